Source: an optimization exercise on an open RTL-to-GDS flow (aim: small area, a short achievable clock period and few clock cycles per item). Production flows keep margins and buffers that such runs may drop. The RTL was checked by simulation tests, not by an equivalence proof against the original design. Runs are listed by start time; runs that overlapped did not see each other's results, and the first one shown may already differ from the original design. The series may have gaps, and a smaller design here may also do less where the tests do not look.

$ cat flow/run.sh
#!/bin/bash
# synth_recipe.tcl (not shown) runs the flow's synth.tcl, then flattens the netlist and writes it again
# the make line also repeats each setting of config.mk as NAME=value (left out here)
make -C /OpenROAD-flow-scripts/flow DESIGN_CONFIG=/design/flow/config.mk WORK_HOME=/design/flow/orfs CLKGATE_MAP_FILE= SYNTH_SCRIPT=/design/flow/synth_recipe.tcl finish
$ cat flow/config.mk
export PLATFORM = sky130hd
export DESIGN_NAME = edge_reader_top
export DESIGN_NICKNAME = edge_reader_top
export VERILOG_FILES = /design/flow/design.v
export SDC_FILE = /design/flow/constraint.sdc
export NUM_CORES = 4
export LEC_CHECK = 0
export CAP_MARGIN = 20
export CORE_MARGIN = 2
export CORE_UTILIZATION = 40
export SLEW_MARGIN = 20
$ cat flow/constraint.sdc
create_clock -name core_clock -period 5.5 [get_ports {clk}]
set_input_delay 1.1000 -clock core_clock [delete_from_list [all_inputs] [get_ports {clk}]]
set_output_delay 1.1000 -clock core_clock [all_outputs]
set_load 0.01 [all_outputs]
$ cat flow/design.v
package edge_reader_pkg;
    localparam int CORE_NUM = 4;
    localparam int CACHELINE_LEN_WIDTH = 3;
    localparam int CACHELINE_LEN = 1 << CACHELINE_LEN_WIDTH;
    localparam int FIFO_AWIDTH = 2;
    localparam int FIFO_PROG_FULL = 3;
    localparam int WAIT_END_DELAY = 20;
    typedef logic [16-1:0] vertex_id_t;
    typedef logic [22-1:0] offset_t;
    typedef logic [22-CACHELINE_LEN_WIDTH-1:0] line_addr_t;
    typedef logic [CACHELINE_LEN-1:0] edge_mask_t;
    typedef logic [$clog2(CORE_NUM)-1:0] lane_idx_t;
    typedef struct packed {
        line_addr_t addr;
        edge_mask_t mask;
        vertex_id_t v_id;
    } edge_req_t;
    typedef enum logic {
        split_idle,
        split_walk
    } split_state_e;
endpackage
`timescale 1ns/1ps
module vertex_fifo (
    input  logic       clk,
    input  logic       rst,
    input  edge_reader_pkg::vertex_id_t din_v_id,
    input  edge_reader_pkg::offset_t    din_loffset,
    input  edge_reader_pkg::offset_t    din_roffset,
    input  logic       wr_en,
    input  logic       rd_en,
    output edge_reader_pkg::vertex_id_t dout_v_id,
    output edge_reader_pkg::offset_t    dout_loffset,
    output edge_reader_pkg::offset_t    dout_roffset,
    output logic       empty,
    output logic       prog_full
);
    localparam int DEPTH = 1 << edge_reader_pkg::FIFO_AWIDTH;
    edge_reader_pkg::vertex_id_t mem_v_id [DEPTH];
    edge_reader_pkg::offset_t mem_loffset [DEPTH];
    edge_reader_pkg::offset_t mem_roffset [DEPTH];
    logic [edge_reader_pkg::FIFO_AWIDTH-1:0] wr_ptr;
    logic [edge_reader_pkg::FIFO_AWIDTH-1:0] rd_ptr;
    logic [edge_reader_pkg::FIFO_AWIDTH:0] count;
    logic do_wr;
    logic do_rd;
    assign do_wr = wr_en && (count != DEPTH);
    assign do_rd = rd_en && (count != 0);
    always_ff @(posedge clk) begin
        if (rst) begin
            wr_ptr <= '0;
            rd_ptr <= '0;
            count <= '0;
        end else begin
            if (do_wr)
                wr_ptr <= wr_ptr + 1'b1;
            if (do_rd)
                rd_ptr <= rd_ptr + 1'b1;
            if (do_wr && !do_rd)
                count <= count + 1'b1;
            else if (do_rd && !do_wr)
                count <= count - 1'b1;
        end
    end
    always_ff @(posedge clk) begin
        if (do_wr) begin
            mem_v_id[wr_ptr] <= din_v_id;
            mem_loffset[wr_ptr] <= din_loffset;
            mem_roffset[wr_ptr] <= din_roffset;
        end
    end
    assign dout_v_id = mem_v_id[rd_ptr];
    assign dout_loffset = mem_loffset[rd_ptr];
    assign dout_roffset = mem_roffset[rd_ptr];
    assign empty = (count == 0);
    assign prog_full = (count >= edge_reader_pkg::FIFO_PROG_FULL);
endmodule
`timescale 1ns/1ps
module cacheline_splitter (
    input  logic       clk,
    input  logic       rst,
    input  edge_reader_pkg::vertex_id_t head_v_id,
    input  edge_reader_pkg::offset_t    head_loffset,
    input  edge_reader_pkg::offset_t    head_roffset,
    input  logic       head_present,
    output logic       pop,
    input  logic       stall,
    output edge_reader_pkg::edge_req_t  req,
    output logic       req_valid,
    output logic       idle
);
    localparam int SLOT_W = edge_reader_pkg::CACHELINE_LEN_WIDTH;
    localparam int OFF_W = 22;
    edge_reader_pkg::split_state_e state;
    edge_reader_pkg::line_addr_t cur_line;
    edge_reader_pkg::line_addr_t first_line;
    edge_reader_pkg::line_addr_t last_line;
    edge_reader_pkg::line_addr_t line;
    edge_reader_pkg::offset_t last_edge;
    edge_reader_pkg::edge_mask_t mask;
    logic empty_range;
    logic last;
    logic issue;
    assign empty_range = (head_loffset >= head_roffset);
    assign last_edge = head_roffset - 1'b1;
    assign first_line = head_loffset[OFF_W-1:SLOT_W];
    assign last_line = last_edge[OFF_W-1:SLOT_W];
    assign line = (state == edge_reader_pkg::split_walk) ? cur_line : first_line;
    assign last = (line == last_line);
    assign issue = head_present && !stall && !empty_range;
    assign pop = head_present && (empty_range || (!stall && last));
    always_comb begin
        edge_reader_pkg::offset_t slot;
        for (int i = 0; i < edge_reader_pkg::CACHELINE_LEN; i++) begin
            slot = {line, SLOT_W'(i)};
            mask[i] = (slot >= head_loffset) && (slot < head_roffset);
        end
    end
    always_ff @(posedge clk) begin
        if (rst) begin
            state <= edge_reader_pkg::split_idle;
            req_valid <= 1'b0;
        end else begin
            req_valid <= issue;
            case (state)
                edge_reader_pkg::split_idle: begin
                    if (issue && !last)
                        state <= edge_reader_pkg::split_walk;
                end
                edge_reader_pkg::split_walk: begin
                    if (issue && last)
                        state <= edge_reader_pkg::split_idle;
                end
                default: state <= edge_reader_pkg::split_idle;
            endcase
        end
    end
    always_ff @(posedge clk) begin
        if (issue) begin
            req <= {line, mask, head_v_id};
            cur_line <= line + 1'b1;
        end
    end
    assign idle = (state == edge_reader_pkg::split_idle) && !head_present && !req_valid;
endmodule
`timescale 1ns/1ps
module edge_reader_lane (
    input  logic       clk,
    input  logic       rst,
    input  edge_reader_pkg::vertex_id_t vin_v_id,
    input  edge_reader_pkg::offset_t    vin_loffset,
    input  edge_reader_pkg::offset_t    vin_roffset,
    input  logic       vin_valid,
    output logic       vin_full,
    input  logic       stall,
    output edge_reader_pkg::edge_req_t  req,
    output logic       req_valid,
    output logic       idle
);
    edge_reader_pkg::vertex_id_t head_v_id;
    edge_reader_pkg::offset_t head_loffset;
    edge_reader_pkg::offset_t head_roffset;
    logic fifo_empty;
    logic pop;
    logic split_idle_flag;
    vertex_fifo u_fifo (
        .clk          (clk),
        .rst          (rst),
        .din_v_id     (vin_v_id),
        .din_loffset  (vin_loffset),
        .din_roffset  (vin_roffset),
        .wr_en        (vin_valid),
        .rd_en        (pop),
        .dout_v_id    (head_v_id),
        .dout_loffset (head_loffset),
        .dout_roffset (head_roffset),
        .empty        (fifo_empty),
        .prog_full    (vin_full)
    );
    cacheline_splitter u_splitter (
        .clk          (clk),
        .rst          (rst),
        .head_v_id    (head_v_id),
        .head_loffset (head_loffset),
        .head_roffset (head_roffset),
        .head_present (!fifo_empty),
        .pop          (pop),
        .stall        (stall),
        .req          (req),
        .req_valid    (req_valid),
        .idle         (split_idle_flag)
    );
    assign idle = split_idle_flag && !vin_valid;
endmodule
`timescale 1ns/1ps
module vertex_dispatcher (
    input  logic                clk,
    input  logic                rst,
    input  edge_reader_pkg::vertex_id_t          in_v_id,
    input  edge_reader_pkg::offset_t             in_loffset,
    input  edge_reader_pkg::offset_t             in_roffset,
    input  logic                in_valid,
    output logic                in_ready,
    output edge_reader_pkg::vertex_id_t          out_v_id,
    output edge_reader_pkg::offset_t             out_loffset,
    output edge_reader_pkg::offset_t             out_roffset,
    output logic [edge_reader_pkg::CORE_NUM-1:0] out_valid,
    input  logic [edge_reader_pkg::CORE_NUM-1:0] lane_full,
    output logic                empty
);
    localparam int LANE_W = $clog2(4);
    edge_reader_pkg::vertex_id_t stage_v_id;
    edge_reader_pkg::offset_t stage_loffset;
    edge_reader_pkg::offset_t stage_roffset;
    logic stage_valid;
    edge_reader_pkg::lane_idx_t stage_lane;
    logic [edge_reader_pkg::CORE_NUM-1:0] lane_full_q;
    logic send;
    logic accept;
    for (genvar i = 0; i < edge_reader_pkg::CORE_NUM; i++) begin : g_lane
        assign out_valid[i] = send && (stage_lane == LANE_W'(i));
    end
    assign out_v_id = stage_v_id;
    assign out_loffset = stage_loffset;
    assign out_roffset = stage_roffset;
    assign stage_lane = stage_v_id[LANE_W-1:0];
    assign send = stage_valid && !lane_full_q[stage_lane];
    assign in_ready = !stage_valid || !lane_full_q[stage_lane];
    assign accept = in_valid && in_ready;
    assign empty = !stage_valid;
    always_ff @(posedge clk) begin
        if (rst) begin
            stage_valid <= 1'b0;
            lane_full_q <= '0;
        end else begin
            lane_full_q <= lane_full;
            if (accept)
                stage_valid <= 1'b1;
            else if (send)
                stage_valid <= 1'b0;
        end
    end
    always_ff @(posedge clk) begin
        if (accept) begin
            stage_v_id <= in_v_id;
            stage_loffset <= in_loffset;
            stage_roffset <= in_roffset;
        end
    end
endmodule
`timescale 1ns/1ps
module iteration_end_detector (
    input  logic                clk,
    input  logic                rst,
    input  logic                front_iteration_end,
    input  logic                dispatch_empty,
    input  logic [edge_reader_pkg::CORE_NUM-1:0] lane_idle,
    output logic                iteration_end
);
    localparam int CNT_W = $clog2(edge_reader_pkg::WAIT_END_DELAY + 1);
    logic [CNT_W-1:0] settle_cnt;
    logic settled;
    assign settled = front_iteration_end && dispatch_empty && (&lane_idle);
    always_ff @(posedge clk) begin
        if (rst || !settled) begin
            settle_cnt <= '0;
            iteration_end <= 1'b0;
        end else if (settle_cnt >= edge_reader_pkg::WAIT_END_DELAY) begin
            iteration_end <= 1'b1;
        end else begin
            settle_cnt <= settle_cnt + 1'b1;
            iteration_end <= 1'b0;
        end
    end
endmodule
`timescale 1ns/1ps
module edge_reader_top (
    input  logic                           clk,
    input  logic                           rst,
    input  edge_reader_pkg::vertex_id_t                     in_v_id,
    input  edge_reader_pkg::offset_t                        in_loffset,
    input  edge_reader_pkg::offset_t                        in_roffset,
    input  logic                           in_valid,
    output logic                           in_ready,
    input  logic                           front_iteration_end,
    input  logic       [4-1:0]     edge_stall,
    output edge_reader_pkg::line_addr_t [4-1:0]     edge_addr,
    output edge_reader_pkg::edge_mask_t [4-1:0]     edge_mask,
    output edge_reader_pkg::vertex_id_t [4-1:0]     edge_v_id,
    output logic       [4-1:0]     edge_valid,
    output logic                           iteration_end
);
    edge_reader_pkg::vertex_id_t disp_v_id;
    edge_reader_pkg::offset_t disp_loffset;
    edge_reader_pkg::offset_t disp_roffset;
    logic [edge_reader_pkg::CORE_NUM-1:0] disp_valid;
    logic [edge_reader_pkg::CORE_NUM-1:0] lane_full;
    logic [edge_reader_pkg::CORE_NUM-1:0] lane_idle;
    logic dispatch_empty;
    vertex_dispatcher u_dispatcher (
        .clk         (clk),
        .rst         (rst),
        .in_v_id     (in_v_id),
        .in_loffset  (in_loffset),
        .in_roffset  (in_roffset),
        .in_valid    (in_valid),
        .in_ready    (in_ready),
        .out_v_id    (disp_v_id),
        .out_loffset (disp_loffset),
        .out_roffset (disp_roffset),
        .out_valid   (disp_valid),
        .lane_full   (lane_full),
        .empty       (dispatch_empty)
    );
    for (genvar g = 0; g < edge_reader_pkg::CORE_NUM; g++) begin : g_core
        edge_reader_lane u_lane (
            .clk         (clk),
            .rst         (rst),
            .vin_v_id    (disp_v_id),
            .vin_loffset (disp_loffset),
            .vin_roffset (disp_roffset),
            .vin_valid   (disp_valid[g]),
            .vin_full    (lane_full[g]),
            .stall       (edge_stall[g]),
            .req         ({edge_addr[g], edge_mask[g], edge_v_id[g]}),
            .req_valid   (edge_valid[g]),
            .idle        (lane_idle[g])
        );
    end
    iteration_end_detector u_end_detector (
        .clk                 (clk),
        .rst                 (rst),
        .front_iteration_end (front_iteration_end),
        .dispatch_empty      (dispatch_empty),
        .lane_idle           (lane_idle),
        .iteration_end       (iteration_end)
    );
endmodule
==> results of run 1 <==
-- placed cells by master, fill, tap and decap left out, drive strengths merged, types with 77 or more instances in the layout --
cell / n
mux2i: 77
mux4: 241
buf: 96
clkdlybuf4s50: 244
xnor2: 129
a21o: 122
a21oi: 102
nor2: 137
inv: 280
clkbuf: 173
nand2: 123
edfxtp: 1268
ha: 274
-- state kept, by name, indices dropped and copies added, names as in the netlist, named ones only --
register                            flops
g_core.u_lane.u_fifo.mem_loffset      352
g_core.u_lane.u_fifo.mem_roffset      352
g_core.u_lane.u_fifo.mem_v_id         256
g_core.u_lane.u_splitter.req          172
g_core.u_lane.u_splitter.cur_line      76
u_dispatcher.stage_loffset             22
u_dispatcher.stage_roffset             22
u_dispatcher.stage_v_id                16
g_core.u_lane.u_fifo.count             12
g_core.u_lane.u_fifo.rd_ptr             8
g_core.u_lane.u_fifo.wr_ptr             8
u_end_detector.settle_cnt               5
g_core.u_lane.u_splitter.req_valid      4
u_dispatcher.lane_full_q                4
u_dispatcher.stage_valid                1
u_end_detector.iteration_end            1
-- layer usage --
metal / track usage (%) / share of wire, %
met1: 30.3 / 45
met2: 30.8 / 45
met3: 4.21 / 7.9
met4: 5.05 / 2.0
met5: 0 / 0.027
-- Yosys cell counts (13+ instances only) --
library cell               count  area share, %
sky130_fd_sc_hd__edfxtp_1   1268             65
sky130_fd_sc_hd__ha_1        274            5.9
sky130_fd_sc_hd__inv_1       268            1.7
sky130_fd_sc_hd__mux4_2      239            9.2
sky130_fd_sc_hd__nor2_1      137           0.88
sky130_fd_sc_hd__xnor2_1     129            1.9
sky130_fd_sc_hd__nand2_1     123           0.79
sky130_fd_sc_hd__a21o_1      122            1.6
sky130_fd_sc_hd__a21oi_1     102           0.88
sky130_fd_sc_hd__mux2i_1      71            1.2
sky130_fd_sc_hd__nand4_1      59           0.63
sky130_fd_sc_hd__nand3_1      58           0.50
sky130_fd_sc_hd__dfxtp_1      55            1.9
sky130_fd_sc_hd__nor3_1       52           0.45
sky130_fd_sc_hd__o21ai_0      46           0.40
sky130_fd_sc_hd__nor4_1       35           0.38
sky130_fd_sc_hd__and2_1       34           0.37
sky130_fd_sc_hd__a211oi_1     32           0.41
sky130_fd_sc_hd__clkbuf_1     30           0.19
sky130_fd_sc_hd__or3_1        28           0.30
sky130_fd_sc_hd__a221oi_1     27           0.41
sky130_fd_sc_hd__nand2b_1     25           0.27
sky130_fd_sc_hd__and3_1       24           0.26
sky130_fd_sc_hd__nor2b_1      20           0.21
sky130_fd_sc_hd__buf_2        15           0.13
sky130_fd_sc_hd__and4_1       14           0.21
sky130_fd_sc_hd__buf_4        14           0.18
sky130_fd_sc_hd__xor2_1       13           0.20
-- cell families after synthesis --
kind of cell    count (synthesis)
xor+xnor                      142
simple gates                  665
compound gates                426
flops                        1323
mux                           324
fa+ha+maj                     278
buf+inv                       350
-- through the flow --
| stage | hold slack [ns] | setup slack [ns] |
|---|---|---|
| after global routing | 0.574 | 0.108 |
| after global placement | 0.518 | 0.501 |
| after CTS | 0.545 | 0.335 |
| after floorplan | 0.484 | 0.234 |
| final | 0.549 | 0.405 |
| after detailed placement | 0.513 | 0.424 |
-- worst max-delay path: cells and delay by family, from the launching register on --
kind	cells	cell delay (ns)
buffers and inverters	3	0.48
adders and majority gates	3	0.83
xor gates and xnor gates	1	0.18
muxes	1	0.55
and+or+nand+nor	1	0.31
DFF	1	0.48
AOI/OAI and AO/OA	8	2.17
-- worst min path at each step --
stage | start | endpoint | slack [ns]
floorplan | g_core[3].u_lane.u_fifo.count[2]$_SDFFE_PP0P_ | g_core[3].u_lane.u_fifo.count[2]$_SDFFE_PP0P_ | 0.48
global placement | g_core[1].u_lane.u_fifo.count[2]$_SDFFE_PP0P_ | g_core[1].u_lane.u_fifo.count[2]$_SDFFE_PP0P_ | 0.52
detailed placement | g_core[3].u_lane.u_fifo.count[2]$_SDFFE_PP0P_ | g_core[3].u_lane.u_fifo.count[2]$_SDFFE_PP0P_ | 0.51
CTS | g_core[1].u_lane.u_fifo.count[2]$_SDFFE_PP0P_ | g_core[1].u_lane.u_fifo.count[2]$_SDFFE_PP0P_ | 0.55
global route | g_core[1].u_lane.u_fifo.count[2]$_SDFFE_PP0P_ | g_core[1].u_lane.u_fifo.count[2]$_SDFFE_PP0P_ | 0.57
finish | u_end_detector.settle_cnt[4]$_SDFFE_PP0N_ | u_end_detector.settle_cnt[2]$_SDFFE_PP0N_ | 0.55
-- layout make-up --
class                   count  area, µm²  area share (%)
multi-input cells        1835      17600            25.8
inverters                 270       1010            1.48
well taps                1917       2400            3.51
flip-flops and latches   1323      39200            57.4
clock inverters            85        785            1.15
clock buffers             173       3790            5.55
diodes                      4       10.0          0.0147
repair buffers            340       3460            5.07
==> results.toml, run 1 <==
[die]
die-height_um = 386
core_area_um2 = 145000
top_level_i_o_count = 246
placement_rows = 140
initial_core_util_pct = 40.1
die_width_um = 386
die_area_um2 = 149000

[layout]
final_cells = 5947
fin_nets = 4257
postLayoutCellArea_um2 = 68300
final_core_utilization_pct = 47.1
layout-area-overhead-vs-synth_pct = 17.2
final_layout_size_suffix_gt1_share_pct = 15.2
number_of_filler_instances_in_the_final_layout = 12400

[clock_tree]
clock_tree.htree_level_count = 4
post_cts_gate_resize_count = 0
quantity_of_hold_fixing_buffers_added_after_cts = 0
clock_tree_from_tritoncts = "built"
clk-insertion-delay-late_ns = 0.78
cts_buffers = 141
cts.sinks = 1323
postcts_setup_bufs = 0
max-clock-path-buffers = 3
clk_pin_slew_ns = 0.06
clock_tree.root_cell = "sky130_fd_sc_hd__clkbuf_16"

[drt]
post_drt_wl_per_cell_um = 25.5
route.detailed.drc = 0
drt.antenna.violating_nets = 0
dr_total_vias = 32800
via_per_inst = 5.51
drt_pre_antenna_iters = 7
wl_um = 151000
drt_iter0_drc = 2997

[yosys]
syn_area_per_cell_um2 = 16.6
syn_area_um2 = 58200
ys_ff_latch = 1323
yosysWarnings = 4
yosysUniqueCellTypes = 86
synth_xor_area_share_pct = 2.14
synth-async-reset-ratio_pct = 0
synthesized_area_fraction_occupied_by_ao_oa_aoi_and_oai_cells_pct = 5.05
primary_flip_flop_cell_chosen_by_synthesis_mapping = "sky130_fd_sc_hd__edfxtp_1"
synth.yosys.seq_area_share_pct = 67.3
yosys.area_share.adder_pct = 6.03
post_synth_and_or_nand_nor_area_fraction_pct = 6.13
cells_after_synth = 3508
main_combinational_cell_family_by_area_after_synthesis = "multiplexers"
number_of_enable_flip_flop_cells_after_synthesis = 1268
synth.mux.area_fraction_pct = 10.8

[critical_path]
timing_worst_setup_path_type = "flop to flop"
timing.critical_path.fanout_max = 8
worst-r2r-setup-slack_ns = 0.41
crit_top_cell = "sky130_fd_sc_hd__a221oi_1"
critical_path.slowest_cell = "sky130_fd_sc_hd__a221oi_1"
rr_worst_depth = 17
reg2reg_to = "g_core[3].u_lane.u_fifo.count[2]$_SDFFE_PP0P_"
crit_path_dat_ns = 5.78
cp_cell_sequence = "buf_4, mux4_2, inv_1, ha_1, a21o_1, a221oi_1, o21ai_0, a221oi_1, o21ai_0, a221oi_1, o21ba_4, ha_1, inv_1, fa_1, xor2_1, or3_1, a21oi_1"
worst_setup_path_start_kind = "flop"
worst_setup_path_end_kind = "flop"
timing.critical_path.required_ns = 6.19
worst_setup_path_endpoint = "g_core[3].u_lane.u_fifo.count[2]$_SDFFE_PP0P_"
cpPeakStageDelay_ns = 0.56

[timing]
fmax_ghz = 0.196
timing.final.max_slew_violations = 0
finalSetupViolCount = 0
grt_setup_unrepaired = "false"
finClkSkew_ns = 0.0357
max_slew.worst_pin.slew_ns = 1.12
setup_total_neg_slack_ns = 0
slew-limit-headroom_pct = 25.3
hold_viol_final = 0
timing.final.crit_share_pct = 92.6
post_route_minimum_period_ns = 5.09

[worst_hold_path]
hold_path_depth = 2
hold_path_class = "flop to flop"

[grt]
track_usage_pct = 20.4
grt_first_pass_wirelength_um = 220000
remaining_overflow_grt = 0
grt_start_max_net_pins = 61
vias_in_the_first_global_route = 32300
grt_antenna_before_repair = 11

[placed_design]
hpwlAfterDp_um = 102000
routabilityCongestion = 0.898
portBuffers = 245
placement.cell_area_um2 = 63600
post-place-cells = 5682

[run]
max_cap_violations = 0

[outcome]
outcome = "finished clean"
Testbench counts, summed over its fixed seeds: cycles 18,983, items 38,351.
Power of run 1 is not shown: the default activity estimate is doubtful for this run.
==> run 2, diff against run 1 <==
==> flow/design.v (replaced) <==
package edge_reader_pkg;
    localparam int CORE_NUM = 4;
    localparam int CACHELINE_LEN_WIDTH = 3;
    localparam int CACHELINE_LEN = 1 << CACHELINE_LEN_WIDTH;
    localparam int WAIT_END_DELAY = 20;
    typedef logic [16-1:0] vertex_id_t;
    typedef logic [22-1:0] offset_t;
    typedef logic [22-CACHELINE_LEN_WIDTH-1:0] line_addr_t;
    typedef logic [CACHELINE_LEN-1:0] edge_mask_t;
    typedef logic [$clog2(CORE_NUM)-1:0] lane_idx_t;
    typedef struct packed {
        line_addr_t addr;
        edge_mask_t mask;
        vertex_id_t v_id;
    } edge_req_t;
endpackage
`timescale 1ns/1ps
module edge_reader_top (
    input  logic                           clk,
    input  logic                           rst,
    input  edge_reader_pkg::vertex_id_t                     in_v_id,
    input  edge_reader_pkg::offset_t                        in_loffset,
    input  edge_reader_pkg::offset_t                        in_roffset,
    input  logic                           in_valid,
    output logic                           in_ready,
    input  logic                           front_iteration_end,
    input  logic       [4-1:0]     edge_stall,
    output edge_reader_pkg::line_addr_t [4-1:0]     edge_addr,
    output edge_reader_pkg::edge_mask_t [4-1:0]     edge_mask,
    output edge_reader_pkg::vertex_id_t [4-1:0]     edge_v_id,
    output logic       [4-1:0]     edge_valid,
    output logic                           iteration_end
);
    localparam int NL = 4;
    localparam int OW = 22;
    localparam int SW = 3;
    localparam int LW = OW - SW;
    localparam int VW = 16;
    function automatic logic inc_eq(input logic [LW-1:0] a, input logic [LW-1:0] b);
        logic [LW-1:0] y;
        logic [LW-1:0] t;
        y = ~a;
        t = (b ^ y) ~^ {(b[LW-2:0] | y[LW-2:0]), 1'b0};
        inc_eq = &t;
    endfunction
    function automatic logic inc2_eq(input logic [LW-1:0] a, input logic [LW-1:0] b);
        logic [LW-1:0] y;
        logic [LW-1:0] c;
        y = ~a;
        c = {(b[LW-2:1] | y[LW-2:1]), (b[0] & y[0]), 1'b1};
        c = (b ^ y) ~^ c;
        inc2_eq = &c;
    endfunction
    logic          s1_valid;
    logic [VW-1:0] s1_vid;
    logic [OW-1:0] s1_lo;
    logic [OW-1:0] s1_ro;
    logic [LW-1:0] d_lo_hi, d_ro_hi;
    logic [SW-1:0] d_ro_lo;
    logic          d_nz;
    logic          d_empty;
    logic          d_single;
    assign d_lo_hi = s1_lo[OW-1:SW];
    assign d_ro_hi = s1_ro[OW-1:SW];
    assign d_ro_lo = s1_ro[SW-1:0];
    assign d_nz = |d_ro_lo;
    assign d_empty = !(s1_lo < s1_ro);
    assign d_single = d_nz ? (d_ro_hi == d_lo_hi) : inc_eq(d_lo_hi, d_ro_hi);
    logic          s_valid;
    logic [VW-1:0] s_vid;
    logic [LW-1:0] s_addr;
    logic [LW-1:0] s_ro_hi;
    logic          s_nz;
    logic [SW-1:0] s_lo_lo;
    logic [SW-1:0] s_hi;
    logic          s_single;
    logic [7:0]    s_mask;
    logic [1:0]    s_lane;
    assign s_lane = s_vid[1:0];
    always_comb begin
        for (int b = 0; b < 8; b++)
            s_mask[b] = (SW'(b) >= s_lo_lo) && (!s_single || (SW'(b) <= s_hi));
    end
    logic [NL-1:0]   h_valid;
    logic [NL-1:0]   h_last;
    logic [NL-1:0]   e_valid;
    logic [LW-1:0]   h_addr [NL];
    logic [LW-1:0]   h_ro_hi [NL];
    logic [NL-1:0]   h_nz;
    logic [VW-3:0]   h_vid  [NL];
    logic [SW-1:0]   h_hi   [NL];
    logic [7:0]      h_mask [NL];
    logic [NL-1:0]   h_free;
    logic [NL-1:0]   load;
    logic            s_leave;
    logic [NL-1:0]   hv_next, hl_next, ev_next, hf_next;
    logic [NL-1:0]   near_end;
    logic            s_open;
    logic [NL-1:0]   load_r;
    always_comb begin
        for (int i = 0; i < NL; i++) begin
            h_free[i] = !h_valid[i] || (e_valid[i] && h_last[i]);
            load[i] = s_valid && load_r[i];
            near_end[i] = h_nz[i] ? inc_eq(h_addr[i], h_ro_hi[i]) : inc2_eq(h_addr[i], h_ro_hi[i]);
            hv_next[i] = load[i] || (h_valid[i] && !h_free[i]);
            ev_next[i] = hv_next[i] && !edge_stall[i];
            if (load[i])
                hl_next[i] = s_single;
            else if (e_valid[i])
                hl_next[i] = near_end[i];
            else
                hl_next[i] = h_last[i];
            hf_next[i] = !hv_next[i] || (ev_next[i] && hl_next[i]);
        end
        s_leave = |load;
    end
    logic take;
    logic s1v_next, sv_next, sv_pred;
    logic [1:0] lane_next;
    logic s_open_next;
    logic [NL-1:0] load_r_next;
    assign take = in_valid && in_ready;
    assign s1v_next = (s1_valid && !s_open) || take;
    assign sv_next = (s_valid && !s_leave) || (s1_valid && s_open && !d_empty);
    assign sv_pred = (s_valid && !s_leave) || (s1_valid && s_open);
    assign lane_next = (s1_valid && s_open) ? s1_vid[1:0] : s_lane;
    assign s_open_next = !sv_pred || hf_next[lane_next];
    always_comb
        for (int i = 0; i < NL; i++)
            load_r_next[i] = (lane_next == 2'(i)) && hf_next[i];
    always_ff @(posedge clk) begin
        if (rst) begin
            s1_valid <= 1'b0;
            s_valid <= 1'b0;
            in_ready <= 1'b0;
            s_open <= 1'b0;
            load_r <= '0;
        end else begin
            s1_valid <= s1v_next;
            s_valid <= sv_next;
            in_ready <= !s1v_next || s_open_next;
            s_open <= s_open_next;
            load_r <= load_r_next;
        end
    end
    always_ff @(posedge clk) begin
        if (in_ready) begin
            s1_vid <= in_v_id;
            s1_lo <= in_loffset;
            s1_ro <= in_roffset;
        end
    end
    always_ff @(posedge clk) begin
        if (s_open) begin
            s_vid <= s1_vid;
            s_addr <= d_lo_hi;
            s_ro_hi <= d_ro_hi;
            s_nz <= d_nz;
            s_lo_lo <= s1_lo[SW-1:0];
            s_hi <= d_ro_lo - 1'b1;
            s_single <= d_single;
        end
    end
    always_ff @(posedge clk) begin
        if (rst) begin
            h_valid <= '0;
            e_valid <= '0;
        end else begin
            h_valid <= hv_next;
            e_valid <= ev_next;
        end
    end
    always_ff @(posedge clk) h_last <= hl_next;
    always_ff @(posedge clk) begin
        for (int i = 0; i < NL; i++) begin
            if (load_r[i]) begin
                h_addr[i] <= s_addr;
                h_ro_hi[i] <= s_ro_hi;
                h_nz[i] <= s_nz;
                h_vid[i] <= s_vid[VW-1:2];
                h_hi[i] <= s_hi;
                h_mask[i] <= s_mask;
            end else if (e_valid[i] && !h_last[i]) begin
                h_addr[i] <= h_addr[i] + 1'b1;
                for (int b = 0; b < 8; b++)
                    h_mask[i][b] <= !near_end[i] || (SW'(b) <= h_hi[i]);
            end
        end
    end
    for (genvar i = 0; i < NL; i++) begin : g_out
        assign edge_addr[i] = h_addr[i];
        assign edge_mask[i] = h_mask[i];
        assign edge_v_id[i] = {h_vid[i], 2'(i)};
        assign edge_valid[i] = e_valid[i];
    end
    localparam int CNT_W = $clog2(20 + 1);
    logic [CNT_W-1:0] settle_cnt;
    logic settled;
    logic idle;
    always_ff @(posedge clk)
        if (rst)
            idle <= 1'b0;
        else
            idle <= !s1v_next && !sv_next && !(|hv_next);
    assign settled = front_iteration_end && !take && idle;
    always_ff @(posedge clk) begin
        if (rst || !settled) begin
            settle_cnt <= '0;
            iteration_end <= 1'b0;
        end else if (settle_cnt >= CNT_W'(20)) begin
            iteration_end <= 1'b1;
        end else begin
            settle_cnt <= settle_cnt + 1'b1;
            iteration_end <= 1'b0;
        end
    end
endmodule
==> results.toml, run 2 <==
[critical_path]
worst_setup_path_end_kind = "flop"
worstReg2RegStart = "h_addr[2][8]$_DFFE_PP_"
setup.worst_path.start = "h_addr[2][8]$_DFFE_PP_"
timing_worst_setup_path_type = "flop to flop"
reg2reg_to = "h_mask[2][3]$_DFFE_PP_"
worst_setup_path_endpoint = "h_mask[2][3]$_DFFE_PP_"
worst_setup_path_start_kind = "flop"
critical_path.slowest_cell = "sky130_fd_sc_hd__nor4_1"
worst-r2r-setup-slack_ns = 2.60
crit_path_dat_ns = 3.17
timing.critical_path.required_ns = 5.77
cp_cell_sequence = "ha_1, xnor2_1, nor4_1, nand4_1, or2_2, a2111oi_0, a21oi_1"
timing.critical_path.fanout_max = 7
rr_worst_depth = 7
cpPeakStageDelay_ns = 0.55

[die]
die-height_um = 218
top_level_i_o_count = 246
initial_core_util_pct = 40.4
die_width_um = 218
placement_rows = 78
core_area_um2 = 45200
die_area_um2 = 47300

[clock_tree]
post_cts_gate_resize_count = 0
clk_pin_slew_ns = 0.06
quantity_of_hold_fixing_buffers_added_after_cts = 0
cts_buffers = 44
cts.sinks = 405
clock_tree.htree_level_count = 2
max-clock-path-buffers = 3
clk-insertion-delay-late_ns = 0.58
clock_tree_from_tritoncts = "built"
postcts_setup_bufs = 0
clock_tree.root_cell = "sky130_fd_sc_hd__clkbuf_16"

[timing]
max_slew.worst_pin.slew_ns = 1.04
hold_slack_ns = 0.415
setup_total_neg_slack_ns = 0
slew-limit-headroom_pct = 30.4
finClkSkew_ns = 0.0260
timing.final.crit_share_pct = 52.8
hold_viol_final = 0
grt_setup_unrepaired = "false"
finalSetupViolCount = 0
fmax_ghz = 0.344
post_route_minimum_period_ns = 2.90
timing.final.max_slew_violations = 0

[layout]
postLayoutCellArea_um2 = 22600
multi_input_comb_area_um2 = 5700
final_common_cell = "sky130_fd_sc_hd__edfxtp_1"
number_of_filler_instances_in_the_final_layout = 3956
num_antenna_cells = 0
layout-area-overhead-vs-synth_pct = 24.1
sequential_cell_area_um2 = 11900
fin_nets = 1804
layout_top_registers = "h_addr: 76 flops, h_ro_hi: 76 flops, h_vid: 56 flops"
most_frequent_cells_in_the_layout = "sky130_fd_sc_hd__edfxtp_1, sky130_fd_sc_hd__clkdlybuf4s50_1, sky130_fd_sc_hd__inv_1"
final_layout_size_suffix_gt1_share_pct = 5.09

[worst_hold_path]
hold_path_class = "flop to flop"

[drt]
drt_iter0_drc = 933
drt_pre_antenna_iters = 5
route.detailed.drc = 0
via_per_inst = 5.01
post_drt_wl_per_cell_um = 20.1
dr_total_vias = 11300
wl_um = 45300
drt.antenna.violating_nets = 0

[grt]
grt_first_pass_wirelength_um = 67900
track_usage_pct = 19.3
vias_in_the_first_global_route = 11300
grt_start_max_net_pins = 91
grt_antenna_before_repair = 0
remaining_overflow_grt = 0

[yosys]
primary_flip_flop_cell_chosen_by_synthesis_mapping = "sky130_fd_sc_hd__edfxtp_1"
syn_area_per_cell_um2 = 13.3
yosysTopAreaCell = "sky130_fd_sc_hd__edfxtp_1"
synth.cells.most_frequent = "sky130_fd_sc_hd__edfxtp_1, sky130_fd_sc_hd__inv_1, sky130_fd_sc_hd__nand2_1, sky130_fd_sc_hd__ha_1, sky130_fd_sc_hd__xnor2_1"
cells_after_synth = 1366
syn_area_um2 = 18200
synth_top_cells_by_area = "sky130_fd_sc_hd__edfxtp_1, sky130_fd_sc_hd__ha_1, sky130_fd_sc_hd__xnor2_1"
yosysUniqueCellTypes = 62
synth.yosys.seq_area_share_pct = 65.2
synth_top_area_share_pct = 62.3
synth-async-reset-ratio_pct = 0
number_of_enable_flip_flop_cells_after_synthesis = 378
ys_ff_latch = 405
yosysWarnings = 6
most_common_cell_in_the_synthesized_netlist = "sky130_fd_sc_hd__edfxtp_1"

[placed_design]
hpwlAfterDp_um = 34300
placement.cell_area_um2 = 21300
routabilityCongestion = 0.883
portBuffers = 237

[outcome]
outcome = "finished clean"

[run]
max_cap_violations = 0
-- run 2: cells by family after synthesis --
logic type	Yosys count	share of synthesized area, %
flops	405	65.2
mux	11	0.679
fa+ha+maj	114	8.19
simple gates	326	8.88
compound gates	184	5.86
other cells	2	0.0412
xor+xnor	156	7.49
buf+inv	168	3.64
-- run 2: cell type report --
type	instances	share of cell area [%]
Clock buffer	55	5.09
Multi-Input combinational cell	799	25.2
Tap cell	600	3.32
Inverter	126	2.09
Sequential cell	405	52.6
Timing Repair Buffer	246	10.8
Clock inverter	20	0.857
-- run 2: per-layer routing --
layer	wire [µm]	track usage, %
met1	20100	26.7
met2	21300	30.6
met3	2670	3.47
met4	1220	7.03
met5	0	0
-- run 2: metrics by stage --
step	util, %	setup slack (ns)	std cells
2_1_floorplan	-	2.30	1372
3_3_place_gp	47.1	2.59	2176
3_5_place_dp	47.1	2.57	2176
4_1_cts	50.1	2.52	2251
5_1_grt	50.1	2.49	2251
6_report	50.1	2.60	2251
-- run 2: worst min-delay path by stage --
stage                               from                  end  depth (start not counted)  slack [ns]
floorplan           s1_vid[10]$_DFFE_PP_  s_vid[10]$_DFFE_PP_                          0        0.40
global placement    s1_vid[15]$_DFFE_PP_  s_vid[15]$_DFFE_PP_                          0        0.40
detailed placement  s1_vid[15]$_DFFE_PP_  s_vid[15]$_DFFE_PP_                          0        0.41
CTS                 s1_vid[13]$_DFFE_PP_  s_vid[13]$_DFFE_PP_                          0        0.42
global route        s1_vid[13]$_DFFE_PP_  s_vid[13]$_DFFE_PP_                          0        0.42
finish               s1_vid[4]$_DFFE_PP_   s_vid[4]$_DFFE_PP_                          0        0.42
-- run 2: critical path, delay by kind of cell, from the launching register on --
kind            cells  cell delay, ns
simple gates        3            1.20
compound gates      2            0.48
flops               1            0.44
fa+ha+maj           1            0.33
xor+xnor            1            0.14
Testbench counts for the RTL of run 2, summed over its fixed seeds: cycles 27,123, items 38,351.
Power of run 2 is not shown: the default activity estimate is doubtful for this run.
==> run 3, diff against run 2 <==
==> flow/design.v (replaced) <==
package edge_reader_pkg;
    localparam int CORE_NUM = 4;
    localparam int CACHELINE_LEN_WIDTH = 3;
    localparam int CACHELINE_LEN = 1 << CACHELINE_LEN_WIDTH;
    localparam int WAIT_END_DELAY = 20;
    typedef logic [16-1:0] vertex_id_t;
    typedef logic [22-1:0] offset_t;
    typedef logic [22-CACHELINE_LEN_WIDTH-1:0] line_addr_t;
    typedef logic [CACHELINE_LEN-1:0] edge_mask_t;
    typedef logic [$clog2(CORE_NUM)-1:0] lane_idx_t;
    typedef struct packed {
        line_addr_t addr;
        edge_mask_t mask;
        vertex_id_t v_id;
    } edge_req_t;
endpackage
`timescale 1ns/1ps
module edge_reader_top (
    input  logic                           clk,
    input  logic                           rst,
    input  edge_reader_pkg::vertex_id_t                     in_v_id,
    input  edge_reader_pkg::offset_t                        in_loffset,
    input  edge_reader_pkg::offset_t                        in_roffset,
    input  logic                           in_valid,
    output logic                           in_ready,
    input  logic                           front_iteration_end,
    input  logic       [4-1:0]     edge_stall,
    output edge_reader_pkg::line_addr_t [4-1:0]     edge_addr,
    output edge_reader_pkg::edge_mask_t [4-1:0]     edge_mask,
    output edge_reader_pkg::vertex_id_t [4-1:0]     edge_v_id,
    output logic       [4-1:0]     edge_valid,
    output logic                           iteration_end
);
    localparam int NL = 4;
    localparam int OW = 22;
    localparam int SW = 3;
    localparam int LW = OW - SW;
    localparam int VW = 16;
    function automatic logic add_eq(input logic [LW-1:0] a, input logic [LW-1:0] b, input logic [1:0] k);
        logic [LW-1:0] y, c, t;
        y = ~a;
        c = LW'(k - 2'd1);
        t = (b ^ y ^ c) ~^ {((b[LW-2:0] & y[LW-2:0]) | ((b[LW-2:0] | y[LW-2:0]) & ~c[LW-2:0])), 1'b0};
        add_eq = &t;
    endfunction
    logic [LW-1:0] i_lo_hi, i_ro_hi;
    logic          i_nz;
    logic          i_single;    
    logic          i_two;       
    assign i_lo_hi = in_loffset[OW-1:SW];
    assign i_ro_hi = in_roffset[OW-1:SW];
    assign i_nz = |in_roffset[SW-1:0];
    assign i_single = i_nz ? (i_ro_hi == i_lo_hi) : add_eq(i_lo_hi, i_ro_hi, 2'd1);
    assign i_two = i_nz ? add_eq(i_lo_hi, i_ro_hi, 2'd1) : add_eq(i_lo_hi, i_ro_hi, 2'd2);
    typedef struct packed {
        logic [VW-1:0] vid;
        logic [LW-1:0] addr;      
        logic [SW-1:0] lo_lo;
        logic [LW-1:0] ro_hi;
        logic [SW-1:0] ro_lo;
        logic          single;
        logic          two;
    } vtx_t;
    logic  s_valid, b_valid;
    vtx_t  s_q, b_q;
    logic  s_empty;
    logic  s_nz;
    logic [SW-1:0] s_hi;          
    logic [7:0]    s_mask;        
    assign s_empty = !({s_q.addr, s_q.lo_lo} < {s_q.ro_hi, s_q.ro_lo});
    assign s_nz = |s_q.ro_lo;
    assign s_hi = s_q.ro_lo - 1'b1;
    always_comb begin
        for (int b = 0; b < 8; b++)
            s_mask[b] = (SW'(b) >= s_q.lo_lo) && (!s_q.single || (SW'(b) <= s_hi));
    end
    logic [VW-1:0] b_vid;
    logic [LW-1:0] b_addr;
    logic [LW-1:0] b_ro_hi;
    logic          b_nz;
    logic [SW-1:0] b_hi;
    logic          b_single;
    logic          b_two;
    logic [7:0]    b_mask;
    logic          b_empty;
    logic          xfer_b_r;      
    logic          xfer_s_r;      
    logic          b_open_r;      
    logic [NL-1:0] load_r;        
    logic [VW-1:0] c_vid;
    logic [LW-1:0] c_addr;
    logic [LW-1:0] c_ro_hi;
    logic          c_nz;
    logic [SW-1:0] c_hi;
    logic          c_single;
    logic          c_two;
    logic [7:0]    c_mask;
    logic          c_empty;
    assign c_vid = xfer_b_r ? b_vid : s_q.vid;
    assign c_addr = xfer_b_r ? b_addr : s_q.addr;
    assign c_ro_hi = xfer_b_r ? b_ro_hi : s_q.ro_hi;
    assign c_nz = xfer_b_r ? b_nz : s_nz;
    assign c_hi = xfer_b_r ? b_hi : s_hi;
    assign c_single = xfer_b_r ? b_single : s_q.single;
    assign c_two = xfer_b_r ? b_two : s_q.two;
    assign c_mask = xfer_b_r ? b_mask : s_mask;
    assign c_empty = xfer_b_r ? b_empty : s_empty;
    logic [NL-1:0]   h_valid;
    logic [NL-1:0]   h_last;
    logic [NL-1:0]   e_valid;
    logic [LW-1:0]   h_addr [NL];
    logic [LW-1:0]   h_ro_hi [NL];
    logic [NL-1:0]   h_nz;
    logic [NL-1:0]   h_ne;        
    logic [VW-3:0]   h_vid  [NL];
    logic [SW-1:0]   h_hi   [NL];
    logic [7:0]      h_mask [NL];
    logic [NL-1:0]   h_free;
    logic [NL-1:0]   load;
    logic [NL-1:0]   hv_next, hl_next, ev_next;
    logic [NL-1:0]   hv_pred, hf_pred;
    always_comb begin
        for (int i = 0; i < NL; i++) begin
            h_free[i] = !h_valid[i] || (e_valid[i] && h_last[i]);
            load[i] = load_r[i];
            hv_next[i] = load[i] ? !c_empty : (h_valid[i] && !h_free[i]);
            ev_next[i] = hv_next[i] && !edge_stall[i];
            if (load[i])
                hl_next[i] = c_single;
            else if (e_valid[i])
                hl_next[i] = h_ne[i];
            else
                hl_next[i] = h_last[i];
            hv_pred[i] = load[i] || (h_valid[i] && !h_free[i]);
            hf_pred[i] = !hv_pred[i] || (!edge_stall[i] && hl_next[i]);
        end
    end
    logic take;
    logic s_to_b;
    logic sv_next, bv_next;
    logic [1:0] sl_next, bl_next;
    logic xb_n, xs_n;
    assign take = in_valid && in_ready;
    assign s_to_b = s_valid && !xfer_s_r && b_open_r;
    assign bv_next = (b_valid && !xfer_b_r) || s_to_b;
    assign sv_next = (s_valid && !xfer_s_r && !s_to_b) || take;
    assign bl_next = s_to_b ? s_q.vid[1:0] : b_vid[1:0];
    assign sl_next = take ? in_v_id[1:0] : s_q.vid[1:0];
    assign xb_n = bv_next && hf_pred[bl_next];
    assign xs_n = sv_next && hf_pred[sl_next] && !xb_n && !(bv_next && (bl_next == sl_next));
    always_ff @(posedge clk) begin
        if (rst) begin
            s_valid <= 1'b0;
            b_valid <= 1'b0;
            in_ready <= 1'b0;
            xfer_b_r <= 1'b0;
            xfer_s_r <= 1'b0;
            b_open_r <= 1'b0;
            load_r <= '0;
        end else begin
            s_valid <= sv_next;
            b_valid <= bv_next;
            xfer_b_r <= xb_n;
            xfer_s_r <= xs_n;
            b_open_r <= !bv_next || xb_n;
            in_ready <= !sv_next || xs_n || !bv_next || xb_n;
            for (int i = 0; i < NL; i++)
                load_r[i] <= (xb_n && (bl_next == 2'(i))) || (xs_n && (sl_next == 2'(i)));
        end
    end
    always_ff @(posedge clk) begin
        if (in_ready)
            s_q <= {in_v_id, i_lo_hi, in_loffset[SW-1:0], i_ro_hi, in_roffset[SW-1:0],
                    i_single, i_two};
    end
    always_ff @(posedge clk) begin
        if (b_open_r) begin
            b_vid <= s_q.vid;
            b_addr <= s_q.addr;
            b_ro_hi <= s_q.ro_hi;
            b_nz <= s_nz;
            b_hi <= s_hi;
            b_single <= s_q.single;
            b_two <= s_q.two;
            b_mask <= s_mask;
            b_empty <= s_empty;
        end
    end
    always_ff @(posedge clk) begin
        if (rst) begin
            h_valid <= '0;
            e_valid <= '0;
        end else begin
            h_valid <= hv_next;
            e_valid <= ev_next;
        end
    end
    always_ff @(posedge clk) h_last <= hl_next;
    always_ff @(posedge clk) begin
        for (int i = 0; i < NL; i++) begin
            if (load[i]) begin
                h_addr[i] <= c_addr;
                h_ro_hi[i] <= c_ro_hi;
                h_nz[i] <= c_nz;
                h_ne[i] <= c_two;
                h_vid[i] <= c_vid[VW-1:2];
                h_hi[i] <= c_hi;
                h_mask[i] <= c_mask;
            end else if (e_valid[i] && !h_last[i]) begin
                h_addr[i] <= h_addr[i] + 1'b1;
                h_ne[i] <= h_nz[i] ? add_eq(h_addr[i], h_ro_hi[i], 2'd2) : add_eq(h_addr[i], h_ro_hi[i], 2'd3);
                for (int b = 0; b < 8; b++)
                    h_mask[i][b] <= !h_ne[i] || (SW'(b) <= h_hi[i]);
            end
        end
    end
    for (genvar i = 0; i < NL; i++) begin : g_out
        assign edge_addr[i] = h_addr[i];
        assign edge_mask[i] = h_mask[i];
        assign edge_v_id[i] = {h_vid[i], 2'(i)};
        assign edge_valid[i] = e_valid[i];
    end
    localparam int CNT_W = $clog2(20 + 1);
    logic [CNT_W-1:0] settle_cnt;
    logic settled;
    logic idle;
    always_ff @(posedge clk)
        if (rst)
            idle <= 1'b0;
        else
            idle <= !sv_next && !bv_next && !(|hv_next);
    assign settled = front_iteration_end && !take && idle;
    always_ff @(posedge clk) begin
        if (rst || !settled) begin
            settle_cnt <= '0;
            iteration_end <= 1'b0;
        end else if (settle_cnt >= CNT_W'(20)) begin
            iteration_end <= 1'b1;
        end else begin
            settle_cnt <= settle_cnt + 1'b1;
            iteration_end <= 1'b0;
        end
    end
endmodule
==> results.toml, run 3 <==
[timing]
post_route_minimum_period_ns = 2.89
setup_total_neg_slack_ns = 0
max_slew.worst_pin.slew_ns = 1.02
timing.final.max_slew_violations = 0
grt_setup_unrepaired = "false"
timing.final.crit_share_pct = 52.5
hold_viol_final = 0
finalSetupViolCount = 0
finClkSkew_ns = 0.0233
fmax_ghz = 0.346
slew-limit-headroom_pct = 31.7

[critical_path]
worst_setup_path_end_kind = "output port"
worstReg2RegStart = "xfer_b_r$_SDFF_PP0_"
worst-r2r-setup-slack_ns = 2.65
worst-path-stages = 1
reg2reg_to = "load_r[2]$_SDFF_PP0_"
path_buf_inv = 1
critical_path.slowest_cell = "sky130_fd_sc_hd__clkdlybuf4s50_1"
delay_heaviest_family_cp = "buffers and inverters"
cp_cell_sequence = "clkdlybuf4s50_1"
timing.critical_path.fanout_max = 8
worst_setup_path_start_kind = "flop"
rr_worst_depth = 8
cpPeakStageDelay_ns = 0.68
timing_worst_setup_path_type = "flop to output port"
timing.critical_path.required_ns = 4.40
crit_path_dat_ns = 1.79

[layout]
sequential_cell_area_um2 = 12300
multi_input_comb_area_um2 = 6980
layout-area-overhead-vs-synth_pct = 23.1
final_layout_size_suffix_gt1_share_pct = 6.88
number_of_filler_instances_in_the_final_layout = 4251
final_common_cell = "sky130_fd_sc_hd__edfxtp_1"
fin_nets = 2022
num_antenna_cells = 0
most_frequent_cells_in_the_layout = "sky130_fd_sc_hd__edfxtp_1, sky130_fd_sc_hd__clkdlybuf4s50_1, sky130_fd_sc_hd__nand2_1"
layout_top_registers = "h_addr: 76 flops, h_ro_hi: 76 flops, s_q: 62 flops"

[worst_hold_path]
hold_path_class = "flop to flop"
worstHoldStart = "s_q[58]$_DFFE_PP_"
hold_path_depth = 0
timing.hold.worst_endpoint = "b_vid[12]$_DFFE_PP_"

[drt]
drt.antenna.violating_nets = 0
drt_pre_antenna_iters = 5
post_drt_wl_per_cell_um = 19.8
via_per_inst = 5.08
drt_iter0_drc = 1086
dr_total_vias = 12800
wl_um = 50100
route.detailed.drc = 0

[die]
top_level_i_o_count = 246
die_width_um = 228
core_area_um2 = 49200
die_area_um2 = 51900
initial_core_util_pct = 40.7
placement_rows = 81
die-height_um = 228

[grt]
grt_util_met3_pct = 4.66
track_usage_pct = 19.2
busiest_layer = "met2"
remaining_overflow_grt = 0
grt_util_met2_pct = 30.6
vias_in_the_first_global_route = 12800
grt_start_max_net_pins = 78
use_met1_pct = 26.0
grt_first_pass_wirelength_um = 76600
grt_antenna_before_repair = 1

[clock_tree]
clk_pin_slew_ns = 0.06
cts.sinks = 420
quantity_of_hold_fixing_buffers_added_after_cts = 0
cts_buffers = 46
clk-insertion-delay-late_ns = 0.60
post_cts_gate_resize_count = 0
clock_tree.htree_level_count = 2
postcts_setup_bufs = 0
max-clock-path-buffers = 3
clock_tree_from_tritoncts = "built"
clock_tree.root_cell = "sky130_fd_sc_hd__clkbuf_16"

[yosys]
synth-async-reset-ratio_pct = 0
synth.cells.most_frequent = "sky130_fd_sc_hd__edfxtp_1, sky130_fd_sc_hd__nand2_1, sky130_fd_sc_hd__inv_1, sky130_fd_sc_hd__ha_1, sky130_fd_sc_hd__xor2_1"
syn_area_um2 = 20000
yosysWarnings = 6
most_common_cell_in_the_synthesized_netlist = "sky130_fd_sc_hd__edfxtp_1"
cells_after_synth = 1567
ys_ff_latch = 420
synth.yosys.seq_area_share_pct = 61.6
yosysUniqueCellTypes = 64
yosysTopAreaCell = "sky130_fd_sc_hd__edfxtp_1"
synth_top_area_share_pct = 58.7
synth_top_cells_by_area = "sky130_fd_sc_hd__edfxtp_1, sky130_fd_sc_hd__ha_1, sky130_fd_sc_hd__xor2_1"
syn_area_per_cell_um2 = 12.8
number_of_enable_flip_flop_cells_after_synthesis = 391
primary_flip_flop_cell_chosen_by_synthesis_mapping = "sky130_fd_sc_hd__edfxtp_1"

[placed_design]
hpwlAfterDp_um = 37000
routabilityCongestion = 0.859
portBuffers = 237

[run]
max_cap_violations = 0

[outcome]
outcome = "finished clean"
-- run 3: layer usage --
metal  share of wire [%]  vias up
li1                    -     6194
met1                  45     6173
met2                  46      374
met3                 6.9       82
met4                 2.6        0
met5                   0        -
-- run 3: how the worst max path moves through the flow --
stage / startpoint / endpoint / slack [ns]
5_1_grt: xfer_b_r$_SDFF_PP0_ / load_r[2]$_SDFF_PP0_ / 2.43
3_3_place_gp: in_roffset[19] / s_q[1]$_DFFE_PP_ / 2.15
3_5_place_dp: in_roffset[19] / s_q[1]$_DFFE_PP_ / 2.15
2_1_floorplan: in_ready$_SDFF_PP0_ / load_r[0]$_SDFF_PP0_ / 2.16
6_report: h_addr[2][0]$_DFFE_PP_ / edge_addr[38] / 2.61
4_1_cts: h_addr[2][0]$_DFFE_PP_ / edge_addr[38] / 2.57
-- run 3: per-stage QoR --
stage	setup WS [ns]	area [µm²]	cells	utilization, %	hold WS (ns)
2_1_floorplan	2.16	20000	1573	-	0.422
3_3_place_gp	2.15	23100	2440	47.1	0.426
3_5_place_dp	2.15	23100	2440	47.1	0.432
4_1_cts	2.57	24600	2525	50.1	0.439
5_1_grt	2.43	24600	2525	50.1	0.454
6_report	2.61	24600	2525	50.1	0.441
-- run 3: kinds of logic after synthesis --
kind of cell	synth area share, %
flip-flops	61.6
adder cells (fa/ha/maj)	8.12
multiplexers	2.97
AO/OA/AOI/OAI	6.94
XOR/XNOR	7.44
other	0.0375
buffers and inverters	3.72
AND/OR/NAND/NOR	9.22
-- run 3: final cells by class --
class,instances,share of cell area [%]
Clock buffer,59,4.91
Clock inverter,26,1.19
Inverter,144,2.19
Multi-Input combinational cell,965,28.3
Sequential cell,420,50.1
Tap cell,664,3.37
Timing Repair Buffer,247,9.93
Testbench counts for the RTL of run 3, summed over its fixed seeds: cycles 22,408, items 38,351.
Power of run 3 is not shown: the default activity estimate is doubtful for this run.
==> run 4, diff against run 3 <==
--- a/flow/config.mk
+++ b/flow/config.mk
@@ -9,3 +9,3 @@
 export CORE_MARGIN = 2
-export CORE_UTILIZATION = 40
+export CORE_UTILIZATION = 65
 export SLEW_MARGIN = 20
==> results.toml, run 4 <==
[clock_tree]
quantity_of_hold_fixing_buffers_added_after_cts = 0
postcts_setup_bufs = 0
clock_tree_from_tritoncts = "built"
clk-insertion-delay-late_ns = 0.55
cts.sinks = 420
clock_tree.root_cell = "sky130_fd_sc_hd__clkbuf_16"
cts_buffers = 42
clk_pin_slew_ns = 0.06
clock_tree.htree_level_count = 2
max-clock-path-buffers = 3
post_cts_gate_resize_count = 0

[placed_design]
post-place-cells = 2170
placement.cell_area_um2 = 22800
portBuffers = 237
routabilityCongestion = 0.904
hpwlAfterDp_um = 33400

[critical_path]
timing.critical_path.fanout_max = 2
path_buf_inv = 2
crit_path_dat_ns = 3.20
timing_worst_setup_path_type = "input pin to flop"
crit_top_cell = "sky130_fd_sc_hd__nand2_1"
setup.worst_path.start = "in_roffset[6]"
worst_setup_path_start_kind = "input pin"
worst_setup_path_end_kind = "flop"
cp_cell_sequence = "clkdlybuf4s50_1, inv_1, ha_1, xor2_1, nand4_1, nor4_1, nand2_1, nor3_1, nand2_1, o41ai_1"
timing.critical_path.required_ns = 5.83
rr_worst_depth = 8
delay_heaviest_family_cp = "simple AND/OR/NAND/NOR gates"
critical_path.slowest_cell = "sky130_fd_sc_hd__clkdlybuf4s50_1"
worstReg2RegStart = "xfer_b_r$_SDFF_PP0_"
worst-path-stages = 10
cpPeakStageDelay_ns = 0.48

[yosys]
yosysTopAreaCell = "sky130_fd_sc_hd__edfxtp_1"
synth.cells.most_frequent = "sky130_fd_sc_hd__edfxtp_1, sky130_fd_sc_hd__nand2_1, sky130_fd_sc_hd__inv_1, sky130_fd_sc_hd__ha_1, sky130_fd_sc_hd__xor2_1"
syn_area_per_cell_um2 = 12.8
synth_top_area_share_pct = 58.7
yosysWarnings = 6
synth_top_cells_by_area = "sky130_fd_sc_hd__edfxtp_1, sky130_fd_sc_hd__ha_1, sky130_fd_sc_hd__xor2_1"
most_common_cell_in_the_synthesized_netlist = "sky130_fd_sc_hd__edfxtp_1"
synth.yosys.seq_area_share_pct = 61.6
cells_after_synth = 1567
synth-async-reset-ratio_pct = 0
ys_ff_latch = 420
yosysUniqueCellTypes = 64
primary_flip_flop_cell_chosen_by_synthesis_mapping = "sky130_fd_sc_hd__edfxtp_1"
syn_area_um2 = 20000
number_of_enable_flip_flop_cells_after_synthesis = 391

[drt]
post_drt_wl_per_cell_um = 20.8
route.detailed.drc = 0
via_per_inst = 5.93
wl_um = 46700
drt_iter0_drc = 1285
drt_pre_antenna_iters = 5
drt.antenna.violating_nets = 0
dr_total_vias = 13300

[layout]
final_common_cell = "sky130_fd_sc_hd__edfxtp_1"
postLayoutCellArea_um2 = 24200
most_frequent_cells_in_the_layout = "sky130_fd_sc_hd__edfxtp_1, sky130_fd_sc_hd__clkdlybuf4s50_1, sky130_fd_sc_hd__nand2_1"
multi_input_comb_area_um2 = 6980
num_antenna_cells = 0
sequential_cell_area_um2 = 12300
final_cells = 2245
layout_top_registers = "h_addr: 76 flops, h_ro_hi: 76 flops, s_q: 62 flops"
number_of_filler_instances_in_the_final_layout = 1858
final_layout_size_suffix_gt1_share_pct = 6.92
fin_nets = 2016
layout-area-overhead-vs-synth_pct = 20.8

[die]
placement_rows = 64
initial_core_util_pct = 65.8
core_area_um2 = 30400
top_level_i_o_count = 246
die_width_um = 179
die_area_um2 = 32200
die-height_um = 179

[timing]
finalSetupViolCount = 0
timing.final.max_slew_violations = 0
grt_setup_unrepaired = "false"
max_slew.worst_pin.slew_ns = 1.04
finClkSkew_ns = 0.0187
setup_total_neg_slack_ns = 0
post_route_minimum_period_ns = 2.86
hold_viol_final = 0
slew-limit-headroom_pct = 30.7
timing.final.crit_share_pct = 52.1
hold_slack_ns = 0.447
fmax_ghz = 0.349

[grt]
grt_start_max_net_pins = 94
grt_first_pass_wirelength_um = 72300
track_usage_pct = 28.7
remaining_overflow_grt = 0
grt_antenna_before_repair = 0
vias_in_the_first_global_route = 13000

[worst_hold_path]
hold_path_class = "flop to flop"
hold_path_depth = 0
worstHoldStart = "s_q[5]$_DFFE_PP_"

[run]
max_cap_violations = 0

[outcome]
outcome = "finished clean"
## run 4: cell types whose count changed in the layout (fill, tap and decap cells not counted), moves of 2 or more
cell	previous run	this run
sky130_fd_sc_hd__clkbuf_1	12	3
sky130_fd_sc_hd__clkinvlp_4	0	4
sky130_fd_sc_hd__clkbuf_16	46	43
sky130_fd_sc_hd__a21o_1	9	7
sky130_fd_sc_hd__a21o_2	0	2
sky130_fd_sc_hd__buf_4	10	8
sky130_fd_sc_hd__dfxtp_2	1	3
sky130_fd_sc_hd__dfxtp_4	6	4
sky130_fd_sc_hd__inv_6	2	0
## run 4: metal layers
| metal | track usage [%] | up-vias | part of all wire [%] |
|---|---|---|---|
| met2 | 46.5 | 602 | 48 |
| met1 | 39.8 | 6462 | 42 |
| met5 | 0 | - | 0 |
| met4 | 8.55 | 0 | 2.7 |
| met3 | 5.43 | 80 | 7.8 |
| li1 | - | 6163 | - |
## run 4: kinds of logic after synthesis
kind of cell	share of synthesized area (%)
flops	61.6
simple gates	9.22
compound gates	6.94
buf+inv	3.72
xor+xnor	7.44
fa+ha+maj	8.12
mux	2.97
other cells	0.0375
## run 4: cell type report
cell class | instances | area share [%]
sequential | 420 | 51.0
multi-input combinational | 965 | 28.8
timing repair buffer | 245 | 10.1
clock buffer | 48 | 4.61
inverter | 144 | 2.23
tap | 396 | 2.05
clock inverter | 27 | 1.18
## run 4: worst paths after layout
path	end	slack, ns
worst max-delay path	s_q[1]$_DFFE_PP_	2.64
worst min-delay path	b_ro_hi[0]$_DFFE_PP_	0.45
worst max register to register	load_r[0]$_SDFF_PP0_	2.71
worst min register to register	b_ro_hi[0]$_DFFE_PP_	0.45
## run 4: per-stage QoR
stage               worst slack (ns)  utilization (%)
detailed placement              2.18             74.9
CTS                             2.65             79.5
global placement                2.26             74.9
finish                          2.64             79.5
floorplan                       2.16                -
global route                    2.49             79.5
Power of run 4 is not shown: the default activity estimate is doubtful for this run.
==> run 5, diff against run 4 <==
==> flow/flow/run.sh (new file) <==
#!/bin/bash
# The standard layout, with plain buf_1 cells as the port buffers instead of
# the default delay buffers: every input and output port still gets its own
# buffer. Each step's full output goes to standard.log here (and ORFS's own
# per-step logs under orfs/logs).
set -euo pipefail
echo "export BUFFER_PORTS_ARGS = -buffer_cell sky130_fd_sc_hd__buf_1" >> config.mk
bash standard.sh > standard.log 2>&1
==> flow/standard.sh (new file) <==
#!/bin/bash
# synth_recipe.tcl (not shown) runs the flow's synth.tcl, then flattens the netlist and writes it again
# the make line also repeats each setting of config.mk as NAME=value (left out here)
make -C /OpenROAD-flow-scripts/flow DESIGN_CONFIG=/design/flow/config.mk WORK_HOME=/design/flow/orfs CLKGATE_MAP_FILE= SYNTH_SCRIPT=/design/flow/synth_recipe.tcl "${@:-finish}"
--- a/flow/config.mk
+++ b/flow/config.mk
@@ -11 +11,2 @@
 export SLEW_MARGIN = 20
+export BUFFER_PORTS_ARGS = -buffer_cell sky130_fd_sc_hd__buf_1
removed: flow/run.sh
==> results.toml, run 5 <==
[outcome]
outcome = "finished clean"

[layout]
layout-area-overhead-vs-synth_pct = 13.0
most_frequent_cells_in_the_layout = "sky130_fd_sc_hd__edfxtp_1, sky130_fd_sc_hd__buf_1, sky130_fd_sc_hd__nand2_1"
final_layout_size_suffix_gt1_share_pct = 6.68
layout_top_registers = "h_addr: 76 flops, h_ro_hi: 76 flops, s_q: 62 flops"
fin_nets = 2020
number_of_filler_instances_in_the_final_layout = 2084
num_antenna_cells = 0
final_common_cell = "sky130_fd_sc_hd__edfxtp_1"

[yosys]
synth_top_cells_by_area = "sky130_fd_sc_hd__edfxtp_1, sky130_fd_sc_hd__ha_1, sky130_fd_sc_hd__xor2_1"
primary_flip_flop_cell_chosen_by_synthesis_mapping = "sky130_fd_sc_hd__edfxtp_1"
synth-async-reset-ratio_pct = 0
yosysUniqueCellTypes = 64
synth_top_area_share_pct = 58.7
synth.yosys.seq_area_share_pct = 61.6
syn_area_um2 = 20000
syn_area_per_cell_um2 = 12.8
most_common_cell_in_the_synthesized_netlist = "sky130_fd_sc_hd__edfxtp_1"
synth.cells.most_frequent = "sky130_fd_sc_hd__edfxtp_1, sky130_fd_sc_hd__nand2_1, sky130_fd_sc_hd__inv_1, sky130_fd_sc_hd__ha_1, sky130_fd_sc_hd__xor2_1"
yosysWarnings = 6
ys_ff_latch = 420
number_of_enable_flip_flop_cells_after_synthesis = 391
cells_after_synth = 1567
yosysTopAreaCell = "sky130_fd_sc_hd__edfxtp_1"

[timing]
finClkSkew_ns = 0.0197
post_route_minimum_period_ns = 2.55
setup_total_neg_slack_ns = 0
hold_viol_final = 0
finalSetupViolCount = 0
timing.final.crit_share_pct = 46.4
slew-limit-headroom_pct = 29.3
max_slew.worst_pin.slew_ns = 1.06
timing.final.max_slew_violations = 0
grt_setup_unrepaired = "false"
fmax_ghz = 0.392
hold_slack_ns = 0.443

[clock_tree]
cts_buffers = 44
clk-insertion-delay-late_ns = 0.55
cts.sinks = 420
clock_tree.root_cell = "sky130_fd_sc_hd__clkbuf_16"
post_cts_gate_resize_count = 0
clock_tree.htree_level_count = 2
quantity_of_hold_fixing_buffers_added_after_cts = 0
max-clock-path-buffers = 3
postcts_setup_bufs = 0
clock_tree_from_tritoncts = "built"
clk_pin_slew_ns = 0.06

[critical_path]
timing.critical_path.required_ns = 5.86
worst_setup_path_end_kind = "flop"
rr_worst_depth = 8
timing.critical_path.fanout_max = 7
timing_worst_setup_path_type = "flop to flop"
crit_path_dat_ns = 2.92
worst_setup_path_start_kind = "flop"

[die]
die_width_um = 179
die-height_um = 179
initial_core_util_pct = 65.8
placement_rows = 64
die_area_um2 = 32200
top_level_i_o_count = 246
core_area_um2 = 30400

[drt]
drt.antenna.violating_nets = 0
drt_iter0_drc = 1129
drt_pre_antenna_iters = 5
dr_total_vias = 13000
wl_um = 43700
via_per_inst = 5.79
post_drt_wl_per_cell_um = 19.4
route.detailed.drc = 0

[run]
max_cap_violations = 0

[placed_design]
portBuffers = 237
routabilityCongestion = 0.928
hpwlAfterDp_um = 32200

[worst_hold_path]
hold_path_class = "flop to flop"
hold_path_depth = 0

[grt]
grt_start_max_net_pins = 97
grt_antenna_before_repair = 0
vias_in_the_first_global_route = 12500
track_usage_pct = 27.1
remaining_overflow_grt = 0
grt_first_pass_wirelength_um = 68500
## run 5: cell counts after synthesis
Identical to the previous run, type by type.
## run 5: per-layer routing
metal	vias to the layer above	global-route usage (%)	wire length, µm
met5	-	0	0
met4	0	7.67	1120
met3	85	4.62	3410
met2	551	41.9	19700
met1	6217	40.2	19500
li1	6187	-	-
## run 5: through the flow
| step | setup slack, ns | util (%) | std cells | cell area [µm²] |
|---|---|---|---|---|
| finish | 2.95 | 74.4 | 2252 | 22600 |
| global route | 2.77 | 74.4 | 2252 | 22600 |
| CTS | 2.99 | 74.4 | 2252 | 22600 |
| detailed placement | 2.54 | 70.1 | 2172 | 21300 |
| global placement | 2.63 | 70.1 | 2172 | 21300 |
| floorplan | 2.16 | - | 1573 | 20000 |
## run 5: cells by family after synthesis
family,count (synthesis),share of synthesized area [%]
and+or+nand+nor,378,9.22
AOI/OAI and AO/OA,225,6.94
muxes,54,2.97
DFF,420,61.6
xor gates and xnor gates,170,7.44
adders and majority gates,130,8.12
buffers and inverters,188,3.72
other,2,0.0375
## run 5: path summary, 6_finish.rpt
check	start	to	slack [ns]
setup / recovery	s_q[2]$_DFFE_PP_	h_mask[3][6]$_DFFE_PP_	2.95
hold / removal	s_q[50]$_DFFE_PP_	b_vid[4]$_DFFE_PP_	0.44
setup reg to reg	s_q[2]$_DFFE_PP_	h_mask[3][6]$_DFFE_PP_	2.95
hold reg to reg	s_q[50]$_DFFE_PP_	b_vid[4]$_DFFE_PP_	0.44
## run 5: area by class of cell
cell class,count,area (µm²),area share [%]
Sequential cell,420,12300,54.5
Multi-Input combinational cell,965,6980,30.8
Clock buffer,59,1160,5.11
Timing Repair Buffer,247,965,4.26
Inverter,144,541,2.39
Tap cell,396,495,2.19
Clock inverter,21,153,0.675
## run 5: critical path, stage by stage, from the launching register on
cell                       delay (ns)
sky130_fd_sc_hd__edfxtp_1        0.49
sky130_fd_sc_hd__inv_1           0.14
sky130_fd_sc_hd__ha_1            0.37
sky130_fd_sc_hd__inv_1           0.10
sky130_fd_sc_hd__nand2_1         0.07
sky130_fd_sc_hd__and3b_1         0.20
sky130_fd_sc_hd__a311oi_1        0.38
sky130_fd_sc_hd__mux2i_1         0.32
sky130_fd_sc_hd__a22oi_1         0.29
Power of run 5 is not shown: the default activity estimate is doubtful for this run.
==> run 6, diff against run 5 <==
--- a/flow/design.v
+++ b/flow/design.v
@@ -45,2 +45,12 @@
     endfunction
+    function automatic logic [LW-1:0] lm2_of(input logic [LW-1:0] x, input logic nz);
+        logic [LW-1:0] r;
+        logic bo;
+        r[0] = nz ? x[0] : !x[0];
+        r[1] = nz ? !x[1] : (x[1] ^ x[0]);
+        bo = nz ? !x[1] : !(x[1] && x[0]);
+        for (int i = 2; i < LW; i++)
+            r[i] = x[i] ^ (bo && !(|(x & ((LW'(1) << i) - LW'(4)))));
+        lm2_of = r;
+    endfunction
     logic [LW-1:0] i_lo_hi, i_ro_hi;
@@ -60,2 +70,3 @@
         logic [SW-1:0] ro_lo;
+        logic          nz;
         logic          single;
@@ -70,4 +81,6 @@
     assign s_empty = !({s_q.addr, s_q.lo_lo} < {s_q.ro_hi, s_q.ro_lo});
-    assign s_nz = |s_q.ro_lo;
+    assign s_nz = s_q.nz;
     assign s_hi = s_q.ro_lo - 1'b1;
+    logic [LW-1:0] s_lm2;
+    assign s_lm2 = lm2_of(s_q.ro_hi, s_q.nz);
     always_comb begin
@@ -78,4 +91,3 @@
     logic [LW-1:0] b_addr;
-    logic [LW-1:0] b_ro_hi;
-    logic          b_nz;
+    logic [LW-1:0] b_lm2;
     logic [SW-1:0] b_hi;
@@ -91,4 +103,3 @@
     logic [LW-1:0] c_addr;
-    logic [LW-1:0] c_ro_hi;
-    logic          c_nz;
+    logic [LW-1:0] c_lm2;
     logic [SW-1:0] c_hi;
@@ -100,4 +111,3 @@
     assign c_addr = xfer_b_r ? b_addr : s_q.addr;
-    assign c_ro_hi = xfer_b_r ? b_ro_hi : s_q.ro_hi;
-    assign c_nz = xfer_b_r ? b_nz : s_nz;
+    assign c_lm2 = xfer_b_r ? b_lm2 : s_lm2;
     assign c_hi = xfer_b_r ? b_hi : s_hi;
@@ -111,4 +121,3 @@
     logic [LW-1:0]   h_addr [NL];
-    logic [LW-1:0]   h_ro_hi [NL];
-    logic [NL-1:0]   h_nz;
+    logic [LW-1:0]   h_lm2 [NL];
     logic [NL-1:0]   h_ne;        
@@ -172,3 +181,3 @@
         if (in_ready)
-            s_q <= {in_v_id, i_lo_hi, in_loffset[SW-1:0], i_ro_hi, in_roffset[SW-1:0],
+            s_q <= {in_v_id, i_lo_hi, in_loffset[SW-1:0], i_ro_hi, in_roffset[SW-1:0], i_nz,
                     i_single, i_two};
@@ -179,4 +188,3 @@
             b_addr <= s_q.addr;
-            b_ro_hi <= s_q.ro_hi;
-            b_nz <= s_nz;
+            b_lm2 <= s_lm2;
             b_hi <= s_hi;
@@ -202,4 +210,3 @@
                 h_addr[i] <= c_addr;
-                h_ro_hi[i] <= c_ro_hi;
-                h_nz[i] <= c_nz;
+                h_lm2[i] <= c_lm2;
                 h_ne[i] <= c_two;
@@ -210,3 +217,3 @@
                 h_addr[i] <= h_addr[i] + 1'b1;
-                h_ne[i] <= h_nz[i] ? add_eq(h_addr[i], h_ro_hi[i], 2'd2) : add_eq(h_addr[i], h_ro_hi[i], 2'd3);
+                h_ne[i] <= (h_addr[i] == h_lm2[i]);
                 for (int b = 0; b < 8; b++)
--- a/flow/config.mk
+++ b/flow/config.mk
@@ -10,2 +10,3 @@
 export CORE_UTILIZATION = 65
+export SETUP_SLACK_MARGIN = 3.2
 export SLEW_MARGIN = 20
==> results.toml, run 6 <==
[timing]
post_route_minimum_period_ns = 2.53
hold_viol_final = 0
slew-limit-headroom_pct = 37.5
finClkSkew_ns = 0.0181
timing.final.max_slew_violations = 0
grt_setup_unrepaired = "true"
hold_slack_ns = 0.442
finalSetupViolCount = 0
max_slew.worst_pin.slew_ns = 0.938
timing.final.crit_share_pct = 46.0
setup_total_neg_slack_ns = 0
fmax_ghz = 0.395

[layout]
layout-area-overhead-vs-synth_pct = 20.4
final_common_cell = "sky130_fd_sc_hd__edfxtp_1"
final_layout_size_suffix_gt1_share_pct = 17.4
most_frequent_cells_in_the_layout = "sky130_fd_sc_hd__edfxtp_1, sky130_fd_sc_hd__buf_1, sky130_fd_sc_hd__nand2_1"
fin_nets = 1870
num_antenna_cells = 0
layout_top_registers = "h_addr: 76 flops, h_lm2: 76 flops, s_q: 63 flops"
number_of_filler_instances_in_the_final_layout = 1783
final_core_utilization_pct = 78.9
final_cells = 2168

[critical_path]
worst-r2r-setup-slack_ns = 2.97
timing_worst_setup_path_type = "flop to flop"
cpPeakStageDelay_ns = 0.41
worstReg2RegStart = "s_q[6]$_DFFE_PP_"
worst_setup_path_start_kind = "flop"
critical_path.slowest_cell = "sky130_fd_sc_hd__edfxtp_1"
rr_worst_depth = 9
worst_setup_path_end_kind = "flop"
path_buf_inv = 1
crit_path_dat_ns = 2.79
cp_cell_sequence = "ha_2, mux2_4, nand4b_4, buf_4, nor2_4, nand2_2, nor3_2, xnor2_1, mux2_4"
timing.critical_path.required_ns = 5.76
timing.critical_path.fanout_max = 4
reg2reg_to = "h_lm2[3][12]$_DFFE_PP_"
crit_top_cell = "sky130_fd_sc_hd__mux2_4"
delay_heaviest_family_cp = "simple AND/OR/NAND/NOR gates"

[die]
die_width_um = 173
die_area_um2 = 30100
initial_core_util_pct = 65.5
top_level_i_o_count = 246
placement_rows = 62
core_area_um2 = 28500
die-height_um = 173

[yosys]
yosysUniqueCellTypes = 58
yosysWarnings = 6
yosysTopAreaCell = "sky130_fd_sc_hd__edfxtp_1"
synth_top_area_share_pct = 62.3
synth.yosys.seq_area_share_pct = 65.4
synth-async-reset-ratio_pct = 0
primary_flip_flop_cell_chosen_by_synthesis_mapping = "sky130_fd_sc_hd__edfxtp_1"
number_of_enable_flip_flop_cells_after_synthesis = 387
synth.cells.most_frequent = "sky130_fd_sc_hd__edfxtp_1, sky130_fd_sc_hd__nand2_1, sky130_fd_sc_hd__xnor2_1, sky130_fd_sc_hd__o21ai_0, sky130_fd_sc_hd__xor2_1"
syn_area_um2 = 18600
ys_ff_latch = 416
syn_area_per_cell_um2 = 13.4
cells_after_synth = 1393
synth_top_cells_by_area = "sky130_fd_sc_hd__edfxtp_1, sky130_fd_sc_hd__xnor2_1, sky130_fd_sc_hd__xor2_1"
most_common_cell_in_the_synthesized_netlist = "sky130_fd_sc_hd__edfxtp_1"

[run]
max_cap_violations = 0

[worst_hold_path]
hold_path_depth = 0
hold_path_class = "flop to flop"
worstHoldStart = "s_q[52]$_DFFE_PP_"
timing.hold.worst_endpoint = "b_vid[5]$_DFFE_PP_"

[placed_design]
post-place-cells = 1984
hpwlAfterDp_um = 30200
portBuffers = 237
routabilityCongestion = 0.913

[drt]
drt_iter0_drc = 1240
drt.antenna.violating_nets = 0
dr_total_vias = 12600
wl_um = 45100
post_drt_wl_per_cell_um = 20.8
drt_pre_antenna_iters = 6
route.detailed.drc = 0
via_per_inst = 5.82

[clock_tree]
cts_buffers = 42
cts.sinks = 416
clk_pin_slew_ns = 0.06
max-clock-path-buffers = 3
clk-insertion-delay-late_ns = 0.54
quantity_of_hold_fixing_buffers_added_after_cts = 0
clock_tree_from_tritoncts = "built"
clock_tree.root_cell = "sky130_fd_sc_hd__clkbuf_16"
clock_tree.htree_level_count = 2

[outcome]
outcome = "finished clean"

[grt]
remaining_overflow_grt = 0
grt_antenna_before_repair = 0
grt_start_max_net_pins = 78
vias_in_the_first_global_route = 11900
track_usage_pct = 29.3
grt_first_pass_wirelength_um = 67000
==> run 6: cell count changes after synthesis, moves of 6 or more <==
cell,before,now
sky130_fd_sc_hd__a31oi_1,8,0
sky130_fd_sc_hd__and3_1,15,8
sky130_fd_sc_hd__ha_1,130,52
sky130_fd_sc_hd__inv_1,144,63
sky130_fd_sc_hd__mux2_2,34,51
sky130_fd_sc_hd__nand2_1,149,133
sky130_fd_sc_hd__nand4_1,41,35
sky130_fd_sc_hd__nor2_1,53,59
sky130_fd_sc_hd__o21ai_0,102,92
sky130_fd_sc_hd__xnor2_1,65,95
sky130_fd_sc_hd__xor2_1,105,88
==> run 6: cell type report <==
type	count	area [µm²]	area share (%)
clock buffers	55	1110	4.94
clock inverters	23	196	0.875
inverters	63	236	1.05
multi-input cells	877	6390	28.5
flip-flops and latches	416	12200	54.5
well taps	384	480	2.14
repair buffers	350	1810	8.04
==> run 6: logic make-up (layout without fill, tap and decap cells) <==
kind of cell,count (synthesis),after routing,share of synthesized area [%]
compound gates,202,202,6.42
buf+inv,106,491,2.30
other cells,2,8,0.0403
mux,73,73,4.32
fa+ha+maj,52,52,3.49
flops,416,416,65.4
xor+xnor,183,183,8.60
simple gates,359,359,9.40
==> run 6: what timing repair did <==
item | 4_1_cts | 5_1_grt
gates resized for setup | 40 | 61
pin swaps | 11 | 16
endpoints found under the setup margin | 151 | 124
cloned | 0 | 0
setup buffers | 71 | 35
==> run 6: worst max-delay path by stage <==
| stage | start | endpoint | slack (ns) | cells past startpoint |
|---|---|---|---|---|
| after global placement | in_roffset[8] | s_q[1]$_DFFE_PP_ | 2.76 | 8 |
| final | s_q[6]$_DFFE_PP_ | h_lm2[3][12]$_DFFE_PP_ | 2.97 | 9 |
| after floorplan | in_roffset[11] | s_q[1]$_DFFE_PP_ | 3.11 | 7 |
| after detailed placement | in_roffset[8] | s_q[1]$_DFFE_PP_ | 2.69 | 8 |
| after CTS | s_q[6]$_DFFE_PP_ | h_lm2[1][16]$_DFFE_PP_ | 2.98 | 8 |
| after global routing | s_q[6]$_DFFE_PP_ | h_lm2[3][12]$_DFFE_PP_ | 2.88 | 9 |
==> run 6: metal layers <==
| layer | GRT usage [%] | up-vias | share of wire, % | wire, µm |
|---|---|---|---|---|
| met1 | 41.9 | 6035 | 41 | 18600 |
| met3 | 5.24 | 120 | 8.2 | 3680 |
| li1 | - | 5845 | - | - |
| met2 | 45.7 | 620 | 47 | 21100 |
| met5 | 0 | - | 0 | 0 |
| met4 | 10.6 | 0 | 3.8 | 1700 |
==> run 6: per-stage QoR <==
stage / worst slack (ns) / area, µm²
5_1_grt: 2.88 / 22500
3_5_place_dp: 2.69 / 20000
2_1_floorplan: 3.11 / 18700
6_report: 2.97 / 22500
3_3_place_gp: 2.76 / 20000
4_1_cts: 2.98 / 21900
Testbench counts for the RTL of run 6, summed over its fixed seeds: cycles 22,408, items 38,351.
Power of run 6 is not shown: the default activity estimate is doubtful for this run.
==> run 7, diff against run 6 <==
--- a/flow/config.mk
+++ b/flow/config.mk
@@ -10,3 +10,3 @@
 export CORE_UTILIZATION = 65
-export SETUP_SLACK_MARGIN = 3.2
+export SETUP_SLACK_MARGIN = 3.6
 export SLEW_MARGIN = 20
==> results.toml, run 7 <==
[grt]
track_usage_pct = 31.8
grt_start_max_net_pins = 97
remaining_overflow_grt = 0
grt_first_pass_wirelength_um = 72900
grt_antenna_before_repair = 0
vias_in_the_first_global_route = 13000

[layout]
num_antenna_cells = 0
fin_nets = 2004
most_frequent_cells_in_the_layout = "sky130_fd_sc_hd__edfxtp_1, sky130_fd_sc_hd__buf_4, sky130_fd_sc_hd__nand2_1"
final_common_cell = "sky130_fd_sc_hd__edfxtp_1"
layout-area-overhead-vs-synth_pct = 34.4
number_of_filler_instances_in_the_final_layout = 1254
postLayoutCellArea_um2 = 25100
final_layout_size_suffix_gt1_share_pct = 37.7
layout_top_registers = "h_addr: 76 flops, h_lm2: 76 flops, s_q: 63 flops"

[yosys]
synth.cells.most_frequent = "sky130_fd_sc_hd__edfxtp_1, sky130_fd_sc_hd__nand2_1, sky130_fd_sc_hd__xnor2_1, sky130_fd_sc_hd__o21ai_0, sky130_fd_sc_hd__xor2_1"
cells_after_synth = 1393
synth_top_cells_by_area = "sky130_fd_sc_hd__edfxtp_1, sky130_fd_sc_hd__xnor2_1, sky130_fd_sc_hd__xor2_1"
syn_area_per_cell_um2 = 13.4
primary_flip_flop_cell_chosen_by_synthesis_mapping = "sky130_fd_sc_hd__edfxtp_1"
syn_area_um2 = 18600
yosysWarnings = 6
ys_ff_latch = 416
most_common_cell_in_the_synthesized_netlist = "sky130_fd_sc_hd__edfxtp_1"
yosysUniqueCellTypes = 58
number_of_enable_flip_flop_cells_after_synthesis = 387
synth.yosys.seq_area_share_pct = 65.4
yosysTopAreaCell = "sky130_fd_sc_hd__edfxtp_1"
synth_top_area_share_pct = 62.3
synth-async-reset-ratio_pct = 0

[die]
top_level_i_o_count = 246
die_width_um = 173
die-height_um = 173
placement_rows = 62
initial_core_util_pct = 65.5
core_area_um2 = 28500
die_area_um2 = 30100

[drt]
wl_um = 52800
detailroute.wirelength.met2_um = 25700
route.detailed.drc = 0
post_drt_wl_per_cell_um = 23.0
via_per_inst = 6.07
detailroute.wirelength.met3_um = 5080
max_used_layer = "met4"
dr_total_vias = 14000
drt_iter0_drc = 1596
wl_met1_um = 19800
drt.antenna.violating_nets = 0
drt_pre_antenna_iters = 5

[timing]
timing.final.max_slew_violations = 0
post_route_minimum_period_ns = 2.48
hold_slack_ns = 0.445
grt_setup_unrepaired = "true"
setup_total_neg_slack_ns = 0
finalSetupViolCount = 0
finClkSkew_ns = 0.0125
max_slew.worst_pin.slew_ns = 0.949
hold_viol_final = 0
fmax_ghz = 0.403
slew-limit-headroom_pct = 36.7
timing.final.crit_share_pct = 45.2

[clock_tree]
clock_tree_from_tritoncts = "built"
clk-insertion-delay-late_ns = 0.54
cts_buffers = 43
clk_pin_slew_ns = 0.06
quantity_of_hold_fixing_buffers_added_after_cts = 0
clock_tree.htree_level_count = 2
max-clock-path-buffers = 3
cts.sinks = 416
clock_tree.root_cell = "sky130_fd_sc_hd__clkbuf_16"

[run]
max_cap_violations = 0

[critical_path]
timing.critical_path.fanout_max = 4
timing_worst_setup_path_type = "flop to flop"
worst_setup_path_end_kind = "flop"
worst_setup_path_start_kind = "flop"
timing.critical_path.required_ns = 5.78
crit_path_dat_ns = 2.76

[placed_design]
hpwlAfterDp_um = 30300
portBuffers = 237
routabilityCongestion = 0.912
placement.cell_area_um2 = 20200

[outcome]
outcome = "finished clean"

[worst_hold_path]
hold_path_class = "flop to flop"
run 7: kinds of logic after synthesis:
| kind of cell | share of synthesized area [%] |
|---|---|
| adder cells (fa/ha/maj) | 3.49 |
| XOR/XNOR | 8.60 |
| AO/OA/AOI/OAI | 6.42 |
| buffers and inverters | 2.30 |
| multiplexers | 4.32 |
| AND/OR/NAND/NOR | 9.40 |
| flip-flops | 65.4 |
| other | 0.0403 |
run 7: per-stage QoR:
stage | setup slack (ns) | utilization (%) | std cells
after floorplan | 3.15 | - | 1399
after global placement | 2.73 | 71.1 | 1984
after detailed placement | 2.66 | 71.1 | 1984
after CTS | 3.05 | 83.1 | 2219
after global routing | 2.94 | 88.0 | 2300
final | 3.02 | 88.0 | 2300
run 7: critical path: stages, from the launching register on:
cell	delay (ns)
sky130_fd_sc_hd__edfxtp_1	0.40
sky130_fd_sc_hd__ha_2	0.19
sky130_fd_sc_hd__mux2_4	0.28
sky130_fd_sc_hd__nand4b_4	0.18
sky130_fd_sc_hd__or2_4	0.25
sky130_fd_sc_hd__or3_4	0.36
sky130_fd_sc_hd__o21ai_2	0.17
sky130_fd_sc_hd__nand2_2	0.09
sky130_fd_sc_hd__mux2_4	0.31
run 7: path summary, 6_finish.rpt:
| path | start | end | slack, ns | cells past startpoint |
|---|---|---|---|---|
| worst max-delay path | s_q[7]$_DFFE_PP_ | h_lm2[2][16]$_DFFE_PP_ | 3.02 | 8 |
| worst min-delay path | s_q[59]$_DFFE_PP_ | b_vid[12]$_DFFE_PP_ | 0.44 | 0 |
| worst max register to register | s_q[7]$_DFFE_PP_ | h_lm2[2][16]$_DFFE_PP_ | 3.02 | 8 |
| worst min register to register | s_q[59]$_DFFE_PP_ | b_vid[12]$_DFFE_PP_ | 0.44 | 0 |
run 7: area by class of cell:
type	instances	area, µm²	share of cell area, %
Sequential cell	416	12200	48.8
Inverter	63	269	1.07
Tap cell	384	480	1.92
Clock buffer	49	1100	4.38
Multi-Input combinational cell	877	7320	29.2
Clock inverter	28	303	1.21
Timing Repair Buffer	483	3350	13.4
run 7: metal layers:
metal / GRT usage (%) / vias up
li1: - / 6098
met1: 43.3 / 6782
met2: 52.6 / 931
met3: 5.57 / 160
met4: 10.7 / 0
met5: 0 / -
run 7: what timing repair did:
item	in CTS	in global routing
pin swaps	52	86
gates resized for setup	192	295
endpoints found under the setup margin	404	328
cloned	2	0
setup buffers	156	81
Power of run 7 is not shown: the default activity estimate is doubtful for this run.
==> run 8, diff against run 7 <==
--- a/flow/config.mk
+++ b/flow/config.mk
@@ -10,3 +10,4 @@
 export CORE_UTILIZATION = 65
-export SETUP_SLACK_MARGIN = 3.6
+export CTS_BUF_LIST = sky130_fd_sc_hd__clkbuf_8
+export SETUP_SLACK_MARGIN = 3.2
 export SLEW_MARGIN = 20
==> results.toml, run 8 <==
[outcome]
outcome = "finished clean"

[grt]
vias_in_the_first_global_route = 12300
track_usage_pct = 30.0
grt_first_pass_wirelength_um = 68400
remaining_overflow_grt = 0
grt_antenna_before_repair = 0
grt_start_max_net_pins = 78

[timing]
finClkSkew_ns = 0.0319
finalSetupViolCount = 0
hold_viol_final = 0
max_slew.worst_pin.slew_ns = 0.949
fmax_ghz = 0.396
slew-limit-headroom_pct = 36.8
setup_total_neg_slack_ns = 0
timing.final.max_slew_violations = 0
timing.final.crit_share_pct = 45.9
grt_setup_unrepaired = "true"
post_route_minimum_period_ns = 2.52

[clock_tree]
max-clock-path-buffers = 3
clock_tree.htree_level_count = 3
clock_tree.root_cell = "sky130_fd_sc_hd__clkbuf_8"
clk_pin_slew_ns = 0.06
cts.sinks = 416
cts_buffers = 67
clock_tree_from_tritoncts = "built"
clk-insertion-delay-late_ns = 0.61

[yosys]
primary_flip_flop_cell_chosen_by_synthesis_mapping = "sky130_fd_sc_hd__edfxtp_1"
ys_ff_latch = 416
synth_top_cells_by_area = "sky130_fd_sc_hd__edfxtp_1, sky130_fd_sc_hd__xnor2_1, sky130_fd_sc_hd__xor2_1"
synth-async-reset-ratio_pct = 0
most_common_cell_in_the_synthesized_netlist = "sky130_fd_sc_hd__edfxtp_1"
number_of_enable_flip_flop_cells_after_synthesis = 387
yosysWarnings = 6
synth_top_area_share_pct = 62.3
yosysUniqueCellTypes = 58
cells_after_synth = 1393
yosysTopAreaCell = "sky130_fd_sc_hd__edfxtp_1"
syn_area_um2 = 18600
syn_area_per_cell_um2 = 13.4
synth.cells.most_frequent = "sky130_fd_sc_hd__edfxtp_1, sky130_fd_sc_hd__nand2_1, sky130_fd_sc_hd__xnor2_1, sky130_fd_sc_hd__o21ai_0, sky130_fd_sc_hd__xor2_1"
synth.yosys.seq_area_share_pct = 65.4

[layout]
layout_top_registers = "h_addr: 76 flops, h_lm2: 76 flops, s_q: 63 flops"
final_common_cell = "sky130_fd_sc_hd__edfxtp_1"
fin_nets = 1920
multi_input_comb_area_um2 = 6440
number_of_filler_instances_in_the_final_layout = 1755
layout-area-overhead-vs-synth_pct = 21.2
final_layout_size_suffix_gt1_share_pct = 20.8
sequential_cell_area_um2 = 12200
most_frequent_cells_in_the_layout = "sky130_fd_sc_hd__edfxtp_1, sky130_fd_sc_hd__buf_1, sky130_fd_sc_hd__buf_4"

[drt]
drt_pre_antenna_iters = 5
drt.antenna.violating_nets = 0
post_drt_wl_per_cell_um = 20.5
wl_um = 45800
route.detailed.drc = 0
drt_iter0_drc = 1278
via_per_inst = 5.74
dr_total_vias = 12800

[die]
die-height_um = 173
die_width_um = 173
initial_core_util_pct = 65.5
top_level_i_o_count = 246
placement_rows = 62
core_area_um2 = 28500
die_area_um2 = 30100

[run]
max_cap_violations = 0

[critical_path]
timing.critical_path.required_ns = 5.81
crit_path_dat_ns = 2.84
timing_worst_setup_path_type = "flop to flop"
worst_setup_path_start_kind = "flop"
worst_setup_path_end_kind = "flop"
timing.critical_path.fanout_max = 4

[worst_hold_path]
hold_path_class = "flop to flop"

[placed_design]
hpwlAfterDp_um = 30200
routabilityCongestion = 0.913
portBuffers = 237
[run 8: cells by family after synthesis]
| group | after synthesis | share of synthesized area, % |
|---|---|---|
| flip-flops | 416 | 65.4 |
| AND/OR/NAND/NOR | 359 | 9.40 |
| AO/OA/AOI/OAI | 202 | 6.42 |
| XOR/XNOR | 183 | 8.60 |
| buffers and inverters | 106 | 2.30 |
| multiplexers | 73 | 4.32 |
| adder cells (fa/ha/maj) | 52 | 3.49 |
| other | 2 | 0.0403 |
[run 8: per-layer routing]
layer | up-vias | part of all wire (%) | global-route usage [%] | wire [µm]
li1 | 5954 | - | - | -
met1 | 6124 | 41 | 41.7 | 18600
met2 | 658 | 47 | 46.5 | 21500
met3 | 102 | 9.2 | 6.18 | 4210
met4 | 0 | 3.3 | 13.2 | 1510
met5 | - | 0 | 0 | 0
[run 8: worst paths after layout]
check / start / to / slack [ns] / cells past startpoint
setup / recovery: s_q[6]$_DFFE_PP_ / h_lm2[0][12]$_DFFE_PP_ / 2.98 / 9
hold / removal: s_q[50]$_DFFE_PP_ / b_vid[3]$_DFFE_PP_ / 0.44 / 0
setup reg to reg: s_q[6]$_DFFE_PP_ / h_lm2[0][12]$_DFFE_PP_ / 2.98 / 9
hold reg to reg: s_q[50]$_DFFE_PP_ / b_vid[3]$_DFFE_PP_ / 0.44 / 0
[run 8: critical path: stages (launching register included)]
cell,delay (ns)
sky130_fd_sc_hd__edfxtp_1,0.42
sky130_fd_sc_hd__ha_2,0.20
sky130_fd_sc_hd__mux2_4,0.28
sky130_fd_sc_hd__nand4b_4,0.20
sky130_fd_sc_hd__buf_4,0.18
sky130_fd_sc_hd__nor2_4,0.15
sky130_fd_sc_hd__nand2_2,0.11
sky130_fd_sc_hd__nor3_2,0.23
sky130_fd_sc_hd__xnor2_1,0.14
sky130_fd_sc_hd__mux2_4,0.33
[run 8: cell type report]
type	count	share of cell area, %
antenna	1	0.0111
tap	384	2.13
sequential	416	54.1
inverter	63	1.05
clock inverter	52	1.06
timing repair buffer	375	9.04
clock buffer	67	4.08
multi-input combinational	877	28.5
[run 8: repair_timing]
action	CTS	global route
gates resized for setup	45	92
pin swaps	12	17
setup buffers	100	31
hold buffers	0	0
setup endpoints to repair	166	133
[run 8: metrics by stage]
step	util [%]	hold WS, ns	cell area, µm²	worst slack (ns)	cells
3_5_place_dp	70.1	0.430	20000	2.69	1984
5_1_grt	79.4	0.451	22600	2.89	2234
2_1_floorplan	-	0.422	18700	3.11	1399
4_1_cts	77.3	0.443	22000	2.99	2203
6_report	79.4	0.440	22600	2.98	2235
3_3_place_gp	70.1	0.423	20000	2.76	1984
Power of run 8 is not shown: the default activity estimate is doubtful for this run.
==> run 9, diff against run 8 <==
--- a/flow/config.mk
+++ b/flow/config.mk
@@ -10,3 +10,3 @@
 export CORE_UTILIZATION = 65
-export CTS_BUF_LIST = sky130_fd_sc_hd__clkbuf_8
+export CTS_BUF_LIST = sky130_fd_sc_hd__clkbuf_4
 export SETUP_SLACK_MARGIN = 3.2
==> results.toml, run 9 <==
[die]
die-height_um = 173
die_width_um = 173
core_area_um2 = 28500
die_area_um2 = 30100
initial_core_util_pct = 65.5
top_level_i_o_count = 246
placement_rows = 62

[drt]
max_used_layer = "met4"
wl_um = 47700
route.detailed.drc = 0
drt_iter0_drc = 1279
detailroute.wirelength.met2_um = 22900
detailroute.wirelength.met3_um = 4120
wl_met1_um = 19200
post_drt_wl_per_cell_um = 20.5
drt_pre_antenna_iters = 10
drt.antenna.violating_nets = 0
dr_total_vias = 13300
via_per_inst = 5.72

[placed_design]
hpwlAfterDp_um = 30200
portBuffers = 237
routabilityCongestion = 0.913

[timing]
timing.final.max_slew_violations = 0
timing.final.crit_share_pct = 46.5
grt_setup_unrepaired = "true"
slew-limit-headroom_pct = 42.2
finalSetupViolCount = 0
post_route_minimum_period_ns = 2.56
finClkSkew_ns = 0.0684
fmax_ghz = 0.391
hold_viol_final = 0
max_slew.worst_pin.slew_ns = 0.868
setup_total_neg_slack_ns = 0

[critical_path]
crit_path_dat_ns = 2.98
crit_top_cell = "sky130_fd_sc_hd__mux2_4"
timing.critical_path.required_ns = 5.92
timing.critical_path.fanout_max = 4
path_buf_inv = 0
worst_setup_path_end_kind = "flop"
cpPeakStageDelay_ns = 0.42
cp_cell_sequence = "ha_2, mux2_4, nand4b_4, or2_4, or3_4, o21ai_2, nand2_2, mux2_4"
worst_setup_path_start_kind = "flop"
worst-path-stages = 8
timing_worst_setup_path_type = "flop to flop"
delay_heaviest_family_cp = "simple AND/OR/NAND/NOR gates"
rr_worst_depth = 8
critical_path.slowest_cell = "sky130_fd_sc_hd__edfxtp_1"

[yosys]
synth-async-reset-ratio_pct = 0
ys_ff_latch = 416
yosysTopAreaCell = "sky130_fd_sc_hd__edfxtp_1"
synth.yosys.seq_area_share_pct = 65.4
syn_area_per_cell_um2 = 13.4
primary_flip_flop_cell_chosen_by_synthesis_mapping = "sky130_fd_sc_hd__edfxtp_1"
yosysWarnings = 6
number_of_enable_flip_flop_cells_after_synthesis = 387
yosysUniqueCellTypes = 58
synth.cells.most_frequent = "sky130_fd_sc_hd__edfxtp_1, sky130_fd_sc_hd__nand2_1, sky130_fd_sc_hd__xnor2_1, sky130_fd_sc_hd__o21ai_0, sky130_fd_sc_hd__xor2_1"
syn_area_um2 = 18600
synth_top_cells_by_area = "sky130_fd_sc_hd__edfxtp_1, sky130_fd_sc_hd__xnor2_1, sky130_fd_sc_hd__xor2_1"
cells_after_synth = 1393
most_common_cell_in_the_synthesized_netlist = "sky130_fd_sc_hd__edfxtp_1"
synth_top_area_share_pct = 62.3

[clock_tree]
clock_tree_from_tritoncts = "built"
clk_pin_slew_ns = 0.07
clock_tree.htree_level_count = 3
clock_tree.root_cell = "sky130_fd_sc_hd__clkbuf_4"
max-clock-path-buffers = 3
cts_buffers = 103
cts.sinks = 416
clk-insertion-delay-late_ns = 0.74

[layout]
final_common_cell = "sky130_fd_sc_hd__edfxtp_1"
layout_top_registers = "h_addr: 76 flops, h_lm2: 76 flops, s_q: 63 flops"
fin_nets = 1985
sequential_cell_area_um2 = 12200
most_frequent_cells_in_the_layout = "sky130_fd_sc_hd__edfxtp_1, sky130_fd_sc_hd__buf_4, sky130_fd_sc_hd__clkbuf_4"
multi_input_comb_area_um2 = 6490
layout-area-overhead-vs-synth_pct = 24.7
final_layout_size_suffix_gt1_share_pct = 31.5
number_of_filler_instances_in_the_final_layout = 1673

[grt]
remaining_overflow_grt = 0
grt_start_max_net_pins = 78
grt_antenna_before_repair = 1
track_usage_pct = 30.4
grt_first_pass_wirelength_um = 69700
vias_in_the_first_global_route = 12700

[run]
max_cap_violations = 0

[worst_hold_path]
hold_path_depth = 0
hold_path_class = "flop to flop"

[outcome]
outcome = "finished clean"
## run 9: per-stage QoR
stage	worst slack, ns	util [%]	hold WS, ns	instances	area (µm²)
after global placement	2.76	70.1	0.423	1984	20000
final	2.94	81.7	0.443	2331	23200
after CTS	2.94	78.9	0.444	2275	22500
after floorplan	3.11	-	0.422	1399	18700
after global routing	2.87	81.6	0.462	2330	23200
after detailed placement	2.69	70.1	0.430	1984	20000
## run 9: worst paths after layout
kind	slack (ns)	from	endpoint
setup / recovery	2.94	s_q[6]$_DFFE_PP_	h_lm2[3][16]$_DFFE_PP_
hold reg to reg	0.44	s_q[52]$_DFFE_PP_	b_vid[5]$_DFFE_PP_
hold / removal	0.44	s_q[52]$_DFFE_PP_	b_vid[5]$_DFFE_PP_
setup reg to reg	2.94	s_q[6]$_DFFE_PP_	h_lm2[3][16]$_DFFE_PP_
## run 9: what timing repair did
| action | in CTS | in global routing |
|---|---|---|
| pin swaps | 15 | 15 |
| setup endpoints to repair | 266 | 275 |
| gates resized for setup | 101 | 177 |
| hold buffers | 0 | 0 |
| setup buffers | 106 | 54 |
| gates cloned | 0 | 0 |
## run 9: cells by family after synthesis
family / synth area share [%]
DFF: 65.4
and+or+nand+nor: 9.40
muxes: 4.32
other: 0.0403
xor gates and xnor gates: 8.60
buffers and inverters: 2.30
adders and majority gates: 3.49
AOI/OAI and AO/OA: 6.42
## run 9: area by class of cell
cell class | count | area share, %
flip-flops and latches | 416 | 52.6
multi-input cells | 877 | 27.9
repair buffers | 404 | 10.6
clock buffers | 150 | 4.84
well taps | 384 | 2.07
inverters | 63 | 1.02
clock inverters | 35 | 0.915
diodes | 2 | 0.0215
## run 9: worst reg2reg max path, cell delays in order (launching register included)
cell and delay (ns):
sky130_fd_sc_hd__edfxtp_1 0.42, sky130_fd_sc_hd__ha_2 0.20, sky130_fd_sc_hd__mux2_4 0.28, sky130_fd_sc_hd__nand4b_4 0.20, sky130_fd_sc_hd__or2_4 0.26, sky130_fd_sc_hd__or3_4 0.36
sky130_fd_sc_hd__o21ai_2 0.14, sky130_fd_sc_hd__nand2_2 0.08, sky130_fd_sc_hd__mux2_4 0.31
## run 9: metal layers
metal  vias to the layer above  GRT usage [%]
li1                       6154              -
met1                      6338           41.7
met2                       719           48.4
met3                       111           6.14
met4                         0           12.5
met5                         -              0
Power of run 9 is not shown: the default activity estimate is doubtful for this run.
==> run 10, diff against run 9 <==
--- a/flow/design.v
+++ b/flow/design.v
@@ -64,2 +64,12 @@
     assign i_two = i_nz ? add_eq(i_lo_hi, i_ro_hi, 2'd1) : add_eq(i_lo_hi, i_ro_hi, 2'd2);
+    logic          i_lt;
+    always_comb begin
+        logic above;
+        above = 1'b1;
+        i_lt = 1'b0;
+        for (int i = OW - 1; i >= 0; i--) begin
+            i_lt = i_lt | (above & in_roffset[i] & !in_loffset[i]);
+            above = above & (in_roffset[i] == in_loffset[i]);
+        end
+    end
     typedef struct packed {
@@ -68,5 +78,5 @@
         logic [SW-1:0] lo_lo;
-        logic [LW-1:0] ro_hi;
-        logic [SW-1:0] ro_lo;
-        logic          nz;
+        logic [LW-1:0] lm2;       
+        logic [SW-1:0] hi;        
+        logic          empty;
         logic          single;
@@ -77,10 +87,8 @@
     logic  s_empty;
-    logic  s_nz;
     logic [SW-1:0] s_hi;          
     logic [7:0]    s_mask;        
-    assign s_empty = !({s_q.addr, s_q.lo_lo} < {s_q.ro_hi, s_q.ro_lo});
-    assign s_nz = s_q.nz;
-    assign s_hi = s_q.ro_lo - 1'b1;
+    assign s_empty = s_q.empty;
+    assign s_hi = s_q.hi;
     logic [LW-1:0] s_lm2;
-    assign s_lm2 = lm2_of(s_q.ro_hi, s_q.nz);
+    assign s_lm2 = s_q.lm2;
     always_comb begin
@@ -181,3 +189,3 @@
         if (in_ready)
-            s_q <= {in_v_id, i_lo_hi, in_loffset[SW-1:0], i_ro_hi, in_roffset[SW-1:0], i_nz,
+            s_q <= {in_v_id, i_lo_hi, in_loffset[SW-1:0], lm2_of(i_ro_hi, i_nz), in_roffset[SW-1:0] - 1'b1, !i_lt,
                     i_single, i_two};
--- a/flow/config.mk
+++ b/flow/config.mk
@@ -10,3 +10,2 @@
 export CORE_UTILIZATION = 65
-export CTS_BUF_LIST = sky130_fd_sc_hd__clkbuf_4
 export SETUP_SLACK_MARGIN = 3.2
==> results.toml, run 10 <==
[drt]
route.detailed.drc = 0
drt_iter0_drc = 1598
post_drt_wl_per_cell_um = 21.3
via_per_inst = 5.91
wl_um = 45000
drt_pre_antenna_iters = 6
dr_total_vias = 12500
drt.antenna.violating_nets = 0

[clock_tree]
clk-insertion-delay-late_ns = 0.54
clock_tree_from_tritoncts = "built"
cts.sinks = 416
clk_pin_slew_ns = 0.06
cts_buffers = 42
quantity_of_hold_fixing_buffers_added_after_cts = 0
clock_tree.htree_level_count = 2
max-clock-path-buffers = 3
clock_tree.root_cell = "sky130_fd_sc_hd__clkbuf_16"

[yosys]
cells_after_synth = 1363
most_common_cell_in_the_synthesized_netlist = "sky130_fd_sc_hd__edfxtp_1"
synth-async-reset-ratio_pct = 0
syn_area_per_cell_um2 = 13.5
number_of_enable_flip_flop_cells_after_synthesis = 387
yosysWarnings = 6
ys_ff_latch = 416
synth.cells.most_frequent = "sky130_fd_sc_hd__edfxtp_1, sky130_fd_sc_hd__nand2_1, sky130_fd_sc_hd__xnor2_1, sky130_fd_sc_hd__o21ai_0, sky130_fd_sc_hd__xor2_1"
yosysUniqueCellTypes = 60
yosysTopAreaCell = "sky130_fd_sc_hd__edfxtp_1"
synth.yosys.seq_area_share_pct = 66.1
synth_top_cells_by_area = "sky130_fd_sc_hd__edfxtp_1, sky130_fd_sc_hd__xnor2_1, sky130_fd_sc_hd__xor2_1"
primary_flip_flop_cell_chosen_by_synthesis_mapping = "sky130_fd_sc_hd__edfxtp_1"
synth_top_area_share_pct = 63.0
syn_area_um2 = 18400

[die]
initial_core_util_pct = 66.2
top_level_i_o_count = 246
die-height_um = 172
die_width_um = 172
core_area_um2 = 27900
die_area_um2 = 29700
placement_rows = 61

[placed_design]
post-place-cells = 1944
routabilityCongestion = 0.900
portBuffers = 237
hpwlAfterDp_um = 29700

[layout]
sequential_cell_area_um2 = 12200
final_cells = 2117
fin_nets = 1804
final_common_cell = "sky130_fd_sc_hd__edfxtp_1"
most_frequent_cells_in_the_layout = "sky130_fd_sc_hd__edfxtp_1, sky130_fd_sc_hd__buf_1, sky130_fd_sc_hd__nand2_1"
final_layout_size_suffix_gt1_share_pct = 17.8
layout_top_registers = "h_addr: 76 flops, h_lm2: 76 flops, s_q: 63 flops"
num_antenna_cells = 0
number_of_filler_instances_in_the_final_layout = 1582
multi_input_comb_area_um2 = 6150
layout-area-overhead-vs-synth_pct = 20.7

[critical_path]
timing.critical_path.fanout_max = 4
worstReg2RegStart = "xfer_s_r$_SDFF_PP0_"
worst_setup_path_start_kind = "input pin"
crit_path_dat_ns = 3.04
worst_setup_path_end_kind = "flop"
critical_path.slowest_cell = "sky130_fd_sc_hd__or4_4"
cp_cell_sequence = "buf_12, inv_16, ha_4, nand2b_4, a2111oi_4, nand4_4, or4_4, buf_6, nor3_4, xnor2_1"
worst-r2r-setup-slack_ns = 3.30
timing.critical_path.required_ns = 5.79
timing_worst_setup_path_type = "input pin to flop"
setup.worst_path.start = "in_roffset[1]"
path_buf_inv = 3
delay_heaviest_family_cp = "simple AND/OR/NAND/NOR gates"
cpPeakStageDelay_ns = 0.56

[timing]
setup_total_neg_slack_ns = 0
finClkSkew_ns = 0.0140
fmax_ghz = 0.363
hold_viol_final = 0
grt_setup_unrepaired = "true"
finalSetupViolCount = 0
slew-limit-headroom_pct = 44.3
max_slew.worst_pin.slew_ns = 0.835
timing.final.crit_share_pct = 50.1
post_route_minimum_period_ns = 2.75
timing.final.max_slew_violations = 0

[outcome]
outcome = "finished clean"

[grt]
grt_start_max_net_pins = 82
track_usage_pct = 29.6
vias_in_the_first_global_route = 11700
grt_antenna_before_repair = 0
remaining_overflow_grt = 0
grt_first_pass_wirelength_um = 65300

[worst_hold_path]
hold_path_class = "flop to flop"
worstHoldStart = "s_q[51]$_DFFE_PP_"

[run]
max_cap_violations = 0
run 10: metal layers:
metal  routed length, µm  global-route usage, %  vias up  part of all wire, %
met5                   0                      0        -                    0
met4                1040                   9.39        0                  2.3
met3                4400                   5.91       80                  9.8
met2               21200                   47.0      676                   47
met1               18300                   41.5     6040                   41
li1                    -                      -     5726                    -
run 10: cells by family after synthesis:
kind of cell,after synthesis,share of synthesized area [%]
fa+ha+maj,30,2.03
other cells,2,0.0407
simple gates,366,10.0
buf+inv,91,2.06
xor+xnor,181,8.59
flops,416,66.1
compound gates,197,6.38
mux,80,4.71
run 10: metrics by stage:
step                cell area (µm²)  hold slack, ns  utilization, %  setup WS, ns
floorplan                     18600           0.422               -          2.30
global placement              19800           0.424            71.0          1.84
detailed placement            19800           0.434            71.0          1.81
CTS                           21900           0.447            78.7          2.66
global route                  22300           0.454            79.9          2.70
finish                        22300           0.448            79.9          2.75
run 10: worst paths after layout:
| check | cells after the start | to |
|---|---|---|
| max reg2reg | 6 | load_r[0]$_SDFF_PP0_ |
| max | 10 | s_q[22]$_DFFE_PP_ |
| min | 0 | b_vid[4]$_DFFE_PP_ |
| min reg2reg | 0 | b_vid[4]$_DFFE_PP_ |
run 10: layout make-up:
cell class | instances | area share (%)
clock buffers | 51 | 4.92
well taps | 378 | 2.12
flip-flops and latches | 416 | 54.9
clock inverters | 26 | 1.17
inverters | 44 | 0.865
multi-input cells | 862 | 27.6
repair buffers | 340 | 8.37
run 10: repair_timing:
item                       CTS  global route
setup buffers               71            24
resized for setup           63            36
gates cloned                 0             1
setup endpoints to repair   84            29
pin swaps                   14            16
Testbench counts for the RTL of run 10, summed over its fixed seeds: cycles 22,408, items 38,351.
Power of run 10 is not shown: the default activity estimate is doubtful for this run.
==> run 11, diff against run 10 <==
--- a/flow/config.mk
+++ b/flow/config.mk
@@ -7,2 +7,3 @@
 export LEC_CHECK = 0
+export ABC_AREA = 1
 export CAP_MARGIN = 20
==> results.toml, run 11 <==
[drt]
dr_total_vias = 14700
route.detailed.drc = 0
via_per_inst = 5.88
post_drt_wl_per_cell_um = 20.7
drt_pre_antenna_iters = 5
drt_iter0_drc = 1695
drt.antenna.violating_nets = 0
wl_um = 51700

[yosys]
synth.cells.most_frequent = "sky130_fd_sc_hd__nand2_1, sky130_fd_sc_hd__edfxtp_1, sky130_fd_sc_hd__inv_1, sky130_fd_sc_hd__o21ai_0, sky130_fd_sc_hd__nor2_1"
ys_ff_latch = 416
syn_area_per_cell_um2 = 11.0
yosysTopAreaCell = "sky130_fd_sc_hd__edfxtp_1"
yosysUniqueCellTypes = 56
synth_top_cells_by_area = "sky130_fd_sc_hd__edfxtp_1, sky130_fd_sc_hd__nand2_1, sky130_fd_sc_hd__inv_1"
yosysWarnings = 6
syn_area_um2 = 19200
synth-async-reset-ratio_pct = 0
most_common_cell_in_the_synthesized_netlist = "sky130_fd_sc_hd__nand2_1"
synth.yosys.seq_area_share_pct = 63.7
synth_top_area_share_pct = 60.7
number_of_enable_flip_flop_cells_after_synthesis = 387
cells_after_synth = 1744
primary_flip_flop_cell_chosen_by_synthesis_mapping = "sky130_fd_sc_hd__edfxtp_1"

[timing]
timing.final.crit_share_pct = 44.3
timing.final.max_slew_violations = 0
finalSetupViolCount = 0
grt_setup_unrepaired = "true"
slew-limit-headroom_pct = 47.1
post_route_minimum_period_ns = 2.44
fmax_ghz = 0.411
finClkSkew_ns = 0.0169
hold_viol_final = 0
setup_ws_ns = 3.06
setup_total_neg_slack_ns = 0
max_slew.worst_pin.slew_ns = 0.771

[clock_tree]
quantity_of_hold_fixing_buffers_added_after_cts = 0
clk-insertion-delay-late_ns = 0.55
max-clock-path-buffers = 3
cts.sinks = 416
clk_pin_slew_ns = 0.06
clock_tree.root_cell = "sky130_fd_sc_hd__clkbuf_16"
clock_tree.htree_level_count = 2
clock_tree_from_tritoncts = "built"
cts_buffers = 43

[layout]
final_layout_size_suffix_gt1_share_pct = 13.5
layout_top_registers = "h_addr: 76 flops, h_lm2: 76 flops, s_q: 63 flops"
postLayoutCellArea_um2 = 22600
layout-area-overhead-vs-synth_pct = 17.8
final_common_cell = "sky130_fd_sc_hd__nand2_1"
final_core_utilization_pct = 78.2
most_frequent_cells_in_the_layout = "sky130_fd_sc_hd__nand2_1, sky130_fd_sc_hd__edfxtp_1, sky130_fd_sc_hd__buf_1"
fin_nets = 2178

[die]
die_width_um = 176
placement_rows = 62
initial_core_util_pct = 66.4
die-height_um = 176
die_area_um2 = 30900
top_level_i_o_count = 246
core_area_um2 = 28900

[placed_design]
pre_cts_slack_ns = 2.55
portBuffers = 237
routabilityCongestion = 0.971
placement.cell_area_um2 = 20500
hpwlAfterDp_um = 34800

[critical_path]
worst_setup_path_start_kind = "flop"
timing_worst_setup_path_type = "flop to output port"
worst_setup_path_end_kind = "output port"
timing.critical_path.fanout_max = 17
timing.critical_path.required_ns = 4.40
crit_path_dat_ns = 1.34

[grt]
remaining_overflow_grt = 0
track_usage_pct = 32.7
vias_in_the_first_global_route = 13600
grt_first_pass_wirelength_um = 76200
grt_start_max_net_pins = 71
grt_antenna_before_repair = 0

[run]
max_cap_violations = 0

[worst_hold_path]
hold_path_class = "flop to flop"

[outcome]
outcome = "finished clean"
-- run 11: repair_timing --
action	CTS	global route
endpoints found under the hold margin	0	0
setup buffers	40	30
gates cloned	2	2
resized for setup	35	22
pin swaps	2	3
endpoints found under the setup margin	221	74
-- run 11: stage by stage --
stage / std cells / hold slack (ns)
2_1_floorplan: 1750 / 0.421
5_1_grt: 2495 / 0.462
4_1_cts: 2463 / 0.452
3_3_place_gp: 2345 / 0.427
6_report: 2498 / 0.451
3_5_place_dp: 2345 / 0.434
-- run 11: kinds of logic (layout without fill, tap and decap cells) --
group / after synthesis / after routing / synth area share (%)
mux: 27 / 27 / 1.41
fa+ha+maj: 30 / 30 / 1.96
simple gates: 716 / 716 / 17.4
buf+inv: 240 / 601 / 5.04
xor+xnor: 74 / 74 / 3.38
other cells: 2 / 11 / 0.0392
compound gates: 239 / 239 / 7.07
flops: 416 / 416 / 63.7
-- run 11: cell type report --
class	instances	area [µm²]
sequential	416	12200
fill	1859	6280
multi-input combinational	1094	6120
timing repair buffer	326	1660
clock buffer	59	1170
inverter	197	782
tap	384	480
clock inverter	17	126
timing repair inverter	2	10.0
antenna	3	7.51
-- run 11: path summary, 6_finish.rpt --
check             slack (ns)                endpoint  depth (start not counted)           startpoint
hold reg to reg         0.45      b_vid[2]$_DFFE_PP_                          0    s_q[49]$_DFFE_PP_
hold / removal          0.45      b_vid[2]$_DFFE_PP_                          0    s_q[49]$_DFFE_PP_
setup / recovery        3.06                in_ready                          2  in_ready$_SDFF_PP0_
setup reg to reg        3.25  h_addr[0][0]$_DFFE_PP_                          3  xfer_b_r$_SDFF_PP0_
-- run 11: routing by layer --
| layer | vias to the layer above | GRT usage (%) | wire [µm] |
|---|---|---|---|
| li1 | 6718 | - | - |
| met1 | 6900 | 45.6 | 20000 |
| met2 | 924 | 51.4 | 23900 |
| met3 | 135 | 5.74 | 5530 |
| met4 | 0 | 14.0 | 2230 |
| met5 | - | 0 | 0 |
-- run 11: critical path, cell delays in order (launching register included) --
cell                      delay [ns]
sky130_fd_sc_hd__dfxtp_4        0.44
sky130_fd_sc_hd__buf_16         0.19
sky130_fd_sc_hd__buf_1          0.17
Power of run 11 is not shown: the default activity estimate is doubtful for this run.
==> run 12, diff against run 11 <==
--- a/flow/design.v
+++ b/flow/design.v
@@ -45,12 +45,2 @@
     endfunction
-    function automatic logic [LW-1:0] lm2_of(input logic [LW-1:0] x, input logic nz);
-        logic [LW-1:0] r;
-        logic bo;
-        r[0] = nz ? x[0] : !x[0];
-        r[1] = nz ? !x[1] : (x[1] ^ x[0]);
-        bo = nz ? !x[1] : !(x[1] && x[0]);
-        for (int i = 2; i < LW; i++)
-            r[i] = x[i] ^ (bo && !(|(x & ((LW'(1) << i) - LW'(4)))));
-        lm2_of = r;
-    endfunction
     logic [LW-1:0] i_lo_hi, i_ro_hi;
@@ -78,3 +68,4 @@
         logic [SW-1:0] lo_lo;
-        logic [LW-1:0] lm2;       
+        logic [LW-1:0] ro_hi;
+        logic          nz;        
         logic [SW-1:0] hi;        
@@ -91,4 +82,2 @@
     assign s_hi = s_q.hi;
-    logic [LW-1:0] s_lm2;
-    assign s_lm2 = s_q.lm2;
     always_comb begin
@@ -99,3 +88,4 @@
     logic [LW-1:0] b_addr;
-    logic [LW-1:0] b_lm2;
+    logic [LW-1:0] b_ro_hi;
+    logic          b_nz;
     logic [SW-1:0] b_hi;
@@ -111,3 +101,4 @@
     logic [LW-1:0] c_addr;
-    logic [LW-1:0] c_lm2;
+    logic [LW-1:0] c_ro_hi;
+    logic          c_nz;
     logic [SW-1:0] c_hi;
@@ -119,3 +110,4 @@
     assign c_addr = xfer_b_r ? b_addr : s_q.addr;
-    assign c_lm2 = xfer_b_r ? b_lm2 : s_lm2;
+    assign c_ro_hi = xfer_b_r ? b_ro_hi : s_q.ro_hi;
+    assign c_nz = xfer_b_r ? b_nz : s_q.nz;
     assign c_hi = xfer_b_r ? b_hi : s_hi;
@@ -129,3 +121,4 @@
     logic [LW-1:0]   h_addr [NL];
-    logic [LW-1:0]   h_lm2 [NL];
+    logic [LW-1:0]   h_ro_hi [NL];
+    logic [NL-1:0]   h_nz;
     logic [NL-1:0]   h_ne;        
@@ -189,3 +182,3 @@
         if (in_ready)
-            s_q <= {in_v_id, i_lo_hi, in_loffset[SW-1:0], lm2_of(i_ro_hi, i_nz), in_roffset[SW-1:0] - 1'b1, !i_lt,
+            s_q <= {in_v_id, i_lo_hi, in_loffset[SW-1:0], i_ro_hi, i_nz, in_roffset[SW-1:0] - 1'b1, !i_lt,
                     i_single, i_two};
@@ -196,3 +189,4 @@
             b_addr <= s_q.addr;
-            b_lm2 <= s_lm2;
+            b_ro_hi <= s_q.ro_hi;
+            b_nz <= s_q.nz;
             b_hi <= s_hi;
@@ -218,3 +212,4 @@
                 h_addr[i] <= c_addr;
-                h_lm2[i] <= c_lm2;
+                h_ro_hi[i] <= c_ro_hi;
+                h_nz[i] <= c_nz;
                 h_ne[i] <= c_two;
@@ -225,3 +220,3 @@
                 h_addr[i] <= h_addr[i] + 1'b1;
-                h_ne[i] <= (h_addr[i] == h_lm2[i]);
+                h_ne[i] <= add_eq(h_addr[i], h_ro_hi[i], h_nz[i] ? 2'd2 : 2'd3);
                 for (int b = 0; b < 8; b++)
==> results.toml, run 12 <==
[outcome]
outcome = "finished clean"

[timing]
finalSetupViolCount = 0
hold_slack_ns = 0.452
max_slew.worst_pin.slew_ns = 1.13
finClkSkew_ns = 0.0231
setup_ws_ns = 3.12
timing.final.max_slew_violations = 0
timing.final.crit_share_pct = 43.2
hold_viol_final = 0
setup_total_neg_slack_ns = 0
fmax_ghz = 0.421
slew-limit-headroom_pct = 22.4
post_route_minimum_period_ns = 2.38
grt_setup_unrepaired = "true"

[grt]
grt_antenna_before_repair = 1
grt_first_pass_wirelength_um = 81900
vias_in_the_first_global_route = 14300
track_usage_pct = 34.6
remaining_overflow_grt = 0
grt_start_max_net_pins = 71

[critical_path]
delay_heaviest_family_cp = "flip-flops"
cp_cell_sequence = "buf_2"
worstReg2RegStart = "h_addr[2][1]$_DFFE_PP_"
setup.worst_path.start = "h_addr[1][14]$_DFFE_PP_"
timing.critical_path.required_ns = 4.40
worst_setup_path_start_kind = "flop"
cpPeakStageDelay_ns = 0.53
path_buf_inv = 1
worst_setup_path_end_kind = "output port"
critical_path.slowest_cell = "sky130_fd_sc_hd__edfxtp_1"
rr_worst_depth = 11
timing.critical_path.fanout_max = 4
worst-r2r-setup-slack_ns = 3.25
reg2reg_to = "h_ne[2]$_DFFE_PP_"
timing_worst_setup_path_type = "flop to output port"
crit_path_dat_ns = 1.28

[yosys]
synth.yosys.seq_area_share_pct = 62.0
primary_flip_flop_cell_chosen_by_synthesis_mapping = "sky130_fd_sc_hd__edfxtp_1"
yosysWarnings = 6
syn_area_per_cell_um2 = 11.1
syn_area_um2 = 20000
most_common_cell_in_the_synthesized_netlist = "sky130_fd_sc_hd__edfxtp_1"
cells_after_synth = 1798
number_of_enable_flip_flop_cells_after_synthesis = 393
ys_ff_latch = 422
synth_top_area_share_pct = 59.1
synth_top_cells_by_area = "sky130_fd_sc_hd__edfxtp_1, sky130_fd_sc_hd__nand2_1, sky130_fd_sc_hd__ha_1"
synth.cells.most_frequent = "sky130_fd_sc_hd__edfxtp_1, sky130_fd_sc_hd__nand2_1, sky130_fd_sc_hd__inv_1, sky130_fd_sc_hd__o21ai_0, sky130_fd_sc_hd__nor2_1"
yosysUniqueCellTypes = 54
yosysTopAreaCell = "sky130_fd_sc_hd__edfxtp_1"
synth-async-reset-ratio_pct = 0

[clock_tree]
quantity_of_hold_fixing_buffers_added_after_cts = 0
clock_tree_from_tritoncts = "built"
max-clock-path-buffers = 3
clk_pin_slew_ns = 0.06
clock_tree.root_cell = "sky130_fd_sc_hd__clkbuf_16"
cts_buffers = 42
clock_tree.htree_level_count = 2
cts.sinks = 422
clk-insertion-delay-late_ns = 0.53

[layout]
layout-area-overhead-vs-synth_pct = 17.5
final_core_utilization_pct = 77.2
final_common_cell = "sky130_fd_sc_hd__edfxtp_1"
most_frequent_cells_in_the_layout = "sky130_fd_sc_hd__edfxtp_1, sky130_fd_sc_hd__nand2_1, sky130_fd_sc_hd__buf_1"
final_layout_size_suffix_gt1_share_pct = 11.3
num_antenna_cells = 0
fin_nets = 2312
layout_top_registers = "h_addr: 76 flops, h_ro_hi: 76 flops, s_q: 64 flops"

[worst_hold_path]
timing.hold.worst_endpoint = "b_ro_hi[10]$_DFFE_PP_"
worstHoldStart = "s_q[17]$_DFFE_PP_"
hold_path_depth = 0
hold_path_class = "flop to flop"

[die]
placement_rows = 64
initial_core_util_pct = 65.6
die_width_um = 179
die_area_um2 = 32100
die-height_um = 179
core_area_um2 = 30400
top_level_i_o_count = 246

[drt]
drt.antenna.violating_nets = 0
post_drt_wl_per_cell_um = 21.8
wl_um = 55900
route.detailed.drc = 0
via_per_inst = 5.86
drt_iter0_drc = 1866
drt_pre_antenna_iters = 6
dr_total_vias = 15000

[placed_design]
hpwlAfterDp_um = 38200
pre_cts_slack_ns = 2.76
routabilityCongestion = 0.979
portBuffers = 237

[run]
max_cap_violations = 0
-- run 12: metrics by stage --
step / instance area [µm²] / cells
finish: 23500 / 2570
global route: 23500 / 2570
CTS: 23200 / 2539
detailed placement: 21400 / 2414
global placement: 21400 / 2413
floorplan: 20100 / 1804
-- run 12: worst max path at each step --
stage,end,cells after the start
6_report,edge_addr[33],1
5_1_grt,edge_addr[33],1
4_1_cts,edge_addr[33],1
3_5_place_dp,s_q[1]$_DFFE_PP_,10
3_3_place_gp,s_q[1]$_DFFE_PP_,10
2_1_floorplan,s_q[2]$_DFFE_PP_,9
-- run 12: layout make-up --
class	count	area (µm²)
repair buffers	337	1700
fillers	1985	6950
flip-flops and latches	422	12400
clock buffers	56	1170
clock inverters	18	216
well taps	396	495
inverters	225	852
multi-input cells	1116	6650
-- run 12: cell families (layout without fill, tap and decap cells) --
kind of cell	count (synthesis)	after routing	synth area share, %
AND/OR/NAND/NOR	673	673	14.8
buffers and inverters	266	636	5.25
XOR/XNOR	75	75	3.33
flip-flops	422	422	62.0
AO/OA/AOI/OAI	231	231	6.55
other	2	8	0.0376
adder cells (fa/ha/maj)	100	100	6.57
multiplexers	29	29	1.45
-- run 12: timing repair --
action	4_1_cts	5_1_grt
resized for setup	21	17
setup buffers	51	31
setup endpoints to repair	139	41
endpoints found under the hold margin	0	0
pin swaps	0	2
-- run 12: routing by layer --
layer | up-vias | part of all wire (%) | track usage [%] | routed length, µm
li1 | 6909 | - | - | -
met1 | 7046 | 39 | 48.1 | 21600
met2 | 926 | 45 | 53.0 | 25300
met3 | 163 | 12 | 7.78 | 6490
met4 | 4 | 4.6 | 14.3 | 2550
met5 | - | 0.054 | 0 | 30
Testbench counts for the RTL of run 12, summed over its fixed seeds: cycles 22,408, items 38,351.
Power of run 12 is not shown: the default activity estimate is doubtful for this run.
==> run 13, diff against run 12 <==
==> flow/design.v: back to that of run 6 <==
==> results.toml, run 13 <==
[layout]
final_common_cell = "sky130_fd_sc_hd__edfxtp_1"
layout_top_registers = "h_addr: 76 flops, h_lm2: 76 flops, s_q: 63 flops"
num_antenna_cells = 0
fin_nets = 2142
layout-area-overhead-vs-synth_pct = 18.8
most_frequent_cells_in_the_layout = "sky130_fd_sc_hd__edfxtp_1, sky130_fd_sc_hd__nand2_1, sky130_fd_sc_hd__buf_1"
final_layout_size_suffix_gt1_share_pct = 13.4

[drt]
post_drt_wl_per_cell_um = 20.1
route.detailed.drc = 0
wl_um = 49000
drt_iter0_drc = 1730
dr_total_vias = 14100
drt_pre_antenna_iters = 6
drt.antenna.violating_nets = 0
via_per_inst = 5.77

[clock_tree]
quantity_of_hold_fixing_buffers_added_after_cts = 0
clock_tree_from_tritoncts = "built"
clock_tree.root_cell = "sky130_fd_sc_hd__clkbuf_16"
clk-insertion-delay-late_ns = 0.54
cts_buffers = 42
cts.sinks = 416
clock_tree.htree_level_count = 2
clk_pin_slew_ns = 0.06
max-clock-path-buffers = 3

[grt]
remaining_overflow_grt = 0
grt_start_max_net_pins = 70
grt_first_pass_wirelength_um = 72400
grt_antenna_before_repair = 1
track_usage_pct = 31.1
vias_in_the_first_global_route = 13300

[timing]
slew-limit-headroom_pct = 18.0
post_route_minimum_period_ns = 2.36
timing.final.max_slew_violations = 0
finalSetupViolCount = 0
grt_setup_unrepaired = "true"
hold_viol_final = 0
finClkSkew_ns = 0.0225
timing.final.crit_share_pct = 42.9
fmax_ghz = 0.424
setup_total_neg_slack_ns = 0
max_slew.worst_pin.slew_ns = 1.20

[placed_design]
hpwlAfterDp_um = 33200
routabilityCongestion = 0.912
portBuffers = 237

[critical_path]
timing.critical_path.fanout_max = 16
crit_path_dat_ns = 1.26
worst_setup_path_start_kind = "flop"
worst_setup_path_end_kind = "output port"
worstReg2RegStart = "s_q[4]$_DFFE_PP_"
reg2reg_to = "h_mask[3][2]$_DFFE_PP_"
setup.worst_path.start = "in_ready$_SDFF_PP0_"
worst-r2r-setup-slack_ns = 3.21
timing.critical_path.required_ns = 4.40
timing_worst_setup_path_type = "flop to output port"
rr_worst_depth = 7

[yosys]
yosysTopAreaCell = "sky130_fd_sc_hd__edfxtp_1"
synth-async-reset-ratio_pct = 0
cells_after_synth = 1693
most_common_cell_in_the_synthesized_netlist = "sky130_fd_sc_hd__edfxtp_1"
synth.yosys.seq_area_share_pct = 63.8
syn_area_um2 = 19100
ys_ff_latch = 416
number_of_enable_flip_flop_cells_after_synthesis = 387
syn_area_per_cell_um2 = 11.3
yosysUniqueCellTypes = 55
yosysWarnings = 6
synth_top_area_share_pct = 60.8
synth_top_cells_by_area = "sky130_fd_sc_hd__edfxtp_1, sky130_fd_sc_hd__nand2_1, sky130_fd_sc_hd__ha_1"
synth.cells.most_frequent = "sky130_fd_sc_hd__edfxtp_1, sky130_fd_sc_hd__nand2_1, sky130_fd_sc_hd__inv_1, sky130_fd_sc_hd__nor2_1, sky130_fd_sc_hd__o21ai_0"
primary_flip_flop_cell_chosen_by_synthesis_mapping = "sky130_fd_sc_hd__edfxtp_1"

[run]
max_cap_violations = 0

[outcome]
outcome = "finished clean"

[die]
core_area_um2 = 28900
die_area_um2 = 30800
top_level_i_o_count = 246
placement_rows = 62
die-height_um = 176
initial_core_util_pct = 66.3
die_width_um = 176

[worst_hold_path]
worstHoldStart = "s_q[47]$_DFFE_PP_"
timing.hold.worst_endpoint = "b_vid[0]$_DFFE_PP_"
hold_path_depth = 0
hold_path_class = "flop to flop"
==> run 13: layer usage <==
metal	share of wire (%)	track usage, %	routed length [µm]
met3	9.7	6.49	4730
met2	46	48.6	22700
met4	4.1	12.7	2010
met1	40	43.1	19600
met5	0.027	0	13
==> run 13: how the worst max path moves through the flow <==
stage | depth (start not counted) | slack (ns) | to
4_1_cts | 2 | 2.97 | in_ready
6_report | 2 | 3.14 | in_ready
3_5_place_dp | 10 | 2.68 | s_q[1]$_DFFE_PP_
5_1_grt | 2 | 3.11 | in_ready
2_1_floorplan | 9 | 3.16 | s_q[1]$_DFFE_PP_
3_3_place_gp | 10 | 2.73 | s_q[1]$_DFFE_PP_
==> run 13: worst max-delay path: stages (launching register included) <==
cell and delay (ns):
sky130_fd_sc_hd__dfxtp_4 0.38, sky130_fd_sc_hd__buf_16 0.16, sky130_fd_sc_hd__buf_1 0.17
==> run 13: cell families (layout without fill, tap and decap cells) <==
logic type,after synthesis,after routing,share of synthesized area [%]
buffers and inverters,216,573,4.51
AND/OR/NAND/NOR,658,658,15.5
adder cells (fa/ha/maj),52,52,3.40
other,2,8,0.0393
XOR/XNOR,103,103,4.76
AO/OA/AOI/OAI,218,218,6.55
flip-flops,416,416,63.8
multiplexers,28,28,1.47
==> run 13: per-stage QoR <==
stage / cell area, µm² / hold slack, ns / utilization [%] / std cells / worst slack, ns
floorplan: 19200 / 0.426 / - / 1699 / 3.16
global placement: 20500 / 0.428 / 71.0 / 2293 / 2.73
detailed placement: 20500 / 0.435 / 71.0 / 2293 / 2.68
CTS: 22400 / 0.449 / 77.5 / 2416 / 2.97
global route: 22700 / 0.448 / 78.8 / 2440 / 3.11
finish: 22700 / 0.449 / 78.8 / 2440 / 3.14
==> run 13: area by class of cell <==
| type | count | area [µm²] |
|---|---|---|
| fillers | 1853 | 6130 |
| well taps | 384 | 480 |
| flip-flops and latches | 416 | 12200 |
| repair buffers | 320 | 1630 |
| clock inverters | 29 | 327 |
| clock buffers | 49 | 1080 |
| multi-input cells | 1067 | 6330 |
| inverters | 175 | 671 |
==> run 13: what timing repair did <==
item,CTS,global route
setup endpoints to repair,160,112
endpoints found under the hold margin,0,0
pin swaps,0,2
gates cloned,0,3
resized for setup,36,35
setup buffers,45,21
Testbench counts for the RTL of run 13, summed over its fixed seeds: cycles 22,408, items 38,351.
Power of run 13 is not shown: the default activity estimate is doubtful for this run.
==> run 14, diff against run 13 <==
--- a/flow/design.v
+++ b/flow/design.v
@@ -64,2 +64,12 @@
     assign i_two = i_nz ? add_eq(i_lo_hi, i_ro_hi, 2'd1) : add_eq(i_lo_hi, i_ro_hi, 2'd2);
+    logic          i_lt;
+    always_comb begin
+        logic above;
+        above = 1'b1;
+        i_lt = 1'b0;
+        for (int i = OW - 1; i >= 0; i--) begin
+            i_lt = i_lt | (above & in_roffset[i] & !in_loffset[i]);
+            above = above & (in_roffset[i] == in_loffset[i]);
+        end
+    end
     typedef struct packed {
@@ -68,5 +78,5 @@
         logic [SW-1:0] lo_lo;
-        logic [LW-1:0] ro_hi;
-        logic [SW-1:0] ro_lo;
-        logic          nz;
+        logic [LW-1:0] lm2;       
+        logic [SW-1:0] hi;        
+        logic          empty;
         logic          single;
@@ -77,10 +87,8 @@
     logic  s_empty;
-    logic  s_nz;
     logic [SW-1:0] s_hi;          
     logic [7:0]    s_mask;        
-    assign s_empty = !({s_q.addr, s_q.lo_lo} < {s_q.ro_hi, s_q.ro_lo});
-    assign s_nz = s_q.nz;
-    assign s_hi = s_q.ro_lo - 1'b1;
+    assign s_empty = s_q.empty;
+    assign s_hi = s_q.hi;
     logic [LW-1:0] s_lm2;
-    assign s_lm2 = lm2_of(s_q.ro_hi, s_q.nz);
+    assign s_lm2 = s_q.lm2;
     always_comb begin
@@ -152,2 +160,6 @@
     assign take = in_valid && in_ready;
+    logic s_open_next;
+    assign s_open_next = !sv_next || xs_n || !bv_next || xb_n;
+    logic s_en;
+    always_ff @(posedge clk) s_en <= s_open_next;
     assign s_to_b = s_valid && !xfer_s_r && b_open_r;
@@ -174,3 +186,3 @@
             b_open_r <= !bv_next || xb_n;
-            in_ready <= !sv_next || xs_n || !bv_next || xb_n;
+            in_ready <= s_open_next;
             for (int i = 0; i < NL; i++)
@@ -180,4 +192,4 @@
     always_ff @(posedge clk) begin
-        if (in_ready)
-            s_q <= {in_v_id, i_lo_hi, in_loffset[SW-1:0], i_ro_hi, in_roffset[SW-1:0], i_nz,
+        if (s_en)
+            s_q <= {in_v_id, i_lo_hi, in_loffset[SW-1:0], lm2_of(i_ro_hi, i_nz), in_roffset[SW-1:0] - 1'b1, !i_lt,
                     i_single, i_two};
==> results.toml, run 14 <==
[yosys]
cells_after_synth = 1712
synth.yosys.seq_area_share_pct = 64.5
yosysWarnings = 6
number_of_enable_flip_flop_cells_after_synthesis = 387
primary_flip_flop_cell_chosen_by_synthesis_mapping = "sky130_fd_sc_hd__edfxtp_1"
yosysTopAreaCell = "sky130_fd_sc_hd__edfxtp_1"
synth_top_area_share_pct = 61.4
syn_area_um2 = 18900
yosysUniqueCellTypes = 50
most_common_cell_in_the_synthesized_netlist = "sky130_fd_sc_hd__nand2_1"
syn_area_per_cell_um2 = 11.1
synth.cells.most_frequent = "sky130_fd_sc_hd__nand2_1, sky130_fd_sc_hd__edfxtp_1, sky130_fd_sc_hd__inv_1, sky130_fd_sc_hd__o21ai_0, sky130_fd_sc_hd__nor2_1"
synth_top_cells_by_area = "sky130_fd_sc_hd__edfxtp_1, sky130_fd_sc_hd__nand2_1, sky130_fd_sc_hd__inv_1"
ys_ff_latch = 417
synth-async-reset-ratio_pct = 0

[timing]
fmax_ghz = 0.435
slew-limit-headroom_pct = 24.9
setup_total_neg_slack_ns = 0
timing.final.max_slew_violations = 0
hold_viol_final = 0
post_route_minimum_period_ns = 2.30
finalSetupViolCount = 0
timing.final.crit_share_pct = 41.8
max_slew.worst_pin.slew_ns = 1.10
grt_setup_unrepaired = "true"
finClkSkew_ns = 0.0150

[grt]
grt_start_max_net_pins = 70
remaining_overflow_grt = 0
grt_first_pass_wirelength_um = 74900
vias_in_the_first_global_route = 13600
grt_antenna_before_repair = 0
track_usage_pct = 32.2

[critical_path]
cp_cell_sequence = "buf_1"
timing.critical_path.fanout_max = 3
critical_path.slowest_cell = "sky130_fd_sc_hd__edfxtp_1"
worst_setup_path_end_kind = "output port"
worst-r2r-setup-slack_ns = 3.34
delay_heaviest_family_cp = "flip-flops"
worst-path-stages = 1
setup.worst_path.start = "h_addr[3][0]$_DFFE_PP_"
timing_worst_setup_path_type = "flop to output port"
worst_setup_path_endpoint = "edge_addr[57]"
cpPeakStageDelay_ns = 0.49
worstReg2RegStart = "h_addr[0][1]$_DFFE_PP_"
rr_worst_depth = 10
path_buf_inv = 1
worst_setup_path_start_kind = "flop"
timing.critical_path.required_ns = 4.40
reg2reg_to = "h_addr[0][12]$_DFFE_PP_"
crit_path_dat_ns = 1.20

[clock_tree]
clock_tree.root_cell = "sky130_fd_sc_hd__clkbuf_16"
cts_buffers = 43
clock_tree.htree_level_count = 2
max-clock-path-buffers = 3
clk-insertion-delay-late_ns = 0.55
clock_tree_from_tritoncts = "built"
quantity_of_hold_fixing_buffers_added_after_cts = 0
cts.sinks = 417
clk_pin_slew_ns = 0.06

[drt]
drt_pre_antenna_iters = 6
dr_total_vias = 14300
via_per_inst = 5.82
post_drt_wl_per_cell_um = 20.3
drt_iter0_drc = 1595
wl_um = 49700
route.detailed.drc = 0
drt.antenna.violating_nets = 0

[layout]
num_antenna_cells = 0
final_layout_size_suffix_gt1_share_pct = 11.5
fin_nets = 2131
layout-area-overhead-vs-synth_pct = 17.7
final_common_cell = "sky130_fd_sc_hd__nand2_1"
final_core_utilization_pct = 77.6
layout_top_registers = "h_addr: 76 flops, h_lm2: 76 flops, s_q: 63 flops"
most_frequent_cells_in_the_layout = "sky130_fd_sc_hd__nand2_1, sky130_fd_sc_hd__edfxtp_1, sky130_fd_sc_hd__buf_1"
number_of_filler_instances_in_the_final_layout = 1863

[die]
die_width_um = 175
core_area_um2 = 28700
die_area_um2 = 30500
placement_rows = 62
die-height_um = 175
top_level_i_o_count = 246
initial_core_util_pct = 66.0

[worst_hold_path]
hold_path_class = "flop to flop"

[run]
max_cap_violations = 0

[placed_design]
hpwlAfterDp_um = 34400
routabilityCongestion = 0.926
portBuffers = 237

[outcome]
outcome = "finished clean"
-- run 14: cell count changes in the layout (fill, tap and decap cells not counted), moves of 9 or more --
cell                      previous run  this run
sky130_fd_sc_hd__nand3_1            48        58
sky130_fd_sc_hd__xor2_1             62        47
sky130_fd_sc_hd__nand2_1           366       392
sky130_fd_sc_hd__o21ai_0            90       101
sky130_fd_sc_hd__inv_1             165       174
sky130_fd_sc_hd__ha_1               50        27
-- run 14: how the worst min path moves through the flow --
stage,from,endpoint,slack [ns],depth (start not counted)
2_1_floorplan,s_q[44]$_DFFE_PP_,b_addr[16]$_DFFE_PP_,0.42,0
4_1_cts,s_q[60]$_DFFE_PP_,b_vid[13]$_DFFE_PP_,0.45,0
6_report,s_q[60]$_DFFE_PP_,b_vid[13]$_DFFE_PP_,0.45,0
3_3_place_gp,s_q[56]$_DFFE_PP_,b_vid[9]$_DFFE_PP_,0.43,0
3_5_place_dp,s_q[57]$_DFFE_PP_,b_vid[10]$_DFFE_PP_,0.43,0
5_1_grt,s_q[22]$_DFFE_PP_,b_lm2[16]$_DFFE_PP_,0.46,0
-- run 14: kinds of logic (layout without fill, tap and decap cells) --
logic type      Yosys count  after routing  synth area share (%)
other cells               2              8                0.0397
buf+inv                 229            576                  4.79
flops                   417            417                  64.5
simple gates            696            696                  16.3
mux                      30             30                  1.59
fa+ha+maj                30             30                  1.98
compound gates          222            222                  6.73
xor+xnor                 86             86                  3.98
-- run 14: area by class of cell --
class,instances,area (µm²),area share [%]
repair buffers,313,1560,6.99
clock buffers,52,1110,4.98
multi-input cells,1072,5920,26.6
well taps,384,480,2.16
clock inverters,25,265,1.19
flip-flops and latches,417,12200,54.9
inverters,186,723,3.25
-- run 14: routing by layer --
metal  GRT usage [%]  wire (µm)  vias up  share of wire, %
met5               0          0        -                 0
met4            12.2       1900        0               3.8
met3            5.50       4530      128               9.1
met2            52.6      23800      803                48
met1            43.7      19500     6762                39
li1                -          -     6572                 -
-- run 14: timing repair --
| action | 4_1_cts | 5_1_grt |
|---|---|---|
| setup buffers | 49 | 13 |
| pin swaps | 2 | 5 |
| endpoints found under the setup margin | 76 | 32 |
| resized for setup | 17 | 26 |
-- run 14: per-stage QoR --
stage	setup slack [ns]	instance area, µm²	hold slack (ns)	instances
final	3.20	22300	0.448	2449
after global routing	3.14	22300	0.457	2449
after CTS	3.19	22100	0.448	2436
after detailed placement	2.55	20300	0.435	2310
after global placement	2.60	20300	0.429	2308
after floorplan	3.00	19000	0.421	1718
Testbench counts for the RTL of run 14, summed over its fixed seeds: cycles 22,408, items 38,351.
Power of run 14 is not shown: the default activity estimate is doubtful for this run.
==> run 15, diff against run 14 <==
--- a/flow/design.v
+++ b/flow/design.v
@@ -64,12 +64,2 @@
     assign i_two = i_nz ? add_eq(i_lo_hi, i_ro_hi, 2'd1) : add_eq(i_lo_hi, i_ro_hi, 2'd2);
-    logic          i_lt;
-    always_comb begin
-        logic above;
-        above = 1'b1;
-        i_lt = 1'b0;
-        for (int i = OW - 1; i >= 0; i--) begin
-            i_lt = i_lt | (above & in_roffset[i] & !in_loffset[i]);
-            above = above & (in_roffset[i] == in_loffset[i]);
-        end
-    end
     typedef struct packed {
@@ -78,5 +68,5 @@
         logic [SW-1:0] lo_lo;
-        logic [LW-1:0] lm2;       
-        logic [SW-1:0] hi;        
-        logic          empty;
+        logic [LW-1:0] ro_hi;
+        logic [SW-1:0] ro_lo;
+        logic          nz;
         logic          single;
@@ -87,8 +77,10 @@
     logic  s_empty;
+    logic  s_nz;
     logic [SW-1:0] s_hi;          
     logic [7:0]    s_mask;        
-    assign s_empty = s_q.empty;
-    assign s_hi = s_q.hi;
+    assign s_empty = !({s_q.addr, s_q.lo_lo} < {s_q.ro_hi, s_q.ro_lo});
+    assign s_nz = s_q.nz;
+    assign s_hi = s_q.ro_lo - 1'b1;
     logic [LW-1:0] s_lm2;
-    assign s_lm2 = s_q.lm2;
+    assign s_lm2 = lm2_of(s_q.ro_hi, s_q.nz);
     always_comb begin
@@ -193,3 +185,3 @@
         if (s_en)
-            s_q <= {in_v_id, i_lo_hi, in_loffset[SW-1:0], lm2_of(i_ro_hi, i_nz), in_roffset[SW-1:0] - 1'b1, !i_lt,
+            s_q <= {in_v_id, i_lo_hi, in_loffset[SW-1:0], i_ro_hi, in_roffset[SW-1:0], i_nz,
                     i_single, i_two};
==> results.toml, run 15 <==
[critical_path]
cp_cell_sequence = "buf_2"
timing.critical_path.required_ns = 4.40
worst_setup_path_start_kind = "flop"
worst_setup_path_end_kind = "output port"
path_buf_inv = 1
crit_path_dat_ns = 1.18
timing.critical_path.fanout_max = 2
timing_worst_setup_path_type = "flop to output port"
critical_path.slowest_cell = "sky130_fd_sc_hd__edfxtp_1"
delay_heaviest_family_cp = "flip-flops"
cpPeakStageDelay_ns = 0.45

[yosys]
most_common_cell_in_the_synthesized_netlist = "sky130_fd_sc_hd__edfxtp_1"
yosysWarnings = 6
synth.yosys.seq_area_share_pct = 64.0
primary_flip_flop_cell_chosen_by_synthesis_mapping = "sky130_fd_sc_hd__edfxtp_1"
synth-async-reset-ratio_pct = 0
synth_top_cells_by_area = "sky130_fd_sc_hd__edfxtp_1, sky130_fd_sc_hd__nand2_1, sky130_fd_sc_hd__inv_1"
syn_area_per_cell_um2 = 11.3
syn_area_um2 = 19100
yosysUniqueCellTypes = 49
yosysTopAreaCell = "sky130_fd_sc_hd__edfxtp_1"
synth.cells.most_frequent = "sky130_fd_sc_hd__edfxtp_1, sky130_fd_sc_hd__nand2_1, sky130_fd_sc_hd__inv_1, sky130_fd_sc_hd__o21ai_0, sky130_fd_sc_hd__nor2_1"
synth_top_area_share_pct = 60.9
ys_ff_latch = 417
cells_after_synth = 1691
number_of_enable_flip_flop_cells_after_synthesis = 387

[grt]
grt_first_pass_wirelength_um = 69800
remaining_overflow_grt = 0
grt_start_max_net_pins = 62
track_usage_pct = 29.5
vias_in_the_first_global_route = 13100
grt_antenna_before_repair = 0

[drt]
drt.antenna.violating_nets = 0
post_drt_wl_per_cell_um = 18.7
drt_pre_antenna_iters = 5
route.detailed.drc = 0
dr_total_vias = 13800
wl_um = 45400
via_per_inst = 5.67
drt_iter0_drc = 1101

[die]
die-height_um = 175
die_area_um2 = 30800
placement_rows = 62
top_level_i_o_count = 246
die_width_um = 175
initial_core_util_pct = 66.4
core_area_um2 = 28800

[layout]
sequential_cell_area_um2 = 12200
multi_input_comb_area_um2 = 6160
postLayoutCellArea_um2 = 22500
layout_top_registers = "h_addr: 76 flops, h_lm2: 76 flops, s_q: 63 flops"
final_cells = 2432
most_frequent_cells_in_the_layout = "sky130_fd_sc_hd__edfxtp_1, sky130_fd_sc_hd__nand2_1, sky130_fd_sc_hd__buf_1"
num_antenna_cells = 0
final_layout_size_suffix_gt1_share_pct = 12.5
final_common_cell = "sky130_fd_sc_hd__edfxtp_1"
layout-area-overhead-vs-synth_pct = 17.8
number_of_filler_instances_in_the_final_layout = 1913
fin_nets = 2134

[clock_tree]
clk-insertion-delay-late_ns = 0.55
cts_buffers = 42
clock_tree.htree_level_count = 2
clock_tree_from_tritoncts = "built"
max-clock-path-buffers = 3
clock_tree.root_cell = "sky130_fd_sc_hd__clkbuf_16"
clk_pin_slew_ns = 0.06
quantity_of_hold_fixing_buffers_added_after_cts = 0
cts.sinks = 417

[placed_design]
post-place-cells = 2288
routabilityCongestion = 0.910
hpwlAfterDp_um = 31900
portBuffers = 237
placement.cell_area_um2 = 20500

[timing]
max_slew.worst_pin.slew_ns = 0.847
slew-limit-headroom_pct = 42.9
finClkSkew_ns = 0.0192
timing.final.crit_share_pct = 41.4
hold_slack_ns = 0.447
post_route_minimum_period_ns = 2.28
finalSetupViolCount = 0
hold_viol_final = 0
fmax_ghz = 0.439
grt_setup_unrepaired = "true"
timing.final.max_slew_violations = 0
setup_total_neg_slack_ns = 0

[run]
max_cap_violations = 0

[worst_hold_path]
hold_path_class = "flop to flop"

[outcome]
outcome = "finished clean"
## run 15: worst paths after layout
check | startpoint | end | slack, ns | depth (start not counted)
max | h_addr[1][5]$_DFFE_PP_ | edge_addr[24] | 3.22 | 1
max reg2reg | s_q[4]$_DFFE_PP_ | h_mask[1][7]$_DFFE_PP_ | 3.34 | 9
min | s_q[48]$_DFFE_PP_ | b_vid[1]$_DFFE_PP_ | 0.45 | 0
min reg2reg | s_q[48]$_DFFE_PP_ | b_vid[1]$_DFFE_PP_ | 0.45 | 0
## run 15: metal layers
| metal | global-route usage (%) | part of all wire (%) | wire [µm] | vias to the layer above |
|---|---|---|---|---|
| met5 | 0 | 0 | 0 | - |
| met4 | 10.9 | 3.5 | 1600 | 0 |
| met3 | 5.63 | 8.2 | 3720 | 100 |
| met2 | 47.0 | 47 | 21100 | 647 |
| li1 | - | - | - | 6527 |
| met1 | 41.0 | 42 | 19000 | 6508 |
## run 15: cell families (layout without fill, tap and decap cells)
logic type | count (synthesis) | after routing | synth area share (%)
simple gates | 643 | 643 | 15.2
flops | 417 | 417 | 64.0
compound gates | 233 | 233 | 7.04
buf+inv | 229 | 580 | 4.81
xor+xnor | 86 | 86 | 3.94
fa+ha+maj | 52 | 52 | 3.41
mux | 29 | 29 | 1.52
other cells | 2 | 8 | 0.0393
## run 15: layout make-up
| cell class | instances | area share (%) |
|---|---|---|
| sequential | 417 | 54.4 |
| clock buffer | 57 | 5.06 |
| multi-input combinational | 1051 | 27.4 |
| inverter | 188 | 3.20 |
| tap | 384 | 2.14 |
| clock inverter | 21 | 0.879 |
| timing repair buffer | 314 | 6.91 |
## run 15: through the flow
step                utilization, %  setup slack (ns)
finish                        78.1              3.22
detailed placement            71.1              2.88
floorplan                        -              3.20
global route                  78.1              3.15
global placement              71.1              2.89
CTS                           77.3              3.20
## run 15: timing repair
action | CTS | global route
pin swaps | 1 | 3
setup buffers | 49 | 17
setup endpoints to repair | 123 | 89
gates resized for setup | 25 | 28
Testbench counts for the RTL of run 15, summed over its fixed seeds: cycles 22,408, items 38,351.
Power of run 15 is not shown: the default activity estimate is doubtful for this run.
==> run 16, diff against run 15 <==
--- a/flow/design.v
+++ b/flow/design.v
@@ -64,2 +64,12 @@
     assign i_two = i_nz ? add_eq(i_lo_hi, i_ro_hi, 2'd1) : add_eq(i_lo_hi, i_ro_hi, 2'd2);
+    logic          i_lt;
+    always_comb begin
+        logic above;
+        above = 1'b1;
+        i_lt = 1'b0;
+        for (int i = OW - 1; i >= 0; i--) begin
+            i_lt = i_lt | (above & in_roffset[i] & !in_loffset[i]);
+            above = above & (in_roffset[i] == in_loffset[i]);
+        end
+    end
     typedef struct packed {
@@ -68,5 +78,5 @@
         logic [SW-1:0] lo_lo;
-        logic [LW-1:0] ro_hi;
-        logic [SW-1:0] ro_lo;
-        logic          nz;
+        logic [LW-1:0] lm2;       
+        logic [SW-1:0] hi;        
+        logic          empty;
         logic          single;
@@ -77,10 +87,8 @@
     logic  s_empty;
-    logic  s_nz;
     logic [SW-1:0] s_hi;          
     logic [7:0]    s_mask;        
-    assign s_empty = !({s_q.addr, s_q.lo_lo} < {s_q.ro_hi, s_q.ro_lo});
-    assign s_nz = s_q.nz;
-    assign s_hi = s_q.ro_lo - 1'b1;
+    assign s_empty = s_q.empty;
+    assign s_hi = s_q.hi;
     logic [LW-1:0] s_lm2;
-    assign s_lm2 = lm2_of(s_q.ro_hi, s_q.nz);
+    assign s_lm2 = s_q.lm2;
     always_comb begin
@@ -96,3 +104,2 @@
     logic [7:0]    b_mask;
-    logic          b_empty;
     logic          xfer_b_r;      
@@ -116,3 +123,3 @@
     assign c_mask = xfer_b_r ? b_mask : s_mask;
-    assign c_empty = xfer_b_r ? b_empty : s_empty;
+    assign c_empty = !xfer_b_r && s_empty;
     logic [NL-1:0]   h_valid;
@@ -156,5 +163,5 @@
     always_ff @(posedge clk) s_en <= s_open_next;
-    assign s_to_b = s_valid && !xfer_s_r && b_open_r;
+    assign s_to_b = s_valid && !s_empty && !xfer_s_r && b_open_r;
     assign bv_next = (b_valid && !xfer_b_r) || s_to_b;
-    assign sv_next = (s_valid && !xfer_s_r && !s_to_b) || take;
+    assign sv_next = (s_valid && !s_empty && !xfer_s_r && !s_to_b) || take;
     assign bl_next = s_to_b ? s_q.vid[1:0] : b_vid[1:0];
@@ -185,3 +192,3 @@
         if (s_en)
-            s_q <= {in_v_id, i_lo_hi, in_loffset[SW-1:0], i_ro_hi, in_roffset[SW-1:0], i_nz,
+            s_q <= {in_v_id, i_lo_hi, in_loffset[SW-1:0], lm2_of(i_ro_hi, i_nz), in_roffset[SW-1:0] - 1'b1, !i_lt,
                     i_single, i_two};
@@ -197,3 +204,2 @@
             b_mask <= s_mask;
-            b_empty <= s_empty;
         end
==> results.toml, run 16 <==
[timing]
post_route_minimum_period_ns = 2.38
finalSetupViolCount = 0
grt_setup_unrepaired = "true"
max_slew.worst_pin.slew_ns = 1.16
timing.final.max_slew_violations = 0
setup_total_neg_slack_ns = 0
hold_viol_final = 0
fmax_ghz = 0.421
hold_slack_ns = 0.449
slew-limit-headroom_pct = 20.3
finClkSkew_ns = 0.0195
timing.final.crit_share_pct = 43.2

[layout]
final_common_cell = "sky130_fd_sc_hd__nand2_1"
layout_top_registers = "h_addr: 76 flops, h_lm2: 76 flops, s_q: 63 flops"
postLayoutCellArea_um2 = 22500
final_layout_size_suffix_gt1_share_pct = 14.3
num_antenna_cells = 0
fin_nets = 2135
most_frequent_cells_in_the_layout = "sky130_fd_sc_hd__nand2_1, sky130_fd_sc_hd__edfxtp_1, sky130_fd_sc_hd__buf_1"
layout-area-overhead-vs-synth_pct = 18.6

[grt]
track_usage_pct = 33.2
grt_first_pass_wirelength_um = 76600
remaining_overflow_grt = 0
grt_start_max_net_pins = 72
grt_antenna_before_repair = 0
vias_in_the_first_global_route = 13700

[worst_hold_path]
worstHoldStart = "s_q[58]$_DFFE_PP_"
hold_path_class = "flop to flop"
hold_path_depth = 0

[yosys]
yosysUniqueCellTypes = 49
cells_after_synth = 1710
synth-async-reset-ratio_pct = 0
syn_area_per_cell_um2 = 11.1
synth.cells.most_frequent = "sky130_fd_sc_hd__nand2_1, sky130_fd_sc_hd__edfxtp_1, sky130_fd_sc_hd__inv_1, sky130_fd_sc_hd__o21ai_0, sky130_fd_sc_hd__nor2_1"
most_common_cell_in_the_synthesized_netlist = "sky130_fd_sc_hd__nand2_1"
synth_top_cells_by_area = "sky130_fd_sc_hd__edfxtp_1, sky130_fd_sc_hd__nand2_1, sky130_fd_sc_hd__inv_1"
syn_area_um2 = 18900
yosysWarnings = 6
number_of_enable_flip_flop_cells_after_synthesis = 386
primary_flip_flop_cell_chosen_by_synthesis_mapping = "sky130_fd_sc_hd__edfxtp_1"
ys_ff_latch = 416
synth_top_area_share_pct = 61.2
synth.yosys.seq_area_share_pct = 64.3
yosysTopAreaCell = "sky130_fd_sc_hd__edfxtp_1"

[drt]
route.detailed.drc = 0
drt_iter0_drc = 1661
post_drt_wl_per_cell_um = 21.1
drt.antenna.violating_nets = 0
dr_total_vias = 14500
via_per_inst = 5.90
wl_um = 51900
drt_pre_antenna_iters = 5

[critical_path]
timing.critical_path.required_ns = 4.40
critical_path.slowest_cell = "sky130_fd_sc_hd__edfxtp_1"
delay_heaviest_family_cp = "flip-flops"
rr_worst_depth = 3
crit_path_dat_ns = 1.28
worst-path-stages = 2
timing_worst_setup_path_type = "flop to output port"
cp_cell_sequence = "buf_6, buf_6"
worst_setup_path_end_kind = "output port"
worst_setup_path_start_kind = "flop"
worstReg2RegStart = "xfer_b_r$_SDFF_PP0_"
timing.critical_path.fanout_max = 3
crit_top_cell = "sky130_fd_sc_hd__buf_6"
setup.worst_path.start = "h_addr[2][0]$_DFFE_PP_"
cpPeakStageDelay_ns = 0.46
path_buf_inv = 2

[clock_tree]
quantity_of_hold_fixing_buffers_added_after_cts = 0
clock_tree_from_tritoncts = "built"
clk_pin_slew_ns = 0.06
clock_tree.htree_level_count = 2
cts.sinks = 416
clock_tree.root_cell = "sky130_fd_sc_hd__clkbuf_16"
clk-insertion-delay-late_ns = 0.54
cts_buffers = 42
max-clock-path-buffers = 3

[placed_design]
portBuffers = 237
placement.cell_area_um2 = 20400
routabilityCongestion = 0.919
hpwlAfterDp_um = 34300

[die]
initial_core_util_pct = 66.0
die-height_um = 175
top_level_i_o_count = 246
die_area_um2 = 30500
die_width_um = 175
placement_rows = 62
core_area_um2 = 28700

[outcome]
outcome = "finished clean"

[run]
max_cap_violations = 0
==> run 16: cell types whose count changed in the layout (fill, tap and decap cells not counted), sizes merged, moves of 6 or more <==
cell    before  now
nand2      374  406
o22ai       38   26
nand4       29   43
a31oi       11    1
nor3        16   36
ha          52   30
nor4         7   14
xnor2       28   22
nor2       126  115
o21ai      115  127
clkbuf      58   67
==> run 16: stage by stage <==
stage	std cells	utilization, %	worst slack, ns
floorplan	1716	-	3.00
global placement	2305	70.9	2.52
detailed placement	2305	70.9	2.50
CTS	2421	77.0	3.19
global route	2454	78.3	3.06
finish	2454	78.3	3.12
==> run 16: final timing paths <==
path                                          endpoint  slack (ns)
worst max-delay path                     edge_addr[38]        3.12
worst min-delay path               b_vid[11]$_DFFE_PP_        0.45
worst max register to register  h_addr[0][8]$_DFFE_PP_        3.24
worst min register to register     b_vid[11]$_DFFE_PP_        0.45
==> run 16: kinds of logic after synthesis <==
logic type      share of synthesized area [%]
simple gates                             16.8
xor+xnor                                 3.79
mux                                      1.74
buf+inv                                  4.89
fa+ha+maj                                1.98
other cells                            0.0396
flops                                    64.3
compound gates                           6.41
==> run 16: layout make-up <==
type	count	area (µm²)
clock buffers	57	1170
clock inverters	20	141
fillers	1850	6230
inverters	185	741
multi-input cells	1072	6150
flip-flops and latches	416	12200
well taps	384	480
repair buffers	320	1580
==> run 16: worst register-to-register path, cell delays in order (launching register included) <==
cell and delay (ns):
sky130_fd_sc_hd__dfxtp_4 0.55, sky130_fd_sc_hd__buf_4 0.49, sky130_fd_sc_hd__mux2i_2 0.75, sky130_fd_sc_hd__o21ai_0 0.18
==> run 16: per-layer routing <==
layer	track usage [%]	wire length, µm	vias to the layer above
li1	-	-	6578
met3	6.20	4980	151
met1	45.4	20300	6887
met2	51.9	23800	867
met5	0	0	-
met4	16.1	2760	0
==> run 16: timing repair <==
action / 4_1_cts / 5_1_grt
resized for setup: 44 / 37
pin swaps: 5 / 15
setup buffers: 39 / 33
endpoints found under the setup margin: 135 / 89
Testbench counts for the RTL of run 16, summed over its fixed seeds: cycles 21,876, items 38,351.
Power of run 16 is not shown: the default activity estimate is doubtful for this run.
==> run 17, diff against run 16 <==
--- a/flow/design.v
+++ b/flow/design.v
@@ -64,12 +64,2 @@
     assign i_two = i_nz ? add_eq(i_lo_hi, i_ro_hi, 2'd1) : add_eq(i_lo_hi, i_ro_hi, 2'd2);
-    logic          i_lt;
-    always_comb begin
-        logic above;
-        above = 1'b1;
-        i_lt = 1'b0;
-        for (int i = OW - 1; i >= 0; i--) begin
-            i_lt = i_lt | (above & in_roffset[i] & !in_loffset[i]);
-            above = above & (in_roffset[i] == in_loffset[i]);
-        end
-    end
     typedef struct packed {
@@ -78,5 +68,5 @@
         logic [SW-1:0] lo_lo;
-        logic [LW-1:0] lm2;       
-        logic [SW-1:0] hi;        
-        logic          empty;
+        logic [LW-1:0] ro_hi;
+        logic [SW-1:0] ro_lo;
+        logic          nz;
         logic          single;
@@ -87,8 +77,10 @@
     logic  s_empty;
+    logic  s_nz;
     logic [SW-1:0] s_hi;          
     logic [7:0]    s_mask;        
-    assign s_empty = s_q.empty;
-    assign s_hi = s_q.hi;
+    assign s_empty = !({s_q.addr, s_q.lo_lo} < {s_q.ro_hi, s_q.ro_lo});
+    assign s_nz = s_q.nz;
+    assign s_hi = s_q.ro_lo - 1'b1;
     logic [LW-1:0] s_lm2;
-    assign s_lm2 = s_q.lm2;
+    assign s_lm2 = lm2_of(s_q.ro_hi, s_q.nz);
     always_comb begin
@@ -192,3 +184,3 @@
         if (s_en)
-            s_q <= {in_v_id, i_lo_hi, in_loffset[SW-1:0], lm2_of(i_ro_hi, i_nz), in_roffset[SW-1:0] - 1'b1, !i_lt,
+            s_q <= {in_v_id, i_lo_hi, in_loffset[SW-1:0], i_ro_hi, in_roffset[SW-1:0], i_nz,
                     i_single, i_two};
==> results.toml, run 17 <==
[critical_path]
timing.critical_path.required_ns = 5.93
worst-r2r-setup-slack_ns = 2.94
worst_setup_path_start_kind = "flop"
crit_path_dat_ns = 2.99
setup.worst_path.start = "s_q[41]$_DFFE_PP_"
worstReg2RegStart = "s_q[41]$_DFFE_PP_"
worst_setup_path_endpoint = "in_ready$_SDFF_PP0_"
cp_cell_sequence = "ha_1, nand2_2, inv_1, nand2_1, nand2_2, a21oi_4, nand2_2, nor2_4, nand4_1, nand2_2, nand2_2, nand2_2, nand2_4, nand2_2, nand4_1, nand2_1, inv_1"
reg2reg_to = "in_ready$_SDFF_PP0_"
timing_worst_setup_path_type = "flop to flop"
cpPeakStageDelay_ns = 0.45
crit_top_cell = "sky130_fd_sc_hd__nand2_2"
critical_path.slowest_cell = "sky130_fd_sc_hd__edfxtp_1"
timing.critical_path.fanout_max = 6
worst_setup_path_end_kind = "flop"
rr_worst_depth = 17

[die]
top_level_i_o_count = 246
die_area_um2 = 30200
placement_rows = 62
die-height_um = 174
core_area_um2 = 28500
initial_core_util_pct = 65.7
die_width_um = 174

[timing]
fmax_ghz = 0.391
post_route_minimum_period_ns = 2.56
slew-limit-headroom_pct = 40.3
finalSetupViolCount = 0
setup_total_neg_slack_ns = 0
timing.final.crit_share_pct = 46.5
max_slew.worst_pin.slew_ns = 0.886
finClkSkew_ns = 0.0121
setup_ws_ns = 2.94
grt_setup_unrepaired = "true"
timing.final.max_slew_violations = 0
hold_viol_final = 0

[yosys]
synth.yosys.seq_area_share_pct = 65.0
synth.cells.most_frequent = "sky130_fd_sc_hd__edfxtp_1, sky130_fd_sc_hd__nand2_1, sky130_fd_sc_hd__inv_1, sky130_fd_sc_hd__o21ai_0, sky130_fd_sc_hd__xor2_1"
synth_top_area_share_pct = 61.8
yosysUniqueCellTypes = 53
synth-async-reset-ratio_pct = 0
yosysTopAreaCell = "sky130_fd_sc_hd__edfxtp_1"
main_combinational_cell_family_by_area_after_synthesis = "simple AND/OR/NAND/NOR gates"
most_common_cell_in_the_synthesized_netlist = "sky130_fd_sc_hd__edfxtp_1"
syn_area_um2 = 18700
synth.mux.area_fraction_pct = 1.66
synth_top_cells_by_area = "sky130_fd_sc_hd__edfxtp_1, sky130_fd_sc_hd__nand2_1, sky130_fd_sc_hd__xor2_1"
number_of_enable_flip_flop_cells_after_synthesis = 386
synthesized_area_fraction_occupied_by_ao_oa_aoi_and_oai_cells_pct = 7.44
synth_xor_area_share_pct = 5.09
yosys.area_share.adder_pct = 3.47
yosysWarnings = 6
cells_after_synth = 1597
post_synth_and_or_nand_nor_area_fraction_pct = 12.7
syn_area_per_cell_um2 = 11.7
ys_ff_latch = 416
primary_flip_flop_cell_chosen_by_synthesis_mapping = "sky130_fd_sc_hd__edfxtp_1"

[placed_design]
hpwlAfterDp_um = 31400
pre_cts_slack_ns = 2.52
post-place-cells = 2195
portBuffers = 237
routabilityCongestion = 0.956

[grt]
track_usage_pct = 30.1
remaining_overflow_grt = 0
grt_first_pass_wirelength_um = 70400
grt_antenna_before_repair = 0
vias_in_the_first_global_route = 12900
grt_start_max_net_pins = 61

[layout]
num_antenna_cells = 0
final_common_cell = "sky130_fd_sc_hd__edfxtp_1"
layout_top_registers = "h_addr: 76 flops, h_lm2: 76 flops, s_q: 63 flops"
final_cells = 2452
final_layout_size_suffix_gt1_share_pct = 23.6
fin_nets = 2154
most_frequent_cells_in_the_layout = "sky130_fd_sc_hd__edfxtp_1, sky130_fd_sc_hd__nand2_1, sky130_fd_sc_hd__buf_1"
layout-area-overhead-vs-synth_pct = 27.9

[outcome]
outcome = "finished clean"

[drt]
drt_pre_antenna_iters = 6
drt.antenna.violating_nets = 0
drt_iter0_drc = 1653
via_per_inst = 5.78
route.detailed.drc = 0
post_drt_wl_per_cell_um = 20.2
dr_total_vias = 14200
wl_um = 49600

[worst_hold_path]
hold_path_class = "flop to flop"
hold_path_depth = 0

[clock_tree]
clk_pin_slew_ns = 0.06
cts.sinks = 416
clock_tree.htree_level_count = 2
cts_buffers = 42
clk-insertion-delay-late_ns = 0.53
clock_tree_from_tritoncts = "built"
max-clock-path-buffers = 3
quantity_of_hold_fixing_buffers_added_after_cts = 0
clock_tree.root_cell = "sky130_fd_sc_hd__clkbuf_16"

[run]
max_cap_violations = 0
run 17: critical path, delay by kind of cell (launching register included):
kind,cells,cell delay [ns]
DFF,1,0.45
AOI/OAI and AO/OA,1,0.15
buffers and inverters,2,0.10
and+or+nand+nor,13,1.44
adders and majority gates,1,0.32
run 17: cell type report:
class                   instances  area, µm²
clock inverters                25        196
clock buffers                  53       1180
flip-flops and latches        416      12200
multi-input cells             966       6710
well taps                     384        480
fillers                      1505       4570
inverters                     177        678
repair buffers                431       2530
run 17: routing by layer:
| layer | wire [µm] | track usage, % | share of wire (%) |
|---|---|---|---|
| met5 | 0 | 0 | 0 |
| met4 | 1870 | 11.2 | 3.8 |
| met3 | 4120 | 4.19 | 8.3 |
| met2 | 23500 | 46.7 | 47 |
| met1 | 20100 | 44.0 | 41 |
run 17: timing repair:
action	CTS	global route
resized for setup	110	175
setup buffers	94	85
pin swaps	43	79
endpoints found under the setup margin	138	175
run 17: worst min-delay path by stage:
stage | start | slack [ns] | end
detailed placement | s_q[52]$_DFFE_PP_ | 0.43 | b_vid[5]$_DFFE_PP_
CTS | s_q[48]$_DFFE_PP_ | 0.45 | b_vid[1]$_DFFE_PP_
floorplan | s_q[0]$_DFFE_PP_ | 0.43 | b_two$_DFFE_PP_
global placement | s_q[57]$_DFFE_PP_ | 0.43 | b_vid[10]$_DFFE_PP_
global route | s_q[54]$_DFFE_PP_ | 0.46 | b_vid[7]$_DFFE_PP_
finish | s_q[48]$_DFFE_PP_ | 0.45 | b_vid[1]$_DFFE_PP_
run 17: through the flow:
step / cell area [µm²] / util, % / hold WS (ns)
after floorplan: 18900 / - / 0.426
after global placement: 20100 / 70.6 / 0.430
after detailed placement: 20100 / 70.6 / 0.434
after CTS: 22600 / 79.3 / 0.451
after global routing: 24000 / 84.0 / 0.460
final: 24000 / 84.0 / 0.450
run 17: logic make-up after synthesis:
group,after synthesis
mux,31
other cells,2
compound gates,245
buf+inv,221
xor+xnor,108
fa+ha+maj,52
flops,416
simple gates,522
Testbench counts for the RTL of run 17, summed over its fixed seeds: cycles 21,876, items 38,351.
Power of run 17 is not shown: the default activity estimate is doubtful for this run.
==> run 18, diff against run 17 <==
--- a/flow/design.v
+++ b/flow/design.v
@@ -64,2 +64,12 @@
     assign i_two = i_nz ? add_eq(i_lo_hi, i_ro_hi, 2'd1) : add_eq(i_lo_hi, i_ro_hi, 2'd2);
+    logic          i_lt;
+    always_comb begin
+        logic above;
+        above = 1'b1;
+        i_lt = 1'b0;
+        for (int i = OW - 1; i >= 0; i--) begin
+            i_lt = i_lt | (above & in_roffset[i] & !in_loffset[i]);
+            above = above & (in_roffset[i] == in_loffset[i]);
+        end
+    end
     typedef struct packed {
@@ -69,4 +79,5 @@
         logic [LW-1:0] ro_hi;
-        logic [SW-1:0] ro_lo;
-        logic          nz;
+        logic [SW-1:0] hi;        
+        logic          nz;        
+        logic          empty;
         logic          single;
@@ -77,8 +88,6 @@
     logic  s_empty;
-    logic  s_nz;
     logic [SW-1:0] s_hi;          
     logic [7:0]    s_mask;        
-    assign s_empty = !({s_q.addr, s_q.lo_lo} < {s_q.ro_hi, s_q.ro_lo});
-    assign s_nz = s_q.nz;
-    assign s_hi = s_q.ro_lo - 1'b1;
+    assign s_empty = s_q.empty;
+    assign s_hi = s_q.hi;
     logic [LW-1:0] s_lm2;
@@ -184,3 +193,3 @@
         if (s_en)
-            s_q <= {in_v_id, i_lo_hi, in_loffset[SW-1:0], i_ro_hi, in_roffset[SW-1:0], i_nz,
+            s_q <= {in_v_id, i_lo_hi, in_loffset[SW-1:0], i_ro_hi, in_roffset[SW-1:0] - 1'b1, i_nz, !i_lt,
                     i_single, i_two};
==> results.toml, run 18 <==
[drt]
post_drt_wl_per_cell_um = 20.9
via_per_inst = 5.90
route.detailed.drc = 0
wl_um = 51500
dr_total_vias = 14500
drt.antenna.violating_nets = 0
drt_pre_antenna_iters = 5
drt_iter0_drc = 1936

[layout]
final_layout_size_suffix_gt1_share_pct = 14.0
layout_top_registers = "h_addr: 76 flops, h_lm2: 76 flops, s_q: 64 flops"
sequential_cell_area_um2 = 12200
number_of_filler_instances_in_the_final_layout = 1832
num_antenna_cells = 0
multi_input_comb_area_um2 = 6100
fin_nets = 2141
layout-area-overhead-vs-synth_pct = 18.8
final_common_cell = "sky130_fd_sc_hd__edfxtp_1"
most_frequent_cells_in_the_layout = "sky130_fd_sc_hd__edfxtp_1, sky130_fd_sc_hd__nand2_1, sky130_fd_sc_hd__buf_1"

[critical_path]
path_buf_inv = 1
timing.critical_path.required_ns = 4.40
timing.critical_path.fanout_max = 2
crit_path_dat_ns = 1.19
timing_worst_setup_path_type = "flop to output port"
cp_cell_sequence = "buf_1"
worst_setup_path_start_kind = "flop"
critical_path.slowest_cell = "sky130_fd_sc_hd__edfxtp_1"
cpPeakStageDelay_ns = 0.47
worst_setup_path_end_kind = "output port"
delay_heaviest_family_cp = "flip-flops"

[die]
die-height_um = 175
initial_core_util_pct = 66.2
top_level_i_o_count = 246
placement_rows = 62
die_width_um = 175
die_area_um2 = 30600
core_area_um2 = 28700

[grt]
grt_start_max_net_pins = 72
grt_antenna_before_repair = 2
track_usage_pct = 33.3
vias_in_the_first_global_route = 13700
grt_first_pass_wirelength_um = 76900
remaining_overflow_grt = 0

[yosys]
yosysTopAreaCell = "sky130_fd_sc_hd__edfxtp_1"
synth-async-reset-ratio_pct = 0
yosysWarnings = 6
syn_area_per_cell_um2 = 11.1
most_common_cell_in_the_synthesized_netlist = "sky130_fd_sc_hd__edfxtp_1"
syn_area_um2 = 19000
cells_after_synth = 1708
synth_top_area_share_pct = 61.2
primary_flip_flop_cell_chosen_by_synthesis_mapping = "sky130_fd_sc_hd__edfxtp_1"
synth.cells.most_frequent = "sky130_fd_sc_hd__edfxtp_1, sky130_fd_sc_hd__nand2_1, sky130_fd_sc_hd__inv_1, sky130_fd_sc_hd__o21ai_0, sky130_fd_sc_hd__nor2_1"
ys_ff_latch = 417
synth.yosys.seq_area_share_pct = 64.3
yosysUniqueCellTypes = 55
number_of_enable_flip_flop_cells_after_synthesis = 387
synth_top_cells_by_area = "sky130_fd_sc_hd__edfxtp_1, sky130_fd_sc_hd__nand2_1, sky130_fd_sc_hd__inv_1"

[outcome]
outcome = "finished clean"

[timing]
grt_setup_unrepaired = "true"
finClkSkew_ns = 0.0321
post_route_minimum_period_ns = 2.29
max_slew.worst_pin.slew_ns = 1.13
fmax_ghz = 0.436
timing.final.crit_share_pct = 41.7
slew-limit-headroom_pct = 22.8
timing.final.max_slew_violations = 0
hold_viol_final = 0
finalSetupViolCount = 0
setup_total_neg_slack_ns = 0

[worst_hold_path]
hold_path_class = "flop to flop"

[placed_design]
routabilityCongestion = 0.912
hpwlAfterDp_um = 34800
portBuffers = 237

[clock_tree]
clock_tree.root_cell = "sky130_fd_sc_hd__clkbuf_16"
cts_buffers = 42
clock_tree_from_tritoncts = "built"
cts.sinks = 417
clock_tree.htree_level_count = 2
quantity_of_hold_fixing_buffers_added_after_cts = 0
clk-insertion-delay-late_ns = 0.55
max-clock-path-buffers = 3
clk_pin_slew_ns = 0.06

[run]
max_cap_violations = 0
## run 18: layer usage
layer,part of all wire (%),track usage [%],up-vias
met5,0,0,-
met4,3.9,11.9,0
met3,11,5.66,118
met2,45,51.7,922
met1,40,48.1,6867
li1,-,-,6615
## run 18: path summary, 6_finish.rpt
kind / cells after the start / from / slack (ns) / endpoint
setup / recovery: 1 / h_addr[0][13]$_DFFE_PP_ / 3.21 / edge_addr[13]
hold / removal: 0 / s_q[50]$_DFFE_PP_ / 0.43 / b_vid[2]$_DFFE_PP_
setup reg to reg: 6 / s_q[7]$_DFFE_PP_ / 3.21 / h_lm2[0][6]$_DFFE_PP_
hold reg to reg: 0 / s_q[50]$_DFFE_PP_ / 0.43 / b_vid[2]$_DFFE_PP_
## run 18: logic make-up (layout without fill, tap and decap cells)
| family | Yosys count | in the layout | share of synthesized area (%) |
|---|---|---|---|
| and+or+nand+nor | 669 | 669 | 16.2 |
| DFF | 417 | 417 | 64.3 |
| AOI/OAI and AO/OA | 255 | 255 | 7.63 |
| buffers and inverters | 233 | 595 | 4.91 |
| xor gates and xnor gates | 77 | 77 | 3.59 |
| adders and majority gates | 30 | 30 | 1.98 |
| muxes | 25 | 25 | 1.32 |
| other | 2 | 8 | 0.0395 |
## run 18: cell type report
| cell class | instances | share of cell area, % |
|---|---|---|
| Tap cell | 384 | 2.13 |
| Sequential cell | 417 | 54.2 |
| Clock inverter | 24 | 1.06 |
| Timing Repair Buffer | 332 | 7.50 |
| Timing Repair inverter | 1 | 0.0333 |
| Clock buffer | 53 | 4.88 |
| Multi-Input combinational cell | 1064 | 27.0 |
| Inverter | 185 | 3.13 |
## run 18: repair_timing
action / 4_1_cts / 5_1_grt
setup buffers: 52 / 24
pin swaps: 0 / 10
gates cloned: 1 / 0
setup endpoints to repair: 171 / 114
resized for setup: 28 / 54
## run 18: through the flow
step | hold WS (ns) | worst slack (ns) | utilization, % | cell area, µm² | cells
6_report | 0.430 | 3.21 | 78.6 | 22600 | 2460
5_1_grt | 0.441 | 3.16 | 78.6 | 22600 | 2460
4_1_cts | 0.428 | 3.19 | 77.5 | 22200 | 2436
3_5_place_dp | 0.434 | 2.58 | 71.1 | 20400 | 2306
3_3_place_gp | 0.431 | 2.65 | 71.1 | 20400 | 2306
2_1_floorplan | 0.421 | 3.05 | - | 19100 | 1714
Testbench counts for the RTL of run 18, summed over its fixed seeds: cycles 21,876, items 38,351.
Power of run 18 is not shown: the default activity estimate is doubtful for this run.
==> run 19, diff against run 18 <==
--- a/flow/design.v
+++ b/flow/design.v
@@ -64,12 +64,2 @@
     assign i_two = i_nz ? add_eq(i_lo_hi, i_ro_hi, 2'd1) : add_eq(i_lo_hi, i_ro_hi, 2'd2);
-    logic          i_lt;
-    always_comb begin
-        logic above;
-        above = 1'b1;
-        i_lt = 1'b0;
-        for (int i = OW - 1; i >= 0; i--) begin
-            i_lt = i_lt | (above & in_roffset[i] & !in_loffset[i]);
-            above = above & (in_roffset[i] == in_loffset[i]);
-        end
-    end
     typedef struct packed {
@@ -79,5 +69,4 @@
         logic [LW-1:0] ro_hi;
-        logic [SW-1:0] hi;        
-        logic          nz;        
-        logic          empty;
+        logic [SW-1:0] ro_lo;
+        logic          nz;
         logic          single;
@@ -88,6 +77,8 @@
     logic  s_empty;
+    logic  s_nz;
     logic [SW-1:0] s_hi;          
     logic [7:0]    s_mask;        
-    assign s_empty = s_q.empty;
-    assign s_hi = s_q.hi;
+    assign s_empty = !({s_q.addr, s_q.lo_lo} < {s_q.ro_hi, s_q.ro_lo});
+    assign s_nz = s_q.nz;
+    assign s_hi = s_q.ro_lo - 1'b1;
     logic [LW-1:0] s_lm2;
@@ -105,2 +96,3 @@
     logic [7:0]    b_mask;
+    logic          b_empty;
     logic          xfer_b_r;      
@@ -124,3 +116,3 @@
     assign c_mask = xfer_b_r ? b_mask : s_mask;
-    assign c_empty = !xfer_b_r && s_empty;
+    assign c_empty = xfer_b_r ? b_empty : s_empty;
     logic [NL-1:0]   h_valid;
@@ -164,5 +156,5 @@
     always_ff @(posedge clk) s_en <= s_open_next;
-    assign s_to_b = s_valid && !s_empty && !xfer_s_r && b_open_r;
+    assign s_to_b = s_valid && !xfer_s_r && b_open_r;
     assign bv_next = (b_valid && !xfer_b_r) || s_to_b;
-    assign sv_next = (s_valid && !s_empty && !xfer_s_r && !s_to_b) || take;
+    assign sv_next = (s_valid && !xfer_s_r && !s_to_b) || take;
     assign bl_next = s_to_b ? s_q.vid[1:0] : b_vid[1:0];
@@ -193,3 +185,3 @@
         if (s_en)
-            s_q <= {in_v_id, i_lo_hi, in_loffset[SW-1:0], i_ro_hi, in_roffset[SW-1:0] - 1'b1, i_nz, !i_lt,
+            s_q <= {in_v_id, i_lo_hi, in_loffset[SW-1:0], i_ro_hi, in_roffset[SW-1:0], i_nz,
                     i_single, i_two};
@@ -205,2 +197,3 @@
             b_mask <= s_mask;
+            b_empty <= s_empty;
         end
--- a/flow/config.mk
+++ b/flow/config.mk
@@ -11,3 +11,3 @@
 export CORE_UTILIZATION = 65
-export SETUP_SLACK_MARGIN = 3.2
+export SETUP_SLACK_MARGIN = 3.0
 export SLEW_MARGIN = 20
==> results.toml, run 19 <==
[critical_path]
delay_heaviest_family_cp = "flip-flops"
path_buf_inv = 1
worst_setup_path_end_kind = "output port"
timing.critical_path.required_ns = 4.40
timing_worst_setup_path_type = "flop to output port"
rr_worst_depth = 9
worst-r2r-setup-slack_ns = 3.18
cpPeakStageDelay_ns = 0.49
critical_path.slowest_cell = "sky130_fd_sc_hd__edfxtp_1"
timing.critical_path.fanout_max = 7
worst-path-stages = 1
crit_path_dat_ns = 1.29
worst_setup_path_start_kind = "flop"
cp_cell_sequence = "buf_1"

[worst_hold_path]
hold_path_depth = 0
hold_path_class = "flop to flop"

[clock_tree]
cts_buffers = 43
clk_pin_slew_ns = 0.06
quantity_of_hold_fixing_buffers_added_after_cts = 0
clock_tree_from_tritoncts = "built"
clock_tree.htree_level_count = 2
clock_tree.root_cell = "sky130_fd_sc_hd__clkbuf_16"
clk-insertion-delay-late_ns = 0.54
max-clock-path-buffers = 3
cts.sinks = 417

[die]
die_area_um2 = 30800
core_area_um2 = 28800
placement_rows = 62
initial_core_util_pct = 66.4
die_width_um = 175
top_level_i_o_count = 246
die-height_um = 175

[drt]
drt_iter0_drc = 1415
route.detailed.drc = 0
dr_total_vias = 13400
drt.antenna.violating_nets = 0
drt_pre_antenna_iters = 6
wl_um = 44500
post_drt_wl_per_cell_um = 18.8
via_per_inst = 5.68

[timing]
grt_setup_unrepaired = "false"
max_slew.worst_pin.slew_ns = 0.834
setup_total_neg_slack_ns = 0
finClkSkew_ns = 0.0195
post_route_minimum_period_ns = 2.39
timing.final.crit_share_pct = 43.4
slew-limit-headroom_pct = 43.8
fmax_ghz = 0.419
finalSetupViolCount = 0
hold_viol_final = 0
timing.final.max_slew_violations = 0

[yosys]
syn_area_per_cell_um2 = 11.3
synth.cells.most_frequent = "sky130_fd_sc_hd__edfxtp_1, sky130_fd_sc_hd__nand2_1, sky130_fd_sc_hd__inv_1, sky130_fd_sc_hd__o21ai_0, sky130_fd_sc_hd__nor2_1"
yosysUniqueCellTypes = 49
synth_top_cells_by_area = "sky130_fd_sc_hd__edfxtp_1, sky130_fd_sc_hd__nand2_1, sky130_fd_sc_hd__inv_1"
synth_top_area_share_pct = 60.9
primary_flip_flop_cell_chosen_by_synthesis_mapping = "sky130_fd_sc_hd__edfxtp_1"
number_of_enable_flip_flop_cells_after_synthesis = 387
syn_area_um2 = 19100
synth-async-reset-ratio_pct = 0
yosysWarnings = 6
cells_after_synth = 1691
most_common_cell_in_the_synthesized_netlist = "sky130_fd_sc_hd__edfxtp_1"
ys_ff_latch = 417
yosysTopAreaCell = "sky130_fd_sc_hd__edfxtp_1"
synth.yosys.seq_area_share_pct = 64.0

[placed_design]
hpwlAfterDp_um = 32500
routabilityCongestion = 0.934
portBuffers = 237

[outcome]
outcome = "finished clean"

[layout]
final_layout_size_suffix_gt1_share_pct = 8.43
layout_top_registers = "h_addr: 76 flops, h_lm2: 76 flops, s_q: 63 flops"
layout-area-overhead-vs-synth_pct = 14.3
most_frequent_cells_in_the_layout = "sky130_fd_sc_hd__edfxtp_1, sky130_fd_sc_hd__nand2_1, sky130_fd_sc_hd__buf_1"
final_common_cell = "sky130_fd_sc_hd__edfxtp_1"
num_antenna_cells = 0
fin_nets = 2071

[run]
max_cap_violations = 0

[grt]
track_usage_pct = 28.9
grt_start_max_net_pins = 71
grt_antenna_before_repair = 0
remaining_overflow_grt = 0
grt_first_pass_wirelength_um = 68600
vias_in_the_first_global_route = 12800
run 19: cell types whose count changed in the layout (fill, tap and decap cells not counted), moves of 13 or more:
| cell | delta |
|---|---|
| sky130_fd_sc_hd__nand3_1 | -26 |
| sky130_fd_sc_hd__buf_4 | -80 |
| sky130_fd_sc_hd__nor3_1 | -13 |
| sky130_fd_sc_hd__o21ai_0 | -13 |
| sky130_fd_sc_hd__buf_1 | +17 |
| sky130_fd_sc_hd__ha_1 | +29 |
| sky130_fd_sc_hd__nand2_1 | +19 |
run 19: logic make-up after synthesis:
group / count (synthesis) / synth area share, %
other: 2 / 0.0393
buffers and inverters: 229 / 4.81
AO/OA/AOI/OAI: 233 / 7.04
AND/OR/NAND/NOR: 643 / 15.2
XOR/XNOR: 86 / 3.94
multiplexers: 29 / 1.52
adder cells (fa/ha/maj): 52 / 3.41
flip-flops: 417 / 64.0
run 19: metal layers:
metal | share of wire (%) | GRT usage [%] | wire length (µm)
met5 | 0 | 0 | 0
met1 | 43 | 41.9 | 19200
met3 | 8.0 | 4.94 | 3560
met4 | 2.8 | 9.83 | 1270
met2 | 46 | 44.8 | 20500
run 19: stage by stage:
stage	worst slack (ns)	hold WS, ns	std cells	util [%]	cell area, µm²
after floorplan	3.08	0.426	1697	-	19100
after global placement	2.70	0.429	2288	70.8	20400
after detailed placement	2.61	0.437	2288	70.8	20400
after CTS	3.01	0.449	2365	75.6	21800
after global routing	3.02	0.462	2366	75.8	21800
final	3.11	0.452	2366	75.8	21800
run 19: worst paths after layout:
| kind | start | to |
|---|---|---|
| max | h_addr[2][2]$_DFFE_PP_ | edge_addr[40] |
| min | s_q[50]$_DFFE_PP_ | b_vid[3]$_DFFE_PP_ |
| max reg2reg | s_q[6]$_DFFE_PP_ | h_lm2[2][18]$_DFFE_PP_ |
| min reg2reg | s_q[50]$_DFFE_PP_ | b_vid[3]$_DFFE_PP_ |
run 19: repair_timing:
item                       CTS  global route
setup buffers                1             1
setup endpoints to repair  101            43
gates resized for setup      7            15
run 19: final cells by class:
class / instances / area, µm²
Clock buffer: 49 / 1120
Timing Repair Buffer: 250 / 1000
Clock inverter: 27 / 243
Fill cell: 1991 / 6960
Multi-Input combinational cell: 1051 / 6030
Inverter: 188 / 714
Tap cell: 384 / 480
Sequential cell: 417 / 12200
Testbench counts for the RTL of run 19, summed over its fixed seeds: cycles 22,408, items 38,351.
Power of run 19 is not shown: the default activity estimate is doubtful for this run.
==> run 20, diff against run 19 <==
--- a/flow/design.v
+++ b/flow/design.v
@@ -64,2 +64,12 @@
     assign i_two = i_nz ? add_eq(i_lo_hi, i_ro_hi, 2'd1) : add_eq(i_lo_hi, i_ro_hi, 2'd2);
+    logic          i_lt;
+    always_comb begin
+        logic above;
+        above = 1'b1;
+        i_lt = 1'b0;
+        for (int i = OW - 1; i >= 0; i--) begin
+            i_lt = i_lt | (above & in_roffset[i] & !in_loffset[i]);
+            above = above & (in_roffset[i] == in_loffset[i]);
+        end
+    end
     typedef struct packed {
@@ -69,4 +79,5 @@
         logic [LW-1:0] ro_hi;
-        logic [SW-1:0] ro_lo;
-        logic          nz;
+        logic [SW-1:0] hi;        
+        logic          nz;        
+        logic          empty;
         logic          single;
@@ -77,8 +88,6 @@
     logic  s_empty;
-    logic  s_nz;
     logic [SW-1:0] s_hi;          
     logic [7:0]    s_mask;        
-    assign s_empty = !({s_q.addr, s_q.lo_lo} < {s_q.ro_hi, s_q.ro_lo});
-    assign s_nz = s_q.nz;
-    assign s_hi = s_q.ro_lo - 1'b1;
+    assign s_empty = s_q.empty;
+    assign s_hi = s_q.hi;
     logic [LW-1:0] s_lm2;
@@ -96,3 +105,2 @@
     logic [7:0]    b_mask;
-    logic          b_empty;
     logic          xfer_b_r;      
@@ -116,3 +124,3 @@
     assign c_mask = xfer_b_r ? b_mask : s_mask;
-    assign c_empty = xfer_b_r ? b_empty : s_empty;
+    assign c_empty = !xfer_b_r && s_empty;
     logic [NL-1:0]   h_valid;
@@ -156,5 +164,5 @@
     always_ff @(posedge clk) s_en <= s_open_next;
-    assign s_to_b = s_valid && !xfer_s_r && b_open_r;
+    assign s_to_b = s_valid && !s_empty && !xfer_s_r && b_open_r;
     assign bv_next = (b_valid && !xfer_b_r) || s_to_b;
-    assign sv_next = (s_valid && !xfer_s_r && !s_to_b) || take;
+    assign sv_next = (s_valid && !s_empty && !xfer_s_r && !s_to_b) || take;
     assign bl_next = s_to_b ? s_q.vid[1:0] : b_vid[1:0];
@@ -185,3 +193,3 @@
         if (s_en)
-            s_q <= {in_v_id, i_lo_hi, in_loffset[SW-1:0], i_ro_hi, in_roffset[SW-1:0], i_nz,
+            s_q <= {in_v_id, i_lo_hi, in_loffset[SW-1:0], i_ro_hi, in_roffset[SW-1:0] - 1'b1, i_nz, !i_lt,
                     i_single, i_two};
@@ -197,3 +205,2 @@
             b_mask <= s_mask;
-            b_empty <= s_empty;
         end
--- a/flow/config.mk
+++ b/flow/config.mk
@@ -11,3 +11,3 @@
 export CORE_UTILIZATION = 65
-export SETUP_SLACK_MARGIN = 3.0
+export SETUP_SLACK_MARGIN = 3.4
 export SLEW_MARGIN = 20
==> results.toml, run 20 <==
[outcome]
outcome = "finished clean"

[grt]
use_met1_pct = 48.8
grt_util_met3_pct = 8.03
remaining_overflow_grt = 0
grt_start_max_net_pins = 63
vias_in_the_first_global_route = 14200
grt_first_pass_wirelength_um = 80200
track_usage_pct = 35.2
grt_util_met2_pct = 54.5
grt_antenna_before_repair = 2
busiest_layer = "met2"

[critical_path]
cpPeakStageDelay_ns = 0.50
timing.critical_path.fanout_max = 2
worst_setup_path_end_kind = "output port"
critical_path.slowest_cell = "sky130_fd_sc_hd__edfxtp_1"
path_buf_inv = 1
timing.critical_path.required_ns = 4.40
crit_path_dat_ns = 1.23
delay_heaviest_family_cp = "flip-flops"
worst_setup_path_start_kind = "flop"
timing_worst_setup_path_type = "flop to output port"
cp_cell_sequence = "clkbuf_2"

[yosys]
most_common_cell_in_the_synthesized_netlist = "sky130_fd_sc_hd__edfxtp_1"
primary_flip_flop_cell_chosen_by_synthesis_mapping = "sky130_fd_sc_hd__edfxtp_1"
cells_after_synth = 1708
synth-async-reset-ratio_pct = 0
yosysWarnings = 6
yosysUniqueCellTypes = 55
synth_top_area_share_pct = 61.2
synth.cells.most_frequent = "sky130_fd_sc_hd__edfxtp_1, sky130_fd_sc_hd__nand2_1, sky130_fd_sc_hd__inv_1, sky130_fd_sc_hd__o21ai_0, sky130_fd_sc_hd__nor2_1"
yosysTopAreaCell = "sky130_fd_sc_hd__edfxtp_1"
synth.yosys.seq_area_share_pct = 64.3
synth_top_cells_by_area = "sky130_fd_sc_hd__edfxtp_1, sky130_fd_sc_hd__nand2_1, sky130_fd_sc_hd__inv_1"
syn_area_um2 = 19000
number_of_enable_flip_flop_cells_after_synthesis = 387
syn_area_per_cell_um2 = 11.1
ys_ff_latch = 417

[layout]
final_cells = 2530
number_of_filler_instances_in_the_final_layout = 1512
layout-area-overhead-vs-synth_pct = 26.8
num_antenna_cells = 0
final_layout_size_suffix_gt1_share_pct = 25.6
layout_top_registers = "h_addr: 76 flops, h_lm2: 76 flops, s_q: 64 flops"
fin_nets = 2211
postLayoutCellArea_um2 = 24100
most_frequent_cells_in_the_layout = "sky130_fd_sc_hd__edfxtp_1, sky130_fd_sc_hd__nand2_1, sky130_fd_sc_hd__inv_1"
final_common_cell = "sky130_fd_sc_hd__edfxtp_1"

[drt]
dr_total_vias = 15500
via_per_inst = 6.14
wl_um = 58900
post_drt_wl_per_cell_um = 23.3
drt_pre_antenna_iters = 7
drt.antenna.violating_nets = 0
route.detailed.drc = 0
drt_iter0_drc = 2206

[placed_design]
post-place-cells = 2303
hpwlAfterDp_um = 35100
portBuffers = 237
routabilityCongestion = 0.969
placement.cell_area_um2 = 20500

[die]
placement_rows = 62
initial_core_util_pct = 66.2
top_level_i_o_count = 246
core_area_um2 = 28700
die-height_um = 175
die_width_um = 175
die_area_um2 = 30600

[clock_tree]
clock_tree_from_tritoncts = "built"
clk_pin_slew_ns = 0.06
clock_tree.root_cell = "sky130_fd_sc_hd__clkbuf_16"
cts.sinks = 417
cts_buffers = 42
max-clock-path-buffers = 3
clk-insertion-delay-late_ns = 0.55
clock_tree.htree_level_count = 2
quantity_of_hold_fixing_buffers_added_after_cts = 0

[timing]
finalSetupViolCount = 0
timing.final.crit_share_pct = 42.4
post_route_minimum_period_ns = 2.33
timing.final.max_slew_violations = 0
fmax_ghz = 0.429
max_slew.worst_pin.slew_ns = 0.958
finClkSkew_ns = 0.0178
grt_setup_unrepaired = "true"
setup_total_neg_slack_ns = 0
slew-limit-headroom_pct = 34.3
hold_viol_final = 0

[run]
max_cap_violations = 0

[worst_hold_path]
hold_path_class = "flop to flop"
run 20: area by class of cell:
cell class / count / area, µm² / share of cell area (%)
flip-flops and latches: 417 / 12200 / 50.9
multi-input cells: 1064 / 6470 / 26.9
repair buffers: 403 / 2730 / 11.3
clock buffers: 57 / 1200 / 4.99
inverters: 185 / 737 / 3.06
well taps: 384 / 480 / 2.00
clock inverters: 20 / 219 / 0.909
run 20: per-stage QoR:
| stage | setup slack (ns) | hold slack (ns) | utilization [%] |
|---|---|---|---|
| finish | 3.17 | 0.450 | 83.9 |
| global route | 3.18 | 0.470 | 83.9 |
| global placement | 2.63 | 0.429 | 71.5 |
| CTS | 3.21 | 0.449 | 80.5 |
| floorplan | 3.11 | 0.421 | - |
| detailed placement | 2.63 | 0.435 | 71.5 |
run 20: cells by family (layout without fill, tap and decap cells):
family                   count (synthesis)  count (layout)  share of synthesized area, %
other                                    2               8                        0.0395
XOR/XNOR                                77              77                          3.59
multiplexers                            25              25                          1.32
flip-flops                             417             417                          64.3
buffers and inverters                  233             665                          4.91
AO/OA/AOI/OAI                          255             255                          7.63
adder cells (fa/ha/maj)                 30              30                          1.98
AND/OR/NAND/NOR                        669             669                          16.2
run 20: worst paths after layout:
path                           start                       to  slack [ns]  depth (start not counted)
max reg2reg   h_addr[3][0]$_DFFE_PP_  h_addr[3][18]$_DFFE_PP_        3.37                         11
min reg2reg        s_q[57]$_DFFE_PP_       b_vid[9]$_DFFE_PP_        0.45                          0
min                s_q[57]$_DFFE_PP_       b_vid[9]$_DFFE_PP_        0.45                          0
max          h_addr[2][17]$_DFFE_PP_            edge_addr[55]        3.17                          1
run 20: routing by layer:
| metal | vias to the layer above | share of wire, % |
|---|---|---|
| li1 | 6769 | - |
| met1 | 7255 | 35 |
| met2 | 1276 | 46 |
| met3 | 223 | 14 |
| met4 | 0 | 5.4 |
| met5 | - | 0 |
run 20: repair_timing:
| item | in CTS | in global routing |
|---|---|---|
| gates cloned | 0 | 1 |
| pin swaps | 19 | 30 |
| endpoints found under the hold margin | 0 | 0 |
| resized for setup | 137 | 183 |
| setup buffers | 92 | 57 |
| setup endpoints to repair | 420 | 249 |
Testbench counts for the RTL of run 20, summed over its fixed seeds: cycles 21,876, items 38,351.
Power of run 20 is not shown: the default activity estimate is doubtful for this run.
==> run 21, diff against run 20 <==
--- a/flow/design.v
+++ b/flow/design.v
@@ -64,12 +64,2 @@
     assign i_two = i_nz ? add_eq(i_lo_hi, i_ro_hi, 2'd1) : add_eq(i_lo_hi, i_ro_hi, 2'd2);
-    logic          i_lt;
-    always_comb begin
-        logic above;
-        above = 1'b1;
-        i_lt = 1'b0;
-        for (int i = OW - 1; i >= 0; i--) begin
-            i_lt = i_lt | (above & in_roffset[i] & !in_loffset[i]);
-            above = above & (in_roffset[i] == in_loffset[i]);
-        end
-    end
     typedef struct packed {
@@ -79,5 +69,4 @@
         logic [LW-1:0] ro_hi;
-        logic [SW-1:0] hi;        
-        logic          nz;        
-        logic          empty;
+        logic [SW-1:0] ro_lo;
+        logic          nz;
         logic          single;
@@ -88,6 +77,8 @@
     logic  s_empty;
+    logic  s_nz;
     logic [SW-1:0] s_hi;          
     logic [7:0]    s_mask;        
-    assign s_empty = s_q.empty;
-    assign s_hi = s_q.hi;
+    assign s_empty = !({s_q.addr, s_q.lo_lo} < {s_q.ro_hi, s_q.ro_lo});
+    assign s_nz = s_q.nz;
+    assign s_hi = s_q.ro_lo - 1'b1;
     logic [LW-1:0] s_lm2;
@@ -105,2 +96,3 @@
     logic [7:0]    b_mask;
+    logic          b_empty;
     logic          xfer_b_r;      
@@ -124,3 +116,3 @@
     assign c_mask = xfer_b_r ? b_mask : s_mask;
-    assign c_empty = !xfer_b_r && s_empty;
+    assign c_empty = xfer_b_r ? b_empty : s_empty;
     logic [NL-1:0]   h_valid;
@@ -164,5 +156,5 @@
     always_ff @(posedge clk) s_en <= s_open_next;
-    assign s_to_b = s_valid && !s_empty && !xfer_s_r && b_open_r;
+    assign s_to_b = s_valid && !xfer_s_r && b_open_r;
     assign bv_next = (b_valid && !xfer_b_r) || s_to_b;
-    assign sv_next = (s_valid && !s_empty && !xfer_s_r && !s_to_b) || take;
+    assign sv_next = (s_valid && !xfer_s_r && !s_to_b) || take;
     assign bl_next = s_to_b ? s_q.vid[1:0] : b_vid[1:0];
@@ -193,3 +185,3 @@
         if (s_en)
-            s_q <= {in_v_id, i_lo_hi, in_loffset[SW-1:0], i_ro_hi, in_roffset[SW-1:0] - 1'b1, i_nz, !i_lt,
+            s_q <= {in_v_id, i_lo_hi, in_loffset[SW-1:0], i_ro_hi, in_roffset[SW-1:0], i_nz,
                     i_single, i_two};
@@ -205,2 +197,3 @@
             b_mask <= s_mask;
+            b_empty <= s_empty;
         end
==> results.toml, run 21 <==
[layout]
final_layout_size_suffix_gt1_share_pct = 25.8
most_frequent_cells_in_the_layout = "sky130_fd_sc_hd__edfxtp_1, sky130_fd_sc_hd__nand2_1, sky130_fd_sc_hd__inv_1"
layout_top_registers = "h_addr: 76 flops, h_lm2: 76 flops, s_q: 63 flops"
final_cells = 2525
fin_nets = 2229
layout-area-overhead-vs-synth_pct = 25.7
num_antenna_cells = 0
final_common_cell = "sky130_fd_sc_hd__edfxtp_1"

[clock_tree]
clock_tree.root_cell = "sky130_fd_sc_hd__clkbuf_16"
clk_pin_slew_ns = 0.06
cts.sinks = 417
clock_tree_from_tritoncts = "built"
quantity_of_hold_fixing_buffers_added_after_cts = 0
max-clock-path-buffers = 3
clock_tree.htree_level_count = 2
clk-insertion-delay-late_ns = 0.55
cts_buffers = 42

[worst_hold_path]
hold_path_class = "flop to flop"

[critical_path]
cpPeakStageDelay_ns = 0.48
timing.critical_path.required_ns = 4.40
worst-r2r-setup-slack_ns = 3.30
timing.critical_path.fanout_max = 2
worst_setup_path_end_kind = "output port"
crit_path_dat_ns = 1.20
worst_setup_path_start_kind = "flop"
path_buf_inv = 1
critical_path.slowest_cell = "sky130_fd_sc_hd__edfxtp_1"
cp_cell_sequence = "buf_1"
delay_heaviest_family_cp = "flip-flops"
timing_worst_setup_path_type = "flop to output port"

[drt]
wl_um = 49200
route.detailed.drc = 0
drt_pre_antenna_iters = 6
drt_iter0_drc = 1689
drt.antenna.violating_nets = 0
dr_total_vias = 14600
via_per_inst = 5.77
post_drt_wl_per_cell_um = 19.5

[timing]
timing.final.crit_share_pct = 41.9
fmax_ghz = 0.434
max_slew.worst_pin.slew_ns = 0.845
finClkSkew_ns = 0.0266
setup_total_neg_slack_ns = 0
slew-limit-headroom_pct = 43.1
grt_setup_unrepaired = "true"
finalSetupViolCount = 0
hold_viol_final = 0
timing.final.max_slew_violations = 0
post_route_minimum_period_ns = 2.30

[yosys]
yosysUniqueCellTypes = 49
yosysWarnings = 6
cells_after_synth = 1691
synth_top_cells_by_area = "sky130_fd_sc_hd__edfxtp_1, sky130_fd_sc_hd__nand2_1, sky130_fd_sc_hd__inv_1"
ys_ff_latch = 417
most_common_cell_in_the_synthesized_netlist = "sky130_fd_sc_hd__edfxtp_1"
primary_flip_flop_cell_chosen_by_synthesis_mapping = "sky130_fd_sc_hd__edfxtp_1"
syn_area_um2 = 19100
synth_top_area_share_pct = 60.9
synth-async-reset-ratio_pct = 0
synth.cells.most_frequent = "sky130_fd_sc_hd__edfxtp_1, sky130_fd_sc_hd__nand2_1, sky130_fd_sc_hd__inv_1, sky130_fd_sc_hd__o21ai_0, sky130_fd_sc_hd__nor2_1"
syn_area_per_cell_um2 = 11.3
yosysTopAreaCell = "sky130_fd_sc_hd__edfxtp_1"
number_of_enable_flip_flop_cells_after_synthesis = 387
synth.yosys.seq_area_share_pct = 64.0

[grt]
remaining_overflow_grt = 0
track_usage_pct = 29.9
grt_first_pass_wirelength_um = 70500
grt_antenna_before_repair = 0
vias_in_the_first_global_route = 13400
grt_start_max_net_pins = 62

[die]
initial_core_util_pct = 66.4
placement_rows = 62
die_width_um = 175
top_level_i_o_count = 246
die-height_um = 175
core_area_um2 = 28800
die_area_um2 = 30800

[outcome]
outcome = "finished clean"

[placed_design]
hpwlAfterDp_um = 32200
post-place-cells = 2288
portBuffers = 237
routabilityCongestion = 0.936

[run]
max_cap_violations = 0
run 21: timing repair:
item                                    CTS  global route
setup buffers                            87            72
pin swaps                                 3            41
resized for setup                        95           231
gates cloned                              0             2
endpoints found under the setup margin  291           278
run 21: path summary, 6_finish.rpt:
| kind | start | cells past startpoint | endpoint |
|---|---|---|---|
| max | h_addr[1][5]$_DFFE_PP_ | 1 | edge_addr[24] |
| min | s_q[53]$_DFFE_PP_ | 0 | b_vid[6]$_DFFE_PP_ |
| max reg2reg | s_q[4]$_DFFE_PP_ | 11 | h_mask[0][3]$_DFFE_PP_ |
| min reg2reg | s_q[53]$_DFFE_PP_ | 0 | b_vid[6]$_DFFE_PP_ |
run 21: cell type report:
type,count,area (µm²)
Clock inverter,24,220
Inverter,188,741
Tap cell,384,480
Fill cell,1583,4770
Multi-Input combinational cell,1051,6600
Timing Repair Buffer,409,2590
Clock buffer,52,1130
Sequential cell,417,12200
run 21: cell families after synthesis:
kind of cell / count (synthesis) / synth area share (%)
fa+ha+maj: 52 / 3.41
simple gates: 643 / 15.2
xor+xnor: 86 / 3.94
other cells: 2 / 0.0393
compound gates: 233 / 7.04
flops: 417 / 64.0
mux: 29 / 1.52
buf+inv: 229 / 4.81
run 21: worst register-to-register path, cell delays in order, from the launching register on:
cell and delay (ns):
sky130_fd_sc_hd__edfxtp_1 0.38, sky130_fd_sc_hd__inv_2 0.08, sky130_fd_sc_hd__ha_4 0.16, sky130_fd_sc_hd__or2_1 0.22, sky130_fd_sc_hd__nand2_2 0.14, sky130_fd_sc_hd__inv_4 0.07, sky130_fd_sc_hd__nor2_4 0.14, sky130_fd_sc_hd__inv_2 0.07
sky130_fd_sc_hd__o21bai_1 0.25, sky130_fd_sc_hd__nand2_1 0.15, sky130_fd_sc_hd__o21ai_4 0.14, sky130_fd_sc_hd__mux2i_1 0.14
run 21: layer usage:
metal  vias up  share of wire, %  track usage (%)
li1       6732                 -                -
met5         -                 0                0
met4         0               3.4             10.3
met2       775                48             48.4
met1      6950                40             41.7
met3       122               8.3             4.65
run 21: per-stage QoR:
step | instance area (µm²) | setup slack [ns] | hold slack (ns) | utilization, %
6_report | 24000 | 3.20 | 0.454 | 83.4
2_1_floorplan | 19200 | 3.20 | 0.426 | -
5_1_grt | 24000 | 3.17 | 0.463 | 83.4
3_5_place_dp | 20500 | 2.77 | 0.434 | 71.1
3_3_place_gp | 20500 | 2.83 | 0.428 | 71.1
4_1_cts | 22800 | 3.19 | 0.450 | 79.2
Testbench counts for the RTL of run 21, summed over its fixed seeds: cycles 22,408, items 38,351.
Power of run 21 is not shown: the default activity estimate is doubtful for this run.

what the ideal ports hide:
No port has a modelled driver above. Below, the same layouts with a new extraction and two added sets of constraints.
Step 1 assumes that a clkbuf_16 drives the clock port and a buf_2 every other input.
Step 2 moves the port delays by t, midway between the first and last clock arrival at a register: inputs arrive t later, outputs are due t later. That takes back most of the time a late clock gives input paths.
a / b / c = no drivers / after step 1 / after step 2; a / b = the first two.
run | t, ns | setup slack, ns | worst setup path after step 2 | latest minus earliest clock arrival (ns) | cell pins on the clock port's net
run 1 | 0.837 | 0.405 / 0.405 / 0.405 | register to register | 0.038 / 0.038 | 1
run 2 | 0.624 | 2.597 / 2.575 / 2.513 | input to register | 0.026 / 0.026 | 1
run 3 | 0.637 | 2.612 / 2.558 / 2.143 | input to register | 0.026 / 0.026 | 1
run 4 | 0.589 | 2.636 / 2.617 / 2.075 | input to register | 0.020 / 0.020 | 1
run 5 | 0.597 | 2.946 / 2.946 / 2.553 | input to register | 0.021 / 0.021 | 1
run 6 | 0.583 | 2.970 / 2.970 / 2.742 | input to register | 0.020 / 0.020 | 1
run 7 | 0.593 | 3.016 / 3.016 / 2.764 | input to register | 0.014 / 0.014 | 1
run 8 | 0.639 | 2.975 / 2.975 / 2.688 | input to register | 0.033 / 0.033 | 1
run 9 | 0.771 | 2.944 / 2.944 / 2.666 | input to register | 0.085 / 0.084 | 1
run 10 | 0.581 | 2.747 / 2.741 / 2.160 | input to register | 0.015 / 0.015 | 1
run 11 | 0.589 | 3.064 / 3.012 / 2.701 | input to register | 0.018 / 0.018 | 1
run 12 | 0.577 | 3.122 / 3.068 / 2.763 | input to register | 0.024 / 0.024 | 1
run 13 | 0.581 | 3.142 / 3.091 / 2.748 | input to register | 0.023 / 0.023 | 1
run 14 | 0.595 | 3.201 / 3.147 / 2.647 | input to register | 0.015 / 0.015 | 1
run 15 | 0.595 | 3.223 / 3.170 / 2.843 | input to register | 0.020 / 0.019 | 1
run 16 | 0.588 | 3.122 / 3.069 / 2.619 | input to register | 0.020 / 0.020 | 1
run 17 | 0.577 | 2.944 / 2.944 / 2.646 | input to register | 0.017 / 0.017 | 1
run 18 | 0.586 | 3.209 / 3.157 / 2.694 | input to register | 0.035 / 0.034 | 1
run 19 | 0.580 | 3.111 / 3.059 / 2.781 | input to register | 0.020 / 0.020 | 1
run 20 | 0.593 | 3.170 / 3.118 / 2.902 | input to register | 0.019 / 0.019 | 1
run 21 | 0.591 | 3.196 / 3.141 / 2.867 | input to register | 0.027 / 0.028 | 1
After both steps setup and hold are still met in every run listed. For run 10, which loses most, drivers alone change the setup slack by -0.006 ns; drivers and shift together by -0.587 ns.
